From an optimization exercise on the open Yosys and OpenROAD flow, aimed at a short achievable clock period and few clock cycles per item; shortcuts taken in it are not production practice. Function was checked by simulation only, so behaviour that the tests miss may differ from the original. The runs stand in the order in which they began. Some may have run side by side, so a run need not build on the results above it, and the first need not be the original design. Not every run is shown, and edits may drop behaviour that the tests do not exercise.

==> design/flow/design.v <==
package mna_pkg;
  localparam int unsigned WHOLE_W = 33;
  localparam int unsigned NUM_W   = 32;
  localparam int unsigned DEN_W   = 32;
  localparam int unsigned RES_W = WHOLE_W + NUM_W + DEN_W + 1;
  localparam int unsigned GCD_STAGES = 41;   
  localparam int unsigned HEN_STAGES = 7;    
  localparam int unsigned HEAPN_W = 177;
  localparam int unsigned HEAPD_W = 158;
endpackage
module mna_ctrl (
  input  logic                       clk_i,
  input  logic                       rst_ni,
  output logic                       en_o,
  output logic                       in_ready_o,
  input  logic                       res_valid_i,
  input  logic [mna_pkg::RES_W-1:0]  res_i,
  output logic                       out_valid_o,
  input  logic                       out_ready_i,
  output logic [mna_pkg::RES_W-1:0]  out_o
);
  logic                      en_q, en_d;
  logic                      hv_q, hv_d, sv_q, sv_d;
  logic [mna_pkg::RES_W-1:0] hd_q, sd_q;
  logic                      incoming, head_free;
  assign incoming  = res_valid_i && en_q;
  assign head_free = !hv_q || out_ready_i;
  always_comb begin
    if (head_free) begin
      hv_d = sv_q || incoming;
      sv_d = sv_q && incoming;
    end else begin
      hv_d = 1'b1;
      sv_d = sv_q || incoming;
    end
  end
  assign en_d = !(hv_d && sv_d);
  always_ff @(posedge clk_i or negedge rst_ni) begin
    if (!rst_ni) begin
      en_q <= 1'b1;
      hv_q <= 1'b0;
      sv_q <= 1'b0;
    end else begin
      en_q <= en_d;
      hv_q <= hv_d;
      sv_q <= sv_d;
    end
  end
  always_ff @(posedge clk_i) begin
    if (head_free) begin
      hd_q <= sv_q ? sd_q : res_i;
    end
    if ((head_free && sv_q) || (!head_free && !sv_q)) begin
      sd_q <= res_i;
    end
  end
  assign en_o        = en_q;
  assign in_ready_o  = en_q;
  assign out_valid_o = hv_q;
  assign out_o       = hd_q;
endmodule
module mna_dp #(
  parameter int unsigned FIELD_WIDTH = 16
) (
  input  logic                                 clk_i,
  input  logic                                 rst_ni,
  input  logic                                 en_i,
  input  logic                                 in_valid_i,
  input  logic signed [FIELD_WIDTH-1:0]        whole_a_i,
  input  logic signed [FIELD_WIDTH-1:0]        num_a_i,
  input  logic signed [FIELD_WIDTH-1:0]        den_a_i,
  input  logic signed [FIELD_WIDTH-1:0]        whole_b_i,
  input  logic signed [FIELD_WIDTH-1:0]        num_b_i,
  input  logic signed [FIELD_WIDTH-1:0]        den_b_i,
  output logic                                 res_valid_o,
  output logic [mna_pkg::RES_W-1:0]            res_o
);
  localparam int unsigned NG  = mna_pkg::GCD_STAGES;
  localparam int unsigned NDV = 32;   
  localparam int unsigned NH  = mna_pkg::HEN_STAGES;
  localparam int unsigned HW  = 31;   
  logic        r0_v;
  logic [15:0] r0_wa, r0_na, r0_da, r0_wb, r0_nb, r0_db;
  always_ff @(posedge clk_i or negedge rst_ni) begin
    if (!rst_ni) r0_v <= 1'b0;
    else if (en_i) r0_v <= in_valid_i;
  end
  always_ff @(posedge clk_i) begin
    if (en_i) begin
      r0_wa <= whole_a_i;
      r0_na <= num_a_i;
      r0_da <= den_a_i;
      r0_wb <= whole_b_i;
      r0_nb <= num_b_i;
      r0_db <= den_b_i;
    end
  end
  logic [mna_pkg::HEAPN_W-1:0] hn_d, m1_hn;
  logic [mna_pkg::HEAPD_W-1:0] hd_d, m1_hd;
  logic [16:0] wsum_d, m1_wsum;
  logic        m1_v, m1_err;
  mna_heap_num_l1 u_hn1 (.na_i(r0_na), .db_i(r0_db), .nb_i(r0_nb), .da_i(r0_da), .heap_o(hn_d));
  mna_heap_den_l1 u_hd1 (.da_i(r0_da), .db_i(r0_db), .heap_o(hd_d));
  mna_add #(.W(17)) u_wsum (
    .a_i({r0_wa[15], r0_wa}), .b_i({r0_wb[15], r0_wb}), .c_i(1'b0), .s_o(wsum_d), .co_o()
  );
  always_ff @(posedge clk_i or negedge rst_ni) begin
    if (!rst_ni) m1_v <= 1'b0;
    else if (en_i) m1_v <= r0_v;
  end
  always_ff @(posedge clk_i) begin
    if (en_i) begin
      m1_hn   <= hn_d;
      m1_hd   <= hd_d;
      m1_wsum <= wsum_d;
      m1_err  <= (r0_da == '0) || (r0_db == '0);
    end
  end
  logic [32:0] rna_d, rnb_d, m2_na, m2_nb;
  logic [31:0] rda_d, rdb_d, m2_da, m2_db;
  logic [16:0] m2_wsum;
  logic        m2_v, m2_err;
  mna_heap_num_l2 u_hn2 (.heap_i(m1_hn), .row_a_o(rna_d), .row_b_o(rnb_d));
  mna_heap_den_l2 u_hd2 (.heap_i(m1_hd), .row_a_o(rda_d), .row_b_o(rdb_d));
  always_ff @(posedge clk_i or negedge rst_ni) begin
    if (!rst_ni) m2_v <= 1'b0;
    else if (en_i) m2_v <= m1_v;
  end
  always_ff @(posedge clk_i) begin
    if (en_i) begin
      m2_na   <= rna_d;
      m2_nb   <= rnb_d;
      m2_da   <= rda_d;
      m2_db   <= rdb_d;
      m2_wsum <= m1_wsum;
      m2_err  <= m1_err;
    end
  end
  logic [32:0] n_d, m3_n;
  logic [31:0] d_d, m3_d;
  logic [16:0] m3_wsum;
  logic        m3_v, m3_err;
  mna_add #(.W(33)) u_addn (.a_i(m2_na), .b_i(m2_nb), .c_i(1'b0), .s_o(n_d), .co_o());
  mna_add #(.W(32)) u_addd (.a_i(m2_da), .b_i(m2_db), .c_i(1'b0), .s_o(d_d), .co_o());
  always_ff @(posedge clk_i or negedge rst_ni) begin
    if (!rst_ni) m3_v <= 1'b0;
    else if (en_i) m3_v <= m2_v;
  end
  always_ff @(posedge clk_i) begin
    if (en_i) begin
      m3_n    <= n_d;
      m3_d    <= d_d;
      m3_wsum <= m2_wsum;
      m3_err  <= m2_err;
    end
  end
  logic        p_sn, p_sd, p_nz;
  logic [5:0]  ctz_n;
  logic [4:0]  ctz_d, kc_d;
  logic [32:0] n_sh;
  logic [31:0] d_sh;
  logic [32:0] absn_d;
  logic [31:0] absd_d;
  assign p_sn = m3_n[32];
  assign p_sd = m3_d[31];
  assign p_nz = (m3_n != '0);
  always_comb begin
    ctz_n = 6'd32;
    for (int i = 31; i >= 0; i--) begin
      if (m3_n[i]) ctz_n = 6'(i);
    end
    ctz_d = 5'd31;
    for (int i = 30; i >= 0; i--) begin
      if (m3_d[i]) ctz_d = 5'(i);
    end
  end
  assign kc_d = (p_nz && (ctz_n < {1'b0, ctz_d})) ? ctz_n[4:0] : ctz_d;
  logic [65:0] n_ext;
  logic [63:0] d_ext;
  assign n_ext = {{33{m3_n[32]}}, m3_n} >> ctz_n;
  assign d_ext = {{32{m3_d[31]}}, m3_d} >> ctz_d;
  assign n_sh  = n_ext[32:0];
  assign d_sh  = d_ext[31:0];
  mna_add #(.W(33)) u_absn (
    .a_i(m3_n ^ {33{p_sn}}), .b_i('0), .c_i(p_sn), .s_o(absn_d), .co_o()
  );
  mna_add #(.W(32)) u_absd (
    .a_i(m3_d ^ {32{p_sd}}), .b_i('0), .c_i(p_sd), .s_o(absd_d), .co_o()
  );
  logic        p_v, p_err, pq_sn, pq_sd;
  logic [16:0] p_wsum;
  logic [31:0] p_absn;
  logic [30:0] p_absd;
  logic [4:0]  p_kc;
  logic [31:0] p_s, p_w;
  always_ff @(posedge clk_i or negedge rst_ni) begin
    if (!rst_ni) p_v <= 1'b0;
    else if (en_i) p_v <= m3_v;
  end
  always_ff @(posedge clk_i) begin
    if (en_i) begin
      p_err  <= m3_err;
      p_wsum <= m3_wsum;
      pq_sn  <= p_sn;
      pq_sd  <= p_sd;
      p_absn <= absn_d[31:0];
      p_absd <= absd_d[30:0];
      p_kc   <= kc_d;
      p_s    <= n_sh[31:0];
      p_w    <= d_sh;
    end
  end
  logic [NG+1-1:0][31:0] g_s;
  logic [NG+1-1:0][31:0] g_a;
  logic [NG+1-1:0][31:0] g_b;
  logic [NG+1-1:0] g_sel;
  logic [NG+1-1:0][31:0] v_r;
  logic [NG+1-1:0][31:0] v_x;
  logic [NG+1-1:0][30:0] v_y;
  logic [NG+1-1:0] c_v;
  logic [NG+1-1:0] c_err;
  logic [NG+1-1:0] c_sn;
  logic [NG+1-1:0] c_sd;
  logic [NG+1-1:0][16:0] c_ws;
  assign g_s[0]   = p_s;
  assign g_a[0]   = p_w;
  assign g_b[0]   = p_w;
  assign g_sel[0] = 1'b0;
  assign v_r[0]   = '0;
  assign v_x[0]   = p_absn;
  assign v_y[0]   = p_absd;
  assign c_v[0]   = p_v;
  assign c_err[0] = p_err;
  assign c_sn[0]  = pq_sn;
  assign c_sd[0]  = pq_sd;
  assign c_ws[0]  = p_wsum;
  generate
  for (genvar k = 1; k <= NG; k++) begin : g_stage
    logic [31:0] s, w, ss, opnd, t;
    logic        odd, sub, sel_n;
    assign s = g_s[k-1];
    assign w = g_sel[k-1] ? g_a[k-1] : g_b[k-1];
    always_comb begin
      if (s[0])      ss = s;
      else if (s[1]) ss = {s[31], s[31:1]};
      else if (s[2]) ss = {{2{s[31]}}, s[31:2]};
      else           ss = {{3{s[31]}}, s[31:3]};
    end
    assign odd  = ss[0];
    assign sub  = (ss[31] == w[31]);
    assign opnd = odd ? (w ^ {32{sub}}) : '0;
    mna_add #(.W(32)) u_t (.a_i(ss), .b_i(opnd), .c_i(odd & sub), .s_o(t), .co_o());
    assign sel_n = odd & (t[31] ^ ss[31]);
    logic [31:0] r_n, x_n;
    logic [30:0] y_n;
    if (k == 1) begin : g_dinit
      assign r_n = '0;
      assign x_n = v_x[0] >> p_kc;
      assign y_n = v_y[0] >> p_kc;
    end else if (k <= NDV + 1) begin : g_dstep
      logic [31:0] sh2, dop, rr;
      assign sh2 = {v_r[k-1][30:0], v_x[k-1][31]};
      assign dop = {1'b0, v_y[k-1]} ^ {32{~v_r[k-1][31]}};
      mna_add #(.W(32)) u_r (.a_i(sh2), .b_i(dop), .c_i(~v_r[k-1][31]), .s_o(rr), .co_o());
      assign r_n = rr;
      assign x_n = {v_x[k-1][30:0], ~rr[31]};
      assign y_n = v_y[k-1];
    end else begin : g_dhold
      assign r_n = v_r[k-1];
      assign x_n = v_x[k-1];
      assign y_n = v_y[k-1];
    end
    logic [31:0] q_s, q_a, q_b, q_r, q_x;
    logic [30:0] q_y;
    logic [16:0] q_ws;
    logic        q_sel, q_v, q_err, q_sn, q_sd;
    always_ff @(posedge clk_i or negedge rst_ni) begin
      if (!rst_ni) q_v <= 1'b0;
      else if (en_i) q_v <= c_v[k-1];
    end
    always_ff @(posedge clk_i) begin
      if (en_i) begin
        q_s   <= t;
        q_a   <= ss;
        q_b   <= w;
        q_sel <= sel_n;
        q_r   <= r_n;
        q_x   <= x_n;
        q_y   <= y_n;
        q_ws  <= c_ws[k-1];
        q_err <= c_err[k-1];
        q_sn  <= c_sn[k-1];
        q_sd  <= c_sd[k-1];
      end
    end
    assign g_s[k]   = q_s;
    assign g_a[k]   = q_a;
    assign g_b[k]   = q_b;
    assign g_sel[k] = q_sel;
    assign v_r[k]   = q_r;
    assign v_x[k]   = q_x;
    assign v_y[k]   = q_y;
    assign c_v[k]   = q_v;
    assign c_err[k] = q_err;
    assign c_sn[k]  = q_sn;
    assign c_sd[k]  = q_sd;
    assign c_ws[k]  = q_ws;
  end
  endgenerate
  logic [NH+1-1:0][HW-1:0] h_d;
  logic [NH+1-1:0][HW-1:0] h_rs;
  logic [NH+1-1:0][HW-1:0] h_rc;
  logic [NH+1-1:0][HW-1:0] h_ys;
  logic [NH+1-1:0][HW-1:0] h_yc;
  logic [NH+1-1:0][HW-1:0] h_qr;
  logic [NH+1-1:0][HW-1:0] h_qy;
  logic [NH+1-1:0] h_sw;
  logic [NH+1-1:0][31:0] h_q;
  logic [NH+1-1:0] h_v;
  logic [NH+1-1:0] h_err;
  logic [NH+1-1:0] h_sn;
  logic [NH+1-1:0] h_sd;
  logic [NH+1-1:0][16:0] h_ws;
  logic [31:0] gcd_w;
  assign gcd_w    = g_sel[NG] ? g_a[NG] : g_b[NG];
  assign h_d[0]   = gcd_w[HW-1:0];
  assign h_sw[0]  = gcd_w[31];
  assign h_rs[0]  = v_r[NG][HW-1:0];
  assign h_rc[0]  = v_r[NG][31] ? v_y[NG] : '0;
  assign h_ys[0]  = v_y[NG];
  assign h_yc[0]  = '0;
  assign h_qr[0]  = '0;
  assign h_qy[0]  = '0;
  assign h_q[0]   = v_x[NG];
  assign h_v[0]   = c_v[NG];
  assign h_err[0] = c_err[NG];
  assign h_sn[0]  = c_sn[NG];
  assign h_sd[0]  = c_sd[NG];
  assign h_ws[0]  = c_ws[NG];
  generate
  for (genvar k = 1; k <= NH; k++) begin : h_stage
    localparam int unsigned NB = (k <= 3) ? 5 : 4;
    localparam int unsigned B0 = (k <= 3) ? 5 * (k - 1) : 15 + 4 * (k - 4);
    logic [6*HW-1:0] rs;
    logic [6*HW-1:0] rc;
    logic [6*HW-1:0] ys;
    logic [6*HW-1:0] yc;
    logic [HW-1:0] qr, qy;
    logic [4:0] qrb, qyb;
    if (NB < 5) begin : g_pad
      assign qrb[4] = 1'b0;
      assign qyb[4] = 1'b0;
    end
    assign rs[0 +: HW] = h_rs[k-1];
    assign rc[0 +: HW] = h_rc[k-1];
    assign ys[0 +: HW] = h_ys[k-1];
    assign yc[0 +: HW] = h_yc[k-1];
    assign qr = h_qr[k-1] | (HW'(qrb) << B0);
    assign qy = h_qy[k-1] | (HW'(qyb) << B0);
    for (genvar j = 0; j < NB; j++) begin : h_step
      logic [HW-1:0] ar, ay, xr, xy, mr, my;
      assign qrb[j] = rs[j*HW] ^ rc[j*HW];
      assign qyb[j] = ys[j*HW] ^ yc[j*HW];
      assign ar = qrb[j] ? h_d[k-1] : '0;
      assign ay = qyb[j] ? h_d[k-1] : '0;
      assign xr = rs[j*HW +: HW] ^ rc[j*HW +: HW] ^ ar;
      assign xy = ys[j*HW +: HW] ^ yc[j*HW +: HW] ^ ay;
      assign mr = (rs[j*HW +: HW] & rc[j*HW +: HW]) | (rs[j*HW +: HW] & ar) | (rc[j*HW +: HW] & ar);
      assign my = (ys[j*HW +: HW] & yc[j*HW +: HW]) | (ys[j*HW +: HW] & ay) | (yc[j*HW +: HW] & ay);
      assign rs[(j+1)*HW +: HW] = {1'b0, xr[HW-1:1]};
      assign rc[(j+1)*HW +: HW] = {mr[HW-2:0]};
      assign ys[(j+1)*HW +: HW] = {1'b0, xy[HW-1:1]};
      assign yc[(j+1)*HW +: HW] = {my[HW-2:0]};
    end
    logic [HW-1:0] q_d, q_rs, q_rc, q_ys, q_yc, q_qr, q_qy;
    logic [31:0]   q_q;
    logic [16:0]   q_ws;
    logic          q_sw, q_v, q_err, q_sn, q_sd;
    always_ff @(posedge clk_i or negedge rst_ni) begin
      if (!rst_ni) q_v <= 1'b0;
      else if (en_i) q_v <= h_v[k-1];
    end
    always_ff @(posedge clk_i) begin
      if (en_i) begin
        q_d   <= h_d[k-1];
        q_sw  <= h_sw[k-1];
        q_rs  <= rs[NB*HW +: HW];
        q_rc  <= rc[NB*HW +: HW];
        q_ys  <= ys[NB*HW +: HW];
        q_yc  <= yc[NB*HW +: HW];
        q_qr  <= qr;
        q_qy  <= qy;
        q_q   <= h_q[k-1];
        q_ws  <= h_ws[k-1];
        q_err <= h_err[k-1];
        q_sn  <= h_sn[k-1];
        q_sd  <= h_sd[k-1];
      end
    end
    assign h_d[k]   = q_d;
    assign h_sw[k]  = q_sw;
    assign h_rs[k]  = q_rs;
    assign h_rc[k]  = q_rc;
    assign h_ys[k]  = q_ys;
    assign h_yc[k]  = q_yc;
    assign h_qr[k]  = q_qr;
    assign h_qy[k]  = q_qy;
    assign h_q[k]   = q_q;
    assign h_v[k]   = q_v;
    assign h_err[k] = q_err;
    assign h_sn[k]  = q_sn;
    assign h_sd[k]  = q_sd;
    assign h_ws[k]  = q_ws;
  end
  endgenerate
  logic        neg_n, neg_d, neg_w;
  logic [31:0] num_x, den_x, num_d, den_d;
  logic [32:0] whole_d;
  assign neg_n = ~(h_sn[NH] ^ h_sw[NH]);
  assign neg_d = ~(h_sd[NH] ^ h_sw[NH]);
  assign neg_w = h_sn[NH] ^ h_sd[NH];
  assign num_x = {h_qr[NH][HW-1], h_qr[NH]} ^ {32{neg_n}};
  assign den_x = {h_qy[NH][HW-1], h_qy[NH]} ^ {32{neg_d}};
  mna_add #(.W(32)) u_num (.a_i(num_x), .b_i('0), .c_i(neg_n), .s_o(num_d), .co_o());
  mna_add #(.W(32)) u_den (.a_i(den_x), .b_i('0), .c_i(neg_d), .s_o(den_d), .co_o());
  mna_add #(.W(33)) u_whole (
    .a_i({{16{h_ws[NH][16]}}, h_ws[NH]}), .b_i({1'b0, h_q[NH]} ^ {33{neg_w}}), .c_i(neg_w),
    .s_o(whole_d), .co_o()
  );
  logic        o_v;
  logic [mna_pkg::RES_W-1:0] o_res;
  always_ff @(posedge clk_i or negedge rst_ni) begin
    if (!rst_ni) o_v <= 1'b0;
    else if (en_i) o_v <= h_v[NH];
  end
  always_ff @(posedge clk_i) begin
    if (en_i) begin
      if (h_err[NH]) o_res <= {{(mna_pkg::RES_W-1){1'b0}}, 1'b1};
      else           o_res <= {whole_d, num_d, den_d, 1'b0};
    end
  end
  assign res_valid_o = o_v;
  assign res_o       = o_res;
endmodule
module mna_add #(
  parameter int unsigned W = 32
) (
  input  logic [W-1:0] a_i,
  input  logic [W-1:0] b_i,
  input  logic         c_i,
  output logic [W-1:0] s_o,
  output logic         co_o
);
  localparam int unsigned LV = $clog2(W + 1);
  logic [LV+1-1:0][W:0] g;
  logic [LV+1-1:0][W:0] p;
  assign g[0] = {a_i & b_i, c_i};
  assign p[0] = {a_i ^ b_i, 1'b0};
  generate
  for (genvar l = 0; l < LV; l++) begin : g_lvl
    for (genvar i = 0; i <= W; i++) begin : g_bit
      if (i >= (1 << l)) begin : g_op
        assign g[l+1][i] = g[l][i] | (p[l][i] & g[l][i-(1<<l)]);
        assign p[l+1][i] = p[l][i] & p[l][i-(1<<l)];
      end else begin : g_pass
        assign g[l+1][i] = g[l][i];
        assign p[l+1][i] = p[l][i];
      end
    end
  end
  endgenerate
  assign s_o  = (a_i ^ b_i) ^ g[LV][W-1:0];
  assign co_o = g[LV][W];
endmodule
module mna_heap_num_l1 (
  input  logic [15:0] na_i,
  input  logic [15:0] db_i,
  input  logic [15:0] nb_i,
  input  logic [15:0] da_i,
  output logic [176:0] heap_o
);
  wire l1_0_s, l1_0_c;
  assign l1_0_s = (na_i[14] & db_i[0]) ^ (na_i[13] & db_i[1]) ^ (na_i[12] & db_i[2]);
  assign l1_0_c = ((na_i[14] & db_i[0]) & (na_i[13] & db_i[1])) | ((na_i[14] & db_i[0]) & (na_i[12] & db_i[2])) | ((na_i[13] & db_i[1]) & (na_i[12] & db_i[2]));
  wire l1_1_s, l1_1_c;
  assign l1_1_s = ~(na_i[15] & db_i[0]) ^ (na_i[14] & db_i[1]) ^ (na_i[13] & db_i[2]);
  assign l1_1_c = (~(na_i[15] & db_i[0]) & (na_i[14] & db_i[1])) | (~(na_i[15] & db_i[0]) & (na_i[13] & db_i[2])) | ((na_i[14] & db_i[1]) & (na_i[13] & db_i[2]));
  wire l1_2_s, l1_2_c;
  assign l1_2_s = (na_i[12] & db_i[3]) ^ (na_i[11] & db_i[4]) ^ (na_i[10] & db_i[5]);
  assign l1_2_c = ((na_i[12] & db_i[3]) & (na_i[11] & db_i[4])) | ((na_i[12] & db_i[3]) & (na_i[10] & db_i[5])) | ((na_i[11] & db_i[4]) & (na_i[10] & db_i[5]));
  wire l1_3_s, l1_3_c;
  assign l1_3_s = (na_i[9] & db_i[6]) ^ (na_i[8] & db_i[7]);
  assign l1_3_c = (na_i[9] & db_i[6]) & (na_i[8] & db_i[7]);
  wire l1_4_s, l1_4_c;
  assign l1_4_s = ~(na_i[15] & db_i[1]) ^ (na_i[14] & db_i[2]) ^ (na_i[13] & db_i[3]);
  assign l1_4_c = (~(na_i[15] & db_i[1]) & (na_i[14] & db_i[2])) | (~(na_i[15] & db_i[1]) & (na_i[13] & db_i[3])) | ((na_i[14] & db_i[2]) & (na_i[13] & db_i[3]));
  wire l1_5_s, l1_5_c;
  assign l1_5_s = (na_i[12] & db_i[4]) ^ (na_i[11] & db_i[5]) ^ (na_i[10] & db_i[6]);
  assign l1_5_c = ((na_i[12] & db_i[4]) & (na_i[11] & db_i[5])) | ((na_i[12] & db_i[4]) & (na_i[10] & db_i[6])) | ((na_i[11] & db_i[5]) & (na_i[10] & db_i[6]));
  wire l1_6_s, l1_6_c;
  assign l1_6_s = (na_i[9] & db_i[7]) ^ (na_i[8] & db_i[8]);
  assign l1_6_c = (na_i[9] & db_i[7]) & (na_i[8] & db_i[8]);
  wire l1_7_s, l1_7_c;
  assign l1_7_s = ~(na_i[15] & db_i[2]) ^ (na_i[14] & db_i[3]) ^ (na_i[13] & db_i[4]);
  assign l1_7_c = (~(na_i[15] & db_i[2]) & (na_i[14] & db_i[3])) | (~(na_i[15] & db_i[2]) & (na_i[13] & db_i[4])) | ((na_i[14] & db_i[3]) & (na_i[13] & db_i[4]));
  wire l1_8_s, l1_8_c;
  assign l1_8_s = (na_i[12] & db_i[5]) ^ (na_i[11] & db_i[6]) ^ (na_i[10] & db_i[7]);
  assign l1_8_c = ((na_i[12] & db_i[5]) & (na_i[11] & db_i[6])) | ((na_i[12] & db_i[5]) & (na_i[10] & db_i[7])) | ((na_i[11] & db_i[6]) & (na_i[10] & db_i[7]));
  wire l1_9_s, l1_9_c;
  assign l1_9_s = (na_i[9] & db_i[0]) ^ (na_i[8] & db_i[1]);
  assign l1_9_c = (na_i[9] & db_i[0]) & (na_i[8] & db_i[1]);
  wire l1_10_s, l1_10_c;
  assign l1_10_s = (na_i[10] & db_i[0]) ^ (na_i[9] & db_i[1]) ^ (na_i[8] & db_i[2]);
  assign l1_10_c = ((na_i[10] & db_i[0]) & (na_i[9] & db_i[1])) | ((na_i[10] & db_i[0]) & (na_i[8] & db_i[2])) | ((na_i[9] & db_i[1]) & (na_i[8] & db_i[2]));
  wire l1_11_s, l1_11_c;
  assign l1_11_s = (na_i[7] & db_i[3]) ^ (na_i[6] & db_i[4]) ^ (na_i[5] & db_i[5]);
  assign l1_11_c = ((na_i[7] & db_i[3]) & (na_i[6] & db_i[4])) | ((na_i[7] & db_i[3]) & (na_i[5] & db_i[5])) | ((na_i[6] & db_i[4]) & (na_i[5] & db_i[5]));
  wire l1_12_s, l1_12_c;
  assign l1_12_s = (na_i[11] & db_i[0]) ^ (na_i[10] & db_i[1]) ^ (na_i[9] & db_i[2]);
  assign l1_12_c = ((na_i[11] & db_i[0]) & (na_i[10] & db_i[1])) | ((na_i[11] & db_i[0]) & (na_i[9] & db_i[2])) | ((na_i[10] & db_i[1]) & (na_i[9] & db_i[2]));
  wire l1_13_s, l1_13_c;
  assign l1_13_s = (na_i[8] & db_i[3]) ^ (na_i[7] & db_i[4]) ^ (na_i[6] & db_i[5]);
  assign l1_13_c = ((na_i[8] & db_i[3]) & (na_i[7] & db_i[4])) | ((na_i[8] & db_i[3]) & (na_i[6] & db_i[5])) | ((na_i[7] & db_i[4]) & (na_i[6] & db_i[5]));
  wire l1_14_s, l1_14_c;
  assign l1_14_s = (na_i[5] & db_i[6]) ^ (na_i[4] & db_i[7]) ^ (na_i[3] & db_i[8]);
  assign l1_14_c = ((na_i[5] & db_i[6]) & (na_i[4] & db_i[7])) | ((na_i[5] & db_i[6]) & (na_i[3] & db_i[8])) | ((na_i[4] & db_i[7]) & (na_i[3] & db_i[8]));
  wire l1_15_s, l1_15_c;
  assign l1_15_s = (na_i[2] & db_i[9]) ^ (na_i[1] & db_i[10]);
  assign l1_15_c = (na_i[2] & db_i[9]) & (na_i[1] & db_i[10]);
  wire l1_16_s, l1_16_c;
  assign l1_16_s = (na_i[12] & db_i[0]) ^ (na_i[11] & db_i[1]) ^ (na_i[10] & db_i[2]);
  assign l1_16_c = ((na_i[12] & db_i[0]) & (na_i[11] & db_i[1])) | ((na_i[12] & db_i[0]) & (na_i[10] & db_i[2])) | ((na_i[11] & db_i[1]) & (na_i[10] & db_i[2]));
  wire l1_17_s, l1_17_c;
  assign l1_17_s = (na_i[9] & db_i[3]) ^ (na_i[8] & db_i[4]) ^ (na_i[7] & db_i[5]);
  assign l1_17_c = ((na_i[9] & db_i[3]) & (na_i[8] & db_i[4])) | ((na_i[9] & db_i[3]) & (na_i[7] & db_i[5])) | ((na_i[8] & db_i[4]) & (na_i[7] & db_i[5]));
  wire l1_18_s, l1_18_c;
  assign l1_18_s = (na_i[6] & db_i[6]) ^ (na_i[5] & db_i[7]) ^ (na_i[4] & db_i[8]);
  assign l1_18_c = ((na_i[6] & db_i[6]) & (na_i[5] & db_i[7])) | ((na_i[6] & db_i[6]) & (na_i[4] & db_i[8])) | ((na_i[5] & db_i[7]) & (na_i[4] & db_i[8]));
  wire l1_19_s, l1_19_c;
  assign l1_19_s = (na_i[3] & db_i[9]) ^ (na_i[2] & db_i[10]) ^ (na_i[1] & db_i[11]);
  assign l1_19_c = ((na_i[3] & db_i[9]) & (na_i[2] & db_i[10])) | ((na_i[3] & db_i[9]) & (na_i[1] & db_i[11])) | ((na_i[2] & db_i[10]) & (na_i[1] & db_i[11]));
  wire l1_20_s, l1_20_c;
  assign l1_20_s = (na_i[0] & db_i[12]) ^ (nb_i[12] & da_i[0]) ^ (nb_i[11] & da_i[1]);
  assign l1_20_c = ((na_i[0] & db_i[12]) & (nb_i[12] & da_i[0])) | ((na_i[0] & db_i[12]) & (nb_i[11] & da_i[1])) | ((nb_i[12] & da_i[0]) & (nb_i[11] & da_i[1]));
  wire l1_21_s, l1_21_c;
  assign l1_21_s = (nb_i[10] & da_i[2]) ^ (nb_i[9] & da_i[3]);
  assign l1_21_c = (nb_i[10] & da_i[2]) & (nb_i[9] & da_i[3]);
  wire l1_22_s, l1_22_c;
  assign l1_22_s = (na_i[13] & db_i[0]) ^ (na_i[12] & db_i[1]) ^ (na_i[11] & db_i[2]);
  assign l1_22_c = ((na_i[13] & db_i[0]) & (na_i[12] & db_i[1])) | ((na_i[13] & db_i[0]) & (na_i[11] & db_i[2])) | ((na_i[12] & db_i[1]) & (na_i[11] & db_i[2]));
  wire l1_23_s, l1_23_c;
  assign l1_23_s = (na_i[10] & db_i[3]) ^ (na_i[9] & db_i[4]) ^ (na_i[8] & db_i[5]);
  assign l1_23_c = ((na_i[10] & db_i[3]) & (na_i[9] & db_i[4])) | ((na_i[10] & db_i[3]) & (na_i[8] & db_i[5])) | ((na_i[9] & db_i[4]) & (na_i[8] & db_i[5]));
  wire l1_24_s, l1_24_c;
  assign l1_24_s = (na_i[7] & db_i[6]) ^ (na_i[6] & db_i[7]) ^ (na_i[5] & db_i[8]);
  assign l1_24_c = ((na_i[7] & db_i[6]) & (na_i[6] & db_i[7])) | ((na_i[7] & db_i[6]) & (na_i[5] & db_i[8])) | ((na_i[6] & db_i[7]) & (na_i[5] & db_i[8]));
  wire l1_25_s, l1_25_c;
  assign l1_25_s = (na_i[4] & db_i[9]) ^ (na_i[3] & db_i[10]) ^ (na_i[2] & db_i[11]);
  assign l1_25_c = ((na_i[4] & db_i[9]) & (na_i[3] & db_i[10])) | ((na_i[4] & db_i[9]) & (na_i[2] & db_i[11])) | ((na_i[3] & db_i[10]) & (na_i[2] & db_i[11]));
  wire l1_26_s, l1_26_c;
  assign l1_26_s = (na_i[1] & db_i[12]) ^ (na_i[0] & db_i[13]) ^ (nb_i[13] & da_i[0]);
  assign l1_26_c = ((na_i[1] & db_i[12]) & (na_i[0] & db_i[13])) | ((na_i[1] & db_i[12]) & (nb_i[13] & da_i[0])) | ((na_i[0] & db_i[13]) & (nb_i[13] & da_i[0]));
  wire l1_27_s, l1_27_c;
  assign l1_27_s = (nb_i[12] & da_i[1]) ^ (nb_i[11] & da_i[2]) ^ (nb_i[10] & da_i[3]);
  assign l1_27_c = ((nb_i[12] & da_i[1]) & (nb_i[11] & da_i[2])) | ((nb_i[12] & da_i[1]) & (nb_i[10] & da_i[3])) | ((nb_i[11] & da_i[2]) & (nb_i[10] & da_i[3]));
  wire l1_28_s, l1_28_c;
  assign l1_28_s = (nb_i[9] & da_i[4]) ^ (nb_i[8] & da_i[5]) ^ (nb_i[7] & da_i[6]);
  assign l1_28_c = ((nb_i[9] & da_i[4]) & (nb_i[8] & da_i[5])) | ((nb_i[9] & da_i[4]) & (nb_i[7] & da_i[6])) | ((nb_i[8] & da_i[5]) & (nb_i[7] & da_i[6]));
  wire l1_29_s, l1_29_c;
  assign l1_29_s = (nb_i[6] & da_i[7]) ^ (nb_i[5] & da_i[8]);
  assign l1_29_c = (nb_i[6] & da_i[7]) & (nb_i[5] & da_i[8]);
  wire l1_30_s, l1_30_c;
  assign l1_30_s = (na_i[11] & db_i[3]) ^ (na_i[10] & db_i[4]) ^ (na_i[9] & db_i[5]);
  assign l1_30_c = ((na_i[11] & db_i[3]) & (na_i[10] & db_i[4])) | ((na_i[11] & db_i[3]) & (na_i[9] & db_i[5])) | ((na_i[10] & db_i[4]) & (na_i[9] & db_i[5]));
  wire l1_31_s, l1_31_c;
  assign l1_31_s = (na_i[8] & db_i[6]) ^ (na_i[7] & db_i[7]) ^ (na_i[6] & db_i[8]);
  assign l1_31_c = ((na_i[8] & db_i[6]) & (na_i[7] & db_i[7])) | ((na_i[8] & db_i[6]) & (na_i[6] & db_i[8])) | ((na_i[7] & db_i[7]) & (na_i[6] & db_i[8]));
  wire l1_32_s, l1_32_c;
  assign l1_32_s = (na_i[5] & db_i[9]) ^ (na_i[4] & db_i[10]) ^ (na_i[3] & db_i[11]);
  assign l1_32_c = ((na_i[5] & db_i[9]) & (na_i[4] & db_i[10])) | ((na_i[5] & db_i[9]) & (na_i[3] & db_i[11])) | ((na_i[4] & db_i[10]) & (na_i[3] & db_i[11]));
  wire l1_33_s, l1_33_c;
  assign l1_33_s = (na_i[2] & db_i[12]) ^ (na_i[1] & db_i[13]) ^ (na_i[0] & db_i[14]);
  assign l1_33_c = ((na_i[2] & db_i[12]) & (na_i[1] & db_i[13])) | ((na_i[2] & db_i[12]) & (na_i[0] & db_i[14])) | ((na_i[1] & db_i[13]) & (na_i[0] & db_i[14]));
  wire l1_34_s, l1_34_c;
  assign l1_34_s = (nb_i[14] & da_i[0]) ^ (nb_i[13] & da_i[1]) ^ (nb_i[12] & da_i[2]);
  assign l1_34_c = ((nb_i[14] & da_i[0]) & (nb_i[13] & da_i[1])) | ((nb_i[14] & da_i[0]) & (nb_i[12] & da_i[2])) | ((nb_i[13] & da_i[1]) & (nb_i[12] & da_i[2]));
  wire l1_35_s, l1_35_c;
  assign l1_35_s = (nb_i[11] & da_i[3]) ^ (nb_i[10] & da_i[4]) ^ (nb_i[9] & da_i[5]);
  assign l1_35_c = ((nb_i[11] & da_i[3]) & (nb_i[10] & da_i[4])) | ((nb_i[11] & da_i[3]) & (nb_i[9] & da_i[5])) | ((nb_i[10] & da_i[4]) & (nb_i[9] & da_i[5]));
  wire l1_36_s, l1_36_c;
  assign l1_36_s = (nb_i[8] & da_i[6]) ^ (nb_i[7] & da_i[7]) ^ (nb_i[6] & da_i[8]);
  assign l1_36_c = ((nb_i[8] & da_i[6]) & (nb_i[7] & da_i[7])) | ((nb_i[8] & da_i[6]) & (nb_i[6] & da_i[8])) | ((nb_i[7] & da_i[7]) & (nb_i[6] & da_i[8]));
  wire l1_37_s, l1_37_c;
  assign l1_37_s = (nb_i[5] & da_i[9]) ^ (nb_i[4] & da_i[10]) ^ (nb_i[3] & da_i[11]);
  assign l1_37_c = ((nb_i[5] & da_i[9]) & (nb_i[4] & da_i[10])) | ((nb_i[5] & da_i[9]) & (nb_i[3] & da_i[11])) | ((nb_i[4] & da_i[10]) & (nb_i[3] & da_i[11]));
  wire l1_38_s, l1_38_c;
  assign l1_38_s = (nb_i[2] & da_i[12]) ^ (nb_i[1] & da_i[13]);
  assign l1_38_c = (nb_i[2] & da_i[12]) & (nb_i[1] & da_i[13]);
  wire l1_39_s, l1_39_c;
  assign l1_39_s = (na_i[7] & db_i[8]) ^ (na_i[6] & db_i[9]) ^ (na_i[5] & db_i[10]);
  assign l1_39_c = ((na_i[7] & db_i[8]) & (na_i[6] & db_i[9])) | ((na_i[7] & db_i[8]) & (na_i[5] & db_i[10])) | ((na_i[6] & db_i[9]) & (na_i[5] & db_i[10]));
  wire l1_40_s, l1_40_c;
  assign l1_40_s = (na_i[4] & db_i[11]) ^ (na_i[3] & db_i[12]) ^ (na_i[2] & db_i[13]);
  assign l1_40_c = ((na_i[4] & db_i[11]) & (na_i[3] & db_i[12])) | ((na_i[4] & db_i[11]) & (na_i[2] & db_i[13])) | ((na_i[3] & db_i[12]) & (na_i[2] & db_i[13]));
  wire l1_41_s, l1_41_c;
  assign l1_41_s = (na_i[1] & db_i[14]) ^ ~(na_i[0] & db_i[15]) ^ ~(nb_i[15] & da_i[0]);
  assign l1_41_c = ((na_i[1] & db_i[14]) & ~(na_i[0] & db_i[15])) | ((na_i[1] & db_i[14]) & ~(nb_i[15] & da_i[0])) | (~(na_i[0] & db_i[15]) & ~(nb_i[15] & da_i[0]));
  wire l1_42_s, l1_42_c;
  assign l1_42_s = (nb_i[14] & da_i[1]) ^ (nb_i[13] & da_i[2]) ^ (nb_i[12] & da_i[3]);
  assign l1_42_c = ((nb_i[14] & da_i[1]) & (nb_i[13] & da_i[2])) | ((nb_i[14] & da_i[1]) & (nb_i[12] & da_i[3])) | ((nb_i[13] & da_i[2]) & (nb_i[12] & da_i[3]));
  wire l1_43_s, l1_43_c;
  assign l1_43_s = (nb_i[11] & da_i[4]) ^ (nb_i[10] & da_i[5]) ^ (nb_i[9] & da_i[6]);
  assign l1_43_c = ((nb_i[11] & da_i[4]) & (nb_i[10] & da_i[5])) | ((nb_i[11] & da_i[4]) & (nb_i[9] & da_i[6])) | ((nb_i[10] & da_i[5]) & (nb_i[9] & da_i[6]));
  wire l1_44_s, l1_44_c;
  assign l1_44_s = (nb_i[8] & da_i[7]) ^ (nb_i[7] & da_i[8]) ^ (nb_i[6] & da_i[9]);
  assign l1_44_c = ((nb_i[8] & da_i[7]) & (nb_i[7] & da_i[8])) | ((nb_i[8] & da_i[7]) & (nb_i[6] & da_i[9])) | ((nb_i[7] & da_i[8]) & (nb_i[6] & da_i[9]));
  wire l1_45_s, l1_45_c;
  assign l1_45_s = (nb_i[5] & da_i[10]) ^ (nb_i[4] & da_i[11]) ^ (nb_i[3] & da_i[12]);
  assign l1_45_c = ((nb_i[5] & da_i[10]) & (nb_i[4] & da_i[11])) | ((nb_i[5] & da_i[10]) & (nb_i[3] & da_i[12])) | ((nb_i[4] & da_i[11]) & (nb_i[3] & da_i[12]));
  wire l1_46_s, l1_46_c;
  assign l1_46_s = (nb_i[2] & da_i[13]) ^ (nb_i[1] & da_i[14]) ^ ~(nb_i[0] & da_i[15]);
  assign l1_46_c = ((nb_i[2] & da_i[13]) & (nb_i[1] & da_i[14])) | ((nb_i[2] & da_i[13]) & ~(nb_i[0] & da_i[15])) | ((nb_i[1] & da_i[14]) & ~(nb_i[0] & da_i[15]));
  wire l1_47_s, l1_47_c;
  assign l1_47_s = l1_0_c ^ l1_1_s ^ l1_2_s;
  assign l1_47_c = (l1_0_c & l1_1_s) | (l1_0_c & l1_2_s) | (l1_1_s & l1_2_s);
  wire l1_48_s, l1_48_c;
  assign l1_48_s = (na_i[7] & db_i[9]) ^ (na_i[6] & db_i[10]) ^ (na_i[5] & db_i[11]);
  assign l1_48_c = ((na_i[7] & db_i[9]) & (na_i[6] & db_i[10])) | ((na_i[7] & db_i[9]) & (na_i[5] & db_i[11])) | ((na_i[6] & db_i[10]) & (na_i[5] & db_i[11]));
  wire l1_49_s, l1_49_c;
  assign l1_49_s = (na_i[4] & db_i[12]) ^ (na_i[3] & db_i[13]) ^ (na_i[2] & db_i[14]);
  assign l1_49_c = ((na_i[4] & db_i[12]) & (na_i[3] & db_i[13])) | ((na_i[4] & db_i[12]) & (na_i[2] & db_i[14])) | ((na_i[3] & db_i[13]) & (na_i[2] & db_i[14]));
  wire l1_50_s, l1_50_c;
  assign l1_50_s = ~(na_i[1] & db_i[15]) ^ ~(nb_i[15] & da_i[1]) ^ (nb_i[14] & da_i[2]);
  assign l1_50_c = (~(na_i[1] & db_i[15]) & ~(nb_i[15] & da_i[1])) | (~(na_i[1] & db_i[15]) & (nb_i[14] & da_i[2])) | (~(nb_i[15] & da_i[1]) & (nb_i[14] & da_i[2]));
  wire l1_51_s, l1_51_c;
  assign l1_51_s = (nb_i[13] & da_i[3]) ^ (nb_i[12] & da_i[4]) ^ (nb_i[11] & da_i[5]);
  assign l1_51_c = ((nb_i[13] & da_i[3]) & (nb_i[12] & da_i[4])) | ((nb_i[13] & da_i[3]) & (nb_i[11] & da_i[5])) | ((nb_i[12] & da_i[4]) & (nb_i[11] & da_i[5]));
  wire l1_52_s, l1_52_c;
  assign l1_52_s = (nb_i[10] & da_i[6]) ^ (nb_i[9] & da_i[7]) ^ (nb_i[8] & da_i[8]);
  assign l1_52_c = ((nb_i[10] & da_i[6]) & (nb_i[9] & da_i[7])) | ((nb_i[10] & da_i[6]) & (nb_i[8] & da_i[8])) | ((nb_i[9] & da_i[7]) & (nb_i[8] & da_i[8]));
  wire l1_53_s, l1_53_c;
  assign l1_53_s = (nb_i[7] & da_i[9]) ^ (nb_i[6] & da_i[10]) ^ (nb_i[5] & da_i[11]);
  assign l1_53_c = ((nb_i[7] & da_i[9]) & (nb_i[6] & da_i[10])) | ((nb_i[7] & da_i[9]) & (nb_i[5] & da_i[11])) | ((nb_i[6] & da_i[10]) & (nb_i[5] & da_i[11]));
  wire l1_54_s, l1_54_c;
  assign l1_54_s = (nb_i[4] & da_i[12]) ^ (nb_i[3] & da_i[13]) ^ (nb_i[2] & da_i[14]);
  assign l1_54_c = ((nb_i[4] & da_i[12]) & (nb_i[3] & da_i[13])) | ((nb_i[4] & da_i[12]) & (nb_i[2] & da_i[14])) | ((nb_i[3] & da_i[13]) & (nb_i[2] & da_i[14]));
  wire l1_55_s, l1_55_c;
  assign l1_55_s = ~(nb_i[1] & da_i[15]) ^ l1_1_c ^ l1_2_c;
  assign l1_55_c = (~(nb_i[1] & da_i[15]) & l1_1_c) | (~(nb_i[1] & da_i[15]) & l1_2_c) | (l1_1_c & l1_2_c);
  wire l1_56_s, l1_56_c;
  assign l1_56_s = l1_3_c ^ l1_4_s ^ l1_5_s;
  assign l1_56_c = (l1_3_c & l1_4_s) | (l1_3_c & l1_5_s) | (l1_4_s & l1_5_s);
  wire l1_57_s, l1_57_c;
  assign l1_57_s = (na_i[9] & db_i[8]) ^ (na_i[8] & db_i[9]) ^ (na_i[7] & db_i[10]);
  assign l1_57_c = ((na_i[9] & db_i[8]) & (na_i[8] & db_i[9])) | ((na_i[9] & db_i[8]) & (na_i[7] & db_i[10])) | ((na_i[8] & db_i[9]) & (na_i[7] & db_i[10]));
  wire l1_58_s, l1_58_c;
  assign l1_58_s = (na_i[6] & db_i[11]) ^ (na_i[5] & db_i[12]) ^ (na_i[4] & db_i[13]);
  assign l1_58_c = ((na_i[6] & db_i[11]) & (na_i[5] & db_i[12])) | ((na_i[6] & db_i[11]) & (na_i[4] & db_i[13])) | ((na_i[5] & db_i[12]) & (na_i[4] & db_i[13]));
  wire l1_59_s, l1_59_c;
  assign l1_59_s = (na_i[3] & db_i[14]) ^ ~(na_i[2] & db_i[15]) ^ ~(nb_i[15] & da_i[2]);
  assign l1_59_c = ((na_i[3] & db_i[14]) & ~(na_i[2] & db_i[15])) | ((na_i[3] & db_i[14]) & ~(nb_i[15] & da_i[2])) | (~(na_i[2] & db_i[15]) & ~(nb_i[15] & da_i[2]));
  wire l1_60_s, l1_60_c;
  assign l1_60_s = (nb_i[14] & da_i[3]) ^ (nb_i[13] & da_i[4]) ^ (nb_i[12] & da_i[5]);
  assign l1_60_c = ((nb_i[14] & da_i[3]) & (nb_i[13] & da_i[4])) | ((nb_i[14] & da_i[3]) & (nb_i[12] & da_i[5])) | ((nb_i[13] & da_i[4]) & (nb_i[12] & da_i[5]));
  wire l1_61_s, l1_61_c;
  assign l1_61_s = (nb_i[11] & da_i[6]) ^ (nb_i[10] & da_i[7]) ^ (nb_i[9] & da_i[8]);
  assign l1_61_c = ((nb_i[11] & da_i[6]) & (nb_i[10] & da_i[7])) | ((nb_i[11] & da_i[6]) & (nb_i[9] & da_i[8])) | ((nb_i[10] & da_i[7]) & (nb_i[9] & da_i[8]));
  wire l1_62_s, l1_62_c;
  assign l1_62_s = (nb_i[8] & da_i[9]) ^ (nb_i[7] & da_i[10]) ^ (nb_i[6] & da_i[11]);
  assign l1_62_c = ((nb_i[8] & da_i[9]) & (nb_i[7] & da_i[10])) | ((nb_i[8] & da_i[9]) & (nb_i[6] & da_i[11])) | ((nb_i[7] & da_i[10]) & (nb_i[6] & da_i[11]));
  wire l1_63_s, l1_63_c;
  assign l1_63_s = (nb_i[5] & da_i[12]) ^ (nb_i[4] & da_i[13]) ^ (nb_i[3] & da_i[14]);
  assign l1_63_c = ((nb_i[5] & da_i[12]) & (nb_i[4] & da_i[13])) | ((nb_i[5] & da_i[12]) & (nb_i[3] & da_i[14])) | ((nb_i[4] & da_i[13]) & (nb_i[3] & da_i[14]));
  wire l1_64_s, l1_64_c;
  assign l1_64_s = ~(nb_i[2] & da_i[15]) ^ 1'b1 ^ l1_4_c;
  assign l1_64_c = (~(nb_i[2] & da_i[15]) & 1'b1) | (~(nb_i[2] & da_i[15]) & l1_4_c) | (1'b1 & l1_4_c);
  wire l1_65_s, l1_65_c;
  assign l1_65_s = l1_5_c ^ l1_6_c ^ l1_7_s;
  assign l1_65_c = (l1_5_c & l1_6_c) | (l1_5_c & l1_7_s) | (l1_6_c & l1_7_s);
  wire l1_66_s, l1_66_c;
  assign l1_66_s = ~(na_i[15] & db_i[3]) ^ (na_i[14] & db_i[4]) ^ (na_i[13] & db_i[5]);
  assign l1_66_c = (~(na_i[15] & db_i[3]) & (na_i[14] & db_i[4])) | (~(na_i[15] & db_i[3]) & (na_i[13] & db_i[5])) | ((na_i[14] & db_i[4]) & (na_i[13] & db_i[5]));
  wire l1_67_s, l1_67_c;
  assign l1_67_s = (na_i[12] & db_i[6]) ^ (na_i[11] & db_i[7]) ^ (na_i[10] & db_i[8]);
  assign l1_67_c = ((na_i[12] & db_i[6]) & (na_i[11] & db_i[7])) | ((na_i[12] & db_i[6]) & (na_i[10] & db_i[8])) | ((na_i[11] & db_i[7]) & (na_i[10] & db_i[8]));
  wire l1_68_s, l1_68_c;
  assign l1_68_s = (na_i[9] & db_i[9]) ^ (na_i[8] & db_i[10]) ^ (na_i[7] & db_i[11]);
  assign l1_68_c = ((na_i[9] & db_i[9]) & (na_i[8] & db_i[10])) | ((na_i[9] & db_i[9]) & (na_i[7] & db_i[11])) | ((na_i[8] & db_i[10]) & (na_i[7] & db_i[11]));
  wire l1_69_s, l1_69_c;
  assign l1_69_s = (na_i[6] & db_i[12]) ^ (na_i[5] & db_i[13]) ^ (na_i[4] & db_i[14]);
  assign l1_69_c = ((na_i[6] & db_i[12]) & (na_i[5] & db_i[13])) | ((na_i[6] & db_i[12]) & (na_i[4] & db_i[14])) | ((na_i[5] & db_i[13]) & (na_i[4] & db_i[14]));
  wire l1_70_s, l1_70_c;
  assign l1_70_s = ~(na_i[3] & db_i[15]) ^ ~(nb_i[15] & da_i[3]) ^ (nb_i[14] & da_i[4]);
  assign l1_70_c = (~(na_i[3] & db_i[15]) & ~(nb_i[15] & da_i[3])) | (~(na_i[3] & db_i[15]) & (nb_i[14] & da_i[4])) | (~(nb_i[15] & da_i[3]) & (nb_i[14] & da_i[4]));
  wire l1_71_s, l1_71_c;
  assign l1_71_s = (nb_i[13] & da_i[5]) ^ (nb_i[12] & da_i[6]) ^ (nb_i[11] & da_i[7]);
  assign l1_71_c = ((nb_i[13] & da_i[5]) & (nb_i[12] & da_i[6])) | ((nb_i[13] & da_i[5]) & (nb_i[11] & da_i[7])) | ((nb_i[12] & da_i[6]) & (nb_i[11] & da_i[7]));
  wire l1_72_s, l1_72_c;
  assign l1_72_s = (nb_i[10] & da_i[8]) ^ (nb_i[9] & da_i[9]) ^ (nb_i[8] & da_i[10]);
  assign l1_72_c = ((nb_i[10] & da_i[8]) & (nb_i[9] & da_i[9])) | ((nb_i[10] & da_i[8]) & (nb_i[8] & da_i[10])) | ((nb_i[9] & da_i[9]) & (nb_i[8] & da_i[10]));
  wire l1_73_s, l1_73_c;
  assign l1_73_s = (nb_i[7] & da_i[11]) ^ (nb_i[6] & da_i[12]) ^ (nb_i[5] & da_i[13]);
  assign l1_73_c = ((nb_i[7] & da_i[11]) & (nb_i[6] & da_i[12])) | ((nb_i[7] & da_i[11]) & (nb_i[5] & da_i[13])) | ((nb_i[6] & da_i[12]) & (nb_i[5] & da_i[13]));
  wire l1_74_s, l1_74_c;
  assign l1_74_s = (nb_i[4] & da_i[14]) ^ ~(nb_i[3] & da_i[15]) ^ l1_7_c;
  assign l1_74_c = ((nb_i[4] & da_i[14]) & ~(nb_i[3] & da_i[15])) | ((nb_i[4] & da_i[14]) & l1_7_c) | (~(nb_i[3] & da_i[15]) & l1_7_c);
  wire l1_75_s, l1_75_c;
  assign l1_75_s = ~(na_i[15] & db_i[4]) ^ (na_i[14] & db_i[5]) ^ (na_i[13] & db_i[6]);
  assign l1_75_c = (~(na_i[15] & db_i[4]) & (na_i[14] & db_i[5])) | (~(na_i[15] & db_i[4]) & (na_i[13] & db_i[6])) | ((na_i[14] & db_i[5]) & (na_i[13] & db_i[6]));
  wire l1_76_s, l1_76_c;
  assign l1_76_s = (na_i[12] & db_i[7]) ^ (na_i[11] & db_i[8]) ^ (na_i[10] & db_i[9]);
  assign l1_76_c = ((na_i[12] & db_i[7]) & (na_i[11] & db_i[8])) | ((na_i[12] & db_i[7]) & (na_i[10] & db_i[9])) | ((na_i[11] & db_i[8]) & (na_i[10] & db_i[9]));
  wire l1_77_s, l1_77_c;
  assign l1_77_s = (na_i[9] & db_i[10]) ^ (na_i[8] & db_i[11]) ^ (na_i[7] & db_i[12]);
  assign l1_77_c = ((na_i[9] & db_i[10]) & (na_i[8] & db_i[11])) | ((na_i[9] & db_i[10]) & (na_i[7] & db_i[12])) | ((na_i[8] & db_i[11]) & (na_i[7] & db_i[12]));
  wire l1_78_s, l1_78_c;
  assign l1_78_s = (na_i[6] & db_i[13]) ^ (na_i[5] & db_i[14]) ^ ~(na_i[4] & db_i[15]);
  assign l1_78_c = ((na_i[6] & db_i[13]) & (na_i[5] & db_i[14])) | ((na_i[6] & db_i[13]) & ~(na_i[4] & db_i[15])) | ((na_i[5] & db_i[14]) & ~(na_i[4] & db_i[15]));
  wire l1_79_s, l1_79_c;
  assign l1_79_s = ~(nb_i[15] & da_i[4]) ^ (nb_i[14] & da_i[5]) ^ (nb_i[13] & da_i[6]);
  assign l1_79_c = (~(nb_i[15] & da_i[4]) & (nb_i[14] & da_i[5])) | (~(nb_i[15] & da_i[4]) & (nb_i[13] & da_i[6])) | ((nb_i[14] & da_i[5]) & (nb_i[13] & da_i[6]));
  wire l1_80_s, l1_80_c;
  assign l1_80_s = (nb_i[12] & da_i[7]) ^ (nb_i[11] & da_i[8]) ^ (nb_i[10] & da_i[9]);
  assign l1_80_c = ((nb_i[12] & da_i[7]) & (nb_i[11] & da_i[8])) | ((nb_i[12] & da_i[7]) & (nb_i[10] & da_i[9])) | ((nb_i[11] & da_i[8]) & (nb_i[10] & da_i[9]));
  wire l1_81_s, l1_81_c;
  assign l1_81_s = (nb_i[9] & da_i[10]) ^ (nb_i[8] & da_i[11]) ^ (nb_i[7] & da_i[12]);
  assign l1_81_c = ((nb_i[9] & da_i[10]) & (nb_i[8] & da_i[11])) | ((nb_i[9] & da_i[10]) & (nb_i[7] & da_i[12])) | ((nb_i[8] & da_i[11]) & (nb_i[7] & da_i[12]));
  wire l1_82_s, l1_82_c;
  assign l1_82_s = ~(na_i[15] & db_i[5]) ^ (na_i[14] & db_i[6]) ^ (na_i[13] & db_i[7]);
  assign l1_82_c = (~(na_i[15] & db_i[5]) & (na_i[14] & db_i[6])) | (~(na_i[15] & db_i[5]) & (na_i[13] & db_i[7])) | ((na_i[14] & db_i[6]) & (na_i[13] & db_i[7]));
  wire l1_83_s, l1_83_c;
  assign l1_83_s = (na_i[12] & db_i[8]) ^ (na_i[11] & db_i[9]) ^ (na_i[10] & db_i[10]);
  assign l1_83_c = ((na_i[12] & db_i[8]) & (na_i[11] & db_i[9])) | ((na_i[12] & db_i[8]) & (na_i[10] & db_i[10])) | ((na_i[11] & db_i[9]) & (na_i[10] & db_i[10]));
  wire l1_84_s, l1_84_c;
  assign l1_84_s = (na_i[9] & db_i[11]) ^ (na_i[8] & db_i[12]) ^ (na_i[7] & db_i[13]);
  assign l1_84_c = ((na_i[9] & db_i[11]) & (na_i[8] & db_i[12])) | ((na_i[9] & db_i[11]) & (na_i[7] & db_i[13])) | ((na_i[8] & db_i[12]) & (na_i[7] & db_i[13]));
  wire l1_85_s, l1_85_c;
  assign l1_85_s = (na_i[6] & db_i[14]) ^ ~(na_i[5] & db_i[15]) ^ ~(nb_i[15] & da_i[5]);
  assign l1_85_c = ((na_i[6] & db_i[14]) & ~(na_i[5] & db_i[15])) | ((na_i[6] & db_i[14]) & ~(nb_i[15] & da_i[5])) | (~(na_i[5] & db_i[15]) & ~(nb_i[15] & da_i[5]));
  wire l1_86_s, l1_86_c;
  assign l1_86_s = (nb_i[14] & da_i[6]) ^ (nb_i[13] & da_i[7]) ^ (nb_i[12] & da_i[8]);
  assign l1_86_c = ((nb_i[14] & da_i[6]) & (nb_i[13] & da_i[7])) | ((nb_i[14] & da_i[6]) & (nb_i[12] & da_i[8])) | ((nb_i[13] & da_i[7]) & (nb_i[12] & da_i[8]));
  wire l1_87_s, l1_87_c;
  assign l1_87_s = ~(na_i[15] & db_i[6]) ^ (na_i[14] & db_i[7]) ^ (na_i[13] & db_i[8]);
  assign l1_87_c = (~(na_i[15] & db_i[6]) & (na_i[14] & db_i[7])) | (~(na_i[15] & db_i[6]) & (na_i[13] & db_i[8])) | ((na_i[14] & db_i[7]) & (na_i[13] & db_i[8]));
  wire l1_88_s, l1_88_c;
  assign l1_88_s = (na_i[12] & db_i[9]) ^ (na_i[11] & db_i[10]) ^ (na_i[10] & db_i[11]);
  assign l1_88_c = ((na_i[12] & db_i[9]) & (na_i[11] & db_i[10])) | ((na_i[12] & db_i[9]) & (na_i[10] & db_i[11])) | ((na_i[11] & db_i[10]) & (na_i[10] & db_i[11]));
  wire l1_89_s, l1_89_c;
  assign l1_89_s = (na_i[9] & db_i[12]) ^ (na_i[8] & db_i[13]) ^ (na_i[7] & db_i[14]);
  assign l1_89_c = ((na_i[9] & db_i[12]) & (na_i[8] & db_i[13])) | ((na_i[9] & db_i[12]) & (na_i[7] & db_i[14])) | ((na_i[8] & db_i[13]) & (na_i[7] & db_i[14]));
  wire l1_90_s, l1_90_c;
  assign l1_90_s = ~(na_i[15] & db_i[7]) ^ (na_i[14] & db_i[8]) ^ (na_i[13] & db_i[9]);
  assign l1_90_c = (~(na_i[15] & db_i[7]) & (na_i[14] & db_i[8])) | (~(na_i[15] & db_i[7]) & (na_i[13] & db_i[9])) | ((na_i[14] & db_i[8]) & (na_i[13] & db_i[9]));
  wire l1_91_s, l1_91_c;
  assign l1_91_s = (na_i[6] & db_i[0]) ^ (na_i[5] & db_i[1]);
  assign l1_91_c = (na_i[6] & db_i[0]) & (na_i[5] & db_i[1]);
  wire l1_92_s, l1_92_c;
  assign l1_92_s = (na_i[7] & db_i[0]) ^ (na_i[6] & db_i[1]) ^ (na_i[5] & db_i[2]);
  assign l1_92_c = ((na_i[7] & db_i[0]) & (na_i[6] & db_i[1])) | ((na_i[7] & db_i[0]) & (na_i[5] & db_i[2])) | ((na_i[6] & db_i[1]) & (na_i[5] & db_i[2]));
  wire l1_93_s, l1_93_c;
  assign l1_93_s = (na_i[4] & db_i[3]) ^ (na_i[3] & db_i[4]) ^ (na_i[2] & db_i[5]);
  assign l1_93_c = ((na_i[4] & db_i[3]) & (na_i[3] & db_i[4])) | ((na_i[4] & db_i[3]) & (na_i[2] & db_i[5])) | ((na_i[3] & db_i[4]) & (na_i[2] & db_i[5]));
  wire l1_94_s, l1_94_c;
  assign l1_94_s = (na_i[8] & db_i[0]) ^ (na_i[7] & db_i[1]) ^ (na_i[6] & db_i[2]);
  assign l1_94_c = ((na_i[8] & db_i[0]) & (na_i[7] & db_i[1])) | ((na_i[8] & db_i[0]) & (na_i[6] & db_i[2])) | ((na_i[7] & db_i[1]) & (na_i[6] & db_i[2]));
  wire l1_95_s, l1_95_c;
  assign l1_95_s = (na_i[5] & db_i[3]) ^ (na_i[4] & db_i[4]) ^ (na_i[3] & db_i[5]);
  assign l1_95_c = ((na_i[5] & db_i[3]) & (na_i[4] & db_i[4])) | ((na_i[5] & db_i[3]) & (na_i[3] & db_i[5])) | ((na_i[4] & db_i[4]) & (na_i[3] & db_i[5]));
  wire l1_96_s, l1_96_c;
  assign l1_96_s = (na_i[2] & db_i[6]) ^ (na_i[1] & db_i[7]) ^ (na_i[0] & db_i[8]);
  assign l1_96_c = ((na_i[2] & db_i[6]) & (na_i[1] & db_i[7])) | ((na_i[2] & db_i[6]) & (na_i[0] & db_i[8])) | ((na_i[1] & db_i[7]) & (na_i[0] & db_i[8]));
  wire l1_97_s, l1_97_c;
  assign l1_97_s = (nb_i[8] & da_i[0]) ^ (nb_i[7] & da_i[1]);
  assign l1_97_c = (nb_i[8] & da_i[0]) & (nb_i[7] & da_i[1]);
  wire l1_98_s, l1_98_c;
  assign l1_98_s = (na_i[7] & db_i[2]) ^ (na_i[6] & db_i[3]) ^ (na_i[5] & db_i[4]);
  assign l1_98_c = ((na_i[7] & db_i[2]) & (na_i[6] & db_i[3])) | ((na_i[7] & db_i[2]) & (na_i[5] & db_i[4])) | ((na_i[6] & db_i[3]) & (na_i[5] & db_i[4]));
  wire l1_99_s, l1_99_c;
  assign l1_99_s = (na_i[4] & db_i[5]) ^ (na_i[3] & db_i[6]) ^ (na_i[2] & db_i[7]);
  assign l1_99_c = ((na_i[4] & db_i[5]) & (na_i[3] & db_i[6])) | ((na_i[4] & db_i[5]) & (na_i[2] & db_i[7])) | ((na_i[3] & db_i[6]) & (na_i[2] & db_i[7]));
  wire l1_100_s, l1_100_c;
  assign l1_100_s = (na_i[1] & db_i[8]) ^ (na_i[0] & db_i[9]) ^ (nb_i[9] & da_i[0]);
  assign l1_100_c = ((na_i[1] & db_i[8]) & (na_i[0] & db_i[9])) | ((na_i[1] & db_i[8]) & (nb_i[9] & da_i[0])) | ((na_i[0] & db_i[9]) & (nb_i[9] & da_i[0]));
  wire l1_101_s, l1_101_c;
  assign l1_101_s = (nb_i[8] & da_i[1]) ^ (nb_i[7] & da_i[2]) ^ (nb_i[6] & da_i[3]);
  assign l1_101_c = ((nb_i[8] & da_i[1]) & (nb_i[7] & da_i[2])) | ((nb_i[8] & da_i[1]) & (nb_i[6] & da_i[3])) | ((nb_i[7] & da_i[2]) & (nb_i[6] & da_i[3]));
  wire l1_102_s, l1_102_c;
  assign l1_102_s = (nb_i[5] & da_i[4]) ^ (nb_i[4] & da_i[5]) ^ (nb_i[3] & da_i[6]);
  assign l1_102_c = ((nb_i[5] & da_i[4]) & (nb_i[4] & da_i[5])) | ((nb_i[5] & da_i[4]) & (nb_i[3] & da_i[6])) | ((nb_i[4] & da_i[5]) & (nb_i[3] & da_i[6]));
  wire l1_103_s, l1_103_c;
  assign l1_103_s = (na_i[4] & db_i[6]) ^ (na_i[3] & db_i[7]) ^ (na_i[2] & db_i[8]);
  assign l1_103_c = ((na_i[4] & db_i[6]) & (na_i[3] & db_i[7])) | ((na_i[4] & db_i[6]) & (na_i[2] & db_i[8])) | ((na_i[3] & db_i[7]) & (na_i[2] & db_i[8]));
  wire l1_104_s, l1_104_c;
  assign l1_104_s = (na_i[1] & db_i[9]) ^ (na_i[0] & db_i[10]) ^ (nb_i[10] & da_i[0]);
  assign l1_104_c = ((na_i[1] & db_i[9]) & (na_i[0] & db_i[10])) | ((na_i[1] & db_i[9]) & (nb_i[10] & da_i[0])) | ((na_i[0] & db_i[10]) & (nb_i[10] & da_i[0]));
  wire l1_105_s, l1_105_c;
  assign l1_105_s = (nb_i[9] & da_i[1]) ^ (nb_i[8] & da_i[2]) ^ (nb_i[7] & da_i[3]);
  assign l1_105_c = ((nb_i[9] & da_i[1]) & (nb_i[8] & da_i[2])) | ((nb_i[9] & da_i[1]) & (nb_i[7] & da_i[3])) | ((nb_i[8] & da_i[2]) & (nb_i[7] & da_i[3]));
  wire l1_106_s, l1_106_c;
  assign l1_106_s = (nb_i[6] & da_i[4]) ^ (nb_i[5] & da_i[5]) ^ (nb_i[4] & da_i[6]);
  assign l1_106_c = ((nb_i[6] & da_i[4]) & (nb_i[5] & da_i[5])) | ((nb_i[6] & da_i[4]) & (nb_i[4] & da_i[6])) | ((nb_i[5] & da_i[5]) & (nb_i[4] & da_i[6]));
  wire l1_107_s, l1_107_c;
  assign l1_107_s = (nb_i[3] & da_i[7]) ^ (nb_i[2] & da_i[8]) ^ (nb_i[1] & da_i[9]);
  assign l1_107_c = ((nb_i[3] & da_i[7]) & (nb_i[2] & da_i[8])) | ((nb_i[3] & da_i[7]) & (nb_i[1] & da_i[9])) | ((nb_i[2] & da_i[8]) & (nb_i[1] & da_i[9]));
  wire l1_108_s, l1_108_c;
  assign l1_108_s = (nb_i[0] & da_i[10]) ^ l1_9_c;
  assign l1_108_c = (nb_i[0] & da_i[10]) & l1_9_c;
  wire l1_109_s, l1_109_c;
  assign l1_109_s = (na_i[0] & db_i[11]) ^ (nb_i[11] & da_i[0]) ^ (nb_i[10] & da_i[1]);
  assign l1_109_c = ((na_i[0] & db_i[11]) & (nb_i[11] & da_i[0])) | ((na_i[0] & db_i[11]) & (nb_i[10] & da_i[1])) | ((nb_i[11] & da_i[0]) & (nb_i[10] & da_i[1]));
  wire l1_110_s, l1_110_c;
  assign l1_110_s = (nb_i[9] & da_i[2]) ^ (nb_i[8] & da_i[3]) ^ (nb_i[7] & da_i[4]);
  assign l1_110_c = ((nb_i[9] & da_i[2]) & (nb_i[8] & da_i[3])) | ((nb_i[9] & da_i[2]) & (nb_i[7] & da_i[4])) | ((nb_i[8] & da_i[3]) & (nb_i[7] & da_i[4]));
  wire l1_111_s, l1_111_c;
  assign l1_111_s = (nb_i[6] & da_i[5]) ^ (nb_i[5] & da_i[6]) ^ (nb_i[4] & da_i[7]);
  assign l1_111_c = ((nb_i[6] & da_i[5]) & (nb_i[5] & da_i[6])) | ((nb_i[6] & da_i[5]) & (nb_i[4] & da_i[7])) | ((nb_i[5] & da_i[6]) & (nb_i[4] & da_i[7]));
  wire l1_112_s, l1_112_c;
  assign l1_112_s = (nb_i[3] & da_i[8]) ^ (nb_i[2] & da_i[9]) ^ (nb_i[1] & da_i[10]);
  assign l1_112_c = ((nb_i[3] & da_i[8]) & (nb_i[2] & da_i[9])) | ((nb_i[3] & da_i[8]) & (nb_i[1] & da_i[10])) | ((nb_i[2] & da_i[9]) & (nb_i[1] & da_i[10]));
  wire l1_113_s, l1_113_c;
  assign l1_113_s = (nb_i[0] & da_i[11]) ^ l1_10_c ^ l1_11_c;
  assign l1_113_c = ((nb_i[0] & da_i[11]) & l1_10_c) | ((nb_i[0] & da_i[11]) & l1_11_c) | (l1_10_c & l1_11_c);
  wire l1_114_s, l1_114_c;
  assign l1_114_s = l1_12_s ^ l1_13_s ^ l1_14_s;
  assign l1_114_c = (l1_12_s & l1_13_s) | (l1_12_s & l1_14_s) | (l1_13_s & l1_14_s);
  wire l1_115_s, l1_115_c;
  assign l1_115_s = (nb_i[8] & da_i[4]) ^ (nb_i[7] & da_i[5]) ^ (nb_i[6] & da_i[6]);
  assign l1_115_c = ((nb_i[8] & da_i[4]) & (nb_i[7] & da_i[5])) | ((nb_i[8] & da_i[4]) & (nb_i[6] & da_i[6])) | ((nb_i[7] & da_i[5]) & (nb_i[6] & da_i[6]));
  wire l1_116_s, l1_116_c;
  assign l1_116_s = (nb_i[5] & da_i[7]) ^ (nb_i[4] & da_i[8]) ^ (nb_i[3] & da_i[9]);
  assign l1_116_c = ((nb_i[5] & da_i[7]) & (nb_i[4] & da_i[8])) | ((nb_i[5] & da_i[7]) & (nb_i[3] & da_i[9])) | ((nb_i[4] & da_i[8]) & (nb_i[3] & da_i[9]));
  wire l1_117_s, l1_117_c;
  assign l1_117_s = (nb_i[2] & da_i[10]) ^ (nb_i[1] & da_i[11]) ^ (nb_i[0] & da_i[12]);
  assign l1_117_c = ((nb_i[2] & da_i[10]) & (nb_i[1] & da_i[11])) | ((nb_i[2] & da_i[10]) & (nb_i[0] & da_i[12])) | ((nb_i[1] & da_i[11]) & (nb_i[0] & da_i[12]));
  wire l1_118_s, l1_118_c;
  assign l1_118_s = l1_12_c ^ l1_13_c ^ l1_14_c;
  assign l1_118_c = (l1_12_c & l1_13_c) | (l1_12_c & l1_14_c) | (l1_13_c & l1_14_c);
  wire l1_119_s, l1_119_c;
  assign l1_119_s = l1_15_c ^ l1_16_s ^ l1_17_s;
  assign l1_119_c = (l1_15_c & l1_16_s) | (l1_15_c & l1_17_s) | (l1_16_s & l1_17_s);
  wire l1_120_s, l1_120_c;
  assign l1_120_s = l1_18_s ^ l1_19_s ^ l1_20_s;
  assign l1_120_c = (l1_18_s & l1_19_s) | (l1_18_s & l1_20_s) | (l1_19_s & l1_20_s);
  wire l1_121_s, l1_121_c;
  assign l1_121_s = (nb_i[4] & da_i[9]) ^ (nb_i[3] & da_i[10]) ^ (nb_i[2] & da_i[11]);
  assign l1_121_c = ((nb_i[4] & da_i[9]) & (nb_i[3] & da_i[10])) | ((nb_i[4] & da_i[9]) & (nb_i[2] & da_i[11])) | ((nb_i[3] & da_i[10]) & (nb_i[2] & da_i[11]));
  wire l1_122_s, l1_122_c;
  assign l1_122_s = (nb_i[1] & da_i[12]) ^ (nb_i[0] & da_i[13]) ^ l1_16_c;
  assign l1_122_c = ((nb_i[1] & da_i[12]) & (nb_i[0] & da_i[13])) | ((nb_i[1] & da_i[12]) & l1_16_c) | ((nb_i[0] & da_i[13]) & l1_16_c);
  wire l1_123_s, l1_123_c;
  assign l1_123_s = l1_17_c ^ l1_18_c ^ l1_19_c;
  assign l1_123_c = (l1_17_c & l1_18_c) | (l1_17_c & l1_19_c) | (l1_18_c & l1_19_c);
  wire l1_124_s, l1_124_c;
  assign l1_124_s = l1_20_c ^ l1_21_c ^ l1_22_s;
  assign l1_124_c = (l1_20_c & l1_21_c) | (l1_20_c & l1_22_s) | (l1_21_c & l1_22_s);
  wire l1_125_s, l1_125_c;
  assign l1_125_s = l1_23_s ^ l1_24_s ^ l1_25_s;
  assign l1_125_c = (l1_23_s & l1_24_s) | (l1_23_s & l1_25_s) | (l1_24_s & l1_25_s);
  wire l1_126_s, l1_126_c;
  assign l1_126_s = l1_26_s ^ l1_27_s ^ l1_28_s;
  assign l1_126_c = (l1_26_s & l1_27_s) | (l1_26_s & l1_28_s) | (l1_27_s & l1_28_s);
  wire l1_127_s, l1_127_c;
  assign l1_127_s = (nb_i[0] & da_i[14]) ^ l1_0_s ^ l1_22_c;
  assign l1_127_c = ((nb_i[0] & da_i[14]) & l1_0_s) | ((nb_i[0] & da_i[14]) & l1_22_c) | (l1_0_s & l1_22_c);
  wire l1_128_s, l1_128_c;
  assign l1_128_s = l1_23_c ^ l1_24_c ^ l1_25_c;
  assign l1_128_c = (l1_23_c & l1_24_c) | (l1_23_c & l1_25_c) | (l1_24_c & l1_25_c);
  wire l1_129_s, l1_129_c;
  assign l1_129_s = l1_26_c ^ l1_27_c ^ l1_28_c;
  assign l1_129_c = (l1_26_c & l1_27_c) | (l1_26_c & l1_28_c) | (l1_27_c & l1_28_c);
  wire l1_130_s, l1_130_c;
  assign l1_130_s = l1_29_c ^ l1_30_s ^ l1_31_s;
  assign l1_130_c = (l1_29_c & l1_30_s) | (l1_29_c & l1_31_s) | (l1_30_s & l1_31_s);
  wire l1_131_s, l1_131_c;
  assign l1_131_s = l1_32_s ^ l1_33_s ^ l1_34_s;
  assign l1_131_c = (l1_32_s & l1_33_s) | (l1_32_s & l1_34_s) | (l1_33_s & l1_34_s);
  wire l1_132_s, l1_132_c;
  assign l1_132_s = l1_35_s ^ l1_36_s ^ l1_37_s;
  assign l1_132_c = (l1_35_s & l1_36_s) | (l1_35_s & l1_37_s) | (l1_36_s & l1_37_s);
  wire l1_133_s, l1_133_c;
  assign l1_133_s = l1_3_s ^ l1_30_c ^ l1_31_c;
  assign l1_133_c = (l1_3_s & l1_30_c) | (l1_3_s & l1_31_c) | (l1_30_c & l1_31_c);
  wire l1_134_s, l1_134_c;
  assign l1_134_s = l1_32_c ^ l1_33_c ^ l1_34_c;
  assign l1_134_c = (l1_32_c & l1_33_c) | (l1_32_c & l1_34_c) | (l1_33_c & l1_34_c);
  wire l1_135_s, l1_135_c;
  assign l1_135_s = l1_35_c ^ l1_36_c ^ l1_37_c;
  assign l1_135_c = (l1_35_c & l1_36_c) | (l1_35_c & l1_37_c) | (l1_36_c & l1_37_c);
  wire l1_136_s, l1_136_c;
  assign l1_136_s = l1_38_c ^ l1_39_s ^ l1_40_s;
  assign l1_136_c = (l1_38_c & l1_39_s) | (l1_38_c & l1_40_s) | (l1_39_s & l1_40_s);
  wire l1_137_s, l1_137_c;
  assign l1_137_s = l1_41_s ^ l1_42_s ^ l1_43_s;
  assign l1_137_c = (l1_41_s & l1_42_s) | (l1_41_s & l1_43_s) | (l1_42_s & l1_43_s);
  wire l1_138_s, l1_138_c;
  assign l1_138_s = l1_44_s ^ l1_45_s ^ l1_46_s;
  assign l1_138_c = (l1_44_s & l1_45_s) | (l1_44_s & l1_46_s) | (l1_45_s & l1_46_s);
  wire l1_139_s, l1_139_c;
  assign l1_139_s = l1_6_s ^ l1_39_c ^ l1_40_c;
  assign l1_139_c = (l1_6_s & l1_39_c) | (l1_6_s & l1_40_c) | (l1_39_c & l1_40_c);
  wire l1_140_s, l1_140_c;
  assign l1_140_s = l1_41_c ^ l1_42_c ^ l1_43_c;
  assign l1_140_c = (l1_41_c & l1_42_c) | (l1_41_c & l1_43_c) | (l1_42_c & l1_43_c);
  wire l1_141_s, l1_141_c;
  assign l1_141_s = l1_44_c ^ l1_45_c ^ l1_46_c;
  assign l1_141_c = (l1_44_c & l1_45_c) | (l1_44_c & l1_46_c) | (l1_45_c & l1_46_c);
  wire l1_142_s, l1_142_c;
  assign l1_142_s = l1_47_c ^ l1_48_s ^ l1_49_s;
  assign l1_142_c = (l1_47_c & l1_48_s) | (l1_47_c & l1_49_s) | (l1_48_s & l1_49_s);
  wire l1_143_s, l1_143_c;
  assign l1_143_s = l1_50_s ^ l1_51_s ^ l1_52_s;
  assign l1_143_c = (l1_50_s & l1_51_s) | (l1_50_s & l1_52_s) | (l1_51_s & l1_52_s);
  wire l1_144_s, l1_144_c;
  assign l1_144_s = l1_53_s ^ l1_54_s ^ l1_55_s;
  assign l1_144_c = (l1_53_s & l1_54_s) | (l1_53_s & l1_55_s) | (l1_54_s & l1_55_s);
  wire l1_145_s, l1_145_c;
  assign l1_145_s = l1_8_s ^ l1_48_c ^ l1_49_c;
  assign l1_145_c = (l1_8_s & l1_48_c) | (l1_8_s & l1_49_c) | (l1_48_c & l1_49_c);
  wire l1_146_s, l1_146_c;
  assign l1_146_s = l1_50_c ^ l1_51_c ^ l1_52_c;
  assign l1_146_c = (l1_50_c & l1_51_c) | (l1_50_c & l1_52_c) | (l1_51_c & l1_52_c);
  wire l1_147_s, l1_147_c;
  assign l1_147_s = l1_53_c ^ l1_54_c ^ l1_55_c;
  assign l1_147_c = (l1_53_c & l1_54_c) | (l1_53_c & l1_55_c) | (l1_54_c & l1_55_c);
  wire l1_148_s, l1_148_c;
  assign l1_148_s = l1_56_c ^ l1_57_s ^ l1_58_s;
  assign l1_148_c = (l1_56_c & l1_57_s) | (l1_56_c & l1_58_s) | (l1_57_s & l1_58_s);
  wire l1_149_s, l1_149_c;
  assign l1_149_s = l1_59_s ^ l1_60_s ^ l1_61_s;
  assign l1_149_c = (l1_59_s & l1_60_s) | (l1_59_s & l1_61_s) | (l1_60_s & l1_61_s);
  wire l1_150_s, l1_150_c;
  assign l1_150_s = l1_62_s ^ l1_63_s ^ l1_64_s;
  assign l1_150_c = (l1_62_s & l1_63_s) | (l1_62_s & l1_64_s) | (l1_63_s & l1_64_s);
  wire l1_151_s, l1_151_c;
  assign l1_151_s = l1_8_c ^ l1_57_c ^ l1_58_c;
  assign l1_151_c = (l1_8_c & l1_57_c) | (l1_8_c & l1_58_c) | (l1_57_c & l1_58_c);
  wire l1_152_s, l1_152_c;
  assign l1_152_s = l1_59_c ^ l1_60_c ^ l1_61_c;
  assign l1_152_c = (l1_59_c & l1_60_c) | (l1_59_c & l1_61_c) | (l1_60_c & l1_61_c);
  wire l1_153_s, l1_153_c;
  assign l1_153_s = l1_62_c ^ l1_63_c ^ l1_64_c;
  assign l1_153_c = (l1_62_c & l1_63_c) | (l1_62_c & l1_64_c) | (l1_63_c & l1_64_c);
  wire l1_154_s, l1_154_c;
  assign l1_154_s = l1_65_c ^ l1_66_s ^ l1_67_s;
  assign l1_154_c = (l1_65_c & l1_66_s) | (l1_65_c & l1_67_s) | (l1_66_s & l1_67_s);
  wire l1_155_s, l1_155_c;
  assign l1_155_s = l1_68_s ^ l1_69_s ^ l1_70_s;
  assign l1_155_c = (l1_68_s & l1_69_s) | (l1_68_s & l1_70_s) | (l1_69_s & l1_70_s);
  wire l1_156_s, l1_156_c;
  assign l1_156_s = l1_71_s ^ l1_72_s ^ l1_73_s;
  assign l1_156_c = (l1_71_s & l1_72_s) | (l1_71_s & l1_73_s) | (l1_72_s & l1_73_s);
  wire l1_157_s, l1_157_c;
  assign l1_157_s = (nb_i[6] & da_i[13]) ^ (nb_i[5] & da_i[14]) ^ ~(nb_i[4] & da_i[15]);
  assign l1_157_c = ((nb_i[6] & da_i[13]) & (nb_i[5] & da_i[14])) | ((nb_i[6] & da_i[13]) & ~(nb_i[4] & da_i[15])) | ((nb_i[5] & da_i[14]) & ~(nb_i[4] & da_i[15]));
  wire l1_158_s, l1_158_c;
  assign l1_158_s = l1_66_c ^ l1_67_c ^ l1_68_c;
  assign l1_158_c = (l1_66_c & l1_67_c) | (l1_66_c & l1_68_c) | (l1_67_c & l1_68_c);
  wire l1_159_s, l1_159_c;
  assign l1_159_s = l1_69_c ^ l1_70_c ^ l1_71_c;
  assign l1_159_c = (l1_69_c & l1_70_c) | (l1_69_c & l1_71_c) | (l1_70_c & l1_71_c);
  wire l1_160_s, l1_160_c;
  assign l1_160_s = l1_72_c ^ l1_73_c ^ l1_74_c;
  assign l1_160_c = (l1_72_c & l1_73_c) | (l1_72_c & l1_74_c) | (l1_73_c & l1_74_c);
  wire l1_161_s, l1_161_c;
  assign l1_161_s = l1_75_s ^ l1_76_s ^ l1_77_s;
  assign l1_161_c = (l1_75_s & l1_76_s) | (l1_75_s & l1_77_s) | (l1_76_s & l1_77_s);
  wire l1_162_s, l1_162_c;
  assign l1_162_s = l1_78_s ^ l1_79_s ^ l1_80_s;
  assign l1_162_c = (l1_78_s & l1_79_s) | (l1_78_s & l1_80_s) | (l1_79_s & l1_80_s);
  wire l1_163_s, l1_163_c;
  assign l1_163_s = (nb_i[11] & da_i[9]) ^ (nb_i[10] & da_i[10]) ^ (nb_i[9] & da_i[11]);
  assign l1_163_c = ((nb_i[11] & da_i[9]) & (nb_i[10] & da_i[10])) | ((nb_i[11] & da_i[9]) & (nb_i[9] & da_i[11])) | ((nb_i[10] & da_i[10]) & (nb_i[9] & da_i[11]));
  wire l1_164_s, l1_164_c;
  assign l1_164_s = (nb_i[8] & da_i[12]) ^ (nb_i[7] & da_i[13]) ^ (nb_i[6] & da_i[14]);
  assign l1_164_c = ((nb_i[8] & da_i[12]) & (nb_i[7] & da_i[13])) | ((nb_i[8] & da_i[12]) & (nb_i[6] & da_i[14])) | ((nb_i[7] & da_i[13]) & (nb_i[6] & da_i[14]));
  wire l1_165_s, l1_165_c;
  assign l1_165_s = ~(nb_i[5] & da_i[15]) ^ l1_75_c ^ l1_76_c;
  assign l1_165_c = (~(nb_i[5] & da_i[15]) & l1_75_c) | (~(nb_i[5] & da_i[15]) & l1_76_c) | (l1_75_c & l1_76_c);
  wire l1_166_s, l1_166_c;
  assign l1_166_s = l1_77_c ^ l1_78_c ^ l1_79_c;
  assign l1_166_c = (l1_77_c & l1_78_c) | (l1_77_c & l1_79_c) | (l1_78_c & l1_79_c);
  wire l1_167_s, l1_167_c;
  assign l1_167_s = l1_80_c ^ l1_81_c ^ l1_82_s;
  assign l1_167_c = (l1_80_c & l1_81_c) | (l1_80_c & l1_82_s) | (l1_81_c & l1_82_s);
  wire l1_168_s, l1_168_c;
  assign l1_168_s = l1_83_s ^ l1_84_s ^ l1_85_s;
  assign l1_168_c = (l1_83_s & l1_84_s) | (l1_83_s & l1_85_s) | (l1_84_s & l1_85_s);
  wire l1_169_s, l1_169_c;
  assign l1_169_s = ~(na_i[6] & db_i[15]) ^ ~(nb_i[15] & da_i[6]) ^ (nb_i[14] & da_i[7]);
  assign l1_169_c = (~(na_i[6] & db_i[15]) & ~(nb_i[15] & da_i[6])) | (~(na_i[6] & db_i[15]) & (nb_i[14] & da_i[7])) | (~(nb_i[15] & da_i[6]) & (nb_i[14] & da_i[7]));
  wire l1_170_s, l1_170_c;
  assign l1_170_s = (nb_i[13] & da_i[8]) ^ (nb_i[12] & da_i[9]) ^ (nb_i[11] & da_i[10]);
  assign l1_170_c = ((nb_i[13] & da_i[8]) & (nb_i[12] & da_i[9])) | ((nb_i[13] & da_i[8]) & (nb_i[11] & da_i[10])) | ((nb_i[12] & da_i[9]) & (nb_i[11] & da_i[10]));
  wire l1_171_s, l1_171_c;
  assign l1_171_s = (nb_i[10] & da_i[11]) ^ (nb_i[9] & da_i[12]) ^ (nb_i[8] & da_i[13]);
  assign l1_171_c = ((nb_i[10] & da_i[11]) & (nb_i[9] & da_i[12])) | ((nb_i[10] & da_i[11]) & (nb_i[8] & da_i[13])) | ((nb_i[9] & da_i[12]) & (nb_i[8] & da_i[13]));
  wire l1_172_s, l1_172_c;
  assign l1_172_s = (nb_i[7] & da_i[14]) ^ ~(nb_i[6] & da_i[15]) ^ l1_82_c;
  assign l1_172_c = ((nb_i[7] & da_i[14]) & ~(nb_i[6] & da_i[15])) | ((nb_i[7] & da_i[14]) & l1_82_c) | (~(nb_i[6] & da_i[15]) & l1_82_c);
  wire l1_173_s, l1_173_c;
  assign l1_173_s = l1_83_c ^ l1_84_c ^ l1_85_c;
  assign l1_173_c = (l1_83_c & l1_84_c) | (l1_83_c & l1_85_c) | (l1_84_c & l1_85_c);
  wire l1_174_s, l1_174_c;
  assign l1_174_s = l1_86_c ^ l1_87_s ^ l1_88_s;
  assign l1_174_c = (l1_86_c & l1_87_s) | (l1_86_c & l1_88_s) | (l1_87_s & l1_88_s);
  wire l1_175_s, l1_175_c;
  assign l1_175_s = (na_i[12] & db_i[10]) ^ (na_i[11] & db_i[11]) ^ (na_i[10] & db_i[12]);
  assign l1_175_c = ((na_i[12] & db_i[10]) & (na_i[11] & db_i[11])) | ((na_i[12] & db_i[10]) & (na_i[10] & db_i[12])) | ((na_i[11] & db_i[11]) & (na_i[10] & db_i[12]));
  wire l1_176_s, l1_176_c;
  assign l1_176_s = (na_i[9] & db_i[13]) ^ (na_i[8] & db_i[14]) ^ ~(na_i[7] & db_i[15]);
  assign l1_176_c = ((na_i[9] & db_i[13]) & (na_i[8] & db_i[14])) | ((na_i[9] & db_i[13]) & ~(na_i[7] & db_i[15])) | ((na_i[8] & db_i[14]) & ~(na_i[7] & db_i[15]));
  wire l1_177_s, l1_177_c;
  assign l1_177_s = ~(nb_i[15] & da_i[7]) ^ (nb_i[14] & da_i[8]) ^ (nb_i[13] & da_i[9]);
  assign l1_177_c = (~(nb_i[15] & da_i[7]) & (nb_i[14] & da_i[8])) | (~(nb_i[15] & da_i[7]) & (nb_i[13] & da_i[9])) | ((nb_i[14] & da_i[8]) & (nb_i[13] & da_i[9]));
  wire l1_178_s, l1_178_c;
  assign l1_178_s = (nb_i[12] & da_i[10]) ^ (nb_i[11] & da_i[11]) ^ (nb_i[10] & da_i[12]);
  assign l1_178_c = ((nb_i[12] & da_i[10]) & (nb_i[11] & da_i[11])) | ((nb_i[12] & da_i[10]) & (nb_i[10] & da_i[12])) | ((nb_i[11] & da_i[11]) & (nb_i[10] & da_i[12]));
  wire l1_179_s, l1_179_c;
  assign l1_179_s = (nb_i[9] & da_i[13]) ^ (nb_i[8] & da_i[14]) ^ ~(nb_i[7] & da_i[15]);
  assign l1_179_c = ((nb_i[9] & da_i[13]) & (nb_i[8] & da_i[14])) | ((nb_i[9] & da_i[13]) & ~(nb_i[7] & da_i[15])) | ((nb_i[8] & da_i[14]) & ~(nb_i[7] & da_i[15]));
  wire l1_180_s, l1_180_c;
  assign l1_180_s = l1_87_c ^ l1_88_c ^ l1_89_c;
  assign l1_180_c = (l1_87_c & l1_88_c) | (l1_87_c & l1_89_c) | (l1_88_c & l1_89_c);
  wire l1_181_s, l1_181_c;
  assign l1_181_s = ~(na_i[15] & db_i[8]) ^ (na_i[14] & db_i[9]) ^ (na_i[13] & db_i[10]);
  assign l1_181_c = (~(na_i[15] & db_i[8]) & (na_i[14] & db_i[9])) | (~(na_i[15] & db_i[8]) & (na_i[13] & db_i[10])) | ((na_i[14] & db_i[9]) & (na_i[13] & db_i[10]));
  wire l1_182_s, l1_182_c;
  assign l1_182_s = (na_i[12] & db_i[11]) ^ (na_i[11] & db_i[12]) ^ (na_i[10] & db_i[13]);
  assign l1_182_c = ((na_i[12] & db_i[11]) & (na_i[11] & db_i[12])) | ((na_i[12] & db_i[11]) & (na_i[10] & db_i[13])) | ((na_i[11] & db_i[12]) & (na_i[10] & db_i[13]));
  wire l1_183_s, l1_183_c;
  assign l1_183_s = (na_i[9] & db_i[14]) ^ ~(na_i[8] & db_i[15]) ^ ~(nb_i[15] & da_i[8]);
  assign l1_183_c = ((na_i[9] & db_i[14]) & ~(na_i[8] & db_i[15])) | ((na_i[9] & db_i[14]) & ~(nb_i[15] & da_i[8])) | (~(na_i[8] & db_i[15]) & ~(nb_i[15] & da_i[8]));
  wire l1_184_s, l1_184_c;
  assign l1_184_s = (nb_i[14] & da_i[9]) ^ (nb_i[13] & da_i[10]) ^ (nb_i[12] & da_i[11]);
  assign l1_184_c = ((nb_i[14] & da_i[9]) & (nb_i[13] & da_i[10])) | ((nb_i[14] & da_i[9]) & (nb_i[12] & da_i[11])) | ((nb_i[13] & da_i[10]) & (nb_i[12] & da_i[11]));
  wire l1_185_s, l1_185_c;
  assign l1_185_s = (nb_i[11] & da_i[12]) ^ (nb_i[10] & da_i[13]) ^ (nb_i[9] & da_i[14]);
  assign l1_185_c = ((nb_i[11] & da_i[12]) & (nb_i[10] & da_i[13])) | ((nb_i[11] & da_i[12]) & (nb_i[9] & da_i[14])) | ((nb_i[10] & da_i[13]) & (nb_i[9] & da_i[14]));
  wire l1_186_s, l1_186_c;
  assign l1_186_s = ~(na_i[15] & db_i[9]) ^ (na_i[14] & db_i[10]) ^ (na_i[13] & db_i[11]);
  assign l1_186_c = (~(na_i[15] & db_i[9]) & (na_i[14] & db_i[10])) | (~(na_i[15] & db_i[9]) & (na_i[13] & db_i[11])) | ((na_i[14] & db_i[10]) & (na_i[13] & db_i[11]));
  wire l1_187_s, l1_187_c;
  assign l1_187_s = (na_i[12] & db_i[12]) ^ (na_i[11] & db_i[13]) ^ (na_i[10] & db_i[14]);
  assign l1_187_c = ((na_i[12] & db_i[12]) & (na_i[11] & db_i[13])) | ((na_i[12] & db_i[12]) & (na_i[10] & db_i[14])) | ((na_i[11] & db_i[13]) & (na_i[10] & db_i[14]));
  wire l1_188_s, l1_188_c;
  assign l1_188_s = ~(na_i[9] & db_i[15]) ^ ~(nb_i[15] & da_i[9]) ^ (nb_i[14] & da_i[10]);
  assign l1_188_c = (~(na_i[9] & db_i[15]) & ~(nb_i[15] & da_i[9])) | (~(na_i[9] & db_i[15]) & (nb_i[14] & da_i[10])) | (~(nb_i[15] & da_i[9]) & (nb_i[14] & da_i[10]));
  wire l1_189_s, l1_189_c;
  assign l1_189_s = ~(na_i[15] & db_i[10]) ^ (na_i[14] & db_i[11]) ^ (na_i[13] & db_i[12]);
  assign l1_189_c = (~(na_i[15] & db_i[10]) & (na_i[14] & db_i[11])) | (~(na_i[15] & db_i[10]) & (na_i[13] & db_i[12])) | ((na_i[14] & db_i[11]) & (na_i[13] & db_i[12]));
  wire l1_190_s, l1_190_c;
  assign l1_190_s = (na_i[4] & db_i[0]) ^ (na_i[3] & db_i[1]);
  assign l1_190_c = (na_i[4] & db_i[0]) & (na_i[3] & db_i[1]);
  wire l1_191_s, l1_191_c;
  assign l1_191_s = (na_i[5] & db_i[0]) ^ (na_i[4] & db_i[1]) ^ (na_i[3] & db_i[2]);
  assign l1_191_c = ((na_i[5] & db_i[0]) & (na_i[4] & db_i[1])) | ((na_i[5] & db_i[0]) & (na_i[3] & db_i[2])) | ((na_i[4] & db_i[1]) & (na_i[3] & db_i[2]));
  wire l1_192_s, l1_192_c;
  assign l1_192_s = (na_i[2] & db_i[3]) ^ (na_i[1] & db_i[4]) ^ (na_i[0] & db_i[5]);
  assign l1_192_c = ((na_i[2] & db_i[3]) & (na_i[1] & db_i[4])) | ((na_i[2] & db_i[3]) & (na_i[0] & db_i[5])) | ((na_i[1] & db_i[4]) & (na_i[0] & db_i[5]));
  wire l1_193_s, l1_193_c;
  assign l1_193_s = (na_i[4] & db_i[2]) ^ (na_i[3] & db_i[3]) ^ (na_i[2] & db_i[4]);
  assign l1_193_c = ((na_i[4] & db_i[2]) & (na_i[3] & db_i[3])) | ((na_i[4] & db_i[2]) & (na_i[2] & db_i[4])) | ((na_i[3] & db_i[3]) & (na_i[2] & db_i[4]));
  wire l1_194_s, l1_194_c;
  assign l1_194_s = (na_i[1] & db_i[5]) ^ (na_i[0] & db_i[6]) ^ (nb_i[6] & da_i[0]);
  assign l1_194_c = ((na_i[1] & db_i[5]) & (na_i[0] & db_i[6])) | ((na_i[1] & db_i[5]) & (nb_i[6] & da_i[0])) | ((na_i[0] & db_i[6]) & (nb_i[6] & da_i[0]));
  wire l1_195_s, l1_195_c;
  assign l1_195_s = (nb_i[5] & da_i[1]) ^ (nb_i[4] & da_i[2]) ^ (nb_i[3] & da_i[3]);
  assign l1_195_c = ((nb_i[5] & da_i[1]) & (nb_i[4] & da_i[2])) | ((nb_i[5] & da_i[1]) & (nb_i[3] & da_i[3])) | ((nb_i[4] & da_i[2]) & (nb_i[3] & da_i[3]));
  wire l1_196_s, l1_196_c;
  assign l1_196_s = (na_i[1] & db_i[6]) ^ (na_i[0] & db_i[7]) ^ (nb_i[7] & da_i[0]);
  assign l1_196_c = ((na_i[1] & db_i[6]) & (na_i[0] & db_i[7])) | ((na_i[1] & db_i[6]) & (nb_i[7] & da_i[0])) | ((na_i[0] & db_i[7]) & (nb_i[7] & da_i[0]));
  wire l1_197_s, l1_197_c;
  assign l1_197_s = (nb_i[6] & da_i[1]) ^ (nb_i[5] & da_i[2]) ^ (nb_i[4] & da_i[3]);
  assign l1_197_c = ((nb_i[6] & da_i[1]) & (nb_i[5] & da_i[2])) | ((nb_i[6] & da_i[1]) & (nb_i[4] & da_i[3])) | ((nb_i[5] & da_i[2]) & (nb_i[4] & da_i[3]));
  wire l1_198_s, l1_198_c;
  assign l1_198_s = (nb_i[3] & da_i[4]) ^ (nb_i[2] & da_i[5]) ^ (nb_i[1] & da_i[6]);
  assign l1_198_c = ((nb_i[3] & da_i[4]) & (nb_i[2] & da_i[5])) | ((nb_i[3] & da_i[4]) & (nb_i[1] & da_i[6])) | ((nb_i[2] & da_i[5]) & (nb_i[1] & da_i[6]));
  wire l1_199_s, l1_199_c;
  assign l1_199_s = (nb_i[0] & da_i[7]) ^ l1_91_c;
  assign l1_199_c = (nb_i[0] & da_i[7]) & l1_91_c;
  wire l1_200_s, l1_200_c;
  assign l1_200_s = (nb_i[6] & da_i[2]) ^ (nb_i[5] & da_i[3]) ^ (nb_i[4] & da_i[4]);
  assign l1_200_c = ((nb_i[6] & da_i[2]) & (nb_i[5] & da_i[3])) | ((nb_i[6] & da_i[2]) & (nb_i[4] & da_i[4])) | ((nb_i[5] & da_i[3]) & (nb_i[4] & da_i[4]));
  wire l1_201_s, l1_201_c;
  assign l1_201_s = (nb_i[3] & da_i[5]) ^ (nb_i[2] & da_i[6]) ^ (nb_i[1] & da_i[7]);
  assign l1_201_c = ((nb_i[3] & da_i[5]) & (nb_i[2] & da_i[6])) | ((nb_i[3] & da_i[5]) & (nb_i[1] & da_i[7])) | ((nb_i[2] & da_i[6]) & (nb_i[1] & da_i[7]));
  wire l1_202_s, l1_202_c;
  assign l1_202_s = (nb_i[0] & da_i[8]) ^ l1_92_c ^ l1_93_c;
  assign l1_202_c = ((nb_i[0] & da_i[8]) & l1_92_c) | ((nb_i[0] & da_i[8]) & l1_93_c) | (l1_92_c & l1_93_c);
  wire l1_203_s, l1_203_c;
  assign l1_203_s = l1_94_s ^ l1_95_s ^ l1_96_s;
  assign l1_203_c = (l1_94_s & l1_95_s) | (l1_94_s & l1_96_s) | (l1_95_s & l1_96_s);
  wire l1_204_s, l1_204_c;
  assign l1_204_s = (nb_i[2] & da_i[7]) ^ (nb_i[1] & da_i[8]) ^ (nb_i[0] & da_i[9]);
  assign l1_204_c = ((nb_i[2] & da_i[7]) & (nb_i[1] & da_i[8])) | ((nb_i[2] & da_i[7]) & (nb_i[0] & da_i[9])) | ((nb_i[1] & da_i[8]) & (nb_i[0] & da_i[9]));
  wire l1_205_s, l1_205_c;
  assign l1_205_s = l1_9_s ^ l1_94_c ^ l1_95_c;
  assign l1_205_c = (l1_9_s & l1_94_c) | (l1_9_s & l1_95_c) | (l1_94_c & l1_95_c);
  wire l1_206_s, l1_206_c;
  assign l1_206_s = l1_96_c ^ l1_97_c ^ l1_98_s;
  assign l1_206_c = (l1_96_c & l1_97_c) | (l1_96_c & l1_98_s) | (l1_97_c & l1_98_s);
  wire l1_207_s, l1_207_c;
  assign l1_207_s = l1_99_s ^ l1_100_s ^ l1_101_s;
  assign l1_207_c = (l1_99_s & l1_100_s) | (l1_99_s & l1_101_s) | (l1_100_s & l1_101_s);
  wire l1_208_s, l1_208_c;
  assign l1_208_s = l1_10_s ^ l1_11_s ^ l1_98_c;
  assign l1_208_c = (l1_10_s & l1_11_s) | (l1_10_s & l1_98_c) | (l1_11_s & l1_98_c);
  wire l1_209_s, l1_209_c;
  assign l1_209_s = l1_99_c ^ l1_100_c ^ l1_101_c;
  assign l1_209_c = (l1_99_c & l1_100_c) | (l1_99_c & l1_101_c) | (l1_100_c & l1_101_c);
  wire l1_210_s, l1_210_c;
  assign l1_210_s = l1_102_c ^ l1_103_s ^ l1_104_s;
  assign l1_210_c = (l1_102_c & l1_103_s) | (l1_102_c & l1_104_s) | (l1_103_s & l1_104_s);
  wire l1_211_s, l1_211_c;
  assign l1_211_s = l1_105_s ^ l1_106_s ^ l1_107_s;
  assign l1_211_c = (l1_105_s & l1_106_s) | (l1_105_s & l1_107_s) | (l1_106_s & l1_107_s);
  wire l1_212_s, l1_212_c;
  assign l1_212_s = l1_15_s ^ l1_103_c ^ l1_104_c;
  assign l1_212_c = (l1_15_s & l1_103_c) | (l1_15_s & l1_104_c) | (l1_103_c & l1_104_c);
  wire l1_213_s, l1_213_c;
  assign l1_213_s = l1_105_c ^ l1_106_c ^ l1_107_c;
  assign l1_213_c = (l1_105_c & l1_106_c) | (l1_105_c & l1_107_c) | (l1_106_c & l1_107_c);
  wire l1_214_s, l1_214_c;
  assign l1_214_s = l1_108_c ^ l1_109_s ^ l1_110_s;
  assign l1_214_c = (l1_108_c & l1_109_s) | (l1_108_c & l1_110_s) | (l1_109_s & l1_110_s);
  wire l1_215_s, l1_215_c;
  assign l1_215_s = l1_111_s ^ l1_112_s ^ l1_113_s;
  assign l1_215_c = (l1_111_s & l1_112_s) | (l1_111_s & l1_113_s) | (l1_112_s & l1_113_s);
  wire l1_216_s, l1_216_c;
  assign l1_216_s = l1_21_s ^ l1_109_c ^ l1_110_c;
  assign l1_216_c = (l1_21_s & l1_109_c) | (l1_21_s & l1_110_c) | (l1_109_c & l1_110_c);
  wire l1_217_s, l1_217_c;
  assign l1_217_s = l1_111_c ^ l1_112_c ^ l1_113_c;
  assign l1_217_c = (l1_111_c & l1_112_c) | (l1_111_c & l1_113_c) | (l1_112_c & l1_113_c);
  wire l1_218_s, l1_218_c;
  assign l1_218_s = l1_114_c ^ l1_115_s ^ l1_116_s;
  assign l1_218_c = (l1_114_c & l1_115_s) | (l1_114_c & l1_116_s) | (l1_115_s & l1_116_s);
  wire l1_219_s, l1_219_c;
  assign l1_219_s = l1_117_s ^ l1_118_s ^ l1_119_s;
  assign l1_219_c = (l1_117_s & l1_118_s) | (l1_117_s & l1_119_s) | (l1_118_s & l1_119_s);
  wire l1_220_s, l1_220_c;
  assign l1_220_s = l1_29_s ^ l1_115_c ^ l1_116_c;
  assign l1_220_c = (l1_29_s & l1_115_c) | (l1_29_s & l1_116_c) | (l1_115_c & l1_116_c);
  wire l1_221_s, l1_221_c;
  assign l1_221_s = l1_117_c ^ l1_118_c ^ l1_119_c;
  assign l1_221_c = (l1_117_c & l1_118_c) | (l1_117_c & l1_119_c) | (l1_118_c & l1_119_c);
  wire l1_222_s, l1_222_c;
  assign l1_222_s = l1_120_c ^ l1_121_s ^ l1_122_s;
  assign l1_222_c = (l1_120_c & l1_121_s) | (l1_120_c & l1_122_s) | (l1_121_s & l1_122_s);
  wire l1_223_s, l1_223_c;
  assign l1_223_s = l1_123_s ^ l1_124_s ^ l1_125_s;
  assign l1_223_c = (l1_123_s & l1_124_s) | (l1_123_s & l1_125_s) | (l1_124_s & l1_125_s);
  wire l1_224_s, l1_224_c;
  assign l1_224_s = l1_38_s ^ l1_121_c ^ l1_122_c;
  assign l1_224_c = (l1_38_s & l1_121_c) | (l1_38_s & l1_122_c) | (l1_121_c & l1_122_c);
  wire l1_225_s, l1_225_c;
  assign l1_225_s = l1_123_c ^ l1_124_c ^ l1_125_c;
  assign l1_225_c = (l1_123_c & l1_124_c) | (l1_123_c & l1_125_c) | (l1_124_c & l1_125_c);
  wire l1_226_s, l1_226_c;
  assign l1_226_s = l1_126_c ^ l1_127_s ^ l1_128_s;
  assign l1_226_c = (l1_126_c & l1_127_s) | (l1_126_c & l1_128_s) | (l1_127_s & l1_128_s);
  wire l1_227_s, l1_227_c;
  assign l1_227_s = l1_129_s ^ l1_130_s ^ l1_131_s;
  assign l1_227_c = (l1_129_s & l1_130_s) | (l1_129_s & l1_131_s) | (l1_130_s & l1_131_s);
  wire l1_228_s, l1_228_c;
  assign l1_228_s = l1_47_s ^ l1_127_c ^ l1_128_c;
  assign l1_228_c = (l1_47_s & l1_127_c) | (l1_47_s & l1_128_c) | (l1_127_c & l1_128_c);
  wire l1_229_s, l1_229_c;
  assign l1_229_s = l1_129_c ^ l1_130_c ^ l1_131_c;
  assign l1_229_c = (l1_129_c & l1_130_c) | (l1_129_c & l1_131_c) | (l1_130_c & l1_131_c);
  wire l1_230_s, l1_230_c;
  assign l1_230_s = l1_132_c ^ l1_133_s ^ l1_134_s;
  assign l1_230_c = (l1_132_c & l1_133_s) | (l1_132_c & l1_134_s) | (l1_133_s & l1_134_s);
  wire l1_231_s, l1_231_c;
  assign l1_231_s = l1_135_s ^ l1_136_s ^ l1_137_s;
  assign l1_231_c = (l1_135_s & l1_136_s) | (l1_135_s & l1_137_s) | (l1_136_s & l1_137_s);
  wire l1_232_s, l1_232_c;
  assign l1_232_s = l1_56_s ^ l1_133_c ^ l1_134_c;
  assign l1_232_c = (l1_56_s & l1_133_c) | (l1_56_s & l1_134_c) | (l1_133_c & l1_134_c);
  wire l1_233_s, l1_233_c;
  assign l1_233_s = l1_135_c ^ l1_136_c ^ l1_137_c;
  assign l1_233_c = (l1_135_c & l1_136_c) | (l1_135_c & l1_137_c) | (l1_136_c & l1_137_c);
  wire l1_234_s, l1_234_c;
  assign l1_234_s = l1_138_c ^ l1_139_s ^ l1_140_s;
  assign l1_234_c = (l1_138_c & l1_139_s) | (l1_138_c & l1_140_s) | (l1_139_s & l1_140_s);
  wire l1_235_s, l1_235_c;
  assign l1_235_s = l1_141_s ^ l1_142_s ^ l1_143_s;
  assign l1_235_c = (l1_141_s & l1_142_s) | (l1_141_s & l1_143_s) | (l1_142_s & l1_143_s);
  wire l1_236_s, l1_236_c;
  assign l1_236_s = l1_65_s ^ l1_139_c ^ l1_140_c;
  assign l1_236_c = (l1_65_s & l1_139_c) | (l1_65_s & l1_140_c) | (l1_139_c & l1_140_c);
  wire l1_237_s, l1_237_c;
  assign l1_237_s = l1_141_c ^ l1_142_c ^ l1_143_c;
  assign l1_237_c = (l1_141_c & l1_142_c) | (l1_141_c & l1_143_c) | (l1_142_c & l1_143_c);
  wire l1_238_s, l1_238_c;
  assign l1_238_s = l1_144_c ^ l1_145_s ^ l1_146_s;
  assign l1_238_c = (l1_144_c & l1_145_s) | (l1_144_c & l1_146_s) | (l1_145_s & l1_146_s);
  wire l1_239_s, l1_239_c;
  assign l1_239_s = l1_147_s ^ l1_148_s ^ l1_149_s;
  assign l1_239_c = (l1_147_s & l1_148_s) | (l1_147_s & l1_149_s) | (l1_148_s & l1_149_s);
  wire l1_240_s, l1_240_c;
  assign l1_240_s = l1_74_s ^ l1_145_c ^ l1_146_c;
  assign l1_240_c = (l1_74_s & l1_145_c) | (l1_74_s & l1_146_c) | (l1_145_c & l1_146_c);
  wire l1_241_s, l1_241_c;
  assign l1_241_s = l1_147_c ^ l1_148_c ^ l1_149_c;
  assign l1_241_c = (l1_147_c & l1_148_c) | (l1_147_c & l1_149_c) | (l1_148_c & l1_149_c);
  wire l1_242_s, l1_242_c;
  assign l1_242_s = l1_150_c ^ l1_151_s ^ l1_152_s;
  assign l1_242_c = (l1_150_c & l1_151_s) | (l1_150_c & l1_152_s) | (l1_151_s & l1_152_s);
  wire l1_243_s, l1_243_c;
  assign l1_243_s = l1_153_s ^ l1_154_s ^ l1_155_s;
  assign l1_243_c = (l1_153_s & l1_154_s) | (l1_153_s & l1_155_s) | (l1_154_s & l1_155_s);
  wire l1_244_s, l1_244_c;
  assign l1_244_s = l1_81_s ^ l1_151_c ^ l1_152_c;
  assign l1_244_c = (l1_81_s & l1_151_c) | (l1_81_s & l1_152_c) | (l1_151_c & l1_152_c);
  wire l1_245_s, l1_245_c;
  assign l1_245_s = l1_153_c ^ l1_154_c ^ l1_155_c;
  assign l1_245_c = (l1_153_c & l1_154_c) | (l1_153_c & l1_155_c) | (l1_154_c & l1_155_c);
  wire l1_246_s, l1_246_c;
  assign l1_246_s = l1_156_c ^ l1_157_s ^ l1_158_s;
  assign l1_246_c = (l1_156_c & l1_157_s) | (l1_156_c & l1_158_s) | (l1_157_s & l1_158_s);
  wire l1_247_s, l1_247_c;
  assign l1_247_s = l1_159_s ^ l1_160_s ^ l1_161_s;
  assign l1_247_c = (l1_159_s & l1_160_s) | (l1_159_s & l1_161_s) | (l1_160_s & l1_161_s);
  wire l1_248_s, l1_248_c;
  assign l1_248_s = l1_86_s ^ l1_157_c ^ l1_158_c;
  assign l1_248_c = (l1_86_s & l1_157_c) | (l1_86_s & l1_158_c) | (l1_157_c & l1_158_c);
  wire l1_249_s, l1_249_c;
  assign l1_249_s = l1_159_c ^ l1_160_c ^ l1_161_c;
  assign l1_249_c = (l1_159_c & l1_160_c) | (l1_159_c & l1_161_c) | (l1_160_c & l1_161_c);
  wire l1_250_s, l1_250_c;
  assign l1_250_s = l1_162_c ^ l1_163_s ^ l1_164_s;
  assign l1_250_c = (l1_162_c & l1_163_s) | (l1_162_c & l1_164_s) | (l1_163_s & l1_164_s);
  wire l1_251_s, l1_251_c;
  assign l1_251_s = l1_165_s ^ l1_166_s ^ l1_167_s;
  assign l1_251_c = (l1_165_s & l1_166_s) | (l1_165_s & l1_167_s) | (l1_166_s & l1_167_s);
  wire l1_252_s, l1_252_c;
  assign l1_252_s = l1_89_s ^ l1_163_c ^ l1_164_c;
  assign l1_252_c = (l1_89_s & l1_163_c) | (l1_89_s & l1_164_c) | (l1_163_c & l1_164_c);
  wire l1_253_s, l1_253_c;
  assign l1_253_s = l1_165_c ^ l1_166_c ^ l1_167_c;
  assign l1_253_c = (l1_165_c & l1_166_c) | (l1_165_c & l1_167_c) | (l1_166_c & l1_167_c);
  wire l1_254_s, l1_254_c;
  assign l1_254_s = l1_168_c ^ l1_169_s ^ l1_170_s;
  assign l1_254_c = (l1_168_c & l1_169_s) | (l1_168_c & l1_170_s) | (l1_169_s & l1_170_s);
  wire l1_255_s, l1_255_c;
  assign l1_255_s = l1_171_s ^ l1_172_s ^ l1_173_s;
  assign l1_255_c = (l1_171_s & l1_172_s) | (l1_171_s & l1_173_s) | (l1_172_s & l1_173_s);
  wire l1_256_s, l1_256_c;
  assign l1_256_s = l1_90_s ^ l1_169_c ^ l1_170_c;
  assign l1_256_c = (l1_90_s & l1_169_c) | (l1_90_s & l1_170_c) | (l1_169_c & l1_170_c);
  wire l1_257_s, l1_257_c;
  assign l1_257_s = l1_171_c ^ l1_172_c ^ l1_173_c;
  assign l1_257_c = (l1_171_c & l1_172_c) | (l1_171_c & l1_173_c) | (l1_172_c & l1_173_c);
  wire l1_258_s, l1_258_c;
  assign l1_258_s = l1_174_c ^ l1_175_s ^ l1_176_s;
  assign l1_258_c = (l1_174_c & l1_175_s) | (l1_174_c & l1_176_s) | (l1_175_s & l1_176_s);
  wire l1_259_s, l1_259_c;
  assign l1_259_s = l1_177_s ^ l1_178_s ^ l1_179_s;
  assign l1_259_c = (l1_177_s & l1_178_s) | (l1_177_s & l1_179_s) | (l1_178_s & l1_179_s);
  wire l1_260_s, l1_260_c;
  assign l1_260_s = ~(nb_i[8] & da_i[15]) ^ l1_90_c ^ l1_175_c;
  assign l1_260_c = (~(nb_i[8] & da_i[15]) & l1_90_c) | (~(nb_i[8] & da_i[15]) & l1_175_c) | (l1_90_c & l1_175_c);
  wire l1_261_s, l1_261_c;
  assign l1_261_s = l1_176_c ^ l1_177_c ^ l1_178_c;
  assign l1_261_c = (l1_176_c & l1_177_c) | (l1_176_c & l1_178_c) | (l1_177_c & l1_178_c);
  wire l1_262_s, l1_262_c;
  assign l1_262_s = l1_179_c ^ l1_180_c ^ l1_181_s;
  assign l1_262_c = (l1_179_c & l1_180_c) | (l1_179_c & l1_181_s) | (l1_180_c & l1_181_s);
  wire l1_263_s, l1_263_c;
  assign l1_263_s = l1_182_s ^ l1_183_s ^ l1_184_s;
  assign l1_263_c = (l1_182_s & l1_183_s) | (l1_182_s & l1_184_s) | (l1_183_s & l1_184_s);
  wire l1_264_s, l1_264_c;
  assign l1_264_s = (nb_i[13] & da_i[11]) ^ (nb_i[12] & da_i[12]) ^ (nb_i[11] & da_i[13]);
  assign l1_264_c = ((nb_i[13] & da_i[11]) & (nb_i[12] & da_i[12])) | ((nb_i[13] & da_i[11]) & (nb_i[11] & da_i[13])) | ((nb_i[12] & da_i[12]) & (nb_i[11] & da_i[13]));
  wire l1_265_s, l1_265_c;
  assign l1_265_s = (nb_i[10] & da_i[14]) ^ ~(nb_i[9] & da_i[15]) ^ l1_181_c;
  assign l1_265_c = ((nb_i[10] & da_i[14]) & ~(nb_i[9] & da_i[15])) | ((nb_i[10] & da_i[14]) & l1_181_c) | (~(nb_i[9] & da_i[15]) & l1_181_c);
  wire l1_266_s, l1_266_c;
  assign l1_266_s = l1_182_c ^ l1_183_c ^ l1_184_c;
  assign l1_266_c = (l1_182_c & l1_183_c) | (l1_182_c & l1_184_c) | (l1_183_c & l1_184_c);
  wire l1_267_s, l1_267_c;
  assign l1_267_s = l1_185_c ^ l1_186_s ^ l1_187_s;
  assign l1_267_c = (l1_185_c & l1_186_s) | (l1_185_c & l1_187_s) | (l1_186_s & l1_187_s);
  wire l1_268_s, l1_268_c;
  assign l1_268_s = (na_i[12] & db_i[13]) ^ (na_i[11] & db_i[14]) ^ ~(na_i[10] & db_i[15]);
  assign l1_268_c = ((na_i[12] & db_i[13]) & (na_i[11] & db_i[14])) | ((na_i[12] & db_i[13]) & ~(na_i[10] & db_i[15])) | ((na_i[11] & db_i[14]) & ~(na_i[10] & db_i[15]));
  wire l1_269_s, l1_269_c;
  assign l1_269_s = ~(nb_i[15] & da_i[10]) ^ (nb_i[14] & da_i[11]) ^ (nb_i[13] & da_i[12]);
  assign l1_269_c = (~(nb_i[15] & da_i[10]) & (nb_i[14] & da_i[11])) | (~(nb_i[15] & da_i[10]) & (nb_i[13] & da_i[12])) | ((nb_i[14] & da_i[11]) & (nb_i[13] & da_i[12]));
  wire l1_270_s, l1_270_c;
  assign l1_270_s = (nb_i[12] & da_i[13]) ^ (nb_i[11] & da_i[14]) ^ ~(nb_i[10] & da_i[15]);
  assign l1_270_c = ((nb_i[12] & da_i[13]) & (nb_i[11] & da_i[14])) | ((nb_i[12] & da_i[13]) & ~(nb_i[10] & da_i[15])) | ((nb_i[11] & da_i[14]) & ~(nb_i[10] & da_i[15]));
  wire l1_271_s, l1_271_c;
  assign l1_271_s = l1_186_c ^ l1_187_c ^ l1_188_c;
  assign l1_271_c = (l1_186_c & l1_187_c) | (l1_186_c & l1_188_c) | (l1_187_c & l1_188_c);
  wire l1_272_s, l1_272_c;
  assign l1_272_s = ~(na_i[15] & db_i[11]) ^ (na_i[14] & db_i[12]) ^ (na_i[13] & db_i[13]);
  assign l1_272_c = (~(na_i[15] & db_i[11]) & (na_i[14] & db_i[12])) | (~(na_i[15] & db_i[11]) & (na_i[13] & db_i[13])) | ((na_i[14] & db_i[12]) & (na_i[13] & db_i[13]));
  wire l1_273_s, l1_273_c;
  assign l1_273_s = (na_i[12] & db_i[14]) ^ ~(na_i[11] & db_i[15]) ^ ~(nb_i[15] & da_i[11]);
  assign l1_273_c = ((na_i[12] & db_i[14]) & ~(na_i[11] & db_i[15])) | ((na_i[12] & db_i[14]) & ~(nb_i[15] & da_i[11])) | (~(na_i[11] & db_i[15]) & ~(nb_i[15] & da_i[11]));
  wire l1_274_s, l1_274_c;
  assign l1_274_s = (nb_i[14] & da_i[12]) ^ (nb_i[13] & da_i[13]) ^ (nb_i[12] & da_i[14]);
  assign l1_274_c = ((nb_i[14] & da_i[12]) & (nb_i[13] & da_i[13])) | ((nb_i[14] & da_i[12]) & (nb_i[12] & da_i[14])) | ((nb_i[13] & da_i[13]) & (nb_i[12] & da_i[14]));
  wire l1_275_s, l1_275_c;
  assign l1_275_s = ~(na_i[15] & db_i[12]) ^ (na_i[14] & db_i[13]) ^ (na_i[13] & db_i[14]);
  assign l1_275_c = (~(na_i[15] & db_i[12]) & (na_i[14] & db_i[13])) | (~(na_i[15] & db_i[12]) & (na_i[13] & db_i[14])) | ((na_i[14] & db_i[13]) & (na_i[13] & db_i[14]));
  wire l1_276_s, l1_276_c;
  assign l1_276_s = (na_i[3] & db_i[0]) ^ (na_i[2] & db_i[1]) ^ (na_i[1] & db_i[2]);
  assign l1_276_c = ((na_i[3] & db_i[0]) & (na_i[2] & db_i[1])) | ((na_i[3] & db_i[0]) & (na_i[1] & db_i[2])) | ((na_i[2] & db_i[1]) & (na_i[1] & db_i[2]));
  wire l1_277_s, l1_277_c;
  assign l1_277_s = (na_i[2] & db_i[2]) ^ (na_i[1] & db_i[3]) ^ (na_i[0] & db_i[4]);
  assign l1_277_c = ((na_i[2] & db_i[2]) & (na_i[1] & db_i[3])) | ((na_i[2] & db_i[2]) & (na_i[0] & db_i[4])) | ((na_i[1] & db_i[3]) & (na_i[0] & db_i[4]));
  wire l1_278_s, l1_278_c;
  assign l1_278_s = (nb_i[4] & da_i[0]) ^ (nb_i[3] & da_i[1]) ^ (nb_i[2] & da_i[2]);
  assign l1_278_c = ((nb_i[4] & da_i[0]) & (nb_i[3] & da_i[1])) | ((nb_i[4] & da_i[0]) & (nb_i[2] & da_i[2])) | ((nb_i[3] & da_i[1]) & (nb_i[2] & da_i[2]));
  wire l1_279_s, l1_279_c;
  assign l1_279_s = (nb_i[5] & da_i[0]) ^ (nb_i[4] & da_i[1]) ^ (nb_i[3] & da_i[2]);
  assign l1_279_c = ((nb_i[5] & da_i[0]) & (nb_i[4] & da_i[1])) | ((nb_i[5] & da_i[0]) & (nb_i[3] & da_i[2])) | ((nb_i[4] & da_i[1]) & (nb_i[3] & da_i[2]));
  wire l1_280_s, l1_280_c;
  assign l1_280_s = (nb_i[2] & da_i[3]) ^ (nb_i[1] & da_i[4]) ^ (nb_i[0] & da_i[5]);
  assign l1_280_c = ((nb_i[2] & da_i[3]) & (nb_i[1] & da_i[4])) | ((nb_i[2] & da_i[3]) & (nb_i[0] & da_i[5])) | ((nb_i[1] & da_i[4]) & (nb_i[0] & da_i[5]));
  wire l1_281_s, l1_281_c;
  assign l1_281_s = l1_190_c ^ l1_191_s;
  assign l1_281_c = l1_190_c & l1_191_s;
  wire l1_282_s, l1_282_c;
  assign l1_282_s = (nb_i[2] & da_i[4]) ^ (nb_i[1] & da_i[5]) ^ (nb_i[0] & da_i[6]);
  assign l1_282_c = ((nb_i[2] & da_i[4]) & (nb_i[1] & da_i[5])) | ((nb_i[2] & da_i[4]) & (nb_i[0] & da_i[6])) | ((nb_i[1] & da_i[5]) & (nb_i[0] & da_i[6]));
  wire l1_283_s, l1_283_c;
  assign l1_283_s = l1_91_s ^ l1_191_c ^ l1_192_c;
  assign l1_283_c = (l1_91_s & l1_191_c) | (l1_91_s & l1_192_c) | (l1_191_c & l1_192_c);
  wire l1_284_s, l1_284_c;
  assign l1_284_s = l1_193_s ^ l1_194_s ^ l1_195_s;
  assign l1_284_c = (l1_193_s & l1_194_s) | (l1_193_s & l1_195_s) | (l1_194_s & l1_195_s);
  wire l1_285_s, l1_285_c;
  assign l1_285_s = l1_92_s ^ l1_93_s ^ l1_193_c;
  assign l1_285_c = (l1_92_s & l1_93_s) | (l1_92_s & l1_193_c) | (l1_93_s & l1_193_c);
  wire l1_286_s, l1_286_c;
  assign l1_286_s = l1_194_c ^ l1_195_c ^ l1_196_s;
  assign l1_286_c = (l1_194_c & l1_195_c) | (l1_194_c & l1_196_s) | (l1_195_c & l1_196_s);
  wire l1_287_s, l1_287_c;
  assign l1_287_s = l1_197_s ^ l1_198_s ^ l1_199_s;
  assign l1_287_c = (l1_197_s & l1_198_s) | (l1_197_s & l1_199_s) | (l1_198_s & l1_199_s);
  wire l1_288_s, l1_288_c;
  assign l1_288_s = l1_97_s ^ l1_196_c ^ l1_197_c;
  assign l1_288_c = (l1_97_s & l1_196_c) | (l1_97_s & l1_197_c) | (l1_196_c & l1_197_c);
  wire l1_289_s, l1_289_c;
  assign l1_289_s = l1_198_c ^ l1_199_c ^ l1_200_s;
  assign l1_289_c = (l1_198_c & l1_199_c) | (l1_198_c & l1_200_s) | (l1_199_c & l1_200_s);
  wire l1_290_s, l1_290_c;
  assign l1_290_s = l1_201_s ^ l1_202_s ^ l1_203_s;
  assign l1_290_c = (l1_201_s & l1_202_s) | (l1_201_s & l1_203_s) | (l1_202_s & l1_203_s);
  wire l1_291_s, l1_291_c;
  assign l1_291_s = l1_102_s ^ l1_200_c ^ l1_201_c;
  assign l1_291_c = (l1_102_s & l1_200_c) | (l1_102_s & l1_201_c) | (l1_200_c & l1_201_c);
  wire l1_292_s, l1_292_c;
  assign l1_292_s = l1_202_c ^ l1_203_c ^ l1_204_s;
  assign l1_292_c = (l1_202_c & l1_203_c) | (l1_202_c & l1_204_s) | (l1_203_c & l1_204_s);
  wire l1_293_s, l1_293_c;
  assign l1_293_s = l1_205_s ^ l1_206_s ^ l1_207_s;
  assign l1_293_c = (l1_205_s & l1_206_s) | (l1_205_s & l1_207_s) | (l1_206_s & l1_207_s);
  wire l1_294_s, l1_294_c;
  assign l1_294_s = l1_108_s ^ l1_204_c ^ l1_205_c;
  assign l1_294_c = (l1_108_s & l1_204_c) | (l1_108_s & l1_205_c) | (l1_204_c & l1_205_c);
  wire l1_295_s, l1_295_c;
  assign l1_295_s = l1_206_c ^ l1_207_c ^ l1_208_s;
  assign l1_295_c = (l1_206_c & l1_207_c) | (l1_206_c & l1_208_s) | (l1_207_c & l1_208_s);
  wire l1_296_s, l1_296_c;
  assign l1_296_s = l1_209_s ^ l1_210_s ^ l1_211_s;
  assign l1_296_c = (l1_209_s & l1_210_s) | (l1_209_s & l1_211_s) | (l1_210_s & l1_211_s);
  wire l1_297_s, l1_297_c;
  assign l1_297_s = l1_114_s ^ l1_208_c ^ l1_209_c;
  assign l1_297_c = (l1_114_s & l1_208_c) | (l1_114_s & l1_209_c) | (l1_208_c & l1_209_c);
  wire l1_298_s, l1_298_c;
  assign l1_298_s = l1_210_c ^ l1_211_c ^ l1_212_s;
  assign l1_298_c = (l1_210_c & l1_211_c) | (l1_210_c & l1_212_s) | (l1_211_c & l1_212_s);
  wire l1_299_s, l1_299_c;
  assign l1_299_s = l1_213_s ^ l1_214_s ^ l1_215_s;
  assign l1_299_c = (l1_213_s & l1_214_s) | (l1_213_s & l1_215_s) | (l1_214_s & l1_215_s);
  wire l1_300_s, l1_300_c;
  assign l1_300_s = l1_120_s ^ l1_212_c ^ l1_213_c;
  assign l1_300_c = (l1_120_s & l1_212_c) | (l1_120_s & l1_213_c) | (l1_212_c & l1_213_c);
  wire l1_301_s, l1_301_c;
  assign l1_301_s = l1_214_c ^ l1_215_c ^ l1_216_s;
  assign l1_301_c = (l1_214_c & l1_215_c) | (l1_214_c & l1_216_s) | (l1_215_c & l1_216_s);
  wire l1_302_s, l1_302_c;
  assign l1_302_s = l1_217_s ^ l1_218_s ^ l1_219_s;
  assign l1_302_c = (l1_217_s & l1_218_s) | (l1_217_s & l1_219_s) | (l1_218_s & l1_219_s);
  wire l1_303_s, l1_303_c;
  assign l1_303_s = l1_126_s ^ l1_216_c ^ l1_217_c;
  assign l1_303_c = (l1_126_s & l1_216_c) | (l1_126_s & l1_217_c) | (l1_216_c & l1_217_c);
  wire l1_304_s, l1_304_c;
  assign l1_304_s = l1_218_c ^ l1_219_c ^ l1_220_s;
  assign l1_304_c = (l1_218_c & l1_219_c) | (l1_218_c & l1_220_s) | (l1_219_c & l1_220_s);
  wire l1_305_s, l1_305_c;
  assign l1_305_s = l1_221_s ^ l1_222_s ^ l1_223_s;
  assign l1_305_c = (l1_221_s & l1_222_s) | (l1_221_s & l1_223_s) | (l1_222_s & l1_223_s);
  wire l1_306_s, l1_306_c;
  assign l1_306_s = l1_132_s ^ l1_220_c ^ l1_221_c;
  assign l1_306_c = (l1_132_s & l1_220_c) | (l1_132_s & l1_221_c) | (l1_220_c & l1_221_c);
  wire l1_307_s, l1_307_c;
  assign l1_307_s = l1_222_c ^ l1_223_c ^ l1_224_s;
  assign l1_307_c = (l1_222_c & l1_223_c) | (l1_222_c & l1_224_s) | (l1_223_c & l1_224_s);
  wire l1_308_s, l1_308_c;
  assign l1_308_s = l1_225_s ^ l1_226_s ^ l1_227_s;
  assign l1_308_c = (l1_225_s & l1_226_s) | (l1_225_s & l1_227_s) | (l1_226_s & l1_227_s);
  wire l1_309_s, l1_309_c;
  assign l1_309_s = l1_138_s ^ l1_224_c ^ l1_225_c;
  assign l1_309_c = (l1_138_s & l1_224_c) | (l1_138_s & l1_225_c) | (l1_224_c & l1_225_c);
  wire l1_310_s, l1_310_c;
  assign l1_310_s = l1_226_c ^ l1_227_c ^ l1_228_s;
  assign l1_310_c = (l1_226_c & l1_227_c) | (l1_226_c & l1_228_s) | (l1_227_c & l1_228_s);
  wire l1_311_s, l1_311_c;
  assign l1_311_s = l1_229_s ^ l1_230_s ^ l1_231_s;
  assign l1_311_c = (l1_229_s & l1_230_s) | (l1_229_s & l1_231_s) | (l1_230_s & l1_231_s);
  wire l1_312_s, l1_312_c;
  assign l1_312_s = l1_144_s ^ l1_228_c ^ l1_229_c;
  assign l1_312_c = (l1_144_s & l1_228_c) | (l1_144_s & l1_229_c) | (l1_228_c & l1_229_c);
  wire l1_313_s, l1_313_c;
  assign l1_313_s = l1_230_c ^ l1_231_c ^ l1_232_s;
  assign l1_313_c = (l1_230_c & l1_231_c) | (l1_230_c & l1_232_s) | (l1_231_c & l1_232_s);
  wire l1_314_s, l1_314_c;
  assign l1_314_s = l1_233_s ^ l1_234_s ^ l1_235_s;
  assign l1_314_c = (l1_233_s & l1_234_s) | (l1_233_s & l1_235_s) | (l1_234_s & l1_235_s);
  wire l1_315_s, l1_315_c;
  assign l1_315_s = l1_150_s ^ l1_232_c ^ l1_233_c;
  assign l1_315_c = (l1_150_s & l1_232_c) | (l1_150_s & l1_233_c) | (l1_232_c & l1_233_c);
  wire l1_316_s, l1_316_c;
  assign l1_316_s = l1_234_c ^ l1_235_c ^ l1_236_s;
  assign l1_316_c = (l1_234_c & l1_235_c) | (l1_234_c & l1_236_s) | (l1_235_c & l1_236_s);
  wire l1_317_s, l1_317_c;
  assign l1_317_s = l1_237_s ^ l1_238_s ^ l1_239_s;
  assign l1_317_c = (l1_237_s & l1_238_s) | (l1_237_s & l1_239_s) | (l1_238_s & l1_239_s);
  wire l1_318_s, l1_318_c;
  assign l1_318_s = l1_156_s ^ l1_236_c ^ l1_237_c;
  assign l1_318_c = (l1_156_s & l1_236_c) | (l1_156_s & l1_237_c) | (l1_236_c & l1_237_c);
  wire l1_319_s, l1_319_c;
  assign l1_319_s = l1_238_c ^ l1_239_c ^ l1_240_s;
  assign l1_319_c = (l1_238_c & l1_239_c) | (l1_238_c & l1_240_s) | (l1_239_c & l1_240_s);
  wire l1_320_s, l1_320_c;
  assign l1_320_s = l1_241_s ^ l1_242_s ^ l1_243_s;
  assign l1_320_c = (l1_241_s & l1_242_s) | (l1_241_s & l1_243_s) | (l1_242_s & l1_243_s);
  wire l1_321_s, l1_321_c;
  assign l1_321_s = l1_162_s ^ l1_240_c ^ l1_241_c;
  assign l1_321_c = (l1_162_s & l1_240_c) | (l1_162_s & l1_241_c) | (l1_240_c & l1_241_c);
  wire l1_322_s, l1_322_c;
  assign l1_322_s = l1_242_c ^ l1_243_c ^ l1_244_s;
  assign l1_322_c = (l1_242_c & l1_243_c) | (l1_242_c & l1_244_s) | (l1_243_c & l1_244_s);
  wire l1_323_s, l1_323_c;
  assign l1_323_s = l1_245_s ^ l1_246_s ^ l1_247_s;
  assign l1_323_c = (l1_245_s & l1_246_s) | (l1_245_s & l1_247_s) | (l1_246_s & l1_247_s);
  wire l1_324_s, l1_324_c;
  assign l1_324_s = l1_168_s ^ l1_244_c ^ l1_245_c;
  assign l1_324_c = (l1_168_s & l1_244_c) | (l1_168_s & l1_245_c) | (l1_244_c & l1_245_c);
  wire l1_325_s, l1_325_c;
  assign l1_325_s = l1_246_c ^ l1_247_c ^ l1_248_s;
  assign l1_325_c = (l1_246_c & l1_247_c) | (l1_246_c & l1_248_s) | (l1_247_c & l1_248_s);
  wire l1_326_s, l1_326_c;
  assign l1_326_s = l1_249_s ^ l1_250_s ^ l1_251_s;
  assign l1_326_c = (l1_249_s & l1_250_s) | (l1_249_s & l1_251_s) | (l1_250_s & l1_251_s);
  wire l1_327_s, l1_327_c;
  assign l1_327_s = l1_174_s ^ l1_248_c ^ l1_249_c;
  assign l1_327_c = (l1_174_s & l1_248_c) | (l1_174_s & l1_249_c) | (l1_248_c & l1_249_c);
  wire l1_328_s, l1_328_c;
  assign l1_328_s = l1_250_c ^ l1_251_c ^ l1_252_s;
  assign l1_328_c = (l1_250_c & l1_251_c) | (l1_250_c & l1_252_s) | (l1_251_c & l1_252_s);
  wire l1_329_s, l1_329_c;
  assign l1_329_s = l1_253_s ^ l1_254_s ^ l1_255_s;
  assign l1_329_c = (l1_253_s & l1_254_s) | (l1_253_s & l1_255_s) | (l1_254_s & l1_255_s);
  wire l1_330_s, l1_330_c;
  assign l1_330_s = l1_180_s ^ l1_252_c ^ l1_253_c;
  assign l1_330_c = (l1_180_s & l1_252_c) | (l1_180_s & l1_253_c) | (l1_252_c & l1_253_c);
  wire l1_331_s, l1_331_c;
  assign l1_331_s = l1_254_c ^ l1_255_c ^ l1_256_s;
  assign l1_331_c = (l1_254_c & l1_255_c) | (l1_254_c & l1_256_s) | (l1_255_c & l1_256_s);
  wire l1_332_s, l1_332_c;
  assign l1_332_s = l1_257_s ^ l1_258_s ^ l1_259_s;
  assign l1_332_c = (l1_257_s & l1_258_s) | (l1_257_s & l1_259_s) | (l1_258_s & l1_259_s);
  wire l1_333_s, l1_333_c;
  assign l1_333_s = l1_185_s ^ l1_256_c ^ l1_257_c;
  assign l1_333_c = (l1_185_s & l1_256_c) | (l1_185_s & l1_257_c) | (l1_256_c & l1_257_c);
  wire l1_334_s, l1_334_c;
  assign l1_334_s = l1_258_c ^ l1_259_c ^ l1_260_s;
  assign l1_334_c = (l1_258_c & l1_259_c) | (l1_258_c & l1_260_s) | (l1_259_c & l1_260_s);
  wire l1_335_s, l1_335_c;
  assign l1_335_s = l1_261_s ^ l1_262_s ^ l1_263_s;
  assign l1_335_c = (l1_261_s & l1_262_s) | (l1_261_s & l1_263_s) | (l1_262_s & l1_263_s);
  wire l1_336_s, l1_336_c;
  assign l1_336_s = l1_188_s ^ l1_260_c ^ l1_261_c;
  assign l1_336_c = (l1_188_s & l1_260_c) | (l1_188_s & l1_261_c) | (l1_260_c & l1_261_c);
  wire l1_337_s, l1_337_c;
  assign l1_337_s = l1_262_c ^ l1_263_c ^ l1_264_s;
  assign l1_337_c = (l1_262_c & l1_263_c) | (l1_262_c & l1_264_s) | (l1_263_c & l1_264_s);
  wire l1_338_s, l1_338_c;
  assign l1_338_s = l1_265_s ^ l1_266_s ^ l1_267_s;
  assign l1_338_c = (l1_265_s & l1_266_s) | (l1_265_s & l1_267_s) | (l1_266_s & l1_267_s);
  wire l1_339_s, l1_339_c;
  assign l1_339_s = l1_189_s ^ l1_264_c ^ l1_265_c;
  assign l1_339_c = (l1_189_s & l1_264_c) | (l1_189_s & l1_265_c) | (l1_264_c & l1_265_c);
  wire l1_340_s, l1_340_c;
  assign l1_340_s = l1_266_c ^ l1_267_c ^ l1_268_s;
  assign l1_340_c = (l1_266_c & l1_267_c) | (l1_266_c & l1_268_s) | (l1_267_c & l1_268_s);
  wire l1_341_s, l1_341_c;
  assign l1_341_s = l1_269_s ^ l1_270_s ^ l1_271_s;
  assign l1_341_c = (l1_269_s & l1_270_s) | (l1_269_s & l1_271_s) | (l1_270_s & l1_271_s);
  wire l1_342_s, l1_342_c;
  assign l1_342_s = ~(nb_i[11] & da_i[15]) ^ l1_189_c ^ l1_268_c;
  assign l1_342_c = (~(nb_i[11] & da_i[15]) & l1_189_c) | (~(nb_i[11] & da_i[15]) & l1_268_c) | (l1_189_c & l1_268_c);
  wire l1_343_s, l1_343_c;
  assign l1_343_s = l1_269_c ^ l1_270_c ^ l1_271_c;
  assign l1_343_c = (l1_269_c & l1_270_c) | (l1_269_c & l1_271_c) | (l1_270_c & l1_271_c);
  wire l1_344_s, l1_344_c;
  assign l1_344_s = l1_272_s ^ l1_273_s ^ l1_274_s;
  assign l1_344_c = (l1_272_s & l1_273_s) | (l1_272_s & l1_274_s) | (l1_273_s & l1_274_s);
  wire l1_345_s, l1_345_c;
  assign l1_345_s = ~(na_i[12] & db_i[15]) ^ ~(nb_i[15] & da_i[12]) ^ (nb_i[14] & da_i[13]);
  assign l1_345_c = (~(na_i[12] & db_i[15]) & ~(nb_i[15] & da_i[12])) | (~(na_i[12] & db_i[15]) & (nb_i[14] & da_i[13])) | (~(nb_i[15] & da_i[12]) & (nb_i[14] & da_i[13]));
  wire l1_346_s, l1_346_c;
  assign l1_346_s = (nb_i[13] & da_i[14]) ^ ~(nb_i[12] & da_i[15]) ^ l1_272_c;
  assign l1_346_c = ((nb_i[13] & da_i[14]) & ~(nb_i[12] & da_i[15])) | ((nb_i[13] & da_i[14]) & l1_272_c) | (~(nb_i[12] & da_i[15]) & l1_272_c);
  wire l1_347_s, l1_347_c;
  assign l1_347_s = l1_273_c ^ l1_274_c ^ l1_275_s;
  assign l1_347_c = (l1_273_c & l1_274_c) | (l1_273_c & l1_275_s) | (l1_274_c & l1_275_s);
  wire l1_348_s, l1_348_c;
  assign l1_348_s = ~(na_i[15] & db_i[13]) ^ (na_i[14] & db_i[14]) ^ ~(na_i[13] & db_i[15]);
  assign l1_348_c = (~(na_i[15] & db_i[13]) & (na_i[14] & db_i[14])) | (~(na_i[15] & db_i[13]) & ~(na_i[13] & db_i[15])) | ((na_i[14] & db_i[14]) & ~(na_i[13] & db_i[15]));
  wire l1_349_s, l1_349_c;
  assign l1_349_s = ~(nb_i[15] & da_i[13]) ^ (nb_i[14] & da_i[14]) ^ ~(nb_i[13] & da_i[15]);
  assign l1_349_c = (~(nb_i[15] & da_i[13]) & (nb_i[14] & da_i[14])) | (~(nb_i[15] & da_i[13]) & ~(nb_i[13] & da_i[15])) | ((nb_i[14] & da_i[14]) & ~(nb_i[13] & da_i[15]));
  assign heap_o[0] = (na_i[0] & db_i[0]);
  assign heap_o[1] = (nb_i[0] & da_i[0]);
  assign heap_o[2] = (na_i[1] & db_i[0]);
  assign heap_o[3] = (na_i[0] & db_i[1]);
  assign heap_o[4] = (nb_i[1] & da_i[0]);
  assign heap_o[5] = (nb_i[0] & da_i[1]);
  assign heap_o[6] = (na_i[2] & db_i[0]);
  assign heap_o[7] = (na_i[1] & db_i[1]);
  assign heap_o[8] = (na_i[0] & db_i[2]);
  assign heap_o[9] = (nb_i[2] & da_i[0]);
  assign heap_o[10] = (nb_i[1] & da_i[1]);
  assign heap_o[11] = (nb_i[0] & da_i[2]);
  assign heap_o[12] = (na_i[0] & db_i[3]);
  assign heap_o[13] = (nb_i[3] & da_i[0]);
  assign heap_o[14] = (nb_i[2] & da_i[1]);
  assign heap_o[15] = (nb_i[1] & da_i[2]);
  assign heap_o[16] = (nb_i[0] & da_i[3]);
  assign heap_o[17] = l1_276_s;
  assign heap_o[18] = (nb_i[1] & da_i[3]);
  assign heap_o[19] = (nb_i[0] & da_i[4]);
  assign heap_o[20] = l1_190_s;
  assign heap_o[21] = l1_276_c;
  assign heap_o[22] = l1_277_s;
  assign heap_o[23] = l1_278_s;
  assign heap_o[24] = l1_192_s;
  assign heap_o[25] = l1_277_c;
  assign heap_o[26] = l1_278_c;
  assign heap_o[27] = l1_279_s;
  assign heap_o[28] = l1_280_s;
  assign heap_o[29] = l1_281_s;
  assign heap_o[30] = l1_279_c;
  assign heap_o[31] = l1_280_c;
  assign heap_o[32] = l1_281_c;
  assign heap_o[33] = l1_282_s;
  assign heap_o[34] = l1_283_s;
  assign heap_o[35] = l1_284_s;
  assign heap_o[36] = l1_282_c;
  assign heap_o[37] = l1_283_c;
  assign heap_o[38] = l1_284_c;
  assign heap_o[39] = l1_285_s;
  assign heap_o[40] = l1_286_s;
  assign heap_o[41] = l1_287_s;
  assign heap_o[42] = l1_285_c;
  assign heap_o[43] = l1_286_c;
  assign heap_o[44] = l1_287_c;
  assign heap_o[45] = l1_288_s;
  assign heap_o[46] = l1_289_s;
  assign heap_o[47] = l1_290_s;
  assign heap_o[48] = l1_288_c;
  assign heap_o[49] = l1_289_c;
  assign heap_o[50] = l1_290_c;
  assign heap_o[51] = l1_291_s;
  assign heap_o[52] = l1_292_s;
  assign heap_o[53] = l1_293_s;
  assign heap_o[54] = l1_291_c;
  assign heap_o[55] = l1_292_c;
  assign heap_o[56] = l1_293_c;
  assign heap_o[57] = l1_294_s;
  assign heap_o[58] = l1_295_s;
  assign heap_o[59] = l1_296_s;
  assign heap_o[60] = l1_294_c;
  assign heap_o[61] = l1_295_c;
  assign heap_o[62] = l1_296_c;
  assign heap_o[63] = l1_297_s;
  assign heap_o[64] = l1_298_s;
  assign heap_o[65] = l1_299_s;
  assign heap_o[66] = l1_297_c;
  assign heap_o[67] = l1_298_c;
  assign heap_o[68] = l1_299_c;
  assign heap_o[69] = l1_300_s;
  assign heap_o[70] = l1_301_s;
  assign heap_o[71] = l1_302_s;
  assign heap_o[72] = l1_300_c;
  assign heap_o[73] = l1_301_c;
  assign heap_o[74] = l1_302_c;
  assign heap_o[75] = l1_303_s;
  assign heap_o[76] = l1_304_s;
  assign heap_o[77] = l1_305_s;
  assign heap_o[78] = l1_303_c;
  assign heap_o[79] = l1_304_c;
  assign heap_o[80] = l1_305_c;
  assign heap_o[81] = l1_306_s;
  assign heap_o[82] = l1_307_s;
  assign heap_o[83] = l1_308_s;
  assign heap_o[84] = l1_306_c;
  assign heap_o[85] = l1_307_c;
  assign heap_o[86] = l1_308_c;
  assign heap_o[87] = l1_309_s;
  assign heap_o[88] = l1_310_s;
  assign heap_o[89] = l1_311_s;
  assign heap_o[90] = l1_309_c;
  assign heap_o[91] = l1_310_c;
  assign heap_o[92] = l1_311_c;
  assign heap_o[93] = l1_312_s;
  assign heap_o[94] = l1_313_s;
  assign heap_o[95] = l1_314_s;
  assign heap_o[96] = l1_312_c;
  assign heap_o[97] = l1_313_c;
  assign heap_o[98] = l1_314_c;
  assign heap_o[99] = l1_315_s;
  assign heap_o[100] = l1_316_s;
  assign heap_o[101] = l1_317_s;
  assign heap_o[102] = l1_315_c;
  assign heap_o[103] = l1_316_c;
  assign heap_o[104] = l1_317_c;
  assign heap_o[105] = l1_318_s;
  assign heap_o[106] = l1_319_s;
  assign heap_o[107] = l1_320_s;
  assign heap_o[108] = l1_318_c;
  assign heap_o[109] = l1_319_c;
  assign heap_o[110] = l1_320_c;
  assign heap_o[111] = l1_321_s;
  assign heap_o[112] = l1_322_s;
  assign heap_o[113] = l1_323_s;
  assign heap_o[114] = l1_321_c;
  assign heap_o[115] = l1_322_c;
  assign heap_o[116] = l1_323_c;
  assign heap_o[117] = l1_324_s;
  assign heap_o[118] = l1_325_s;
  assign heap_o[119] = l1_326_s;
  assign heap_o[120] = l1_324_c;
  assign heap_o[121] = l1_325_c;
  assign heap_o[122] = l1_326_c;
  assign heap_o[123] = l1_327_s;
  assign heap_o[124] = l1_328_s;
  assign heap_o[125] = l1_329_s;
  assign heap_o[126] = l1_327_c;
  assign heap_o[127] = l1_328_c;
  assign heap_o[128] = l1_329_c;
  assign heap_o[129] = l1_330_s;
  assign heap_o[130] = l1_331_s;
  assign heap_o[131] = l1_332_s;
  assign heap_o[132] = l1_330_c;
  assign heap_o[133] = l1_331_c;
  assign heap_o[134] = l1_332_c;
  assign heap_o[135] = l1_333_s;
  assign heap_o[136] = l1_334_s;
  assign heap_o[137] = l1_335_s;
  assign heap_o[138] = l1_333_c;
  assign heap_o[139] = l1_334_c;
  assign heap_o[140] = l1_335_c;
  assign heap_o[141] = l1_336_s;
  assign heap_o[142] = l1_337_s;
  assign heap_o[143] = l1_338_s;
  assign heap_o[144] = l1_336_c;
  assign heap_o[145] = l1_337_c;
  assign heap_o[146] = l1_338_c;
  assign heap_o[147] = l1_339_s;
  assign heap_o[148] = l1_340_s;
  assign heap_o[149] = l1_341_s;
  assign heap_o[150] = l1_339_c;
  assign heap_o[151] = l1_340_c;
  assign heap_o[152] = l1_341_c;
  assign heap_o[153] = l1_342_s;
  assign heap_o[154] = l1_343_s;
  assign heap_o[155] = l1_344_s;
  assign heap_o[156] = l1_342_c;
  assign heap_o[157] = l1_343_c;
  assign heap_o[158] = l1_344_c;
  assign heap_o[159] = l1_345_s;
  assign heap_o[160] = l1_346_s;
  assign heap_o[161] = l1_347_s;
  assign heap_o[162] = l1_275_c;
  assign heap_o[163] = l1_345_c;
  assign heap_o[164] = l1_346_c;
  assign heap_o[165] = l1_347_c;
  assign heap_o[166] = l1_348_s;
  assign heap_o[167] = l1_349_s;
  assign heap_o[168] = ~(na_i[15] & db_i[14]);
  assign heap_o[169] = ~(na_i[14] & db_i[15]);
  assign heap_o[170] = ~(nb_i[15] & da_i[14]);
  assign heap_o[171] = ~(nb_i[14] & da_i[15]);
  assign heap_o[172] = l1_348_c;
  assign heap_o[173] = l1_349_c;
  assign heap_o[174] = (na_i[15] & db_i[15]);
  assign heap_o[175] = (nb_i[15] & da_i[15]);
  assign heap_o[176] = 1'b1;
endmodule
module mna_heap_num_l2 (
  input  logic [176:0] heap_i,
  output logic [32:0] row_a_o,
  output logic [32:0] row_b_o
);
  wire l2_0_s, l2_0_c;
  assign l2_0_s = heap_i[6] ^ heap_i[7] ^ heap_i[8];
  assign l2_0_c = (heap_i[6] & heap_i[7]) | (heap_i[6] & heap_i[8]) | (heap_i[7] & heap_i[8]);
  wire l2_1_s, l2_1_c;
  assign l2_1_s = heap_i[12] ^ heap_i[13] ^ heap_i[14];
  assign l2_1_c = (heap_i[12] & heap_i[13]) | (heap_i[12] & heap_i[14]) | (heap_i[13] & heap_i[14]);
  wire l2_2_s, l2_2_c;
  assign l2_2_s = heap_i[15] ^ heap_i[16];
  assign l2_2_c = heap_i[15] & heap_i[16];
  wire l2_3_s, l2_3_c;
  assign l2_3_s = heap_i[18] ^ heap_i[19] ^ heap_i[20];
  assign l2_3_c = (heap_i[18] & heap_i[19]) | (heap_i[18] & heap_i[20]) | (heap_i[19] & heap_i[20]);
  wire l2_4_s, l2_4_c;
  assign l2_4_s = heap_i[21] ^ heap_i[22] ^ heap_i[23];
  assign l2_4_c = (heap_i[21] & heap_i[22]) | (heap_i[21] & heap_i[23]) | (heap_i[22] & heap_i[23]);
  wire l2_5_s, l2_5_c;
  assign l2_5_s = heap_i[24] ^ heap_i[25] ^ heap_i[26];
  assign l2_5_c = (heap_i[24] & heap_i[25]) | (heap_i[24] & heap_i[26]) | (heap_i[25] & heap_i[26]);
  wire l2_6_s, l2_6_c;
  assign l2_6_s = heap_i[27] ^ heap_i[28] ^ heap_i[29];
  assign l2_6_c = (heap_i[27] & heap_i[28]) | (heap_i[27] & heap_i[29]) | (heap_i[28] & heap_i[29]);
  wire l2_7_s, l2_7_c;
  assign l2_7_s = heap_i[30] ^ heap_i[31] ^ heap_i[32];
  assign l2_7_c = (heap_i[30] & heap_i[31]) | (heap_i[30] & heap_i[32]) | (heap_i[31] & heap_i[32]);
  wire l2_8_s, l2_8_c;
  assign l2_8_s = heap_i[33] ^ heap_i[34] ^ heap_i[35];
  assign l2_8_c = (heap_i[33] & heap_i[34]) | (heap_i[33] & heap_i[35]) | (heap_i[34] & heap_i[35]);
  wire l2_9_s, l2_9_c;
  assign l2_9_s = heap_i[36] ^ heap_i[37] ^ heap_i[38];
  assign l2_9_c = (heap_i[36] & heap_i[37]) | (heap_i[36] & heap_i[38]) | (heap_i[37] & heap_i[38]);
  wire l2_10_s, l2_10_c;
  assign l2_10_s = heap_i[39] ^ heap_i[40] ^ heap_i[41];
  assign l2_10_c = (heap_i[39] & heap_i[40]) | (heap_i[39] & heap_i[41]) | (heap_i[40] & heap_i[41]);
  wire l2_11_s, l2_11_c;
  assign l2_11_s = heap_i[42] ^ heap_i[43] ^ heap_i[44];
  assign l2_11_c = (heap_i[42] & heap_i[43]) | (heap_i[42] & heap_i[44]) | (heap_i[43] & heap_i[44]);
  wire l2_12_s, l2_12_c;
  assign l2_12_s = heap_i[45] ^ heap_i[46] ^ heap_i[47];
  assign l2_12_c = (heap_i[45] & heap_i[46]) | (heap_i[45] & heap_i[47]) | (heap_i[46] & heap_i[47]);
  wire l2_13_s, l2_13_c;
  assign l2_13_s = heap_i[48] ^ heap_i[49] ^ heap_i[50];
  assign l2_13_c = (heap_i[48] & heap_i[49]) | (heap_i[48] & heap_i[50]) | (heap_i[49] & heap_i[50]);
  wire l2_14_s, l2_14_c;
  assign l2_14_s = heap_i[51] ^ heap_i[52] ^ heap_i[53];
  assign l2_14_c = (heap_i[51] & heap_i[52]) | (heap_i[51] & heap_i[53]) | (heap_i[52] & heap_i[53]);
  wire l2_15_s, l2_15_c;
  assign l2_15_s = heap_i[54] ^ heap_i[55] ^ heap_i[56];
  assign l2_15_c = (heap_i[54] & heap_i[55]) | (heap_i[54] & heap_i[56]) | (heap_i[55] & heap_i[56]);
  wire l2_16_s, l2_16_c;
  assign l2_16_s = heap_i[57] ^ heap_i[58] ^ heap_i[59];
  assign l2_16_c = (heap_i[57] & heap_i[58]) | (heap_i[57] & heap_i[59]) | (heap_i[58] & heap_i[59]);
  wire l2_17_s, l2_17_c;
  assign l2_17_s = heap_i[60] ^ heap_i[61] ^ heap_i[62];
  assign l2_17_c = (heap_i[60] & heap_i[61]) | (heap_i[60] & heap_i[62]) | (heap_i[61] & heap_i[62]);
  wire l2_18_s, l2_18_c;
  assign l2_18_s = heap_i[63] ^ heap_i[64] ^ heap_i[65];
  assign l2_18_c = (heap_i[63] & heap_i[64]) | (heap_i[63] & heap_i[65]) | (heap_i[64] & heap_i[65]);
  wire l2_19_s, l2_19_c;
  assign l2_19_s = heap_i[66] ^ heap_i[67] ^ heap_i[68];
  assign l2_19_c = (heap_i[66] & heap_i[67]) | (heap_i[66] & heap_i[68]) | (heap_i[67] & heap_i[68]);
  wire l2_20_s, l2_20_c;
  assign l2_20_s = heap_i[69] ^ heap_i[70] ^ heap_i[71];
  assign l2_20_c = (heap_i[69] & heap_i[70]) | (heap_i[69] & heap_i[71]) | (heap_i[70] & heap_i[71]);
  wire l2_21_s, l2_21_c;
  assign l2_21_s = heap_i[72] ^ heap_i[73] ^ heap_i[74];
  assign l2_21_c = (heap_i[72] & heap_i[73]) | (heap_i[72] & heap_i[74]) | (heap_i[73] & heap_i[74]);
  wire l2_22_s, l2_22_c;
  assign l2_22_s = heap_i[75] ^ heap_i[76] ^ heap_i[77];
  assign l2_22_c = (heap_i[75] & heap_i[76]) | (heap_i[75] & heap_i[77]) | (heap_i[76] & heap_i[77]);
  wire l2_23_s, l2_23_c;
  assign l2_23_s = heap_i[78] ^ heap_i[79] ^ heap_i[80];
  assign l2_23_c = (heap_i[78] & heap_i[79]) | (heap_i[78] & heap_i[80]) | (heap_i[79] & heap_i[80]);
  wire l2_24_s, l2_24_c;
  assign l2_24_s = heap_i[81] ^ heap_i[82] ^ heap_i[83];
  assign l2_24_c = (heap_i[81] & heap_i[82]) | (heap_i[81] & heap_i[83]) | (heap_i[82] & heap_i[83]);
  wire l2_25_s, l2_25_c;
  assign l2_25_s = heap_i[84] ^ heap_i[85] ^ heap_i[86];
  assign l2_25_c = (heap_i[84] & heap_i[85]) | (heap_i[84] & heap_i[86]) | (heap_i[85] & heap_i[86]);
  wire l2_26_s, l2_26_c;
  assign l2_26_s = heap_i[87] ^ heap_i[88] ^ heap_i[89];
  assign l2_26_c = (heap_i[87] & heap_i[88]) | (heap_i[87] & heap_i[89]) | (heap_i[88] & heap_i[89]);
  wire l2_27_s, l2_27_c;
  assign l2_27_s = heap_i[90] ^ heap_i[91] ^ heap_i[92];
  assign l2_27_c = (heap_i[90] & heap_i[91]) | (heap_i[90] & heap_i[92]) | (heap_i[91] & heap_i[92]);
  wire l2_28_s, l2_28_c;
  assign l2_28_s = heap_i[93] ^ heap_i[94] ^ heap_i[95];
  assign l2_28_c = (heap_i[93] & heap_i[94]) | (heap_i[93] & heap_i[95]) | (heap_i[94] & heap_i[95]);
  wire l2_29_s, l2_29_c;
  assign l2_29_s = heap_i[96] ^ heap_i[97] ^ heap_i[98];
  assign l2_29_c = (heap_i[96] & heap_i[97]) | (heap_i[96] & heap_i[98]) | (heap_i[97] & heap_i[98]);
  wire l2_30_s, l2_30_c;
  assign l2_30_s = heap_i[99] ^ heap_i[100] ^ heap_i[101];
  assign l2_30_c = (heap_i[99] & heap_i[100]) | (heap_i[99] & heap_i[101]) | (heap_i[100] & heap_i[101]);
  wire l2_31_s, l2_31_c;
  assign l2_31_s = heap_i[102] ^ heap_i[103] ^ heap_i[104];
  assign l2_31_c = (heap_i[102] & heap_i[103]) | (heap_i[102] & heap_i[104]) | (heap_i[103] & heap_i[104]);
  wire l2_32_s, l2_32_c;
  assign l2_32_s = heap_i[105] ^ heap_i[106] ^ heap_i[107];
  assign l2_32_c = (heap_i[105] & heap_i[106]) | (heap_i[105] & heap_i[107]) | (heap_i[106] & heap_i[107]);
  wire l2_33_s, l2_33_c;
  assign l2_33_s = heap_i[108] ^ heap_i[109] ^ heap_i[110];
  assign l2_33_c = (heap_i[108] & heap_i[109]) | (heap_i[108] & heap_i[110]) | (heap_i[109] & heap_i[110]);
  wire l2_34_s, l2_34_c;
  assign l2_34_s = heap_i[111] ^ heap_i[112] ^ heap_i[113];
  assign l2_34_c = (heap_i[111] & heap_i[112]) | (heap_i[111] & heap_i[113]) | (heap_i[112] & heap_i[113]);
  wire l2_35_s, l2_35_c;
  assign l2_35_s = heap_i[114] ^ heap_i[115] ^ heap_i[116];
  assign l2_35_c = (heap_i[114] & heap_i[115]) | (heap_i[114] & heap_i[116]) | (heap_i[115] & heap_i[116]);
  wire l2_36_s, l2_36_c;
  assign l2_36_s = heap_i[117] ^ heap_i[118] ^ heap_i[119];
  assign l2_36_c = (heap_i[117] & heap_i[118]) | (heap_i[117] & heap_i[119]) | (heap_i[118] & heap_i[119]);
  wire l2_37_s, l2_37_c;
  assign l2_37_s = heap_i[120] ^ heap_i[121] ^ heap_i[122];
  assign l2_37_c = (heap_i[120] & heap_i[121]) | (heap_i[120] & heap_i[122]) | (heap_i[121] & heap_i[122]);
  wire l2_38_s, l2_38_c;
  assign l2_38_s = heap_i[123] ^ heap_i[124] ^ heap_i[125];
  assign l2_38_c = (heap_i[123] & heap_i[124]) | (heap_i[123] & heap_i[125]) | (heap_i[124] & heap_i[125]);
  wire l2_39_s, l2_39_c;
  assign l2_39_s = heap_i[126] ^ heap_i[127] ^ heap_i[128];
  assign l2_39_c = (heap_i[126] & heap_i[127]) | (heap_i[126] & heap_i[128]) | (heap_i[127] & heap_i[128]);
  wire l2_40_s, l2_40_c;
  assign l2_40_s = heap_i[129] ^ heap_i[130] ^ heap_i[131];
  assign l2_40_c = (heap_i[129] & heap_i[130]) | (heap_i[129] & heap_i[131]) | (heap_i[130] & heap_i[131]);
  wire l2_41_s, l2_41_c;
  assign l2_41_s = heap_i[132] ^ heap_i[133] ^ heap_i[134];
  assign l2_41_c = (heap_i[132] & heap_i[133]) | (heap_i[132] & heap_i[134]) | (heap_i[133] & heap_i[134]);
  wire l2_42_s, l2_42_c;
  assign l2_42_s = heap_i[135] ^ heap_i[136] ^ heap_i[137];
  assign l2_42_c = (heap_i[135] & heap_i[136]) | (heap_i[135] & heap_i[137]) | (heap_i[136] & heap_i[137]);
  wire l2_43_s, l2_43_c;
  assign l2_43_s = heap_i[138] ^ heap_i[139] ^ heap_i[140];
  assign l2_43_c = (heap_i[138] & heap_i[139]) | (heap_i[138] & heap_i[140]) | (heap_i[139] & heap_i[140]);
  wire l2_44_s, l2_44_c;
  assign l2_44_s = heap_i[141] ^ heap_i[142] ^ heap_i[143];
  assign l2_44_c = (heap_i[141] & heap_i[142]) | (heap_i[141] & heap_i[143]) | (heap_i[142] & heap_i[143]);
  wire l2_45_s, l2_45_c;
  assign l2_45_s = heap_i[144] ^ heap_i[145] ^ heap_i[146];
  assign l2_45_c = (heap_i[144] & heap_i[145]) | (heap_i[144] & heap_i[146]) | (heap_i[145] & heap_i[146]);
  wire l2_46_s, l2_46_c;
  assign l2_46_s = heap_i[147] ^ heap_i[148] ^ heap_i[149];
  assign l2_46_c = (heap_i[147] & heap_i[148]) | (heap_i[147] & heap_i[149]) | (heap_i[148] & heap_i[149]);
  wire l2_47_s, l2_47_c;
  assign l2_47_s = heap_i[150] ^ heap_i[151] ^ heap_i[152];
  assign l2_47_c = (heap_i[150] & heap_i[151]) | (heap_i[150] & heap_i[152]) | (heap_i[151] & heap_i[152]);
  wire l2_48_s, l2_48_c;
  assign l2_48_s = heap_i[153] ^ heap_i[154] ^ heap_i[155];
  assign l2_48_c = (heap_i[153] & heap_i[154]) | (heap_i[153] & heap_i[155]) | (heap_i[154] & heap_i[155]);
  wire l2_49_s, l2_49_c;
  assign l2_49_s = heap_i[156] ^ heap_i[157] ^ heap_i[158];
  assign l2_49_c = (heap_i[156] & heap_i[157]) | (heap_i[156] & heap_i[158]) | (heap_i[157] & heap_i[158]);
  wire l2_50_s, l2_50_c;
  assign l2_50_s = heap_i[159] ^ heap_i[160] ^ heap_i[161];
  assign l2_50_c = (heap_i[159] & heap_i[160]) | (heap_i[159] & heap_i[161]) | (heap_i[160] & heap_i[161]);
  wire l2_51_s, l2_51_c;
  assign l2_51_s = heap_i[162] ^ heap_i[163] ^ heap_i[164];
  assign l2_51_c = (heap_i[162] & heap_i[163]) | (heap_i[162] & heap_i[164]) | (heap_i[163] & heap_i[164]);
  wire l2_52_s, l2_52_c;
  assign l2_52_s = heap_i[165] ^ heap_i[166] ^ heap_i[167];
  assign l2_52_c = (heap_i[165] & heap_i[166]) | (heap_i[165] & heap_i[167]) | (heap_i[166] & heap_i[167]);
  wire l2_53_s, l2_53_c;
  assign l2_53_s = heap_i[168] ^ heap_i[169] ^ heap_i[170];
  assign l2_53_c = (heap_i[168] & heap_i[169]) | (heap_i[168] & heap_i[170]) | (heap_i[169] & heap_i[170]);
  wire l2_54_s, l2_54_c;
  assign l2_54_s = heap_i[171] ^ heap_i[172] ^ heap_i[173];
  assign l2_54_c = (heap_i[171] & heap_i[172]) | (heap_i[171] & heap_i[173]) | (heap_i[172] & heap_i[173]);
  wire l2_55_s, l2_55_c;
  assign l2_55_s = heap_i[2] ^ heap_i[3];
  assign l2_55_c = heap_i[2] & heap_i[3];
  wire l2_56_s, l2_56_c;
  assign l2_56_s = heap_i[9] ^ heap_i[10] ^ heap_i[11];
  assign l2_56_c = (heap_i[9] & heap_i[10]) | (heap_i[9] & heap_i[11]) | (heap_i[10] & heap_i[11]);
  wire l2_57_s, l2_57_c;
  assign l2_57_s = heap_i[17] ^ l2_0_c ^ l2_1_s;
  assign l2_57_c = (heap_i[17] & l2_0_c) | (heap_i[17] & l2_1_s) | (l2_0_c & l2_1_s);
  wire l2_58_s, l2_58_c;
  assign l2_58_s = l2_1_c ^ l2_2_c ^ l2_3_s;
  assign l2_58_c = (l2_1_c & l2_2_c) | (l2_1_c & l2_3_s) | (l2_2_c & l2_3_s);
  wire l2_59_s, l2_59_c;
  assign l2_59_s = l2_3_c ^ l2_4_c ^ l2_5_s;
  assign l2_59_c = (l2_3_c & l2_4_c) | (l2_3_c & l2_5_s) | (l2_4_c & l2_5_s);
  wire l2_60_s, l2_60_c;
  assign l2_60_s = l2_5_c ^ l2_6_c ^ l2_7_s;
  assign l2_60_c = (l2_5_c & l2_6_c) | (l2_5_c & l2_7_s) | (l2_6_c & l2_7_s);
  wire l2_61_s, l2_61_c;
  assign l2_61_s = l2_7_c ^ l2_8_c ^ l2_9_s;
  assign l2_61_c = (l2_7_c & l2_8_c) | (l2_7_c & l2_9_s) | (l2_8_c & l2_9_s);
  wire l2_62_s, l2_62_c;
  assign l2_62_s = l2_9_c ^ l2_10_c ^ l2_11_s;
  assign l2_62_c = (l2_9_c & l2_10_c) | (l2_9_c & l2_11_s) | (l2_10_c & l2_11_s);
  wire l2_63_s, l2_63_c;
  assign l2_63_s = l2_11_c ^ l2_12_c ^ l2_13_s;
  assign l2_63_c = (l2_11_c & l2_12_c) | (l2_11_c & l2_13_s) | (l2_12_c & l2_13_s);
  wire l2_64_s, l2_64_c;
  assign l2_64_s = l2_13_c ^ l2_14_c ^ l2_15_s;
  assign l2_64_c = (l2_13_c & l2_14_c) | (l2_13_c & l2_15_s) | (l2_14_c & l2_15_s);
  wire l2_65_s, l2_65_c;
  assign l2_65_s = l2_15_c ^ l2_16_c ^ l2_17_s;
  assign l2_65_c = (l2_15_c & l2_16_c) | (l2_15_c & l2_17_s) | (l2_16_c & l2_17_s);
  wire l2_66_s, l2_66_c;
  assign l2_66_s = l2_17_c ^ l2_18_c ^ l2_19_s;
  assign l2_66_c = (l2_17_c & l2_18_c) | (l2_17_c & l2_19_s) | (l2_18_c & l2_19_s);
  wire l2_67_s, l2_67_c;
  assign l2_67_s = l2_19_c ^ l2_20_c ^ l2_21_s;
  assign l2_67_c = (l2_19_c & l2_20_c) | (l2_19_c & l2_21_s) | (l2_20_c & l2_21_s);
  wire l2_68_s, l2_68_c;
  assign l2_68_s = l2_21_c ^ l2_22_c ^ l2_23_s;
  assign l2_68_c = (l2_21_c & l2_22_c) | (l2_21_c & l2_23_s) | (l2_22_c & l2_23_s);
  wire l2_69_s, l2_69_c;
  assign l2_69_s = l2_23_c ^ l2_24_c ^ l2_25_s;
  assign l2_69_c = (l2_23_c & l2_24_c) | (l2_23_c & l2_25_s) | (l2_24_c & l2_25_s);
  wire l2_70_s, l2_70_c;
  assign l2_70_s = l2_25_c ^ l2_26_c ^ l2_27_s;
  assign l2_70_c = (l2_25_c & l2_26_c) | (l2_25_c & l2_27_s) | (l2_26_c & l2_27_s);
  wire l2_71_s, l2_71_c;
  assign l2_71_s = l2_27_c ^ l2_28_c ^ l2_29_s;
  assign l2_71_c = (l2_27_c & l2_28_c) | (l2_27_c & l2_29_s) | (l2_28_c & l2_29_s);
  wire l2_72_s, l2_72_c;
  assign l2_72_s = l2_29_c ^ l2_30_c ^ l2_31_s;
  assign l2_72_c = (l2_29_c & l2_30_c) | (l2_29_c & l2_31_s) | (l2_30_c & l2_31_s);
  wire l2_73_s, l2_73_c;
  assign l2_73_s = l2_31_c ^ l2_32_c ^ l2_33_s;
  assign l2_73_c = (l2_31_c & l2_32_c) | (l2_31_c & l2_33_s) | (l2_32_c & l2_33_s);
  wire l2_74_s, l2_74_c;
  assign l2_74_s = l2_33_c ^ l2_34_c ^ l2_35_s;
  assign l2_74_c = (l2_33_c & l2_34_c) | (l2_33_c & l2_35_s) | (l2_34_c & l2_35_s);
  wire l2_75_s, l2_75_c;
  assign l2_75_s = l2_35_c ^ l2_36_c ^ l2_37_s;
  assign l2_75_c = (l2_35_c & l2_36_c) | (l2_35_c & l2_37_s) | (l2_36_c & l2_37_s);
  wire l2_76_s, l2_76_c;
  assign l2_76_s = l2_37_c ^ l2_38_c ^ l2_39_s;
  assign l2_76_c = (l2_37_c & l2_38_c) | (l2_37_c & l2_39_s) | (l2_38_c & l2_39_s);
  wire l2_77_s, l2_77_c;
  assign l2_77_s = l2_39_c ^ l2_40_c ^ l2_41_s;
  assign l2_77_c = (l2_39_c & l2_40_c) | (l2_39_c & l2_41_s) | (l2_40_c & l2_41_s);
  wire l2_78_s, l2_78_c;
  assign l2_78_s = l2_41_c ^ l2_42_c ^ l2_43_s;
  assign l2_78_c = (l2_41_c & l2_42_c) | (l2_41_c & l2_43_s) | (l2_42_c & l2_43_s);
  wire l2_79_s, l2_79_c;
  assign l2_79_s = l2_43_c ^ l2_44_c ^ l2_45_s;
  assign l2_79_c = (l2_43_c & l2_44_c) | (l2_43_c & l2_45_s) | (l2_44_c & l2_45_s);
  wire l2_80_s, l2_80_c;
  assign l2_80_s = l2_45_c ^ l2_46_c ^ l2_47_s;
  assign l2_80_c = (l2_45_c & l2_46_c) | (l2_45_c & l2_47_s) | (l2_46_c & l2_47_s);
  wire l2_81_s, l2_81_c;
  assign l2_81_s = l2_47_c ^ l2_48_c ^ l2_49_s;
  assign l2_81_c = (l2_47_c & l2_48_c) | (l2_47_c & l2_49_s) | (l2_48_c & l2_49_s);
  wire l2_82_s, l2_82_c;
  assign l2_82_s = l2_49_c ^ l2_50_c ^ l2_51_s;
  assign l2_82_c = (l2_49_c & l2_50_c) | (l2_49_c & l2_51_s) | (l2_50_c & l2_51_s);
  wire l2_83_s, l2_83_c;
  assign l2_83_s = l2_51_c ^ l2_52_c ^ l2_53_s;
  assign l2_83_c = (l2_51_c & l2_52_c) | (l2_51_c & l2_53_s) | (l2_52_c & l2_53_s);
  wire l2_84_s, l2_84_c;
  assign l2_84_s = heap_i[174] ^ heap_i[175] ^ l2_53_c;
  assign l2_84_c = (heap_i[174] & heap_i[175]) | (heap_i[174] & l2_53_c) | (heap_i[175] & l2_53_c);
  wire l2_85_s, l2_85_c;
  assign l2_85_s = heap_i[4] ^ heap_i[5];
  assign l2_85_c = heap_i[4] & heap_i[5];
  wire l2_86_s, l2_86_c;
  assign l2_86_s = l2_0_s ^ l2_55_c ^ l2_56_s;
  assign l2_86_c = (l2_0_s & l2_55_c) | (l2_0_s & l2_56_s) | (l2_55_c & l2_56_s);
  wire l2_87_s, l2_87_c;
  assign l2_87_s = l2_2_s ^ l2_56_c ^ l2_57_s;
  assign l2_87_c = (l2_2_s & l2_56_c) | (l2_2_s & l2_57_s) | (l2_56_c & l2_57_s);
  wire l2_88_s, l2_88_c;
  assign l2_88_s = l2_4_s ^ l2_57_c ^ l2_58_s;
  assign l2_88_c = (l2_4_s & l2_57_c) | (l2_4_s & l2_58_s) | (l2_57_c & l2_58_s);
  wire l2_89_s, l2_89_c;
  assign l2_89_s = l2_6_s ^ l2_58_c ^ l2_59_s;
  assign l2_89_c = (l2_6_s & l2_58_c) | (l2_6_s & l2_59_s) | (l2_58_c & l2_59_s);
  wire l2_90_s, l2_90_c;
  assign l2_90_s = l2_8_s ^ l2_59_c ^ l2_60_s;
  assign l2_90_c = (l2_8_s & l2_59_c) | (l2_8_s & l2_60_s) | (l2_59_c & l2_60_s);
  wire l2_91_s, l2_91_c;
  assign l2_91_s = l2_10_s ^ l2_60_c ^ l2_61_s;
  assign l2_91_c = (l2_10_s & l2_60_c) | (l2_10_s & l2_61_s) | (l2_60_c & l2_61_s);
  wire l2_92_s, l2_92_c;
  assign l2_92_s = l2_12_s ^ l2_61_c ^ l2_62_s;
  assign l2_92_c = (l2_12_s & l2_61_c) | (l2_12_s & l2_62_s) | (l2_61_c & l2_62_s);
  wire l2_93_s, l2_93_c;
  assign l2_93_s = l2_14_s ^ l2_62_c ^ l2_63_s;
  assign l2_93_c = (l2_14_s & l2_62_c) | (l2_14_s & l2_63_s) | (l2_62_c & l2_63_s);
  wire l2_94_s, l2_94_c;
  assign l2_94_s = l2_16_s ^ l2_63_c ^ l2_64_s;
  assign l2_94_c = (l2_16_s & l2_63_c) | (l2_16_s & l2_64_s) | (l2_63_c & l2_64_s);
  wire l2_95_s, l2_95_c;
  assign l2_95_s = l2_18_s ^ l2_64_c ^ l2_65_s;
  assign l2_95_c = (l2_18_s & l2_64_c) | (l2_18_s & l2_65_s) | (l2_64_c & l2_65_s);
  wire l2_96_s, l2_96_c;
  assign l2_96_s = l2_20_s ^ l2_65_c ^ l2_66_s;
  assign l2_96_c = (l2_20_s & l2_65_c) | (l2_20_s & l2_66_s) | (l2_65_c & l2_66_s);
  wire l2_97_s, l2_97_c;
  assign l2_97_s = l2_22_s ^ l2_66_c ^ l2_67_s;
  assign l2_97_c = (l2_22_s & l2_66_c) | (l2_22_s & l2_67_s) | (l2_66_c & l2_67_s);
  wire l2_98_s, l2_98_c;
  assign l2_98_s = l2_24_s ^ l2_67_c ^ l2_68_s;
  assign l2_98_c = (l2_24_s & l2_67_c) | (l2_24_s & l2_68_s) | (l2_67_c & l2_68_s);
  wire l2_99_s, l2_99_c;
  assign l2_99_s = l2_26_s ^ l2_68_c ^ l2_69_s;
  assign l2_99_c = (l2_26_s & l2_68_c) | (l2_26_s & l2_69_s) | (l2_68_c & l2_69_s);
  wire l2_100_s, l2_100_c;
  assign l2_100_s = l2_28_s ^ l2_69_c ^ l2_70_s;
  assign l2_100_c = (l2_28_s & l2_69_c) | (l2_28_s & l2_70_s) | (l2_69_c & l2_70_s);
  wire l2_101_s, l2_101_c;
  assign l2_101_s = l2_30_s ^ l2_70_c ^ l2_71_s;
  assign l2_101_c = (l2_30_s & l2_70_c) | (l2_30_s & l2_71_s) | (l2_70_c & l2_71_s);
  wire l2_102_s, l2_102_c;
  assign l2_102_s = l2_32_s ^ l2_71_c ^ l2_72_s;
  assign l2_102_c = (l2_32_s & l2_71_c) | (l2_32_s & l2_72_s) | (l2_71_c & l2_72_s);
  wire l2_103_s, l2_103_c;
  assign l2_103_s = l2_34_s ^ l2_72_c ^ l2_73_s;
  assign l2_103_c = (l2_34_s & l2_72_c) | (l2_34_s & l2_73_s) | (l2_72_c & l2_73_s);
  wire l2_104_s, l2_104_c;
  assign l2_104_s = l2_36_s ^ l2_73_c ^ l2_74_s;
  assign l2_104_c = (l2_36_s & l2_73_c) | (l2_36_s & l2_74_s) | (l2_73_c & l2_74_s);
  wire l2_105_s, l2_105_c;
  assign l2_105_s = l2_38_s ^ l2_74_c ^ l2_75_s;
  assign l2_105_c = (l2_38_s & l2_74_c) | (l2_38_s & l2_75_s) | (l2_74_c & l2_75_s);
  wire l2_106_s, l2_106_c;
  assign l2_106_s = l2_40_s ^ l2_75_c ^ l2_76_s;
  assign l2_106_c = (l2_40_s & l2_75_c) | (l2_40_s & l2_76_s) | (l2_75_c & l2_76_s);
  wire l2_107_s, l2_107_c;
  assign l2_107_s = l2_42_s ^ l2_76_c ^ l2_77_s;
  assign l2_107_c = (l2_42_s & l2_76_c) | (l2_42_s & l2_77_s) | (l2_76_c & l2_77_s);
  wire l2_108_s, l2_108_c;
  assign l2_108_s = l2_44_s ^ l2_77_c ^ l2_78_s;
  assign l2_108_c = (l2_44_s & l2_77_c) | (l2_44_s & l2_78_s) | (l2_77_c & l2_78_s);
  wire l2_109_s, l2_109_c;
  assign l2_109_s = l2_46_s ^ l2_78_c ^ l2_79_s;
  assign l2_109_c = (l2_46_s & l2_78_c) | (l2_46_s & l2_79_s) | (l2_78_c & l2_79_s);
  wire l2_110_s, l2_110_c;
  assign l2_110_s = l2_48_s ^ l2_79_c ^ l2_80_s;
  assign l2_110_c = (l2_48_s & l2_79_c) | (l2_48_s & l2_80_s) | (l2_79_c & l2_80_s);
  wire l2_111_s, l2_111_c;
  assign l2_111_s = l2_50_s ^ l2_80_c ^ l2_81_s;
  assign l2_111_c = (l2_50_s & l2_80_c) | (l2_50_s & l2_81_s) | (l2_80_c & l2_81_s);
  wire l2_112_s, l2_112_c;
  assign l2_112_s = l2_52_s ^ l2_81_c ^ l2_82_s;
  assign l2_112_c = (l2_52_s & l2_81_c) | (l2_52_s & l2_82_s) | (l2_81_c & l2_82_s);
  wire l2_113_s, l2_113_c;
  assign l2_113_s = l2_54_s ^ l2_82_c ^ l2_83_s;
  assign l2_113_c = (l2_54_s & l2_82_c) | (l2_54_s & l2_83_s) | (l2_82_c & l2_83_s);
  wire l2_114_s, l2_114_c;
  assign l2_114_s = l2_54_c ^ l2_83_c ^ l2_84_s;
  assign l2_114_c = (l2_54_c & l2_83_c) | (l2_54_c & l2_84_s) | (l2_83_c & l2_84_s);
  assign row_a_o[0] = heap_i[0];
  assign row_b_o[0] = heap_i[1];
  assign row_a_o[1] = l2_55_s;
  assign row_b_o[1] = l2_85_s;
  assign row_a_o[2] = l2_85_c;
  assign row_b_o[2] = l2_86_s;
  assign row_a_o[3] = l2_86_c;
  assign row_b_o[3] = l2_87_s;
  assign row_a_o[4] = l2_87_c;
  assign row_b_o[4] = l2_88_s;
  assign row_a_o[5] = l2_88_c;
  assign row_b_o[5] = l2_89_s;
  assign row_a_o[6] = l2_89_c;
  assign row_b_o[6] = l2_90_s;
  assign row_a_o[7] = l2_90_c;
  assign row_b_o[7] = l2_91_s;
  assign row_a_o[8] = l2_91_c;
  assign row_b_o[8] = l2_92_s;
  assign row_a_o[9] = l2_92_c;
  assign row_b_o[9] = l2_93_s;
  assign row_a_o[10] = l2_93_c;
  assign row_b_o[10] = l2_94_s;
  assign row_a_o[11] = l2_94_c;
  assign row_b_o[11] = l2_95_s;
  assign row_a_o[12] = l2_95_c;
  assign row_b_o[12] = l2_96_s;
  assign row_a_o[13] = l2_96_c;
  assign row_b_o[13] = l2_97_s;
  assign row_a_o[14] = l2_97_c;
  assign row_b_o[14] = l2_98_s;
  assign row_a_o[15] = l2_98_c;
  assign row_b_o[15] = l2_99_s;
  assign row_a_o[16] = l2_99_c;
  assign row_b_o[16] = l2_100_s;
  assign row_a_o[17] = l2_100_c;
  assign row_b_o[17] = l2_101_s;
  assign row_a_o[18] = l2_101_c;
  assign row_b_o[18] = l2_102_s;
  assign row_a_o[19] = l2_102_c;
  assign row_b_o[19] = l2_103_s;
  assign row_a_o[20] = l2_103_c;
  assign row_b_o[20] = l2_104_s;
  assign row_a_o[21] = l2_104_c;
  assign row_b_o[21] = l2_105_s;
  assign row_a_o[22] = l2_105_c;
  assign row_b_o[22] = l2_106_s;
  assign row_a_o[23] = l2_106_c;
  assign row_b_o[23] = l2_107_s;
  assign row_a_o[24] = l2_107_c;
  assign row_b_o[24] = l2_108_s;
  assign row_a_o[25] = l2_108_c;
  assign row_b_o[25] = l2_109_s;
  assign row_a_o[26] = l2_109_c;
  assign row_b_o[26] = l2_110_s;
  assign row_a_o[27] = l2_110_c;
  assign row_b_o[27] = l2_111_s;
  assign row_a_o[28] = l2_111_c;
  assign row_b_o[28] = l2_112_s;
  assign row_a_o[29] = l2_112_c;
  assign row_b_o[29] = l2_113_s;
  assign row_a_o[30] = l2_113_c;
  assign row_b_o[30] = l2_114_s;
  assign row_a_o[31] = l2_84_c;
  assign row_b_o[31] = l2_114_c;
  assign row_a_o[32] = heap_i[176];
  assign row_b_o[32] = 1'b0;
endmodule
module mna_heap_den_l1 (
  input  logic [15:0] da_i,
  input  logic [15:0] db_i,
  output logic [157:0] heap_o
);
  wire l1_0_s, l1_0_c;
  assign l1_0_s = (da_i[13] & db_i[0]) ^ (da_i[12] & db_i[1]);
  assign l1_0_c = (da_i[13] & db_i[0]) & (da_i[12] & db_i[1]);
  wire l1_1_s, l1_1_c;
  assign l1_1_s = (da_i[14] & db_i[0]) ^ (da_i[13] & db_i[1]) ^ (da_i[12] & db_i[2]);
  assign l1_1_c = ((da_i[14] & db_i[0]) & (da_i[13] & db_i[1])) | ((da_i[14] & db_i[0]) & (da_i[12] & db_i[2])) | ((da_i[13] & db_i[1]) & (da_i[12] & db_i[2]));
  wire l1_2_s, l1_2_c;
  assign l1_2_s = (da_i[11] & db_i[3]) ^ (da_i[10] & db_i[4]);
  assign l1_2_c = (da_i[11] & db_i[3]) & (da_i[10] & db_i[4]);
  wire l1_3_s, l1_3_c;
  assign l1_3_s = ~(da_i[15] & db_i[0]) ^ (da_i[14] & db_i[1]) ^ (da_i[13] & db_i[2]);
  assign l1_3_c = (~(da_i[15] & db_i[0]) & (da_i[14] & db_i[1])) | (~(da_i[15] & db_i[0]) & (da_i[13] & db_i[2])) | ((da_i[14] & db_i[1]) & (da_i[13] & db_i[2]));
  wire l1_4_s, l1_4_c;
  assign l1_4_s = (da_i[12] & db_i[3]) ^ (da_i[11] & db_i[4]) ^ (da_i[10] & db_i[5]);
  assign l1_4_c = ((da_i[12] & db_i[3]) & (da_i[11] & db_i[4])) | ((da_i[12] & db_i[3]) & (da_i[10] & db_i[5])) | ((da_i[11] & db_i[4]) & (da_i[10] & db_i[5]));
  wire l1_5_s, l1_5_c;
  assign l1_5_s = (da_i[9] & db_i[6]) ^ (da_i[8] & db_i[7]);
  assign l1_5_c = (da_i[9] & db_i[6]) & (da_i[8] & db_i[7]);
  wire l1_6_s, l1_6_c;
  assign l1_6_s = ~(da_i[15] & db_i[1]) ^ (da_i[14] & db_i[2]) ^ (da_i[13] & db_i[3]);
  assign l1_6_c = (~(da_i[15] & db_i[1]) & (da_i[14] & db_i[2])) | (~(da_i[15] & db_i[1]) & (da_i[13] & db_i[3])) | ((da_i[14] & db_i[2]) & (da_i[13] & db_i[3]));
  wire l1_7_s, l1_7_c;
  assign l1_7_s = (da_i[12] & db_i[4]) ^ (da_i[11] & db_i[5]) ^ (da_i[10] & db_i[6]);
  assign l1_7_c = ((da_i[12] & db_i[4]) & (da_i[11] & db_i[5])) | ((da_i[12] & db_i[4]) & (da_i[10] & db_i[6])) | ((da_i[11] & db_i[5]) & (da_i[10] & db_i[6]));
  wire l1_8_s, l1_8_c;
  assign l1_8_s = (da_i[9] & db_i[7]) ^ (da_i[8] & db_i[8]) ^ (da_i[7] & db_i[9]);
  assign l1_8_c = ((da_i[9] & db_i[7]) & (da_i[8] & db_i[8])) | ((da_i[9] & db_i[7]) & (da_i[7] & db_i[9])) | ((da_i[8] & db_i[8]) & (da_i[7] & db_i[9]));
  wire l1_9_s, l1_9_c;
  assign l1_9_s = ~(da_i[15] & db_i[2]) ^ (da_i[14] & db_i[3]) ^ (da_i[13] & db_i[4]);
  assign l1_9_c = (~(da_i[15] & db_i[2]) & (da_i[14] & db_i[3])) | (~(da_i[15] & db_i[2]) & (da_i[13] & db_i[4])) | ((da_i[14] & db_i[3]) & (da_i[13] & db_i[4]));
  wire l1_10_s, l1_10_c;
  assign l1_10_s = (da_i[12] & db_i[5]) ^ (da_i[11] & db_i[6]) ^ (da_i[10] & db_i[7]);
  assign l1_10_c = ((da_i[12] & db_i[5]) & (da_i[11] & db_i[6])) | ((da_i[12] & db_i[5]) & (da_i[10] & db_i[7])) | ((da_i[11] & db_i[6]) & (da_i[10] & db_i[7]));
  wire l1_11_s, l1_11_c;
  assign l1_11_s = ~(da_i[15] & db_i[3]) ^ (da_i[14] & db_i[4]) ^ (da_i[13] & db_i[5]);
  assign l1_11_c = (~(da_i[15] & db_i[3]) & (da_i[14] & db_i[4])) | (~(da_i[15] & db_i[3]) & (da_i[13] & db_i[5])) | ((da_i[14] & db_i[4]) & (da_i[13] & db_i[5]));
  wire l1_12_s, l1_12_c;
  assign l1_12_s = (da_i[9] & db_i[0]) ^ (da_i[8] & db_i[1]);
  assign l1_12_c = (da_i[9] & db_i[0]) & (da_i[8] & db_i[1]);
  wire l1_13_s, l1_13_c;
  assign l1_13_s = (da_i[10] & db_i[0]) ^ (da_i[9] & db_i[1]) ^ (da_i[8] & db_i[2]);
  assign l1_13_c = ((da_i[10] & db_i[0]) & (da_i[9] & db_i[1])) | ((da_i[10] & db_i[0]) & (da_i[8] & db_i[2])) | ((da_i[9] & db_i[1]) & (da_i[8] & db_i[2]));
  wire l1_14_s, l1_14_c;
  assign l1_14_s = (da_i[7] & db_i[3]) ^ (da_i[6] & db_i[4]);
  assign l1_14_c = (da_i[7] & db_i[3]) & (da_i[6] & db_i[4]);
  wire l1_15_s, l1_15_c;
  assign l1_15_s = (da_i[11] & db_i[0]) ^ (da_i[10] & db_i[1]) ^ (da_i[9] & db_i[2]);
  assign l1_15_c = ((da_i[11] & db_i[0]) & (da_i[10] & db_i[1])) | ((da_i[11] & db_i[0]) & (da_i[9] & db_i[2])) | ((da_i[10] & db_i[1]) & (da_i[9] & db_i[2]));
  wire l1_16_s, l1_16_c;
  assign l1_16_s = (da_i[8] & db_i[3]) ^ (da_i[7] & db_i[4]) ^ (da_i[6] & db_i[5]);
  assign l1_16_c = ((da_i[8] & db_i[3]) & (da_i[7] & db_i[4])) | ((da_i[8] & db_i[3]) & (da_i[6] & db_i[5])) | ((da_i[7] & db_i[4]) & (da_i[6] & db_i[5]));
  wire l1_17_s, l1_17_c;
  assign l1_17_s = (da_i[5] & db_i[6]) ^ (da_i[4] & db_i[7]);
  assign l1_17_c = (da_i[5] & db_i[6]) & (da_i[4] & db_i[7]);
  wire l1_18_s, l1_18_c;
  assign l1_18_s = (da_i[12] & db_i[0]) ^ (da_i[11] & db_i[1]) ^ (da_i[10] & db_i[2]);
  assign l1_18_c = ((da_i[12] & db_i[0]) & (da_i[11] & db_i[1])) | ((da_i[12] & db_i[0]) & (da_i[10] & db_i[2])) | ((da_i[11] & db_i[1]) & (da_i[10] & db_i[2]));
  wire l1_19_s, l1_19_c;
  assign l1_19_s = (da_i[9] & db_i[3]) ^ (da_i[8] & db_i[4]) ^ (da_i[7] & db_i[5]);
  assign l1_19_c = ((da_i[9] & db_i[3]) & (da_i[8] & db_i[4])) | ((da_i[9] & db_i[3]) & (da_i[7] & db_i[5])) | ((da_i[8] & db_i[4]) & (da_i[7] & db_i[5]));
  wire l1_20_s, l1_20_c;
  assign l1_20_s = (da_i[6] & db_i[6]) ^ (da_i[5] & db_i[7]) ^ (da_i[4] & db_i[8]);
  assign l1_20_c = ((da_i[6] & db_i[6]) & (da_i[5] & db_i[7])) | ((da_i[6] & db_i[6]) & (da_i[4] & db_i[8])) | ((da_i[5] & db_i[7]) & (da_i[4] & db_i[8]));
  wire l1_21_s, l1_21_c;
  assign l1_21_s = (da_i[3] & db_i[9]) ^ (da_i[2] & db_i[10]);
  assign l1_21_c = (da_i[3] & db_i[9]) & (da_i[2] & db_i[10]);
  wire l1_22_s, l1_22_c;
  assign l1_22_s = (da_i[11] & db_i[2]) ^ (da_i[10] & db_i[3]) ^ (da_i[9] & db_i[4]);
  assign l1_22_c = ((da_i[11] & db_i[2]) & (da_i[10] & db_i[3])) | ((da_i[11] & db_i[2]) & (da_i[9] & db_i[4])) | ((da_i[10] & db_i[3]) & (da_i[9] & db_i[4]));
  wire l1_23_s, l1_23_c;
  assign l1_23_s = (da_i[8] & db_i[5]) ^ (da_i[7] & db_i[6]) ^ (da_i[6] & db_i[7]);
  assign l1_23_c = ((da_i[8] & db_i[5]) & (da_i[7] & db_i[6])) | ((da_i[8] & db_i[5]) & (da_i[6] & db_i[7])) | ((da_i[7] & db_i[6]) & (da_i[6] & db_i[7]));
  wire l1_24_s, l1_24_c;
  assign l1_24_s = (da_i[5] & db_i[8]) ^ (da_i[4] & db_i[9]) ^ (da_i[3] & db_i[10]);
  assign l1_24_c = ((da_i[5] & db_i[8]) & (da_i[4] & db_i[9])) | ((da_i[5] & db_i[8]) & (da_i[3] & db_i[10])) | ((da_i[4] & db_i[9]) & (da_i[3] & db_i[10]));
  wire l1_25_s, l1_25_c;
  assign l1_25_s = (da_i[2] & db_i[11]) ^ (da_i[1] & db_i[12]) ^ (da_i[0] & db_i[13]);
  assign l1_25_c = ((da_i[2] & db_i[11]) & (da_i[1] & db_i[12])) | ((da_i[2] & db_i[11]) & (da_i[0] & db_i[13])) | ((da_i[1] & db_i[12]) & (da_i[0] & db_i[13]));
  wire l1_26_s, l1_26_c;
  assign l1_26_s = (da_i[9] & db_i[5]) ^ (da_i[8] & db_i[6]) ^ (da_i[7] & db_i[7]);
  assign l1_26_c = ((da_i[9] & db_i[5]) & (da_i[8] & db_i[6])) | ((da_i[9] & db_i[5]) & (da_i[7] & db_i[7])) | ((da_i[8] & db_i[6]) & (da_i[7] & db_i[7]));
  wire l1_27_s, l1_27_c;
  assign l1_27_s = (da_i[6] & db_i[8]) ^ (da_i[5] & db_i[9]) ^ (da_i[4] & db_i[10]);
  assign l1_27_c = ((da_i[6] & db_i[8]) & (da_i[5] & db_i[9])) | ((da_i[6] & db_i[8]) & (da_i[4] & db_i[10])) | ((da_i[5] & db_i[9]) & (da_i[4] & db_i[10]));
  wire l1_28_s, l1_28_c;
  assign l1_28_s = (da_i[3] & db_i[11]) ^ (da_i[2] & db_i[12]) ^ (da_i[1] & db_i[13]);
  assign l1_28_c = ((da_i[3] & db_i[11]) & (da_i[2] & db_i[12])) | ((da_i[3] & db_i[11]) & (da_i[1] & db_i[13])) | ((da_i[2] & db_i[12]) & (da_i[1] & db_i[13]));
  wire l1_29_s, l1_29_c;
  assign l1_29_s = (da_i[0] & db_i[14]) ^ l1_0_c ^ l1_1_s;
  assign l1_29_c = ((da_i[0] & db_i[14]) & l1_0_c) | ((da_i[0] & db_i[14]) & l1_1_s) | (l1_0_c & l1_1_s);
  wire l1_30_s, l1_30_c;
  assign l1_30_s = (da_i[7] & db_i[8]) ^ (da_i[6] & db_i[9]) ^ (da_i[5] & db_i[10]);
  assign l1_30_c = ((da_i[7] & db_i[8]) & (da_i[6] & db_i[9])) | ((da_i[7] & db_i[8]) & (da_i[5] & db_i[10])) | ((da_i[6] & db_i[9]) & (da_i[5] & db_i[10]));
  wire l1_31_s, l1_31_c;
  assign l1_31_s = (da_i[4] & db_i[11]) ^ (da_i[3] & db_i[12]) ^ (da_i[2] & db_i[13]);
  assign l1_31_c = ((da_i[4] & db_i[11]) & (da_i[3] & db_i[12])) | ((da_i[4] & db_i[11]) & (da_i[2] & db_i[13])) | ((da_i[3] & db_i[12]) & (da_i[2] & db_i[13]));
  wire l1_32_s, l1_32_c;
  assign l1_32_s = (da_i[1] & db_i[14]) ^ ~(da_i[0] & db_i[15]) ^ l1_1_c;
  assign l1_32_c = ((da_i[1] & db_i[14]) & ~(da_i[0] & db_i[15])) | ((da_i[1] & db_i[14]) & l1_1_c) | (~(da_i[0] & db_i[15]) & l1_1_c);
  wire l1_33_s, l1_33_c;
  assign l1_33_s = l1_2_c ^ l1_3_s ^ l1_4_s;
  assign l1_33_c = (l1_2_c & l1_3_s) | (l1_2_c & l1_4_s) | (l1_3_s & l1_4_s);
  wire l1_34_s, l1_34_c;
  assign l1_34_s = (da_i[6] & db_i[10]) ^ (da_i[5] & db_i[11]) ^ (da_i[4] & db_i[12]);
  assign l1_34_c = ((da_i[6] & db_i[10]) & (da_i[5] & db_i[11])) | ((da_i[6] & db_i[10]) & (da_i[4] & db_i[12])) | ((da_i[5] & db_i[11]) & (da_i[4] & db_i[12]));
  wire l1_35_s, l1_35_c;
  assign l1_35_s = (da_i[3] & db_i[13]) ^ (da_i[2] & db_i[14]) ^ ~(da_i[1] & db_i[15]);
  assign l1_35_c = ((da_i[3] & db_i[13]) & (da_i[2] & db_i[14])) | ((da_i[3] & db_i[13]) & ~(da_i[1] & db_i[15])) | ((da_i[2] & db_i[14]) & ~(da_i[1] & db_i[15]));
  wire l1_36_s, l1_36_c;
  assign l1_36_s = 1'b1 ^ l1_3_c ^ l1_4_c;
  assign l1_36_c = (1'b1 & l1_3_c) | (1'b1 & l1_4_c) | (l1_3_c & l1_4_c);
  wire l1_37_s, l1_37_c;
  assign l1_37_s = l1_5_c ^ l1_6_s ^ l1_7_s;
  assign l1_37_c = (l1_5_c & l1_6_s) | (l1_5_c & l1_7_s) | (l1_6_s & l1_7_s);
  wire l1_38_s, l1_38_c;
  assign l1_38_s = (da_i[9] & db_i[8]) ^ (da_i[8] & db_i[9]) ^ (da_i[7] & db_i[10]);
  assign l1_38_c = ((da_i[9] & db_i[8]) & (da_i[8] & db_i[9])) | ((da_i[9] & db_i[8]) & (da_i[7] & db_i[10])) | ((da_i[8] & db_i[9]) & (da_i[7] & db_i[10]));
  wire l1_39_s, l1_39_c;
  assign l1_39_s = (da_i[6] & db_i[11]) ^ (da_i[5] & db_i[12]) ^ (da_i[4] & db_i[13]);
  assign l1_39_c = ((da_i[6] & db_i[11]) & (da_i[5] & db_i[12])) | ((da_i[6] & db_i[11]) & (da_i[4] & db_i[13])) | ((da_i[5] & db_i[12]) & (da_i[4] & db_i[13]));
  wire l1_40_s, l1_40_c;
  assign l1_40_s = (da_i[3] & db_i[14]) ^ ~(da_i[2] & db_i[15]) ^ l1_6_c;
  assign l1_40_c = ((da_i[3] & db_i[14]) & ~(da_i[2] & db_i[15])) | ((da_i[3] & db_i[14]) & l1_6_c) | (~(da_i[2] & db_i[15]) & l1_6_c);
  wire l1_41_s, l1_41_c;
  assign l1_41_s = l1_7_c ^ l1_8_c ^ l1_9_s;
  assign l1_41_c = (l1_7_c & l1_8_c) | (l1_7_c & l1_9_s) | (l1_8_c & l1_9_s);
  wire l1_42_s, l1_42_c;
  assign l1_42_s = (da_i[12] & db_i[6]) ^ (da_i[11] & db_i[7]) ^ (da_i[10] & db_i[8]);
  assign l1_42_c = ((da_i[12] & db_i[6]) & (da_i[11] & db_i[7])) | ((da_i[12] & db_i[6]) & (da_i[10] & db_i[8])) | ((da_i[11] & db_i[7]) & (da_i[10] & db_i[8]));
  wire l1_43_s, l1_43_c;
  assign l1_43_s = (da_i[9] & db_i[9]) ^ (da_i[8] & db_i[10]) ^ (da_i[7] & db_i[11]);
  assign l1_43_c = ((da_i[9] & db_i[9]) & (da_i[8] & db_i[10])) | ((da_i[9] & db_i[9]) & (da_i[7] & db_i[11])) | ((da_i[8] & db_i[10]) & (da_i[7] & db_i[11]));
  wire l1_44_s, l1_44_c;
  assign l1_44_s = (da_i[6] & db_i[12]) ^ (da_i[5] & db_i[13]) ^ (da_i[4] & db_i[14]);
  assign l1_44_c = ((da_i[6] & db_i[12]) & (da_i[5] & db_i[13])) | ((da_i[6] & db_i[12]) & (da_i[4] & db_i[14])) | ((da_i[5] & db_i[13]) & (da_i[4] & db_i[14]));
  wire l1_45_s, l1_45_c;
  assign l1_45_s = ~(da_i[3] & db_i[15]) ^ l1_9_c ^ l1_10_c;
  assign l1_45_c = (~(da_i[3] & db_i[15]) & l1_9_c) | (~(da_i[3] & db_i[15]) & l1_10_c) | (l1_9_c & l1_10_c);
  wire l1_46_s, l1_46_c;
  assign l1_46_s = ~(da_i[15] & db_i[4]) ^ (da_i[14] & db_i[5]) ^ (da_i[13] & db_i[6]);
  assign l1_46_c = (~(da_i[15] & db_i[4]) & (da_i[14] & db_i[5])) | (~(da_i[15] & db_i[4]) & (da_i[13] & db_i[6])) | ((da_i[14] & db_i[5]) & (da_i[13] & db_i[6]));
  wire l1_47_s, l1_47_c;
  assign l1_47_s = (da_i[12] & db_i[7]) ^ (da_i[11] & db_i[8]) ^ (da_i[10] & db_i[9]);
  assign l1_47_c = ((da_i[12] & db_i[7]) & (da_i[11] & db_i[8])) | ((da_i[12] & db_i[7]) & (da_i[10] & db_i[9])) | ((da_i[11] & db_i[8]) & (da_i[10] & db_i[9]));
  wire l1_48_s, l1_48_c;
  assign l1_48_s = (da_i[9] & db_i[10]) ^ (da_i[8] & db_i[11]) ^ (da_i[7] & db_i[12]);
  assign l1_48_c = ((da_i[9] & db_i[10]) & (da_i[8] & db_i[11])) | ((da_i[9] & db_i[10]) & (da_i[7] & db_i[12])) | ((da_i[8] & db_i[11]) & (da_i[7] & db_i[12]));
  wire l1_49_s, l1_49_c;
  assign l1_49_s = (da_i[6] & db_i[13]) ^ (da_i[5] & db_i[14]) ^ ~(da_i[4] & db_i[15]);
  assign l1_49_c = ((da_i[6] & db_i[13]) & (da_i[5] & db_i[14])) | ((da_i[6] & db_i[13]) & ~(da_i[4] & db_i[15])) | ((da_i[5] & db_i[14]) & ~(da_i[4] & db_i[15]));
  wire l1_50_s, l1_50_c;
  assign l1_50_s = ~(da_i[15] & db_i[5]) ^ (da_i[14] & db_i[6]) ^ (da_i[13] & db_i[7]);
  assign l1_50_c = (~(da_i[15] & db_i[5]) & (da_i[14] & db_i[6])) | (~(da_i[15] & db_i[5]) & (da_i[13] & db_i[7])) | ((da_i[14] & db_i[6]) & (da_i[13] & db_i[7]));
  wire l1_51_s, l1_51_c;
  assign l1_51_s = (da_i[12] & db_i[8]) ^ (da_i[11] & db_i[9]) ^ (da_i[10] & db_i[10]);
  assign l1_51_c = ((da_i[12] & db_i[8]) & (da_i[11] & db_i[9])) | ((da_i[12] & db_i[8]) & (da_i[10] & db_i[10])) | ((da_i[11] & db_i[9]) & (da_i[10] & db_i[10]));
  wire l1_52_s, l1_52_c;
  assign l1_52_s = (da_i[9] & db_i[11]) ^ (da_i[8] & db_i[12]) ^ (da_i[7] & db_i[13]);
  assign l1_52_c = ((da_i[9] & db_i[11]) & (da_i[8] & db_i[12])) | ((da_i[9] & db_i[11]) & (da_i[7] & db_i[13])) | ((da_i[8] & db_i[12]) & (da_i[7] & db_i[13]));
  wire l1_53_s, l1_53_c;
  assign l1_53_s = ~(da_i[15] & db_i[6]) ^ (da_i[14] & db_i[7]) ^ (da_i[13] & db_i[8]);
  assign l1_53_c = (~(da_i[15] & db_i[6]) & (da_i[14] & db_i[7])) | (~(da_i[15] & db_i[6]) & (da_i[13] & db_i[8])) | ((da_i[14] & db_i[7]) & (da_i[13] & db_i[8]));
  wire l1_54_s, l1_54_c;
  assign l1_54_s = (da_i[12] & db_i[9]) ^ (da_i[11] & db_i[10]) ^ (da_i[10] & db_i[11]);
  assign l1_54_c = ((da_i[12] & db_i[9]) & (da_i[11] & db_i[10])) | ((da_i[12] & db_i[9]) & (da_i[10] & db_i[11])) | ((da_i[11] & db_i[10]) & (da_i[10] & db_i[11]));
  wire l1_55_s, l1_55_c;
  assign l1_55_s = ~(da_i[15] & db_i[7]) ^ (da_i[14] & db_i[8]) ^ (da_i[13] & db_i[9]);
  assign l1_55_c = (~(da_i[15] & db_i[7]) & (da_i[14] & db_i[8])) | (~(da_i[15] & db_i[7]) & (da_i[13] & db_i[9])) | ((da_i[14] & db_i[8]) & (da_i[13] & db_i[9]));
  wire l1_56_s, l1_56_c;
  assign l1_56_s = (da_i[6] & db_i[0]) ^ (da_i[5] & db_i[1]);
  assign l1_56_c = (da_i[6] & db_i[0]) & (da_i[5] & db_i[1]);
  wire l1_57_s, l1_57_c;
  assign l1_57_s = (da_i[7] & db_i[0]) ^ (da_i[6] & db_i[1]) ^ (da_i[5] & db_i[2]);
  assign l1_57_c = ((da_i[7] & db_i[0]) & (da_i[6] & db_i[1])) | ((da_i[7] & db_i[0]) & (da_i[5] & db_i[2])) | ((da_i[6] & db_i[1]) & (da_i[5] & db_i[2]));
  wire l1_58_s, l1_58_c;
  assign l1_58_s = (da_i[4] & db_i[3]) ^ (da_i[3] & db_i[4]);
  assign l1_58_c = (da_i[4] & db_i[3]) & (da_i[3] & db_i[4]);
  wire l1_59_s, l1_59_c;
  assign l1_59_s = (da_i[8] & db_i[0]) ^ (da_i[7] & db_i[1]) ^ (da_i[6] & db_i[2]);
  assign l1_59_c = ((da_i[8] & db_i[0]) & (da_i[7] & db_i[1])) | ((da_i[8] & db_i[0]) & (da_i[6] & db_i[2])) | ((da_i[7] & db_i[1]) & (da_i[6] & db_i[2]));
  wire l1_60_s, l1_60_c;
  assign l1_60_s = (da_i[5] & db_i[3]) ^ (da_i[4] & db_i[4]) ^ (da_i[3] & db_i[5]);
  assign l1_60_c = ((da_i[5] & db_i[3]) & (da_i[4] & db_i[4])) | ((da_i[5] & db_i[3]) & (da_i[3] & db_i[5])) | ((da_i[4] & db_i[4]) & (da_i[3] & db_i[5]));
  wire l1_61_s, l1_61_c;
  assign l1_61_s = (da_i[2] & db_i[6]) ^ (da_i[1] & db_i[7]);
  assign l1_61_c = (da_i[2] & db_i[6]) & (da_i[1] & db_i[7]);
  wire l1_62_s, l1_62_c;
  assign l1_62_s = (da_i[7] & db_i[2]) ^ (da_i[6] & db_i[3]) ^ (da_i[5] & db_i[4]);
  assign l1_62_c = ((da_i[7] & db_i[2]) & (da_i[6] & db_i[3])) | ((da_i[7] & db_i[2]) & (da_i[5] & db_i[4])) | ((da_i[6] & db_i[3]) & (da_i[5] & db_i[4]));
  wire l1_63_s, l1_63_c;
  assign l1_63_s = (da_i[4] & db_i[5]) ^ (da_i[3] & db_i[6]) ^ (da_i[2] & db_i[7]);
  assign l1_63_c = ((da_i[4] & db_i[5]) & (da_i[3] & db_i[6])) | ((da_i[4] & db_i[5]) & (da_i[2] & db_i[7])) | ((da_i[3] & db_i[6]) & (da_i[2] & db_i[7]));
  wire l1_64_s, l1_64_c;
  assign l1_64_s = (da_i[1] & db_i[8]) ^ (da_i[0] & db_i[9]) ^ l1_12_s;
  assign l1_64_c = ((da_i[1] & db_i[8]) & (da_i[0] & db_i[9])) | ((da_i[1] & db_i[8]) & l1_12_s) | ((da_i[0] & db_i[9]) & l1_12_s);
  wire l1_65_s, l1_65_c;
  assign l1_65_s = (da_i[5] & db_i[5]) ^ (da_i[4] & db_i[6]) ^ (da_i[3] & db_i[7]);
  assign l1_65_c = ((da_i[5] & db_i[5]) & (da_i[4] & db_i[6])) | ((da_i[5] & db_i[5]) & (da_i[3] & db_i[7])) | ((da_i[4] & db_i[6]) & (da_i[3] & db_i[7]));
  wire l1_66_s, l1_66_c;
  assign l1_66_s = (da_i[2] & db_i[8]) ^ (da_i[1] & db_i[9]) ^ (da_i[0] & db_i[10]);
  assign l1_66_c = ((da_i[2] & db_i[8]) & (da_i[1] & db_i[9])) | ((da_i[2] & db_i[8]) & (da_i[0] & db_i[10])) | ((da_i[1] & db_i[9]) & (da_i[0] & db_i[10]));
  wire l1_67_s, l1_67_c;
  assign l1_67_s = l1_12_c ^ l1_13_s ^ l1_14_s;
  assign l1_67_c = (l1_12_c & l1_13_s) | (l1_12_c & l1_14_s) | (l1_13_s & l1_14_s);
  wire l1_68_s, l1_68_c;
  assign l1_68_s = (da_i[3] & db_i[8]) ^ (da_i[2] & db_i[9]) ^ (da_i[1] & db_i[10]);
  assign l1_68_c = ((da_i[3] & db_i[8]) & (da_i[2] & db_i[9])) | ((da_i[3] & db_i[8]) & (da_i[1] & db_i[10])) | ((da_i[2] & db_i[9]) & (da_i[1] & db_i[10]));
  wire l1_69_s, l1_69_c;
  assign l1_69_s = (da_i[0] & db_i[11]) ^ l1_13_c ^ l1_14_c;
  assign l1_69_c = ((da_i[0] & db_i[11]) & l1_13_c) | ((da_i[0] & db_i[11]) & l1_14_c) | (l1_13_c & l1_14_c);
  wire l1_70_s, l1_70_c;
  assign l1_70_s = l1_15_s ^ l1_16_s ^ l1_17_s;
  assign l1_70_c = (l1_15_s & l1_16_s) | (l1_15_s & l1_17_s) | (l1_16_s & l1_17_s);
  wire l1_71_s, l1_71_c;
  assign l1_71_s = (da_i[1] & db_i[11]) ^ (da_i[0] & db_i[12]) ^ l1_15_c;
  assign l1_71_c = ((da_i[1] & db_i[11]) & (da_i[0] & db_i[12])) | ((da_i[1] & db_i[11]) & l1_15_c) | ((da_i[0] & db_i[12]) & l1_15_c);
  wire l1_72_s, l1_72_c;
  assign l1_72_s = l1_16_c ^ l1_17_c ^ l1_18_s;
  assign l1_72_c = (l1_16_c & l1_17_c) | (l1_16_c & l1_18_s) | (l1_17_c & l1_18_s);
  wire l1_73_s, l1_73_c;
  assign l1_73_s = l1_19_s ^ l1_20_s ^ l1_21_s;
  assign l1_73_c = (l1_19_s & l1_20_s) | (l1_19_s & l1_21_s) | (l1_20_s & l1_21_s);
  wire l1_74_s, l1_74_c;
  assign l1_74_s = l1_0_s ^ l1_18_c ^ l1_19_c;
  assign l1_74_c = (l1_0_s & l1_18_c) | (l1_0_s & l1_19_c) | (l1_18_c & l1_19_c);
  wire l1_75_s, l1_75_c;
  assign l1_75_s = l1_20_c ^ l1_21_c ^ l1_22_s;
  assign l1_75_c = (l1_20_c & l1_21_c) | (l1_20_c & l1_22_s) | (l1_21_c & l1_22_s);
  wire l1_76_s, l1_76_c;
  assign l1_76_s = l1_23_s ^ l1_24_s ^ l1_25_s;
  assign l1_76_c = (l1_23_s & l1_24_s) | (l1_23_s & l1_25_s) | (l1_24_s & l1_25_s);
  wire l1_77_s, l1_77_c;
  assign l1_77_s = l1_2_s ^ l1_22_c ^ l1_23_c;
  assign l1_77_c = (l1_2_s & l1_22_c) | (l1_2_s & l1_23_c) | (l1_22_c & l1_23_c);
  wire l1_78_s, l1_78_c;
  assign l1_78_s = l1_24_c ^ l1_25_c ^ l1_26_s;
  assign l1_78_c = (l1_24_c & l1_25_c) | (l1_24_c & l1_26_s) | (l1_25_c & l1_26_s);
  wire l1_79_s, l1_79_c;
  assign l1_79_s = l1_27_s ^ l1_28_s ^ l1_29_s;
  assign l1_79_c = (l1_27_s & l1_28_s) | (l1_27_s & l1_29_s) | (l1_28_s & l1_29_s);
  wire l1_80_s, l1_80_c;
  assign l1_80_s = l1_5_s ^ l1_26_c ^ l1_27_c;
  assign l1_80_c = (l1_5_s & l1_26_c) | (l1_5_s & l1_27_c) | (l1_26_c & l1_27_c);
  wire l1_81_s, l1_81_c;
  assign l1_81_s = l1_28_c ^ l1_29_c ^ l1_30_s;
  assign l1_81_c = (l1_28_c & l1_29_c) | (l1_28_c & l1_30_s) | (l1_29_c & l1_30_s);
  wire l1_82_s, l1_82_c;
  assign l1_82_s = l1_31_s ^ l1_32_s ^ l1_33_s;
  assign l1_82_c = (l1_31_s & l1_32_s) | (l1_31_s & l1_33_s) | (l1_32_s & l1_33_s);
  wire l1_83_s, l1_83_c;
  assign l1_83_s = l1_8_s ^ l1_30_c ^ l1_31_c;
  assign l1_83_c = (l1_8_s & l1_30_c) | (l1_8_s & l1_31_c) | (l1_30_c & l1_31_c);
  wire l1_84_s, l1_84_c;
  assign l1_84_s = l1_32_c ^ l1_33_c ^ l1_34_s;
  assign l1_84_c = (l1_32_c & l1_33_c) | (l1_32_c & l1_34_s) | (l1_33_c & l1_34_s);
  wire l1_85_s, l1_85_c;
  assign l1_85_s = l1_35_s ^ l1_36_s ^ l1_37_s;
  assign l1_85_c = (l1_35_s & l1_36_s) | (l1_35_s & l1_37_s) | (l1_36_s & l1_37_s);
  wire l1_86_s, l1_86_c;
  assign l1_86_s = l1_10_s ^ l1_34_c ^ l1_35_c;
  assign l1_86_c = (l1_10_s & l1_34_c) | (l1_10_s & l1_35_c) | (l1_34_c & l1_35_c);
  wire l1_87_s, l1_87_c;
  assign l1_87_s = l1_36_c ^ l1_37_c ^ l1_38_s;
  assign l1_87_c = (l1_36_c & l1_37_c) | (l1_36_c & l1_38_s) | (l1_37_c & l1_38_s);
  wire l1_88_s, l1_88_c;
  assign l1_88_s = l1_39_s ^ l1_40_s ^ l1_41_s;
  assign l1_88_c = (l1_39_s & l1_40_s) | (l1_39_s & l1_41_s) | (l1_40_s & l1_41_s);
  wire l1_89_s, l1_89_c;
  assign l1_89_s = l1_11_s ^ l1_38_c ^ l1_39_c;
  assign l1_89_c = (l1_11_s & l1_38_c) | (l1_11_s & l1_39_c) | (l1_38_c & l1_39_c);
  wire l1_90_s, l1_90_c;
  assign l1_90_s = l1_40_c ^ l1_41_c ^ l1_42_s;
  assign l1_90_c = (l1_40_c & l1_41_c) | (l1_40_c & l1_42_s) | (l1_41_c & l1_42_s);
  wire l1_91_s, l1_91_c;
  assign l1_91_s = l1_43_s ^ l1_44_s ^ l1_45_s;
  assign l1_91_c = (l1_43_s & l1_44_s) | (l1_43_s & l1_45_s) | (l1_44_s & l1_45_s);
  wire l1_92_s, l1_92_c;
  assign l1_92_s = l1_11_c ^ l1_42_c ^ l1_43_c;
  assign l1_92_c = (l1_11_c & l1_42_c) | (l1_11_c & l1_43_c) | (l1_42_c & l1_43_c);
  wire l1_93_s, l1_93_c;
  assign l1_93_s = l1_44_c ^ l1_45_c ^ l1_46_s;
  assign l1_93_c = (l1_44_c & l1_45_c) | (l1_44_c & l1_46_s) | (l1_45_c & l1_46_s);
  wire l1_94_s, l1_94_c;
  assign l1_94_s = l1_47_s ^ l1_48_s ^ l1_49_s;
  assign l1_94_c = (l1_47_s & l1_48_s) | (l1_47_s & l1_49_s) | (l1_48_s & l1_49_s);
  wire l1_95_s, l1_95_c;
  assign l1_95_s = (da_i[6] & db_i[14]) ^ ~(da_i[5] & db_i[15]) ^ l1_46_c;
  assign l1_95_c = ((da_i[6] & db_i[14]) & ~(da_i[5] & db_i[15])) | ((da_i[6] & db_i[14]) & l1_46_c) | (~(da_i[5] & db_i[15]) & l1_46_c);
  wire l1_96_s, l1_96_c;
  assign l1_96_s = l1_47_c ^ l1_48_c ^ l1_49_c;
  assign l1_96_c = (l1_47_c & l1_48_c) | (l1_47_c & l1_49_c) | (l1_48_c & l1_49_c);
  wire l1_97_s, l1_97_c;
  assign l1_97_s = l1_50_s ^ l1_51_s ^ l1_52_s;
  assign l1_97_c = (l1_50_s & l1_51_s) | (l1_50_s & l1_52_s) | (l1_51_s & l1_52_s);
  wire l1_98_s, l1_98_c;
  assign l1_98_s = (da_i[9] & db_i[12]) ^ (da_i[8] & db_i[13]) ^ (da_i[7] & db_i[14]);
  assign l1_98_c = ((da_i[9] & db_i[12]) & (da_i[8] & db_i[13])) | ((da_i[9] & db_i[12]) & (da_i[7] & db_i[14])) | ((da_i[8] & db_i[13]) & (da_i[7] & db_i[14]));
  wire l1_99_s, l1_99_c;
  assign l1_99_s = ~(da_i[6] & db_i[15]) ^ l1_50_c ^ l1_51_c;
  assign l1_99_c = (~(da_i[6] & db_i[15]) & l1_50_c) | (~(da_i[6] & db_i[15]) & l1_51_c) | (l1_50_c & l1_51_c);
  wire l1_100_s, l1_100_c;
  assign l1_100_s = l1_52_c ^ l1_53_s ^ l1_54_s;
  assign l1_100_c = (l1_52_c & l1_53_s) | (l1_52_c & l1_54_s) | (l1_53_s & l1_54_s);
  wire l1_101_s, l1_101_c;
  assign l1_101_s = (da_i[12] & db_i[10]) ^ (da_i[11] & db_i[11]) ^ (da_i[10] & db_i[12]);
  assign l1_101_c = ((da_i[12] & db_i[10]) & (da_i[11] & db_i[11])) | ((da_i[12] & db_i[10]) & (da_i[10] & db_i[12])) | ((da_i[11] & db_i[11]) & (da_i[10] & db_i[12]));
  wire l1_102_s, l1_102_c;
  assign l1_102_s = (da_i[9] & db_i[13]) ^ (da_i[8] & db_i[14]) ^ ~(da_i[7] & db_i[15]);
  assign l1_102_c = ((da_i[9] & db_i[13]) & (da_i[8] & db_i[14])) | ((da_i[9] & db_i[13]) & ~(da_i[7] & db_i[15])) | ((da_i[8] & db_i[14]) & ~(da_i[7] & db_i[15]));
  wire l1_103_s, l1_103_c;
  assign l1_103_s = l1_53_c ^ l1_54_c ^ l1_55_s;
  assign l1_103_c = (l1_53_c & l1_54_c) | (l1_53_c & l1_55_s) | (l1_54_c & l1_55_s);
  wire l1_104_s, l1_104_c;
  assign l1_104_s = ~(da_i[15] & db_i[8]) ^ (da_i[14] & db_i[9]) ^ (da_i[13] & db_i[10]);
  assign l1_104_c = (~(da_i[15] & db_i[8]) & (da_i[14] & db_i[9])) | (~(da_i[15] & db_i[8]) & (da_i[13] & db_i[10])) | ((da_i[14] & db_i[9]) & (da_i[13] & db_i[10]));
  wire l1_105_s, l1_105_c;
  assign l1_105_s = (da_i[12] & db_i[11]) ^ (da_i[11] & db_i[12]) ^ (da_i[10] & db_i[13]);
  assign l1_105_c = ((da_i[12] & db_i[11]) & (da_i[11] & db_i[12])) | ((da_i[12] & db_i[11]) & (da_i[10] & db_i[13])) | ((da_i[11] & db_i[12]) & (da_i[10] & db_i[13]));
  wire l1_106_s, l1_106_c;
  assign l1_106_s = (da_i[9] & db_i[14]) ^ ~(da_i[8] & db_i[15]) ^ l1_55_c;
  assign l1_106_c = ((da_i[9] & db_i[14]) & ~(da_i[8] & db_i[15])) | ((da_i[9] & db_i[14]) & l1_55_c) | (~(da_i[8] & db_i[15]) & l1_55_c);
  wire l1_107_s, l1_107_c;
  assign l1_107_s = ~(da_i[15] & db_i[9]) ^ (da_i[14] & db_i[10]) ^ (da_i[13] & db_i[11]);
  assign l1_107_c = (~(da_i[15] & db_i[9]) & (da_i[14] & db_i[10])) | (~(da_i[15] & db_i[9]) & (da_i[13] & db_i[11])) | ((da_i[14] & db_i[10]) & (da_i[13] & db_i[11]));
  wire l1_108_s, l1_108_c;
  assign l1_108_s = (da_i[12] & db_i[12]) ^ (da_i[11] & db_i[13]) ^ (da_i[10] & db_i[14]);
  assign l1_108_c = ((da_i[12] & db_i[12]) & (da_i[11] & db_i[13])) | ((da_i[12] & db_i[12]) & (da_i[10] & db_i[14])) | ((da_i[11] & db_i[13]) & (da_i[10] & db_i[14]));
  wire l1_109_s, l1_109_c;
  assign l1_109_s = ~(da_i[15] & db_i[10]) ^ (da_i[14] & db_i[11]) ^ (da_i[13] & db_i[12]);
  assign l1_109_c = (~(da_i[15] & db_i[10]) & (da_i[14] & db_i[11])) | (~(da_i[15] & db_i[10]) & (da_i[13] & db_i[12])) | ((da_i[14] & db_i[11]) & (da_i[13] & db_i[12]));
  assign heap_o[0] = (da_i[0] & db_i[0]);
  assign heap_o[1] = (da_i[1] & db_i[0]);
  assign heap_o[2] = (da_i[0] & db_i[1]);
  assign heap_o[3] = (da_i[2] & db_i[0]);
  assign heap_o[4] = (da_i[1] & db_i[1]);
  assign heap_o[5] = (da_i[0] & db_i[2]);
  assign heap_o[6] = (da_i[3] & db_i[0]);
  assign heap_o[7] = (da_i[2] & db_i[1]);
  assign heap_o[8] = (da_i[1] & db_i[2]);
  assign heap_o[9] = (da_i[0] & db_i[3]);
  assign heap_o[10] = (da_i[4] & db_i[0]);
  assign heap_o[11] = (da_i[3] & db_i[1]);
  assign heap_o[12] = (da_i[2] & db_i[2]);
  assign heap_o[13] = (da_i[1] & db_i[3]);
  assign heap_o[14] = (da_i[0] & db_i[4]);
  assign heap_o[15] = (da_i[5] & db_i[0]);
  assign heap_o[16] = (da_i[4] & db_i[1]);
  assign heap_o[17] = (da_i[3] & db_i[2]);
  assign heap_o[18] = (da_i[2] & db_i[3]);
  assign heap_o[19] = (da_i[1] & db_i[4]);
  assign heap_o[20] = (da_i[0] & db_i[5]);
  assign heap_o[21] = (da_i[4] & db_i[2]);
  assign heap_o[22] = (da_i[3] & db_i[3]);
  assign heap_o[23] = (da_i[2] & db_i[4]);
  assign heap_o[24] = (da_i[1] & db_i[5]);
  assign heap_o[25] = (da_i[0] & db_i[6]);
  assign heap_o[26] = l1_56_s;
  assign heap_o[27] = (da_i[2] & db_i[5]);
  assign heap_o[28] = (da_i[1] & db_i[6]);
  assign heap_o[29] = (da_i[0] & db_i[7]);
  assign heap_o[30] = l1_56_c;
  assign heap_o[31] = l1_57_s;
  assign heap_o[32] = l1_58_s;
  assign heap_o[33] = (da_i[0] & db_i[8]);
  assign heap_o[34] = l1_57_c;
  assign heap_o[35] = l1_58_c;
  assign heap_o[36] = l1_59_s;
  assign heap_o[37] = l1_60_s;
  assign heap_o[38] = l1_61_s;
  assign heap_o[39] = l1_59_c;
  assign heap_o[40] = l1_60_c;
  assign heap_o[41] = l1_61_c;
  assign heap_o[42] = l1_62_s;
  assign heap_o[43] = l1_63_s;
  assign heap_o[44] = l1_64_s;
  assign heap_o[45] = l1_62_c;
  assign heap_o[46] = l1_63_c;
  assign heap_o[47] = l1_64_c;
  assign heap_o[48] = l1_65_s;
  assign heap_o[49] = l1_66_s;
  assign heap_o[50] = l1_67_s;
  assign heap_o[51] = l1_65_c;
  assign heap_o[52] = l1_66_c;
  assign heap_o[53] = l1_67_c;
  assign heap_o[54] = l1_68_s;
  assign heap_o[55] = l1_69_s;
  assign heap_o[56] = l1_70_s;
  assign heap_o[57] = l1_68_c;
  assign heap_o[58] = l1_69_c;
  assign heap_o[59] = l1_70_c;
  assign heap_o[60] = l1_71_s;
  assign heap_o[61] = l1_72_s;
  assign heap_o[62] = l1_73_s;
  assign heap_o[63] = l1_71_c;
  assign heap_o[64] = l1_72_c;
  assign heap_o[65] = l1_73_c;
  assign heap_o[66] = l1_74_s;
  assign heap_o[67] = l1_75_s;
  assign heap_o[68] = l1_76_s;
  assign heap_o[69] = l1_74_c;
  assign heap_o[70] = l1_75_c;
  assign heap_o[71] = l1_76_c;
  assign heap_o[72] = l1_77_s;
  assign heap_o[73] = l1_78_s;
  assign heap_o[74] = l1_79_s;
  assign heap_o[75] = l1_77_c;
  assign heap_o[76] = l1_78_c;
  assign heap_o[77] = l1_79_c;
  assign heap_o[78] = l1_80_s;
  assign heap_o[79] = l1_81_s;
  assign heap_o[80] = l1_82_s;
  assign heap_o[81] = l1_80_c;
  assign heap_o[82] = l1_81_c;
  assign heap_o[83] = l1_82_c;
  assign heap_o[84] = l1_83_s;
  assign heap_o[85] = l1_84_s;
  assign heap_o[86] = l1_85_s;
  assign heap_o[87] = l1_83_c;
  assign heap_o[88] = l1_84_c;
  assign heap_o[89] = l1_85_c;
  assign heap_o[90] = l1_86_s;
  assign heap_o[91] = l1_87_s;
  assign heap_o[92] = l1_88_s;
  assign heap_o[93] = l1_86_c;
  assign heap_o[94] = l1_87_c;
  assign heap_o[95] = l1_88_c;
  assign heap_o[96] = l1_89_s;
  assign heap_o[97] = l1_90_s;
  assign heap_o[98] = l1_91_s;
  assign heap_o[99] = l1_89_c;
  assign heap_o[100] = l1_90_c;
  assign heap_o[101] = l1_91_c;
  assign heap_o[102] = l1_92_s;
  assign heap_o[103] = l1_93_s;
  assign heap_o[104] = l1_94_s;
  assign heap_o[105] = l1_92_c;
  assign heap_o[106] = l1_93_c;
  assign heap_o[107] = l1_94_c;
  assign heap_o[108] = l1_95_s;
  assign heap_o[109] = l1_96_s;
  assign heap_o[110] = l1_97_s;
  assign heap_o[111] = l1_95_c;
  assign heap_o[112] = l1_96_c;
  assign heap_o[113] = l1_97_c;
  assign heap_o[114] = l1_98_s;
  assign heap_o[115] = l1_99_s;
  assign heap_o[116] = l1_100_s;
  assign heap_o[117] = l1_98_c;
  assign heap_o[118] = l1_99_c;
  assign heap_o[119] = l1_100_c;
  assign heap_o[120] = l1_101_s;
  assign heap_o[121] = l1_102_s;
  assign heap_o[122] = l1_103_s;
  assign heap_o[123] = l1_101_c;
  assign heap_o[124] = l1_102_c;
  assign heap_o[125] = l1_103_c;
  assign heap_o[126] = l1_104_s;
  assign heap_o[127] = l1_105_s;
  assign heap_o[128] = l1_106_s;
  assign heap_o[129] = ~(da_i[9] & db_i[15]);
  assign heap_o[130] = l1_104_c;
  assign heap_o[131] = l1_105_c;
  assign heap_o[132] = l1_106_c;
  assign heap_o[133] = l1_107_s;
  assign heap_o[134] = l1_108_s;
  assign heap_o[135] = (da_i[12] & db_i[13]);
  assign heap_o[136] = (da_i[11] & db_i[14]);
  assign heap_o[137] = ~(da_i[10] & db_i[15]);
  assign heap_o[138] = l1_107_c;
  assign heap_o[139] = l1_108_c;
  assign heap_o[140] = l1_109_s;
  assign heap_o[141] = ~(da_i[15] & db_i[11]);
  assign heap_o[142] = (da_i[14] & db_i[12]);
  assign heap_o[143] = (da_i[13] & db_i[13]);
  assign heap_o[144] = (da_i[12] & db_i[14]);
  assign heap_o[145] = ~(da_i[11] & db_i[15]);
  assign heap_o[146] = l1_109_c;
  assign heap_o[147] = ~(da_i[15] & db_i[12]);
  assign heap_o[148] = (da_i[14] & db_i[13]);
  assign heap_o[149] = (da_i[13] & db_i[14]);
  assign heap_o[150] = ~(da_i[12] & db_i[15]);
  assign heap_o[151] = ~(da_i[15] & db_i[13]);
  assign heap_o[152] = (da_i[14] & db_i[14]);
  assign heap_o[153] = ~(da_i[13] & db_i[15]);
  assign heap_o[154] = ~(da_i[15] & db_i[14]);
  assign heap_o[155] = ~(da_i[14] & db_i[15]);
  assign heap_o[156] = (da_i[15] & db_i[15]);
  assign heap_o[157] = 1'b1;
endmodule
module mna_heap_den_l2 (
  input  logic [157:0] heap_i,
  output logic [31:0] row_a_o,
  output logic [31:0] row_b_o
);
  wire l2_0_s, l2_0_c;
  assign l2_0_s = heap_i[10] ^ heap_i[11];
  assign l2_0_c = heap_i[10] & heap_i[11];
  wire l2_1_s, l2_1_c;
  assign l2_1_s = heap_i[15] ^ heap_i[16] ^ heap_i[17];
  assign l2_1_c = (heap_i[15] & heap_i[16]) | (heap_i[15] & heap_i[17]) | (heap_i[16] & heap_i[17]);
  wire l2_2_s, l2_2_c;
  assign l2_2_s = heap_i[18] ^ heap_i[19];
  assign l2_2_c = heap_i[18] & heap_i[19];
  wire l2_3_s, l2_3_c;
  assign l2_3_s = heap_i[21] ^ heap_i[22] ^ heap_i[23];
  assign l2_3_c = (heap_i[21] & heap_i[22]) | (heap_i[21] & heap_i[23]) | (heap_i[22] & heap_i[23]);
  wire l2_4_s, l2_4_c;
  assign l2_4_s = heap_i[24] ^ heap_i[25] ^ heap_i[26];
  assign l2_4_c = (heap_i[24] & heap_i[25]) | (heap_i[24] & heap_i[26]) | (heap_i[25] & heap_i[26]);
  wire l2_5_s, l2_5_c;
  assign l2_5_s = heap_i[27] ^ heap_i[28] ^ heap_i[29];
  assign l2_5_c = (heap_i[27] & heap_i[28]) | (heap_i[27] & heap_i[29]) | (heap_i[28] & heap_i[29]);
  wire l2_6_s, l2_6_c;
  assign l2_6_s = heap_i[30] ^ heap_i[31] ^ heap_i[32];
  assign l2_6_c = (heap_i[30] & heap_i[31]) | (heap_i[30] & heap_i[32]) | (heap_i[31] & heap_i[32]);
  wire l2_7_s, l2_7_c;
  assign l2_7_s = heap_i[33] ^ heap_i[34] ^ heap_i[35];
  assign l2_7_c = (heap_i[33] & heap_i[34]) | (heap_i[33] & heap_i[35]) | (heap_i[34] & heap_i[35]);
  wire l2_8_s, l2_8_c;
  assign l2_8_s = heap_i[36] ^ heap_i[37] ^ heap_i[38];
  assign l2_8_c = (heap_i[36] & heap_i[37]) | (heap_i[36] & heap_i[38]) | (heap_i[37] & heap_i[38]);
  wire l2_9_s, l2_9_c;
  assign l2_9_s = heap_i[39] ^ heap_i[40] ^ heap_i[41];
  assign l2_9_c = (heap_i[39] & heap_i[40]) | (heap_i[39] & heap_i[41]) | (heap_i[40] & heap_i[41]);
  wire l2_10_s, l2_10_c;
  assign l2_10_s = heap_i[42] ^ heap_i[43] ^ heap_i[44];
  assign l2_10_c = (heap_i[42] & heap_i[43]) | (heap_i[42] & heap_i[44]) | (heap_i[43] & heap_i[44]);
  wire l2_11_s, l2_11_c;
  assign l2_11_s = heap_i[45] ^ heap_i[46] ^ heap_i[47];
  assign l2_11_c = (heap_i[45] & heap_i[46]) | (heap_i[45] & heap_i[47]) | (heap_i[46] & heap_i[47]);
  wire l2_12_s, l2_12_c;
  assign l2_12_s = heap_i[48] ^ heap_i[49] ^ heap_i[50];
  assign l2_12_c = (heap_i[48] & heap_i[49]) | (heap_i[48] & heap_i[50]) | (heap_i[49] & heap_i[50]);
  wire l2_13_s, l2_13_c;
  assign l2_13_s = heap_i[51] ^ heap_i[52] ^ heap_i[53];
  assign l2_13_c = (heap_i[51] & heap_i[52]) | (heap_i[51] & heap_i[53]) | (heap_i[52] & heap_i[53]);
  wire l2_14_s, l2_14_c;
  assign l2_14_s = heap_i[54] ^ heap_i[55] ^ heap_i[56];
  assign l2_14_c = (heap_i[54] & heap_i[55]) | (heap_i[54] & heap_i[56]) | (heap_i[55] & heap_i[56]);
  wire l2_15_s, l2_15_c;
  assign l2_15_s = heap_i[57] ^ heap_i[58] ^ heap_i[59];
  assign l2_15_c = (heap_i[57] & heap_i[58]) | (heap_i[57] & heap_i[59]) | (heap_i[58] & heap_i[59]);
  wire l2_16_s, l2_16_c;
  assign l2_16_s = heap_i[60] ^ heap_i[61] ^ heap_i[62];
  assign l2_16_c = (heap_i[60] & heap_i[61]) | (heap_i[60] & heap_i[62]) | (heap_i[61] & heap_i[62]);
  wire l2_17_s, l2_17_c;
  assign l2_17_s = heap_i[63] ^ heap_i[64] ^ heap_i[65];
  assign l2_17_c = (heap_i[63] & heap_i[64]) | (heap_i[63] & heap_i[65]) | (heap_i[64] & heap_i[65]);
  wire l2_18_s, l2_18_c;
  assign l2_18_s = heap_i[66] ^ heap_i[67] ^ heap_i[68];
  assign l2_18_c = (heap_i[66] & heap_i[67]) | (heap_i[66] & heap_i[68]) | (heap_i[67] & heap_i[68]);
  wire l2_19_s, l2_19_c;
  assign l2_19_s = heap_i[69] ^ heap_i[70] ^ heap_i[71];
  assign l2_19_c = (heap_i[69] & heap_i[70]) | (heap_i[69] & heap_i[71]) | (heap_i[70] & heap_i[71]);
  wire l2_20_s, l2_20_c;
  assign l2_20_s = heap_i[72] ^ heap_i[73] ^ heap_i[74];
  assign l2_20_c = (heap_i[72] & heap_i[73]) | (heap_i[72] & heap_i[74]) | (heap_i[73] & heap_i[74]);
  wire l2_21_s, l2_21_c;
  assign l2_21_s = heap_i[75] ^ heap_i[76] ^ heap_i[77];
  assign l2_21_c = (heap_i[75] & heap_i[76]) | (heap_i[75] & heap_i[77]) | (heap_i[76] & heap_i[77]);
  wire l2_22_s, l2_22_c;
  assign l2_22_s = heap_i[78] ^ heap_i[79] ^ heap_i[80];
  assign l2_22_c = (heap_i[78] & heap_i[79]) | (heap_i[78] & heap_i[80]) | (heap_i[79] & heap_i[80]);
  wire l2_23_s, l2_23_c;
  assign l2_23_s = heap_i[81] ^ heap_i[82] ^ heap_i[83];
  assign l2_23_c = (heap_i[81] & heap_i[82]) | (heap_i[81] & heap_i[83]) | (heap_i[82] & heap_i[83]);
  wire l2_24_s, l2_24_c;
  assign l2_24_s = heap_i[84] ^ heap_i[85] ^ heap_i[86];
  assign l2_24_c = (heap_i[84] & heap_i[85]) | (heap_i[84] & heap_i[86]) | (heap_i[85] & heap_i[86]);
  wire l2_25_s, l2_25_c;
  assign l2_25_s = heap_i[87] ^ heap_i[88] ^ heap_i[89];
  assign l2_25_c = (heap_i[87] & heap_i[88]) | (heap_i[87] & heap_i[89]) | (heap_i[88] & heap_i[89]);
  wire l2_26_s, l2_26_c;
  assign l2_26_s = heap_i[90] ^ heap_i[91] ^ heap_i[92];
  assign l2_26_c = (heap_i[90] & heap_i[91]) | (heap_i[90] & heap_i[92]) | (heap_i[91] & heap_i[92]);
  wire l2_27_s, l2_27_c;
  assign l2_27_s = heap_i[93] ^ heap_i[94] ^ heap_i[95];
  assign l2_27_c = (heap_i[93] & heap_i[94]) | (heap_i[93] & heap_i[95]) | (heap_i[94] & heap_i[95]);
  wire l2_28_s, l2_28_c;
  assign l2_28_s = heap_i[96] ^ heap_i[97] ^ heap_i[98];
  assign l2_28_c = (heap_i[96] & heap_i[97]) | (heap_i[96] & heap_i[98]) | (heap_i[97] & heap_i[98]);
  wire l2_29_s, l2_29_c;
  assign l2_29_s = heap_i[99] ^ heap_i[100] ^ heap_i[101];
  assign l2_29_c = (heap_i[99] & heap_i[100]) | (heap_i[99] & heap_i[101]) | (heap_i[100] & heap_i[101]);
  wire l2_30_s, l2_30_c;
  assign l2_30_s = heap_i[102] ^ heap_i[103] ^ heap_i[104];
  assign l2_30_c = (heap_i[102] & heap_i[103]) | (heap_i[102] & heap_i[104]) | (heap_i[103] & heap_i[104]);
  wire l2_31_s, l2_31_c;
  assign l2_31_s = heap_i[105] ^ heap_i[106] ^ heap_i[107];
  assign l2_31_c = (heap_i[105] & heap_i[106]) | (heap_i[105] & heap_i[107]) | (heap_i[106] & heap_i[107]);
  wire l2_32_s, l2_32_c;
  assign l2_32_s = heap_i[108] ^ heap_i[109] ^ heap_i[110];
  assign l2_32_c = (heap_i[108] & heap_i[109]) | (heap_i[108] & heap_i[110]) | (heap_i[109] & heap_i[110]);
  wire l2_33_s, l2_33_c;
  assign l2_33_s = heap_i[111] ^ heap_i[112] ^ heap_i[113];
  assign l2_33_c = (heap_i[111] & heap_i[112]) | (heap_i[111] & heap_i[113]) | (heap_i[112] & heap_i[113]);
  wire l2_34_s, l2_34_c;
  assign l2_34_s = heap_i[114] ^ heap_i[115] ^ heap_i[116];
  assign l2_34_c = (heap_i[114] & heap_i[115]) | (heap_i[114] & heap_i[116]) | (heap_i[115] & heap_i[116]);
  wire l2_35_s, l2_35_c;
  assign l2_35_s = heap_i[117] ^ heap_i[118] ^ heap_i[119];
  assign l2_35_c = (heap_i[117] & heap_i[118]) | (heap_i[117] & heap_i[119]) | (heap_i[118] & heap_i[119]);
  wire l2_36_s, l2_36_c;
  assign l2_36_s = heap_i[120] ^ heap_i[121] ^ heap_i[122];
  assign l2_36_c = (heap_i[120] & heap_i[121]) | (heap_i[120] & heap_i[122]) | (heap_i[121] & heap_i[122]);
  wire l2_37_s, l2_37_c;
  assign l2_37_s = heap_i[123] ^ heap_i[124] ^ heap_i[125];
  assign l2_37_c = (heap_i[123] & heap_i[124]) | (heap_i[123] & heap_i[125]) | (heap_i[124] & heap_i[125]);
  wire l2_38_s, l2_38_c;
  assign l2_38_s = heap_i[126] ^ heap_i[127] ^ heap_i[128];
  assign l2_38_c = (heap_i[126] & heap_i[127]) | (heap_i[126] & heap_i[128]) | (heap_i[127] & heap_i[128]);
  wire l2_39_s, l2_39_c;
  assign l2_39_s = heap_i[129] ^ heap_i[130] ^ heap_i[131];
  assign l2_39_c = (heap_i[129] & heap_i[130]) | (heap_i[129] & heap_i[131]) | (heap_i[130] & heap_i[131]);
  wire l2_40_s, l2_40_c;
  assign l2_40_s = heap_i[132] ^ heap_i[133] ^ heap_i[134];
  assign l2_40_c = (heap_i[132] & heap_i[133]) | (heap_i[132] & heap_i[134]) | (heap_i[133] & heap_i[134]);
  wire l2_41_s, l2_41_c;
  assign l2_41_s = heap_i[135] ^ heap_i[136] ^ heap_i[137];
  assign l2_41_c = (heap_i[135] & heap_i[136]) | (heap_i[135] & heap_i[137]) | (heap_i[136] & heap_i[137]);
  wire l2_42_s, l2_42_c;
  assign l2_42_s = heap_i[138] ^ heap_i[139] ^ heap_i[140];
  assign l2_42_c = (heap_i[138] & heap_i[139]) | (heap_i[138] & heap_i[140]) | (heap_i[139] & heap_i[140]);
  wire l2_43_s, l2_43_c;
  assign l2_43_s = heap_i[141] ^ heap_i[142] ^ heap_i[143];
  assign l2_43_c = (heap_i[141] & heap_i[142]) | (heap_i[141] & heap_i[143]) | (heap_i[142] & heap_i[143]);
  wire l2_44_s, l2_44_c;
  assign l2_44_s = heap_i[144] ^ heap_i[145] ^ heap_i[146];
  assign l2_44_c = (heap_i[144] & heap_i[145]) | (heap_i[144] & heap_i[146]) | (heap_i[145] & heap_i[146]);
  wire l2_45_s, l2_45_c;
  assign l2_45_s = heap_i[147] ^ heap_i[148] ^ heap_i[149];
  assign l2_45_c = (heap_i[147] & heap_i[148]) | (heap_i[147] & heap_i[149]) | (heap_i[148] & heap_i[149]);
  wire l2_46_s, l2_46_c;
  assign l2_46_s = heap_i[6] ^ heap_i[7];
  assign l2_46_c = heap_i[6] & heap_i[7];
  wire l2_47_s, l2_47_c;
  assign l2_47_s = heap_i[12] ^ heap_i[13] ^ heap_i[14];
  assign l2_47_c = (heap_i[12] & heap_i[13]) | (heap_i[12] & heap_i[14]) | (heap_i[13] & heap_i[14]);
  wire l2_48_s, l2_48_c;
  assign l2_48_s = heap_i[20] ^ l2_0_c ^ l2_1_s;
  assign l2_48_c = (heap_i[20] & l2_0_c) | (heap_i[20] & l2_1_s) | (l2_0_c & l2_1_s);
  wire l2_49_s, l2_49_c;
  assign l2_49_s = l2_1_c ^ l2_2_c ^ l2_3_s;
  assign l2_49_c = (l2_1_c & l2_2_c) | (l2_1_c & l2_3_s) | (l2_2_c & l2_3_s);
  wire l2_50_s, l2_50_c;
  assign l2_50_s = l2_3_c ^ l2_4_c ^ l2_5_s;
  assign l2_50_c = (l2_3_c & l2_4_c) | (l2_3_c & l2_5_s) | (l2_4_c & l2_5_s);
  wire l2_51_s, l2_51_c;
  assign l2_51_s = l2_5_c ^ l2_6_c ^ l2_7_s;
  assign l2_51_c = (l2_5_c & l2_6_c) | (l2_5_c & l2_7_s) | (l2_6_c & l2_7_s);
  wire l2_52_s, l2_52_c;
  assign l2_52_s = l2_7_c ^ l2_8_c ^ l2_9_s;
  assign l2_52_c = (l2_7_c & l2_8_c) | (l2_7_c & l2_9_s) | (l2_8_c & l2_9_s);
  wire l2_53_s, l2_53_c;
  assign l2_53_s = l2_9_c ^ l2_10_c ^ l2_11_s;
  assign l2_53_c = (l2_9_c & l2_10_c) | (l2_9_c & l2_11_s) | (l2_10_c & l2_11_s);
  wire l2_54_s, l2_54_c;
  assign l2_54_s = l2_11_c ^ l2_12_c ^ l2_13_s;
  assign l2_54_c = (l2_11_c & l2_12_c) | (l2_11_c & l2_13_s) | (l2_12_c & l2_13_s);
  wire l2_55_s, l2_55_c;
  assign l2_55_s = l2_13_c ^ l2_14_c ^ l2_15_s;
  assign l2_55_c = (l2_13_c & l2_14_c) | (l2_13_c & l2_15_s) | (l2_14_c & l2_15_s);
  wire l2_56_s, l2_56_c;
  assign l2_56_s = l2_15_c ^ l2_16_c ^ l2_17_s;
  assign l2_56_c = (l2_15_c & l2_16_c) | (l2_15_c & l2_17_s) | (l2_16_c & l2_17_s);
  wire l2_57_s, l2_57_c;
  assign l2_57_s = l2_17_c ^ l2_18_c ^ l2_19_s;
  assign l2_57_c = (l2_17_c & l2_18_c) | (l2_17_c & l2_19_s) | (l2_18_c & l2_19_s);
  wire l2_58_s, l2_58_c;
  assign l2_58_s = l2_19_c ^ l2_20_c ^ l2_21_s;
  assign l2_58_c = (l2_19_c & l2_20_c) | (l2_19_c & l2_21_s) | (l2_20_c & l2_21_s);
  wire l2_59_s, l2_59_c;
  assign l2_59_s = l2_21_c ^ l2_22_c ^ l2_23_s;
  assign l2_59_c = (l2_21_c & l2_22_c) | (l2_21_c & l2_23_s) | (l2_22_c & l2_23_s);
  wire l2_60_s, l2_60_c;
  assign l2_60_s = l2_23_c ^ l2_24_c ^ l2_25_s;
  assign l2_60_c = (l2_23_c & l2_24_c) | (l2_23_c & l2_25_s) | (l2_24_c & l2_25_s);
  wire l2_61_s, l2_61_c;
  assign l2_61_s = l2_25_c ^ l2_26_c ^ l2_27_s;
  assign l2_61_c = (l2_25_c & l2_26_c) | (l2_25_c & l2_27_s) | (l2_26_c & l2_27_s);
  wire l2_62_s, l2_62_c;
  assign l2_62_s = l2_27_c ^ l2_28_c ^ l2_29_s;
  assign l2_62_c = (l2_27_c & l2_28_c) | (l2_27_c & l2_29_s) | (l2_28_c & l2_29_s);
  wire l2_63_s, l2_63_c;
  assign l2_63_s = l2_29_c ^ l2_30_c ^ l2_31_s;
  assign l2_63_c = (l2_29_c & l2_30_c) | (l2_29_c & l2_31_s) | (l2_30_c & l2_31_s);
  wire l2_64_s, l2_64_c;
  assign l2_64_s = l2_31_c ^ l2_32_c ^ l2_33_s;
  assign l2_64_c = (l2_31_c & l2_32_c) | (l2_31_c & l2_33_s) | (l2_32_c & l2_33_s);
  wire l2_65_s, l2_65_c;
  assign l2_65_s = l2_33_c ^ l2_34_c ^ l2_35_s;
  assign l2_65_c = (l2_33_c & l2_34_c) | (l2_33_c & l2_35_s) | (l2_34_c & l2_35_s);
  wire l2_66_s, l2_66_c;
  assign l2_66_s = l2_35_c ^ l2_36_c ^ l2_37_s;
  assign l2_66_c = (l2_35_c & l2_36_c) | (l2_35_c & l2_37_s) | (l2_36_c & l2_37_s);
  wire l2_67_s, l2_67_c;
  assign l2_67_s = l2_37_c ^ l2_38_c ^ l2_39_s;
  assign l2_67_c = (l2_37_c & l2_38_c) | (l2_37_c & l2_39_s) | (l2_38_c & l2_39_s);
  wire l2_68_s, l2_68_c;
  assign l2_68_s = l2_39_c ^ l2_40_c ^ l2_41_s;
  assign l2_68_c = (l2_39_c & l2_40_c) | (l2_39_c & l2_41_s) | (l2_40_c & l2_41_s);
  wire l2_69_s, l2_69_c;
  assign l2_69_s = l2_41_c ^ l2_42_c ^ l2_43_s;
  assign l2_69_c = (l2_41_c & l2_42_c) | (l2_41_c & l2_43_s) | (l2_42_c & l2_43_s);
  wire l2_70_s, l2_70_c;
  assign l2_70_s = heap_i[150] ^ l2_43_c ^ l2_44_c;
  assign l2_70_c = (heap_i[150] & l2_43_c) | (heap_i[150] & l2_44_c) | (l2_43_c & l2_44_c);
  wire l2_71_s, l2_71_c;
  assign l2_71_s = heap_i[151] ^ heap_i[152] ^ heap_i[153];
  assign l2_71_c = (heap_i[151] & heap_i[152]) | (heap_i[151] & heap_i[153]) | (heap_i[152] & heap_i[153]);
  wire l2_72_s, l2_72_c;
  assign l2_72_s = heap_i[3] ^ heap_i[4];
  assign l2_72_c = heap_i[3] & heap_i[4];
  wire l2_73_s, l2_73_c;
  assign l2_73_s = heap_i[8] ^ heap_i[9] ^ l2_46_s;
  assign l2_73_c = (heap_i[8] & heap_i[9]) | (heap_i[8] & l2_46_s) | (heap_i[9] & l2_46_s);
  wire l2_74_s, l2_74_c;
  assign l2_74_s = l2_0_s ^ l2_46_c ^ l2_47_s;
  assign l2_74_c = (l2_0_s & l2_46_c) | (l2_0_s & l2_47_s) | (l2_46_c & l2_47_s);
  wire l2_75_s, l2_75_c;
  assign l2_75_s = l2_2_s ^ l2_47_c ^ l2_48_s;
  assign l2_75_c = (l2_2_s & l2_47_c) | (l2_2_s & l2_48_s) | (l2_47_c & l2_48_s);
  wire l2_76_s, l2_76_c;
  assign l2_76_s = l2_4_s ^ l2_48_c ^ l2_49_s;
  assign l2_76_c = (l2_4_s & l2_48_c) | (l2_4_s & l2_49_s) | (l2_48_c & l2_49_s);
  wire l2_77_s, l2_77_c;
  assign l2_77_s = l2_6_s ^ l2_49_c ^ l2_50_s;
  assign l2_77_c = (l2_6_s & l2_49_c) | (l2_6_s & l2_50_s) | (l2_49_c & l2_50_s);
  wire l2_78_s, l2_78_c;
  assign l2_78_s = l2_8_s ^ l2_50_c ^ l2_51_s;
  assign l2_78_c = (l2_8_s & l2_50_c) | (l2_8_s & l2_51_s) | (l2_50_c & l2_51_s);
  wire l2_79_s, l2_79_c;
  assign l2_79_s = l2_10_s ^ l2_51_c ^ l2_52_s;
  assign l2_79_c = (l2_10_s & l2_51_c) | (l2_10_s & l2_52_s) | (l2_51_c & l2_52_s);
  wire l2_80_s, l2_80_c;
  assign l2_80_s = l2_12_s ^ l2_52_c ^ l2_53_s;
  assign l2_80_c = (l2_12_s & l2_52_c) | (l2_12_s & l2_53_s) | (l2_52_c & l2_53_s);
  wire l2_81_s, l2_81_c;
  assign l2_81_s = l2_14_s ^ l2_53_c ^ l2_54_s;
  assign l2_81_c = (l2_14_s & l2_53_c) | (l2_14_s & l2_54_s) | (l2_53_c & l2_54_s);
  wire l2_82_s, l2_82_c;
  assign l2_82_s = l2_16_s ^ l2_54_c ^ l2_55_s;
  assign l2_82_c = (l2_16_s & l2_54_c) | (l2_16_s & l2_55_s) | (l2_54_c & l2_55_s);
  wire l2_83_s, l2_83_c;
  assign l2_83_s = l2_18_s ^ l2_55_c ^ l2_56_s;
  assign l2_83_c = (l2_18_s & l2_55_c) | (l2_18_s & l2_56_s) | (l2_55_c & l2_56_s);
  wire l2_84_s, l2_84_c;
  assign l2_84_s = l2_20_s ^ l2_56_c ^ l2_57_s;
  assign l2_84_c = (l2_20_s & l2_56_c) | (l2_20_s & l2_57_s) | (l2_56_c & l2_57_s);
  wire l2_85_s, l2_85_c;
  assign l2_85_s = l2_22_s ^ l2_57_c ^ l2_58_s;
  assign l2_85_c = (l2_22_s & l2_57_c) | (l2_22_s & l2_58_s) | (l2_57_c & l2_58_s);
  wire l2_86_s, l2_86_c;
  assign l2_86_s = l2_24_s ^ l2_58_c ^ l2_59_s;
  assign l2_86_c = (l2_24_s & l2_58_c) | (l2_24_s & l2_59_s) | (l2_58_c & l2_59_s);
  wire l2_87_s, l2_87_c;
  assign l2_87_s = l2_26_s ^ l2_59_c ^ l2_60_s;
  assign l2_87_c = (l2_26_s & l2_59_c) | (l2_26_s & l2_60_s) | (l2_59_c & l2_60_s);
  wire l2_88_s, l2_88_c;
  assign l2_88_s = l2_28_s ^ l2_60_c ^ l2_61_s;
  assign l2_88_c = (l2_28_s & l2_60_c) | (l2_28_s & l2_61_s) | (l2_60_c & l2_61_s);
  wire l2_89_s, l2_89_c;
  assign l2_89_s = l2_30_s ^ l2_61_c ^ l2_62_s;
  assign l2_89_c = (l2_30_s & l2_61_c) | (l2_30_s & l2_62_s) | (l2_61_c & l2_62_s);
  wire l2_90_s, l2_90_c;
  assign l2_90_s = l2_32_s ^ l2_62_c ^ l2_63_s;
  assign l2_90_c = (l2_32_s & l2_62_c) | (l2_32_s & l2_63_s) | (l2_62_c & l2_63_s);
  wire l2_91_s, l2_91_c;
  assign l2_91_s = l2_34_s ^ l2_63_c ^ l2_64_s;
  assign l2_91_c = (l2_34_s & l2_63_c) | (l2_34_s & l2_64_s) | (l2_63_c & l2_64_s);
  wire l2_92_s, l2_92_c;
  assign l2_92_s = l2_36_s ^ l2_64_c ^ l2_65_s;
  assign l2_92_c = (l2_36_s & l2_64_c) | (l2_36_s & l2_65_s) | (l2_64_c & l2_65_s);
  wire l2_93_s, l2_93_c;
  assign l2_93_s = l2_38_s ^ l2_65_c ^ l2_66_s;
  assign l2_93_c = (l2_38_s & l2_65_c) | (l2_38_s & l2_66_s) | (l2_65_c & l2_66_s);
  wire l2_94_s, l2_94_c;
  assign l2_94_s = l2_40_s ^ l2_66_c ^ l2_67_s;
  assign l2_94_c = (l2_40_s & l2_66_c) | (l2_40_s & l2_67_s) | (l2_66_c & l2_67_s);
  wire l2_95_s, l2_95_c;
  assign l2_95_s = l2_42_s ^ l2_67_c ^ l2_68_s;
  assign l2_95_c = (l2_42_s & l2_67_c) | (l2_42_s & l2_68_s) | (l2_67_c & l2_68_s);
  wire l2_96_s, l2_96_c;
  assign l2_96_s = l2_44_s ^ l2_68_c ^ l2_69_s;
  assign l2_96_c = (l2_44_s & l2_68_c) | (l2_44_s & l2_69_s) | (l2_68_c & l2_69_s);
  wire l2_97_s, l2_97_c;
  assign l2_97_s = l2_45_s ^ l2_69_c ^ l2_70_s;
  assign l2_97_c = (l2_45_s & l2_69_c) | (l2_45_s & l2_70_s) | (l2_69_c & l2_70_s);
  wire l2_98_s, l2_98_c;
  assign l2_98_s = l2_45_c ^ l2_70_c ^ l2_71_s;
  assign l2_98_c = (l2_45_c & l2_70_c) | (l2_45_c & l2_71_s) | (l2_70_c & l2_71_s);
  wire l2_99_s, l2_99_c;
  assign l2_99_s = heap_i[154] ^ heap_i[155] ^ l2_71_c;
  assign l2_99_c = (heap_i[154] & heap_i[155]) | (heap_i[154] & l2_71_c) | (heap_i[155] & l2_71_c);
  assign row_a_o[0] = heap_i[0];
  assign row_b_o[0] = 1'b0;
  assign row_a_o[1] = heap_i[1];
  assign row_b_o[1] = heap_i[2];
  assign row_a_o[2] = heap_i[5];
  assign row_b_o[2] = l2_72_s;
  assign row_a_o[3] = l2_72_c;
  assign row_b_o[3] = l2_73_s;
  assign row_a_o[4] = l2_73_c;
  assign row_b_o[4] = l2_74_s;
  assign row_a_o[5] = l2_74_c;
  assign row_b_o[5] = l2_75_s;
  assign row_a_o[6] = l2_75_c;
  assign row_b_o[6] = l2_76_s;
  assign row_a_o[7] = l2_76_c;
  assign row_b_o[7] = l2_77_s;
  assign row_a_o[8] = l2_77_c;
  assign row_b_o[8] = l2_78_s;
  assign row_a_o[9] = l2_78_c;
  assign row_b_o[9] = l2_79_s;
  assign row_a_o[10] = l2_79_c;
  assign row_b_o[10] = l2_80_s;
  assign row_a_o[11] = l2_80_c;
  assign row_b_o[11] = l2_81_s;
  assign row_a_o[12] = l2_81_c;
  assign row_b_o[12] = l2_82_s;
  assign row_a_o[13] = l2_82_c;
  assign row_b_o[13] = l2_83_s;
  assign row_a_o[14] = l2_83_c;
  assign row_b_o[14] = l2_84_s;
  assign row_a_o[15] = l2_84_c;
  assign row_b_o[15] = l2_85_s;
  assign row_a_o[16] = l2_85_c;
  assign row_b_o[16] = l2_86_s;
  assign row_a_o[17] = l2_86_c;
  assign row_b_o[17] = l2_87_s;
  assign row_a_o[18] = l2_87_c;
  assign row_b_o[18] = l2_88_s;
  assign row_a_o[19] = l2_88_c;
  assign row_b_o[19] = l2_89_s;
  assign row_a_o[20] = l2_89_c;
  assign row_b_o[20] = l2_90_s;
  assign row_a_o[21] = l2_90_c;
  assign row_b_o[21] = l2_91_s;
  assign row_a_o[22] = l2_91_c;
  assign row_b_o[22] = l2_92_s;
  assign row_a_o[23] = l2_92_c;
  assign row_b_o[23] = l2_93_s;
  assign row_a_o[24] = l2_93_c;
  assign row_b_o[24] = l2_94_s;
  assign row_a_o[25] = l2_94_c;
  assign row_b_o[25] = l2_95_s;
  assign row_a_o[26] = l2_95_c;
  assign row_b_o[26] = l2_96_s;
  assign row_a_o[27] = l2_96_c;
  assign row_b_o[27] = l2_97_s;
  assign row_a_o[28] = l2_97_c;
  assign row_b_o[28] = l2_98_s;
  assign row_a_o[29] = l2_98_c;
  assign row_b_o[29] = l2_99_s;
  assign row_a_o[30] = heap_i[156];
  assign row_b_o[30] = l2_99_c;
  assign row_a_o[31] = heap_i[157];
  assign row_b_o[31] = 1'b0;
endmodule
module mixed_number_adder #(
  parameter int unsigned FIELD_WIDTH = 16
) (
  input  logic                               clk_i,
  input  logic                               rst_ni,
  input  logic                               in_valid_i,
  output logic                               in_ready_o,
  input  logic signed [FIELD_WIDTH-1:0]      whole_a_i,
  input  logic signed [FIELD_WIDTH-1:0]      num_a_i,
  input  logic signed [FIELD_WIDTH-1:0]      den_a_i,
  input  logic signed [FIELD_WIDTH-1:0]      whole_b_i,
  input  logic signed [FIELD_WIDTH-1:0]      num_b_i,
  input  logic signed [FIELD_WIDTH-1:0]      den_b_i,
  output logic                               out_valid_o,
  input  logic                               out_ready_i,
  output logic signed [mna_pkg::WHOLE_W-1:0] whole_sum_o,
  output logic signed [mna_pkg::NUM_W-1:0]   num_sum_o,
  output logic signed [mna_pkg::DEN_W-1:0]   den_sum_o,
  output logic                               div_error_o
);
  logic                      en;
  logic                      res_valid;
  logic [mna_pkg::RES_W-1:0] res, out;
  mna_ctrl u_ctrl (
    .clk_i       (clk_i),
    .rst_ni      (rst_ni),
    .en_o        (en),
    .in_ready_o  (in_ready_o),
    .res_valid_i (res_valid),
    .res_i       (res),
    .out_valid_o (out_valid_o),
    .out_ready_i (out_ready_i),
    .out_o       (out)
  );
  mna_dp #(
    .FIELD_WIDTH (FIELD_WIDTH)
  ) u_dp (
    .clk_i       (clk_i),
    .rst_ni      (rst_ni),
    .en_i        (en),
    .in_valid_i  (in_valid_i),
    .whole_a_i   (whole_a_i),
    .num_a_i     (num_a_i),
    .den_a_i     (den_a_i),
    .whole_b_i   (whole_b_i),
    .num_b_i     (num_b_i),
    .den_b_i     (den_b_i),
    .res_valid_o (res_valid),
    .res_o       (res)
  );
  assign {whole_sum_o, num_sum_o, den_sum_o, div_error_o} = out;
endmodule
==> design/flow/run.sh <==
#!/bin/bash
# synth_recipe.tcl (not shown) runs the flow's synth.tcl, then flattens the netlist and writes it again
# the make line also repeats each setting of config.mk as NAME=value (left out here)
make -C /OpenROAD-flow-scripts/flow DESIGN_CONFIG=/design/flow/config.mk WORK_HOME=/design/flow/orfs CLKGATE_MAP_FILE= SYNTH_SCRIPT=/design/flow/synth_recipe.tcl finish
==> design/flow/config.mk <==
export PLATFORM = sky130hd
export DESIGN_NAME = mixed_number_adder
export DESIGN_NICKNAME = mixed_number_adder
export VERILOG_FILES = /design/flow/design.v
export SDC_FILE = /design/flow/constraint.sdc
export NUM_CORES = 4
export LEC_CHECK = 0
export CAP_MARGIN = 20
export CORE_MARGIN = 2
export CORE_UTILIZATION = 40
export SLEW_MARGIN = 20
==> design/flow/constraint.sdc <==
create_clock -name core_clock -period 10.0 [get_ports {clk_i}]
set_input_delay 2.0000 -clock core_clock [delete_from_list [all_inputs] [get_ports {clk_i}]]
set_output_delay 2.0000 -clock core_clock [all_outputs]
set_load 0.01 [all_outputs]
==> reports/qor.yml, run 1 <==
outcome: "finished clean"
area_growth_pct: 11.4
synthDistinctLibCells: 111
die_x_mm: 1.19
grt-ovfl-total: 0
ant_nets: 0
startpoint: "u_dp.h_stage[2].q_rc[0]"
hpwlAfterDp_mm: 845
worstSetupEndpointType: "flip-flop"
ys_top_cells_by_area: "edfxtp_1, xnor2_1, ha_1, fa_1, mux2_2"
postSynthAreaPerCell_um2: 12.9
place_inst: 61700
path_class: "reg -> reg"
netlist_instances: 43900
tns_ps: 0
clk_path_buf_depth: 6
synth_enable_flop_cells: 10800
synth_most_common_cell: "edfxtp_1"
io_buffers: 199
relSlewSlack: 0.181
dieHeight_mm: 1.19
hold_path_class: "reg -> reg"
synth_warnings: 2
cp-start-kind: "flip-flop"
crit_path_max_incr_delay_ps: 800
cp_slowest_cell: "ha_1"
slew_viol_final: 0
ys_seq_area_frac: 0.577
avgRoutedWirePerCell_um: 18.7
hp-start: "u_dp.g_stage[27].q_sn"
clockRootBuffer: "clkbuf_16"
regToRegStartpoint: "u_dp.h_stage[2].q_rc[0]"
synth_top_area_cell: "edfxtp_1"
ys.flop_type: "edfxtp_1"
clock_latency_ps: 1310
finalCritPeriodShare: 0.793
io_pins: 200
vias_per_cell: 5.13
drt_iter0_markers: 21100
drv_cap: 0
crit_required_ps: 10960
clkSlewWorstSetupHoldPaths_ps: 60
fin_crit_ps: 7930
synth_top_cell_area_share: 0.575
wl_mm: 1190
grt_pass1_vias: 337000
grt_max_degree: 195
cts_tree: "done"
drc_errors: 0
worstPathCellList: "ha_1 -> nand2_1 -> fa_1 -> inv_1 -> ha_1 -> and2_1 -> fa_1 -> ha_1 -> and2_1 -> fa_1 -> ha_1 -> and2_1 -> fa_1 -> ha_1 -> and2_1 -> fa_1"
htree_levels: 7
worst_slack_ps: 2070
crit_family: "adder cells"
finish.net_count: 48200
tightest_slew_ps: 1230
coreArea_um2: 1410000
setup_violations: 0
grt.total_usage: 0.165
grt_first_pass_wirelength_mm: 1890
dp_slack_ps: 1840
num_vias: 328000
ys_ff_latch: 10900
synth_area_um2: 565000
syn_nets: 47900
gp_congestion: 0.855
fin_worst_skew_ps: 135
row_count: 436
grt_setup_unrepaired: "false"
drive_gt1_frac: 0.0925
die-area_um2: 1420000
holdBufCountCts: 0
final_cells: 64000
ctsResizeCount: 0
fillers: 126000
synth_commonest_cells: "edfxtp_1, nor2_1, xnor2_1"
antenna_found_initial: 30
start_util: 0.401
cp_max_fo: 22
cts_buffers: 1292
drtPass1Iterations: 6
cp.buffers_inverters: 1
worstPathArrival_ps: 8890
post-cts-setup-buffers: 0
synth-async-reset-ratio: 0.00524
clock_sinks: 10900
hold_violations: 0
clock.fmax_mhz: 126
path summary, 6_finish.rpt:
path | end | slack (ps) | cells after the start
max | u_dp.h_stage[3].q_rs[5] | 2070 | 16
min in group asynchronous | u_dp.r0_v | 840 | 2
max in group asynchronous | u_ctrl.sv_q | 8480 | 2
min reg2reg | u_dp.g_stage[28].q_sn | 360 | 0
max reg2reg | u_dp.h_stage[3].q_rs[5] | 2070 | 16
min | u_dp.g_stage[28].q_sn | 360 | 0
per-stage QoR:
stage,hold slack (ps),cell area (um^2),utilization
6_report,360,629000,0.447
5_1_grt,349,629000,0.447
4_1_cts,341,629000,0.447
3_5_place_dp,405,589000,0.418
3_3_place_gp,400,589000,0.418
2_1_floorplan,400,565000,-
cells by family after synthesis:
family,synth area share
xor+xnor,0.0711
mux,0.0549
flops,0.577
buf+inv,0.0255
compound gates,0.0808
fa+ha+maj,0.107
simple gates,0.0839
final cells by class:
type                       instances  area, um^2  share of cell area
antenna                           16        40.0           0.0000636
clock buffer                    1540       34000              0.0539
clock inverter                   677        6460              0.0103
inverter                        2063        7740              0.0123
multi-input combinational      29200      225000               0.358
sequential                     10900      326000               0.518
tap                            18800       23600              0.0374
timing repair buffer             729        6500              0.0103
flip-flops by register name, indices dropped and copies added, names as in the netlist, 130 cells and up:
signal,count
u_dp.h_stage.q_q,224
u_dp.g_stage.q_ws,697
u_dp.g_stage.q_x,1312
u_dp.h_stage.q_qr,130
u_dp.g_stage.q_b,1312
u_dp.m1_hd,157
u_dp.g_stage.q_s,1280
u_dp.h_stage.q_qy,130
u_dp.g_stage.q_a,1312
u_dp.g_stage.q_r,1280
u_dp.g_stage.q_y,1271
u_dp.m1_hn,176
routing by layer:
metal  part of all wire  global-route usage  up-vias
met5           0.000033                   0        -
met4              0.037              0.0570        2
met3              0.035              0.0183     2340
met2               0.51               0.297     5992
met1               0.42               0.205   161000
li1                   -                   -   158000
layout by cell type (no fill, tap or decap), types with 302 or more instances in the layout:
master and count:
nor2_1 4205, inv_1 2032, and2_1 1201, a21oi_1 2610
xnor2_1 3807, o21a_1 579, nor2b_1 384, mux2_2 1543
edfxtp_1 10800, nand2b_1 385, ha_1 2430, fa_1 1487
xor2_1 734, nor3_1 506, a21o_1 682, nand3_1 302
mux2i_1 1321, clkbuf_16 1324, nand2_1 2535, buf_4 488
o21ai_0 2008
Testbench counts, summed over its fixed seeds: cycles 3,640, items 3,200.
Power of run 1 is not shown: default switching activity piles up to over one toggle a cycle in this logic, so the estimate is an artifact.
==> run 2: changes to the inputs <==
--- a/design/flow/design.v
+++ b/design/flow/design.v
@@ -4,7 +4,7 @@
   localparam int unsigned DEN_W   = 32;
   localparam int unsigned RES_W = WHOLE_W + NUM_W + DEN_W + 1;
   localparam int unsigned GCD_STAGES = 41;   
-  localparam int unsigned HEN_STAGES = 7;    
+  localparam int unsigned HEN_STEPS  = 3;    
   localparam int unsigned HEAPN_W = 177;
   localparam int unsigned HEAPD_W = 158;
 endpackage
@@ -55,7 +55,7 @@
     end
   end
   assign en_o        = en_q;
-  assign in_ready_o  = en_q;
+  assign in_ready_o  = !(hv_q && sv_q);
   assign out_valid_o = hv_q;
   assign out_o       = hd_q;
 endmodule
@@ -77,8 +77,9 @@
 );
   localparam int unsigned NG  = mna_pkg::GCD_STAGES;
   localparam int unsigned NDV = 32;   
-  localparam int unsigned NH  = mna_pkg::HEN_STAGES;
   localparam int unsigned HW  = 31;   
+  localparam int unsigned HSTEP = mna_pkg::HEN_STEPS;   
+  localparam int unsigned NH  = (HW + HSTEP - 1) / HSTEP;
   logic        r0_v;
   logic [15:0] r0_wa, r0_na, r0_da, r0_wb, r0_nb, r0_db;
   always_ff @(posedge clk_i or negedge rst_ni) begin
@@ -214,6 +215,7 @@
   logic [NG+1-1:0][31:0] g_a;
   logic [NG+1-1:0][31:0] g_b;
   logic [NG+1-1:0] g_sel;
+  logic [NG+1-1:0] g_sub;
   logic [NG+1-1:0][31:0] v_r;
   logic [NG+1-1:0][31:0] v_x;
   logic [NG+1-1:0][30:0] v_y;
@@ -226,6 +228,7 @@
   assign g_a[0]   = p_w;
   assign g_b[0]   = p_w;
   assign g_sel[0] = 1'b0;
+  assign g_sub[0] = ~(p_s[31] ^ p_w[31]);
   assign v_r[0]   = '0;
   assign v_x[0]   = p_absn;
   assign v_y[0]   = p_absd;
@@ -237,20 +240,21 @@
   generate
   for (genvar k = 1; k <= NG; k++) begin : g_stage
     logic [31:0] s, w, ss, opnd, t;
-    logic        odd, sub, sel_n;
-    assign s = g_s[k-1];
-    assign w = g_sel[k-1] ? g_a[k-1] : g_b[k-1];
+    logic        odd, sub, sel_n, sub_n;
+    assign s   = g_s[k-1];
+    assign w   = g_sel[k-1] ? g_a[k-1] : g_b[k-1];
+    assign sub = g_sub[k-1];
     always_comb begin
       if (s[0])      ss = s;
       else if (s[1]) ss = {s[31], s[31:1]};
       else if (s[2]) ss = {{2{s[31]}}, s[31:2]};
       else           ss = {{3{s[31]}}, s[31:3]};
     end
-    assign odd  = ss[0];
-    assign sub  = (ss[31] == w[31]);
+    assign odd  = |s[3:0];
     assign opnd = odd ? (w ^ {32{sub}}) : '0;
     mna_add #(.W(32)) u_t (.a_i(ss), .b_i(opnd), .c_i(odd & sub), .s_o(t), .co_o());
-    assign sel_n = odd & (t[31] ^ ss[31]);
+    assign sel_n = odd & (t[31] ^ s[31]);
+    assign sub_n = ~sel_n & ~(t[31] ^ w[31]);
     logic [31:0] r_n, x_n;
     logic [30:0] y_n;
     if (k == 1) begin : g_dinit
@@ -273,7 +277,7 @@
     logic [31:0] q_s, q_a, q_b, q_r, q_x;
     logic [30:0] q_y;
     logic [16:0] q_ws;
-    logic        q_sel, q_v, q_err, q_sn, q_sd;
+    logic        q_sel, q_sub, q_v, q_err, q_sn, q_sd;
     always_ff @(posedge clk_i or negedge rst_ni) begin
       if (!rst_ni) q_v <= 1'b0;
       else if (en_i) q_v <= c_v[k-1];
@@ -284,6 +288,7 @@
         q_a   <= ss;
         q_b   <= w;
         q_sel <= sel_n;
+        q_sub <= sub_n;
         q_r   <= r_n;
         q_x   <= x_n;
         q_y   <= y_n;
@@ -297,6 +302,7 @@
     assign g_a[k]   = q_a;
     assign g_b[k]   = q_b;
     assign g_sel[k] = q_sel;
+    assign g_sub[k] = q_sub;
     assign v_r[k]   = q_r;
     assign v_x[k]   = q_x;
     assign v_y[k]   = q_y;
@@ -307,140 +313,126 @@
     assign c_ws[k]  = q_ws;
   end
   endgenerate
-  logic [NH+1-1:0][HW-1:0] h_d;
-  logic [NH+1-1:0][HW-1:0] h_rs;
-  logic [NH+1-1:0][HW-1:0] h_rc;
-  logic [NH+1-1:0][HW-1:0] h_ys;
-  logic [NH+1-1:0][HW-1:0] h_yc;
-  logic [NH+1-1:0][HW-1:0] h_qr;
-  logic [NH+1-1:0][HW-1:0] h_qy;
-  logic [NH+1-1:0] h_sw;
-  logic [NH+1-1:0][31:0] h_q;
-  logic [NH+1-1:0] h_v;
-  logic [NH+1-1:0] h_err;
-  logic [NH+1-1:0] h_sn;
-  logic [NH+1-1:0] h_sd;
-  logic [NH+1-1:0][16:0] h_ws;
   logic [31:0] gcd_w;
-  assign gcd_w    = g_sel[NG] ? g_a[NG] : g_b[NG];
-  assign h_d[0]   = gcd_w[HW-1:0];
-  assign h_sw[0]  = gcd_w[31];
-  assign h_rs[0]  = v_r[NG][HW-1:0];
-  assign h_rc[0]  = v_r[NG][31] ? v_y[NG] : '0;
-  assign h_ys[0]  = v_y[NG];
+  logic [HW-1:0] d_pos, d_neg;
+  logic        fl_n, fl_d, neg_w;
+  logic [32:0] whole_d;
+  assign gcd_w = g_sel[NG] ? g_a[NG] : g_b[NG];
+  assign d_pos = gcd_w[HW-1:0];
+  assign d_neg = {~gcd_w[HW-1:1], 1'b1};
+  assign fl_n  = c_sn[NG] ^ gcd_w[31];
+  assign fl_d  = c_sd[NG] ^ gcd_w[31];
+  assign neg_w = c_sn[NG] ^ c_sd[NG];
+  mna_add #(.W(33)) u_whole (
+    .a_i({{16{c_ws[NG][16]}}, c_ws[NG]}), .b_i({1'b0, v_x[NG]} ^ {33{neg_w}}), .c_i(neg_w),
+    .s_o(whole_d), .co_o()
+  );
+  logic          h0_v, h0_err;
+  logic [HW-1:0] h0_dr, h0_dy, h0_rs, h0_rc, h0_ys;
+  logic [32:0]   h0_whole;
+  always_ff @(posedge clk_i or negedge rst_ni) begin
+    if (!rst_ni) h0_v <= 1'b0;
+    else if (en_i) h0_v <= c_v[NG];
+  end
+  always_ff @(posedge clk_i) begin
+    if (en_i) begin
+      h0_err   <= c_err[NG];
+      h0_whole <= whole_d;
+      h0_dr    <= fl_n ? d_pos : d_neg;
+      h0_dy    <= fl_d ? d_pos : d_neg;
+      h0_rs    <= v_r[NG][HW-1:0];
+      h0_rc    <= v_r[NG][31] ? v_y[NG] : '0;
+      h0_ys    <= v_y[NG];
+    end
+  end
+  logic [NH:0][HW-1:0] h_dr;
+  logic [NH:0][HW-1:0] h_dy;
+  logic [NH:0][HW-1:0] h_rs;
+  logic [NH:0][HW-1:0] h_rc;
+  logic [NH:0][HW-1:0] h_ys;
+  logic [NH:0][HW-1:0] h_yc;
+  logic [NH:0][HW-1:0] h_qr;
+  logic [NH:0][HW-1:0] h_qy;
+  logic [NH:0]         h_v;
+  logic [NH:0]         h_err;
+  logic [NH:0][32:0]   h_wh;
+  assign h_dr[0]  = h0_dr;
+  assign h_dy[0]  = h0_dy;
+  assign h_rs[0]  = h0_rs;
+  assign h_rc[0]  = h0_rc;
+  assign h_ys[0]  = h0_ys;
   assign h_yc[0]  = '0;
   assign h_qr[0]  = '0;
   assign h_qy[0]  = '0;
-  assign h_q[0]   = v_x[NG];
-  assign h_v[0]   = c_v[NG];
-  assign h_err[0] = c_err[NG];
-  assign h_sn[0]  = c_sn[NG];
-  assign h_sd[0]  = c_sd[NG];
-  assign h_ws[0]  = c_ws[NG];
+  assign h_v[0]   = h0_v;
+  assign h_err[0] = h0_err;
+  assign h_wh[0]  = h0_whole;
   generate
   for (genvar k = 1; k <= NH; k++) begin : h_stage
-    localparam int unsigned NB = (k <= 3) ? 5 : 4;
-    localparam int unsigned B0 = (k <= 3) ? 5 * (k - 1) : 15 + 4 * (k - 4);
-    logic [6*HW-1:0] rs;
-    logic [6*HW-1:0] rc;
-    logic [6*HW-1:0] ys;
-    logic [6*HW-1:0] yc;
-    logic [HW-1:0] qr, qy;
-    logic [4:0] qrb, qyb;
-    if (NB < 5) begin : g_pad
-      assign qrb[4] = 1'b0;
-      assign qyb[4] = 1'b0;
-    end
+    localparam int unsigned B0 = (k - 1) * HSTEP;
+    localparam int unsigned NB = (k * HSTEP <= HW) ? HSTEP : HW - (k - 1) * HSTEP;
+    logic [(HSTEP+1)*HW-1:0] rs, rc, ys, yc;
+    logic [HW-1:0] qr, qy, dr, dy;
+    logic [HSTEP-1:0] qrb, qyb;
+    assign dr = h_dr[k-1];
+    assign dy = h_dy[k-1];
     assign rs[0 +: HW] = h_rs[k-1];
     assign rc[0 +: HW] = h_rc[k-1];
     assign ys[0 +: HW] = h_ys[k-1];
     assign yc[0 +: HW] = h_yc[k-1];
-    assign qr = h_qr[k-1] | (HW'(qrb) << B0);
-    assign qy = h_qy[k-1] | (HW'(qyb) << B0);
+    assign qr = h_qr[k-1] | (HW'(qrb[NB-1:0]) << B0);
+    assign qy = h_qy[k-1] | (HW'(qyb[NB-1:0]) << B0);
     for (genvar j = 0; j < NB; j++) begin : h_step
-      logic [HW-1:0] ar, ay, xr, xy, mr, my;
-      assign qrb[j] = rs[j*HW] ^ rc[j*HW];
-      assign qyb[j] = ys[j*HW] ^ yc[j*HW];
-      assign ar = qrb[j] ? h_d[k-1] : '0;
-      assign ay = qyb[j] ? h_d[k-1] : '0;
-      assign xr = rs[j*HW +: HW] ^ rc[j*HW +: HW] ^ ar;
-      assign xy = ys[j*HW +: HW] ^ yc[j*HW +: HW] ^ ay;
-      assign mr = (rs[j*HW +: HW] & rc[j*HW +: HW]) | (rs[j*HW +: HW] & ar) | (rc[j*HW +: HW] & ar);
-      assign my = (ys[j*HW +: HW] & yc[j*HW +: HW]) | (ys[j*HW +: HW] & ay) | (yc[j*HW +: HW] & ay);
-      assign rs[(j+1)*HW +: HW] = {1'b0, xr[HW-1:1]};
-      assign rc[(j+1)*HW +: HW] = {mr[HW-2:0]};
-      assign ys[(j+1)*HW +: HW] = {1'b0, xy[HW-1:1]};
-      assign yc[(j+1)*HW +: HW] = {my[HW-2:0]};
-    end
-    logic [HW-1:0] q_d, q_rs, q_rc, q_ys, q_yc, q_qr, q_qy;
-    logic [31:0]   q_q;
-    logic [16:0]   q_ws;
-    logic          q_sw, q_v, q_err, q_sn, q_sd;
+      mna_hstep #(.W(HW)) u_r (
+        .s_i(rs[j*HW +: HW]), .c_i(rc[j*HW +: HW]), .d_i(dr),
+        .s_o(rs[(j+1)*HW +: HW]), .c_o(rc[(j+1)*HW +: HW]), .q_o(qrb[j])
+      );
+      mna_hstep #(.W(HW)) u_y (
+        .s_i(ys[j*HW +: HW]), .c_i(yc[j*HW +: HW]), .d_i(dy),
+        .s_o(ys[(j+1)*HW +: HW]), .c_o(yc[(j+1)*HW +: HW]), .q_o(qyb[j])
+      );
+    end
+    for (genvar j = NB; j < HSTEP; j++) begin : h_pad
+      assign qrb[j] = 1'b0;
+      assign qyb[j] = 1'b0;
+    end
+    logic [HW-1:0] q_dr, q_dy, q_rs, q_rc, q_ys, q_yc, q_qr, q_qy;
+    logic [32:0]   q_wh;
+    logic          q_v, q_err;
     always_ff @(posedge clk_i or negedge rst_ni) begin
       if (!rst_ni) q_v <= 1'b0;
       else if (en_i) q_v <= h_v[k-1];
     end
     always_ff @(posedge clk_i) begin
       if (en_i) begin
-        q_d   <= h_d[k-1];
-        q_sw  <= h_sw[k-1];
+        q_dr  <= dr;
+        q_dy  <= dy;
         q_rs  <= rs[NB*HW +: HW];
         q_rc  <= rc[NB*HW +: HW];
         q_ys  <= ys[NB*HW +: HW];
         q_yc  <= yc[NB*HW +: HW];
         q_qr  <= qr;
         q_qy  <= qy;
-        q_q   <= h_q[k-1];
-        q_ws  <= h_ws[k-1];
+        q_wh  <= h_wh[k-1];
         q_err <= h_err[k-1];
-        q_sn  <= h_sn[k-1];
-        q_sd  <= h_sd[k-1];
       end
     end
-    assign h_d[k]   = q_d;
-    assign h_sw[k]  = q_sw;
+    assign h_dr[k]  = q_dr;
+    assign h_dy[k]  = q_dy;
     assign h_rs[k]  = q_rs;
     assign h_rc[k]  = q_rc;
     assign h_ys[k]  = q_ys;
     assign h_yc[k]  = q_yc;
     assign h_qr[k]  = q_qr;
     assign h_qy[k]  = q_qy;
-    assign h_q[k]   = q_q;
     assign h_v[k]   = q_v;
     assign h_err[k] = q_err;
-    assign h_sn[k]  = q_sn;
-    assign h_sd[k]  = q_sd;
-    assign h_ws[k]  = q_ws;
+    assign h_wh[k]  = q_wh;
   end
   endgenerate
-  logic        neg_n, neg_d, neg_w;
-  logic [31:0] num_x, den_x, num_d, den_d;
-  logic [32:0] whole_d;
-  assign neg_n = ~(h_sn[NH] ^ h_sw[NH]);
-  assign neg_d = ~(h_sd[NH] ^ h_sw[NH]);
-  assign neg_w = h_sn[NH] ^ h_sd[NH];
-  assign num_x = {h_qr[NH][HW-1], h_qr[NH]} ^ {32{neg_n}};
-  assign den_x = {h_qy[NH][HW-1], h_qy[NH]} ^ {32{neg_d}};
-  mna_add #(.W(32)) u_num (.a_i(num_x), .b_i('0), .c_i(neg_n), .s_o(num_d), .co_o());
-  mna_add #(.W(32)) u_den (.a_i(den_x), .b_i('0), .c_i(neg_d), .s_o(den_d), .co_o());
-  mna_add #(.W(33)) u_whole (
-    .a_i({{16{h_ws[NH][16]}}, h_ws[NH]}), .b_i({1'b0, h_q[NH]} ^ {33{neg_w}}), .c_i(neg_w),
-    .s_o(whole_d), .co_o()
-  );
-  logic        o_v;
-  logic [mna_pkg::RES_W-1:0] o_res;
-  always_ff @(posedge clk_i or negedge rst_ni) begin
-    if (!rst_ni) o_v <= 1'b0;
-    else if (en_i) o_v <= h_v[NH];
-  end
-  always_ff @(posedge clk_i) begin
-    if (en_i) begin
-      if (h_err[NH]) o_res <= {{(mna_pkg::RES_W-1){1'b0}}, 1'b1};
-      else           o_res <= {whole_d, num_d, den_d, 1'b0};
-    end
-  end
-  assign res_valid_o = o_v;
-  assign res_o       = o_res;
+  assign res_valid_o = h_v[NH];
+  assign res_o = h_err[NH] ? {{(mna_pkg::RES_W-1){1'b0}}, 1'b1}
+                           : {h_wh[NH], h_qr[NH][HW-1], h_qr[NH], h_qy[NH][HW-1], h_qy[NH], 1'b0};
 endmodule
 module mna_add #(
   parameter int unsigned W = 32
@@ -472,6 +464,27 @@
   assign s_o  = (a_i ^ b_i) ^ g[LV][W-1:0];
   assign co_o = g[LV][W];
 endmodule
+module mna_hstep #(
+  parameter int unsigned W = 31
+) (
+  input  logic [W-1:0] s_i,
+  input  logic [W-1:0] c_i,
+  input  logic [W-1:0] d_i,
+  output logic [W-1:0] s_o,
+  output logic [W-1:0] c_o,
+  output logic         q_o
+);
+  logic [W-1:0] x0, x1, m0, m1, x, m;
+  assign q_o = s_i[0] ^ c_i[0];
+  assign x0  = s_i ^ c_i;
+  assign x1  = s_i ^ c_i ^ d_i;
+  assign m0  = s_i & c_i;
+  assign m1  = (s_i & c_i) | ((s_i | c_i) & d_i);
+  assign x   = q_o ? x1 : x0;
+  assign m   = q_o ? m1 : m0;
+  assign s_o = {1'b0, x[W-1:1]};
+  assign c_o = {1'b0, m[W-2:0]};
+endmodule
 module mna_heap_num_l1 (
   input  logic [15:0] na_i,
   input  logic [15:0] db_i,
==> design/flow/flow/run.sh (new file) <==
#!/bin/bash
# The standard layout (standard.sh: the standard synthesis and ORFS flow, unchanged),
# with ORFS's timing repair asked to leave a setup margin of 5.7 ns on the 10 ns clock,
# so that repair works on every path longer than about 4.3 ns. make's output goes to
# flow_make.log; ORFS writes each step's log under orfs/logs/.
set -o pipefail
bash standard.sh SETUP_SLACK_MARGIN=5.7 finish > flow_make.log 2>&1
status=$?
tail -n 40 flow_make.log
exit $status
==> design/flow/standard.sh (new file) <==
#!/bin/bash
# synth_recipe.tcl (not shown) runs the flow's synth.tcl, then flattens the netlist and writes it again
# the make line also repeats each setting of config.mk as NAME=value (left out here)
make -C /OpenROAD-flow-scripts/flow DESIGN_CONFIG=/design/flow/config.mk WORK_HOME=/design/flow/orfs CLKGATE_MAP_FILE= SYNTH_SCRIPT=/design/flow/synth_recipe.tcl "${@:-finish}"
--- a/design/flow/config.mk
+++ b/design/flow/config.mk
@@ -7,5 +7,6 @@
 export LEC_CHECK = 0
 export CAP_MARGIN = 20
 export CORE_MARGIN = 2
-export CORE_UTILIZATION = 40
+export CORE_UTILIZATION = 50
+export SETUP_SLACK_MARGIN = 5
 export SLEW_MARGIN = 20
removed: design/flow/run.sh
==> reports/qor.yml, run 2 <==
outcome: "finished clean"
regToRegStartpoint: "u_dp.g_stage[30].q_s[2]"
tns_ps: 0  # unchanged
hpwlAfterDp_mm: 989  # +17%
grt_max_degree: 222  # +14%
ys_ff_latch: 11600  # +6.4%
clock_sinks: 11600  # +6.4%
drv_cap: 0  # unchanged
finalCritPeriodShare: 0.484  # -0.309
drc_errors: 0  # unchanged
worstPathArrival_ps: 5950  # -2940 ps
grt-ovfl-total: 0  # unchanged
design_area_um2: 730000  # +16%
drt_iter0_markers: 29400  # +39%
netlist_instances: 49600  # +13%
clk_path_buf_depth: 6  # unchanged
synth_xor_area_frac: 0.0499  # -0.0212
die_x_mm: 1.13  # -5.6%
slew_viol_final: 0  # unchanged
grt_pass1_vias: 383000  # +13%
ant_nets: 0  # unchanged
synth_compound_area_frac: 0.0799  # -0.000902
final_common_cell: "edfxtp_1"
grt_setup_unrepaired: "true"
muxShareOfSynthArea: 0.0798  # +0.0249
hold_violations: 0  # unchanged
synthDistinctLibCells: 108  # -2.7%
placement.cell_area_um2: 649000  # +10%
die-area_um2: 1270000  # -11%
ys_top_cells_by_area: "edfxtp_1, ha_1, mux2_2, fa_1, xnor2_1"
synth_commonest_cells: "edfxtp_1, nor2_1, nand2_1"
synthSimpleGateAreaFrac: 0.0915  # +0.00765
start_util: 0.502  # +0.101
hold-worst-slack_ps: 365  # +5.14 ps
setup_violations: 0  # unchanged
clock.fmax_mhz: 207  # +64%
ys.flop_type: "edfxtp_1"
holdBufCountCts: 0  # unchanged
synth_top_cell_area_share: 0.550  # -0.0251
synth-async-reset-ratio: 0.00527  # +0.0000289
vias_per_cell: 5.57  # +8.5%
hp-start: "u_dp.g_stage[21].q_err"
drive_gt1_frac: 0.188  # +0.0952
wl_mm: 1480  # +24%
relSlewSlack: 0.216  # +0.0351
clockRootBuffer: "clkbuf_16"
startpoint: "u_dp.g_stage[30].q_s[2]"
grt_first_pass_wirelength_mm: 2240  # +18%
io_buffers: 199  # unchanged
clkSlewWorstSetupHoldPaths_ps: 60  # about the same
r2r_slack_ps: 5160  # +3090 ps
syn_nets: 54800  # +14%
avgRoutedWirePerCell_um: 21.2  # +14%
coreArea_um2: 1250000  # -11%
ys_seq_area_frac: 0.552  # -0.0252
crit_required_ps: 11100  # +140 ps
gp_congestion: 0.862  # +0.82%
num_vias: 388000  # +18%
synth_enable_flop_cells: 11500  # +6.4%
cp_max_fo: 7  # -68%
tightest_slew_ps: 1180  # -52.6 ps
clock_latency_ps: 1340  # +30 ps
worstSetupEndpointType: "flip-flop"
final_cell_mix: "edfxtp_1, nor2_1, nand2_1, ha_1, mux2_2"
dieHeight_mm: 1.13  # -5.6%
place_inst: 65100  # +5.4%
fin_crit_ps: 4840  # -3090 ps
synth_most_common_cell: "edfxtp_1"
synth_top_area_cell: "edfxtp_1"
htree_levels: 7  # unchanged
cts_buffers: 1355  # +4.9%
synth_comb_area_leader: "adder cells"
row_count: 411  # -5.7%
synth_warnings: 2  # unchanged
postSynthAreaPerCell_um2: 12.7  # -1.4%
path_class: "reg -> reg"
cp-start-kind: "flip-flop"
fillers: 99300  # -21%
area_growth_pct: 16.2
final_cells: 69700  # +9.0%
cts_tree: "done"
hold_path_class: "reg -> reg"
antenna_found_initial: 43  # +43%
synth_area_um2: 629000  # +11%
synthAdderAreaFrac: 0.121  # +0.0147
top_regs: "u_dp.g_stage.q_a x1312, u_dp.g_stage.q_b x1312, u_dp.g_stage.q_x x1312"
grt.total_usage: 0.223  # +0.0585
finish.net_count: 57200  # +19%
fin_worst_skew_ps: 115  # -19.3 ps
io_pins: 200  # unchanged
drtPass1Iterations: 9  # +3
## run 2: cell types whose count changed in the layout (fill, tap and decap cells not counted), moves of 344 or more
cell	before	now
and2_1	1201	641
buf_4	488	1896
edfxtp_1	10811	11506
ha_1	2430	3496
mux2_2	1543	3049
nand2_1	2535	3829
nor2_1	4205	3861
nor3b_1	42	1039
xnor2_1	3807	2676
## run 2: final cells by class
type	count	area [um^2]	share of cell area
antenna	89	223	0.000305
clock buffer	1655	35500	0.0487
clock inverter	656	5680	0.00777
inverter	2290	8740	0.0120
multi-input combinational	33700	278000	0.381
sequential	11600	347000	0.475
tap	16700	20900	0.0287
timing repair buffer	2974	34000	0.0466
timing repair inverter	1	5.00	0.00000685
## run 2: logic make-up after synthesis
family / after synthesis
buf+inv: 4254
flops: 11600
simple gates: 12100
xor+xnor: 3576
compound gates: 8302
mux: 4563
fa+ha+maj: 5178
## run 2: repair_timing
item                                    in CTS  in global routing
pin swaps                                  860               1287
endpoints found under the setup margin    1402                559
resized for setup                         2312               1859
cloned                                     185                 65
endpoints found under the hold margin        0                  0
setup buffers                             1127                841
## run 2: worst max-delay path, stage by stage, from the launching register on
cell and delay, ps:
edfxtp_1 430, buf_12 170, nor4_4 380, buf_12 160
clkinvlp_4 130, nand2_2 110, fa_2 240, nor2b_2 50
o31a_1 320, o311ai_4 310, a21oi_2 120, o31ai_2 210
nand2b_1 100, a41o_1 220, o31a_4 390, a211oi_4 280
o21ai_2 110, a21oi_4 250, mux2_2 370, o22a_1 190
mux2i_1 130
## run 2: worst paths after layout
path,depth (start not counted),endpoint
setup / recovery,20,u_dp.g_stage[31].q_sub
hold / removal,0,u_dp.g_stage[22].q_err
setup reg to reg,20,u_dp.g_stage[31].q_sub
hold reg to reg,0,u_dp.g_stage[22].q_err
max in group asynchronous,2,u_ctrl.sv_q
min in group asynchronous,2,u_dp.g_stage[2].q_v
## run 2: metal layers
layer / GRT usage / routed length (um) / vias to the layer above
li1: - / - / 184000
met1: 0.305 / 651000 / 193000
met2: 0.375 / 712000 / 8575
met3: 0.0228 / 62400 / 2556
met4: 0.0750 / 54400 / 4
met5: 0 / 27 / -
## run 2: metrics by stage
stage | setup slack (ps) | utilization
2_1_floorplan | -58410 | -
3_3_place_gp | 3690 | 0.518
3_5_place_dp | 3770 | 0.518
4_1_cts | 4960 | 0.570
5_1_grt | 4940 | 0.583
6_report | 5160 | 0.583
Testbench counts for the RTL of run 2, summed over its fixed seeds: cycles 3,672, items 3,200.
Power of run 2 is left out for the same reason.

-- static timing again, ports no longer ideal --
No port has a modelled driver above. Below, the same layouts with a new extraction and two added sets of constraints.
Step 1 sets driving cells, clkbuf_16 on the clock port and buf_2 on the other inputs (assumed; they add their load-dependent delay and slew).
Step 2 moves the port delays by t, midway between the first and last clock arrival at a register: inputs arrive t later, outputs are due t later. That takes back most of the time a late clock gives input paths.
Three values: no drivers, after step 1, after step 2; two values: the first two.
run | t, ns | slack for setup (ns) | hold slack, ns | clock arrival spread, ns | worst register clock-pin slew, ns
run 1 | 1.392 | 2.071 / 2.071 / 2.071 | 0.360 / 0.360 / 0.360 | 0.144 / 0.144 | 0.07 / 0.07
run 2 | 1.433 | 5.158 / 5.158 / 5.158 | 0.365 / 0.365 / 0.365 | 0.152 / 0.152 | 0.07 / 0.07
After both steps setup and hold are still met in every run listed.
